Source: an optimization exercise on an open RTL-to-GDS flow (aim: small area). Production flows keep margins and buffers that such runs may drop.
RTL that was checked went through simulation tests only; none was proved equivalent to the original.
Runs are listed by start time; runs that overlapped did not see each other's results, and the first one shown may already differ from the original design.
The series may have gaps, and a smaller design here may also do less where the tests do not look.
No functional check of the RTL was part of runs 2 to 7 and 16.
Power is estimated from default activity; no workload was simulated.

==> flow/run.sh <==
#!/bin/bash
# synth_recipe.tcl (not shown) runs the flow's synth.tcl, then flattens the netlist and writes it again
# the make line also repeats each setting of config.mk as NAME=value (left out here)
make -C /OpenROAD-flow-scripts/flow DESIGN_CONFIG=/design/flow/config.mk WORK_HOME=/design/flow/orfs CLKGATE_MAP_FILE= SYNTH_SCRIPT=/design/flow/synth_recipe.tcl finish
==> flow/config.mk <==
export PLATFORM = sky130hd
export DESIGN_NAME = tx_alc_guard
export DESIGN_NICKNAME = tx_alc_guard
export VERILOG_FILES = /design/flow/design.v
export SDC_FILE = /design/flow/constraint.sdc
export NUM_CORES = 4
export LEC_CHECK = 0
export CAP_MARGIN = 20
export CORE_MARGIN = 2
export CORE_UTILIZATION = 40
export SLEW_MARGIN = 20
==> flow/constraint.sdc <==
create_clock -name core_clock -period 10.0 [get_ports {aclk}]
set_input_delay 2.0000 -clock core_clock [delete_from_list [all_inputs] [get_ports {aclk}]]
set_output_delay 2.0000 -clock core_clock [all_outputs]
set_load 0.01 [all_outputs]
==> flow/design.v <==
`timescale 1ns / 1ps
package tag_pkg;
    localparam int TIME_BITS = 32;
    localparam int IN_BITS = 96;
    localparam int OUT_BITS = 32;
    localparam logic [16:0] GAIN_UP_Q16 = 17'd92682;
    localparam logic [16:0] GAIN_DOWN_Q16 = 17'd46341;
    typedef enum logic [2:0] {
        ACT_BEGIN = 3'd0,
        ACT_ACK   = 3'd1,
        ACT_AUDIO = 3'd2,
        ACT_TICK  = 3'd3,
        ACT_METER = 3'd4
    } action_t;
    typedef enum logic [1:0] {
        OUT_NONE  = 2'd0,
        OUT_TRIP  = 2'd1,
        OUT_RED   = 2'd2,
        OUT_CALIB = 2'd3
    } outcome_t;
    typedef enum logic [3:0] {
        TRIP_NONE      = 4'd0,
        TRIP_FAULT     = 4'd1,
        TRIP_CANCEL    = 4'd2,
        TRIP_METER_TO  = 4'd3,
        TRIP_ALC_PERS  = 4'd4,
        TRIP_CAL_TO    = 4'd5,
        TRIP_NO_AUDIO  = 4'd6,
        TRIP_BAD_METER = 4'd7,
        TRIP_RF        = 4'd8,
        TRIP_COMP      = 4'd9,
        TRIP_ALC_EXC   = 4'd10,
        TRIP_CAL_GAIN  = 4'd11,
        TRIP_ALC_MIN   = 4'd12
    } trip_t;
    typedef enum logic [2:0] {
        REG_MIN_GAIN  = 3'd0,
        REG_CAL_GAIN  = 3'd1,
        REG_MAX_GAIN  = 3'd2,
        REG_REDUCE    = 3'd3,
        REG_STOP      = 3'd4,
        REG_METER_TO  = 3'd5
    } reg_idx_t;
    typedef struct packed {
        logic [2:0]           action;
        logic [TIME_BITS-1:0] now;
        logic                 sid_nz;
        logic                 calibrate;
        logic                 fault;
        logic                 cancel;
        logic                 meter_ok;
        logic [9:0]           alc;
        logic                 comp_nz;
        logic                 rf_nz;
    } event_t;
    typedef struct packed {
        logic       accepted;
        logic [1:0] outcome;
        logic [3:0] trip_code;
        logic [15:0] gain;
        logic       running;
        logic       latched;
        logic       calib;
        logic       close_s;
    } result_t;
    function automatic logic age_ge(input logic [TIME_BITS-1:0] now,
                                    input logic [TIME_BITS-1:0] t,
                                    input logic [TIME_BITS-1:0] k);
        logic [TIME_BITS-1:0] d;
        d = now - t;
        age_ge = (now >= t) && (d >= k);
    endfunction
endpackage
`timescale 1ns / 1ps
module tag_front (
    input  logic                        aclk,
    input  logic                        aresetn,
    input  logic                        s_tvalid,
    output logic                        s_tready,
    input  logic [tag_pkg::IN_BITS-1:0] s_tdata,
    output logic                        q_valid,
    input  logic                        q_ready,
    output tag_pkg::event_t             q_event
);
    logic [51:0]     mem_reg [2];   
    logic            wr_ptr_reg, wr_ptr_next;
    logic            rd_ptr_reg, rd_ptr_next;
    logic [1:0]      cnt_reg, cnt_next;
    tag_pkg::event_t ev;
    logic            push, pop;
    always_comb begin
        ev.action    = s_tdata[2:0];
        ev.now       = s_tdata[34:3];
        ev.sid_nz    = |s_tdata[50:35];
        ev.calibrate = s_tdata[51];
        ev.fault     = s_tdata[52];
        ev.cancel    = s_tdata[53];
        ev.meter_ok  = s_tdata[54];
        ev.alc       = s_tdata[64:55];
        ev.comp_nz   = |s_tdata[74:65];
        ev.rf_nz     = |s_tdata[84:75];
    end
    assign s_tready = (cnt_reg != 2'd2);
    assign q_valid  = (cnt_reg != 2'd0);
    assign q_event  = mem_reg[rd_ptr_reg];
    assign push = s_tvalid && s_tready;
    assign pop  = q_valid && q_ready;
    always_comb begin
        wr_ptr_next = push ? ~wr_ptr_reg : wr_ptr_reg;
        rd_ptr_next = pop ? ~rd_ptr_reg : rd_ptr_reg;
        cnt_next    = cnt_reg + {1'b0, push} - {1'b0, pop};
    end
    always_ff @(posedge aclk) begin
        if (!aresetn) begin
            wr_ptr_reg <= 1'b0;
            rd_ptr_reg <= 1'b0;
            cnt_reg    <= 2'd0;
        end else begin
            wr_ptr_reg <= wr_ptr_next;
            rd_ptr_reg <= rd_ptr_next;
            cnt_reg    <= cnt_next;
        end
    end
    always_ff @(posedge aclk) begin
        if (push) begin
            mem_reg[wr_ptr_reg] <= ev;
        end
    end
endmodule
`timescale 1ns / 1ps
module tag_back (
    input  logic                aclk,
    input  logic                aresetn,
    input  logic                cfg_we,
    input  logic [2:0]          cfg_addr,
    input  logic [15:0]         cfg_wdata,
    input  logic                q_valid,
    output logic                q_ready,
    input  tag_pkg::event_t     q_event,
    output logic                m_tvalid,
    input  logic                m_tready,
    output logic [tag_pkg::OUT_BITS-1:0] m_tdata
);
    localparam int TB = tag_pkg::TIME_BITS;
    localparam int ST_STABLE = 0, ST_FIRST = 1, ST_LAST = 2, ST_HSINCE = 3,
        ST_RED = 4, ST_LHIGH = 5;
    logic [15:0] min_gain_reg, cal_gain_reg, max_gain_reg, tmo_reg;
    logic [9:0]  reduce_reg, stop_reg;
    logic        act_reg, act_next, latch_reg, latch_next, cal_reg, cal_next;
    logic [15:0] gain_reg, gain_next;
    logic [TB-1:0] start_reg, start_next, adj_reg, adj_next, mtime_reg, mtime_next;
    logic [TB-1:0] sv_reg [6];
    logic [TB-1:0] sv_next [6];
    logic [5:0]  sok_reg, sok_next;
    logic [3:0]  hc_reg, hc_next;
    logic        ov_reg;
    tag_pkg::result_t res_reg, res;
    logic [32:0] up_prod, dn_prod;
    logic [16:0] up_g, dn_g;
    assign up_prod = gain_reg * tag_pkg::GAIN_UP_Q16;
    assign dn_prod = gain_reg * tag_pkg::GAIN_DOWN_Q16;
    assign up_g = up_prod[32:16];
    assign dn_g = dn_prod[32:16];
    logic take;
    assign q_ready = !ov_reg || m_tready;
    assign take = q_valid && q_ready;
    always_comb begin
        logic [TB-1:0] now, ref_t, g0;
        logic first_ok, done, tick_trip, trip;
        logic [3:0] code;
        logic [1:0] oc;
        logic [15:0] g;
        now = q_event.now;
        act_next = act_reg; latch_next = latch_reg; cal_next = cal_reg;
        gain_next = gain_reg; start_next = start_reg; adj_next = adj_reg;
        mtime_next = mtime_reg; sok_next = sok_reg; hc_next = hc_reg;
        for (int i = 0; i < 6; i++) sv_next[i] = sv_reg[i];
        res = '0;
        trip = 1'b0; code = tag_pkg::TRIP_NONE; oc = tag_pkg::OUT_NONE;
        done = 1'b0; tick_trip = 1'b0; g = 16'd0; g0 = '0;
        first_ok = sok_reg[ST_FIRST];
        ref_t = sok_reg[ST_LAST] ? sv_reg[ST_LAST] : start_reg;
        if (act_reg) begin
            if (q_event.fault) begin tick_trip = 1'b1; code = tag_pkg::TRIP_FAULT; end
            else if (q_event.cancel) begin tick_trip = 1'b1; code = tag_pkg::TRIP_CANCEL; end
            else if (!tag_pkg::age_ge(now, mtime_reg, {{(TB-16){1'b0}}, tmo_reg}) == 1'b0
                     || now < mtime_reg) begin
                tick_trip = 1'b1; code = tag_pkg::TRIP_METER_TO;
            end else if (hc_reg >= 4'd3 && sok_reg[ST_HSINCE] &&
                         tag_pkg::age_ge(now, sv_reg[ST_HSINCE], TB'(1500))) begin
                tick_trip = 1'b1; code = tag_pkg::TRIP_ALC_PERS;
            end else if (cal_reg && tag_pkg::age_ge(now, start_reg, TB'(15000))) begin
                tick_trip = 1'b1; code = tag_pkg::TRIP_CAL_TO;
            end else if (tag_pkg::age_ge(now, ref_t, TB'(1500))) begin
                tick_trip = 1'b1; code = tag_pkg::TRIP_NO_AUDIO;
            end
        end
        unique case (q_event.action)
            tag_pkg::ACT_BEGIN: begin
                if (!act_reg && !latch_reg && q_event.sid_nz) begin
                    res.accepted = 1'b1;
                    act_next = 1'b1; cal_next = q_event.calibrate;
                    start_next = now; adj_next = now; mtime_next = now;
                    sok_next = '0; hc_next = '0;
                    for (int i = 0; i < 6; i++) sv_next[i] = '0;
                    if (q_event.calibrate) gain_next = cal_gain_reg;
                    else begin
                        g = (gain_reg < max_gain_reg) ? gain_reg : max_gain_reg;
                        gain_next = (g > min_gain_reg) ? g : min_gain_reg;
                    end
                end
            end
            tag_pkg::ACT_ACK: if (!act_reg) latch_next = 1'b0;
            tag_pkg::ACT_AUDIO: begin
                if (act_reg) begin
                    if (!sok_reg[ST_FIRST]) begin
                        sok_next[ST_FIRST] = 1'b1; sv_next[ST_FIRST] = now; adj_next = now;
                    end
                    sok_next[ST_LAST] = 1'b1; sv_next[ST_LAST] = now;
                end
            end
            tag_pkg::ACT_TICK: trip = tick_trip;
            tag_pkg::ACT_METER: begin
                if (act_reg) begin
                    if (!q_event.meter_ok) begin
                        trip = 1'b1; code = tag_pkg::TRIP_BAD_METER;
                    end else if (tick_trip) begin
                        trip = 1'b1;
                    end else begin
                        mtime_next = now;
                        if (cal_reg && q_event.rf_nz) begin
                            trip = 1'b1; code = tag_pkg::TRIP_RF;
                        end else if (q_event.comp_nz) begin
                            trip = 1'b1; code = tag_pkg::TRIP_COMP;
                        end else if (q_event.alc >= stop_reg) begin
                            trip = 1'b1; code = tag_pkg::TRIP_ALC_EXC;
                        end else if (cal_reg && (!first_ok ||
                                !tag_pkg::age_ge(now, sv_reg[ST_FIRST], TB'(600)) ||
                                !tag_pkg::age_ge(now, adj_reg, TB'(600)))) begin
                            sok_next[ST_HSINCE] = 1'b0; sok_next[ST_LHIGH] = 1'b0;
                            hc_next = '0; sok_next[ST_STABLE] = 1'b0;
                        end else if (q_event.alc < reduce_reg) begin
                            sok_next[ST_HSINCE] = 1'b0; sok_next[ST_LHIGH] = 1'b0;
                            hc_next = '0;
                            if (cal_reg) begin
                                if (!sok_reg[ST_LAST] || (now > sv_reg[ST_LAST] &&
                                        (now - sv_reg[ST_LAST]) > TB'(500))) begin
                                    sok_next[ST_STABLE] = 1'b0;
                                end else if (q_event.alc >= 10'd3) begin
                                    g0 = sok_reg[ST_STABLE] ? sv_reg[ST_STABLE] : now;
                                    if (!sok_reg[ST_STABLE]) begin
                                        sok_next[ST_STABLE] = 1'b1; sv_next[ST_STABLE] = now;
                                    end
                                    if (tag_pkg::age_ge(now, g0, TB'(1200)))
                                        oc = tag_pkg::OUT_CALIB;
                                end else begin
                                    sok_next[ST_STABLE] = 1'b0;
                                    if (gain_reg >= max_gain_reg) begin
                                        trip = 1'b1; code = tag_pkg::TRIP_CAL_GAIN;
                                    end else begin
                                        gain_next = (up_g < {1'b0, max_gain_reg}) ?
                                            up_g[15:0] : max_gain_reg;
                                        adj_next = now;
                                    end
                                end
                            end
                        end else begin
                            sok_next[ST_STABLE] = 1'b0;
                            g0 = sok_reg[ST_HSINCE] ? sv_reg[ST_HSINCE] : now;
                            if (!sok_reg[ST_HSINCE]) begin
                                sok_next[ST_HSINCE] = 1'b1; sv_next[ST_HSINCE] = now;
                            end
                            hc_next = hc_reg;
                            if (!sok_reg[ST_LHIGH] ||
                                    tag_pkg::age_ge(now, sv_reg[ST_LHIGH], TB'(200))) begin
                                if (hc_reg < 4'd15) hc_next = hc_reg + 4'd1;
                                sok_next[ST_LHIGH] = 1'b1; sv_next[ST_LHIGH] = now;
                            end
                            if (sok_reg[ST_RED] &&
                                    !tag_pkg::age_ge(now, sv_reg[ST_RED], TB'(400))) begin
                                done = 1'b1;
                            end else if (gain_reg <= min_gain_reg) begin
                                if (hc_next >= 4'd3 && tag_pkg::age_ge(now, g0, TB'(600))) begin
                                    trip = 1'b1; code = tag_pkg::TRIP_ALC_MIN;
                                end
                            end else begin
                                gain_next = (dn_g > {1'b0, min_gain_reg}) ?
                                    dn_g[15:0] : min_gain_reg;
                                adj_next = now;
                                sok_next[ST_RED] = 1'b1; sv_next[ST_RED] = now;
                                oc = tag_pkg::OUT_RED;
                                if (cal_reg) begin
                                    sok_next[ST_HSINCE] = 1'b0; sok_next[ST_LHIGH] = 1'b0;
                                    hc_next = '0;
                                end
                            end
                        end
                    end
                end
            end
            default: ;
        endcase
        if (trip) begin
            act_next = 1'b0; cal_next = 1'b0; latch_next = 1'b1;
            oc = tag_pkg::OUT_TRIP;
            res.trip_code = code; res.close_s = 1'b1;
            gain_next = gain_reg; adj_next = adj_reg; sok_next = sok_reg; hc_next = hc_reg;
            for (int i = 0; i < 6; i++) sv_next[i] = sv_reg[i];
            if (q_event.action == tag_pkg::ACT_METER && q_event.meter_ok && !tick_trip)
                mtime_next = now;
            else mtime_next = mtime_reg;
        end
        res.outcome = oc; res.gain = gain_next; res.running = act_next;
        res.latched = latch_next; res.calib = cal_next;
        if (done) res.outcome = tag_pkg::OUT_NONE;
    end
    always_ff @(posedge aclk) begin
        if (!aresetn) begin
            min_gain_reg <= 16'd16; cal_gain_reg <= 16'd1024; max_gain_reg <= 16'd32768;
            reduce_reg <= 10'd5; stop_reg <= 10'd10; tmo_reg <= 16'd1000;
        end else if (cfg_we) begin
            unique case (cfg_addr)
                tag_pkg::REG_MIN_GAIN: min_gain_reg <= cfg_wdata;
                tag_pkg::REG_CAL_GAIN: cal_gain_reg <= cfg_wdata;
                tag_pkg::REG_MAX_GAIN: max_gain_reg <= cfg_wdata;
                tag_pkg::REG_REDUCE:   reduce_reg <= cfg_wdata[9:0];
                tag_pkg::REG_STOP:     stop_reg <= cfg_wdata[9:0];
                tag_pkg::REG_METER_TO: tmo_reg <= cfg_wdata;
                default: ;
            endcase
        end
    end
    always_ff @(posedge aclk) begin
        if (!aresetn) begin
            act_reg <= 1'b0; latch_reg <= 1'b0; cal_reg <= 1'b0; gain_reg <= '0;
            start_reg <= '0; adj_reg <= '0; mtime_reg <= '0; sok_reg <= '0;
            hc_reg <= '0; ov_reg <= 1'b0;
        end else begin
            if (take) begin
                act_reg <= act_next; latch_reg <= latch_next; cal_reg <= cal_next;
                gain_reg <= gain_next; start_reg <= start_next; adj_reg <= adj_next;
                mtime_reg <= mtime_next; sok_reg <= sok_next; hc_reg <= hc_next;
            end
            if (take) ov_reg <= 1'b1;
            else if (m_tready) ov_reg <= 1'b0;
        end
    end
    always_ff @(posedge aclk) begin
        if (take) begin
            res_reg <= res;
            for (int i = 0; i < 6; i++) sv_reg[i] <= sv_next[i];
        end
    end
    assign m_tvalid = ov_reg;
    assign m_tdata = {5'd0, res_reg.close_s, res_reg.calib, res_reg.latched,
        res_reg.running, res_reg.gain, res_reg.trip_code, res_reg.outcome,
        res_reg.accepted};
endmodule
`timescale 1ns / 1ps
module tx_alc_guard (
    input  logic        aclk,
    input  logic        aresetn,
    input  logic        s_tvalid,
    output logic        s_tready,
    input  logic [95:0] s_tdata,   
    output logic        m_tvalid,
    input  logic        m_tready,
    output logic [31:0] m_tdata,   
    input  logic        cfg_we,
    input  logic [2:0]  cfg_addr,
    input  logic [15:0] cfg_wdata
);
    logic            q_valid, q_ready;
    tag_pkg::event_t q_event;
    tag_front u_front (
        .aclk(aclk), .aresetn(aresetn), .s_tvalid(s_tvalid), .s_tready(s_tready),
        .s_tdata(s_tdata), .q_valid(q_valid), .q_ready(q_ready), .q_event(q_event)
    );
    tag_back u_back (
        .aclk(aclk), .aresetn(aresetn), .cfg_we(cfg_we), .cfg_addr(cfg_addr),
        .cfg_wdata(cfg_wdata), .q_valid(q_valid), .q_ready(q_ready),
        .q_event(q_event), .m_tvalid(m_tvalid), .m_tready(m_tready), .m_tdata(m_tdata)
    );
endmodule
==> run notes, run 1 <==
status complete, no violations; Switching Share 48.6%; Avg Synthesized Cell Area 8.37 sq um; clock sinks 537; post-route ant nets 0; Final setup viols 0; Startpoint Class register; CTS tree done; maximum number of pins on one net before global-route repair 70; crit-path most repeated cell fa_1; number of buffers added on ports 137; top_reg_cell synth edfxtp_1; Max stage delay cell, worst path a311oi_1; slew at the pin with the worst max-slew slack 1080 ps; post-DP HPWL 134 mm; reg2reg setup slack approximately 950 ps; Final nets 6701; storage element area 14000 sq um; Yosys warning total 4; hold_buf cts 0; Hold Fails Final Rpt 0; postcts setup bufs 0; Top-Level Pins 154; clk latency of the worst-skew pair 660 ps; initial antenna violation count 5; final hold slack 455 ps; starting density of the core approximately 40%; H-tree levels 3; DR pass1 iterations 7; Int Power 7.41 mW; Fmax 0.111 GHz; Final GP Congestion 0.961; fraction of layout cells with a size suffix above 1 5.67%; RSZ-0062 raised after global routing false; min cycle time layout 9050 ps; total grt overflow 0; Reg power frac 20.0%; clock network fraction of total power roughly 18%; Cell Pwr Density 264 nW/um^2; worst hold path class register to register; GRT Util Overall 27.2%; Tot Pwr 14.4 mW; first-pass GRT wire length 264 mm; switching pwr roughly 7.0 mW; fin. max-slew vios 0; Die Y 354 um; post-synthesis sequential area ratio 28.5%; area of the multi-input gates around 32000 sq um; CP required 10510 ps; initial drt markers 3928; Slew headroom 28.1%; post-synthesis async set-or-reset flop share 0%; Leak 21.8 nW; CTS buffer count 68; CP max FO 28; Final Skew 42.7 ps; clock root cell clkbuf_16; crit end category register; post-synth cell types 103; WL/cell 22.9 um; Comb pwr share a little over three fifths; Max-cap violations 0; EDFF count, synth 323; Arr. time, crit path approximately 9600 ps; Tcrit/Tclk final 90.5%; vias in the first global route 43200; Syn Inst Count 5853; via count 45500; Vias/cell 5.97; WS Path Type register to register; # fillers ~12000; core area 122000 sq um; Largest register FFs 192; Max clock buf depth 3; standard-cell row count 128; worst vdd ir between 0.15 and 0.2 mV; drt drc 0; Setup TNS 0 ps; Area Overhead vs Synth 11.5%; Chip Width 354 um; Worst-path clk slew 60 ps; Die Area 125000 sq um; CP max stage delay 590 ps; total wire length 175 mm; #FFs+latches synth 537; Mapped Area 49000 sq um; CTS resizes 0
critical path, delay by kind of cell, from the launching register on:
kind / cells / cell delay (ps)
adders and majority gates: 8 / 3560
xor gates and xnor gates: 1 / 390
DFF: 1 / 570
buffers and inverters: 2 / 160
AOI/OAI and AO/OA: 13 / 2940
and+or+nand+nor: 8 / 1270
path summary, 6_finish.rpt:
check	startpoint	end	depth (start not counted)
max	u_back.gain_reg[2]	u_back.res_reg[10]	32
min	u_back.max_gain_reg[14]	u_back.max_gain_reg[14]	2
max reg2reg	u_back.gain_reg[2]	u_back.res_reg[10]	32
min reg2reg	u_back.max_gain_reg[14]	u_back.max_gain_reg[14]	2
cell families after synthesis:
group                    Yosys count  share of synthesized area [%]
flip-flops                       537                           28.5
AO/OA/AOI/OAI                   1714                           23.2
AND/OR/NAND/NOR                 1810                           17.6
adder cells (fa/ha/maj)          636                           17.1
buffers and inverters            774                           6.10
other                              1                        0.00765
XOR/XNOR                         157                           2.81
multiplexers                     224                           4.66
per-stage QoR:
| step | worst slack, ps | std cells | cell area, sq um | utilization, % |
|---|---|---|---|---|
| global placement | 941 | 7499 | 52400 | 43.0 |
| finish | 952 | 7626 | 54600 | 44.9 |
| floorplan | 363 | 5857 | 49000 | - |
| detailed placement | 1040 | 7499 | 52400 | 43.0 |
| global route | 368 | 7624 | 54600 | 44.9 |
| CTS | 1020 | 7623 | 54600 | 44.9 |
area by class of cell:
class,count,share of cell area (%)
clock inverters,43,0.820
inverters,547,3.77
clock buffers,81,3.29
well taps,1625,3.72
repair buffers,245,4.00
multi-input cells,4546,58.8
flip-flops and latches,537,25.6
diodes,2,0.00916
cell usage in the layout (no fill, tap or decap), types with 23 or more instances in the layout:
cell type	Yosys	routed
xnor2_1	101	101
or2_2	23	23
and2_1	45	45
inv_1	546	546
ha_1	583	583
fa_1	53	53
nand4_1	114	114
o21a_1	77	76
o21bai_1	35	35
o31ai_1	49	48
mux2_2	33	33
nor2b_1	63	63
buf_4	10	107
o2111ai_1	28	28
nor4_1	66	66
nand3_1	109	109
a21o_1	126	126
nor3_1	101	100
or3_1	30	30
o211ai_1	67	67
nor2_1	517	513
o21ai_0	325	325
xor2_1	56	56
nand2_1	540	538
a21oi_1	460	460
dfxtp_1	214	210
clkdlybuf4s50_1	0	137
and3_1	35	34
edfxtp_1	323	323
nand2b_1	59	59
a31oi_1	50	50
mux2i_1	191	190
a211oi_1	157	157
a22o_1	32	32
clkbuf_16	0	70
power by group through the flow:
stage / Clock (mW) / Sequential [mW] / Combinational, mW
final: 2.53 / 2.89 / 9.00
after global routing: 2.65 / 2.91 / 9.83
after CTS: 2.57 / 2.88 / 8.83
after detailed placement: 0 / 2.92 / 8.77
after floorplan: 0 / 2.85 / 6.18
after global placement: 0 / 2.92 / 8.73
metal layers:
metal,wire length [um],up-vias,GRT usage [%],part of all wire [%]
met3,12900,309,4.48,7.4
met1,78700,21900,37.8,45
met5,31,-,0,0.018
li1,-,21700,-,-
met2,76200,1592,42.3,44
met4,6850,4,9.87,3.9
synthesized netlist by cell type (all sizes together), types with 66 or more instances:
master  instances  share of area [%]
nand3         109                1.1
ha            583                 15
mux2i         191                3.9
nor3          102                1.1
nand4         115                1.5
nor4           66               0.84
o211ai         67                1.0
inv           546                4.2
dfxtp         214                8.7
nor2          518                4.0
clkbuf        182                1.4
nand2         540                4.1
o21ai         335                3.4
xnor2         101                1.8
a211oi        161                2.5
a21oi         464                4.8
a21o          126                1.9
o21a           78                1.2
edfxtp        323                 20
==> run 2: changes to the inputs <==
==> flow/design.v (replaced) <==
`timescale 1ns / 1ps
package tag_pkg;
    localparam int TIME_BITS = 32;
    localparam int IN_BITS = 96;
    localparam int OUT_BITS = 32;
    localparam logic [2:0] TY_IGN  = 3'd0;   
    localparam logic [2:0] TY_ACK  = 3'd1;
    localparam logic [2:0] TY_AUD  = 3'd2;
    localparam logic [2:0] TY_TICK = 3'd3;   
    localparam logic [2:0] TY_MET  = 3'd4;   
    localparam logic [2:0] TY_BEG  = 3'd5;   
    localparam logic [2:0] TY_BAD  = 3'd6;   
    localparam logic [2:0] TY_FC   = 3'd7;   
    localparam int EV_BITS = 3 + 1 + 1 + 10 + TIME_BITS;
    function automatic logic ge_u32(input logic [31:0] a, input logic [31:0] b);
        logic c;
        c = 1'b1;
        for (int i = 0; i < 32; i++) c = (a[i] & ~b[i]) | (a[i] & c) | (~b[i] & c);
        ge_u32 = c;
    endfunction
    function automatic logic ge_u17(input logic [16:0] a, input logic [16:0] b);
        logic c;
        c = 1'b1;
        for (int i = 0; i < 17; i++) c = (a[i] & ~b[i]) | (a[i] & c) | (~b[i] & c);
        ge_u17 = c;
    endfunction
    function automatic logic ge_u16(input logic [15:0] a, input logic [15:0] b);
        logic c;
        c = 1'b1;
        for (int i = 0; i < 16; i++) c = (a[i] & ~b[i]) | (a[i] & c) | (~b[i] & c);
        ge_u16 = c;
    endfunction
    function automatic logic ge_u10(input logic [9:0] a, input logic [9:0] b);
        logic c;
        c = 1'b1;
        for (int i = 0; i < 10; i++) c = (a[i] & ~b[i]) | (a[i] & c) | (~b[i] & c);
        ge_u10 = c;
    endfunction
    function automatic logic [32:0] sub_u32(input logic [31:0] a, input logic [31:0] b);
        logic c;
        logic [31:0] d;
        c = 1'b1;
        for (int i = 0; i < 32; i++) begin
            d[i] = a[i] ^ ~b[i] ^ c;
            c = (a[i] & ~b[i]) | ((a[i] ^ ~b[i]) & c);
        end
        sub_u32 = {c, d};
    endfunction
    function automatic logic [31:0] add_u32(input logic [31:0] a, input logic [31:0] b);
        logic c;
        logic [31:0] s;
        c = 1'b0;
        for (int i = 0; i < 32; i++) begin
            s[i] = a[i] ^ b[i] ^ c;
            c = (a[i] & b[i]) | ((a[i] ^ b[i]) & c);
        end
        add_u32 = s;
    endfunction
endpackage
`timescale 1ns / 1ps
module tag_front (
    input  logic                          aclk,
    input  logic                          aresetn,
    input  logic                          s_tvalid,
    output logic                          s_tready,
    input  logic [tag_pkg::IN_BITS-1:0]   s_tdata,
    output logic                          q_valid,
    input  logic                          q_ready,
    output logic [tag_pkg::EV_BITS-1:0]   q_event
);
    logic [tag_pkg::EV_BITS-1:0] mem_reg [2];
    logic [tag_pkg::EV_BITS-1:0] ev;
    logic       rd_ptr_reg;
    logic [1:0] cnt_reg;
    logic       push, pop, wr_ptr;
    logic [2:0] ty;
    logic       f, c, fc, x;
    always_comb begin
        f  = s_tdata[52];
        c  = s_tdata[53];
        fc = f | c;
        case (s_tdata[2:0])
            3'd0: ty = (|s_tdata[50:35]) ? tag_pkg::TY_BEG : tag_pkg::TY_IGN;
            3'd1: ty = tag_pkg::TY_ACK;
            3'd2: ty = tag_pkg::TY_AUD;
            3'd3: ty = fc ? tag_pkg::TY_FC : tag_pkg::TY_TICK;
            3'd4: ty = !s_tdata[54] ? tag_pkg::TY_BAD : (fc ? tag_pkg::TY_FC : tag_pkg::TY_MET);
            default: ty = tag_pkg::TY_IGN;
        endcase
        x = (s_tdata[2:0] == 3'd0) ? s_tdata[51] : (fc ? f : |s_tdata[84:75]);
        ev = {ty, x, |s_tdata[74:65], s_tdata[64:55], s_tdata[34:3]};
    end
    assign s_tready = !cnt_reg[1];
    assign q_valid  = cnt_reg[1] | cnt_reg[0];
    assign q_event  = mem_reg[rd_ptr_reg];
    assign push     = s_tvalid && s_tready;
    assign pop      = q_valid && q_ready;
    assign wr_ptr   = rd_ptr_reg ^ cnt_reg[0];
    always_ff @(posedge aclk) begin
        if (!aresetn) begin
            rd_ptr_reg <= 1'b0;
            cnt_reg    <= 2'd0;
        end else begin
            if (pop) rd_ptr_reg <= ~rd_ptr_reg;
            cnt_reg <= cnt_reg + {1'b0, push} - {1'b0, pop};
        end
    end
    always_ff @(posedge aclk) begin
        if (push) mem_reg[wr_ptr] <= ev;
    end
endmodule
`timescale 1ns / 1ps
module tag_back (
    input  logic                          aclk,
    input  logic                          aresetn,
    input  logic                          cfg_we,
    input  logic [2:0]                    cfg_addr,
    input  logic [15:0]                   cfg_wdata,
    input  logic                          q_valid,
    output logic                          q_ready,
    input  logic [tag_pkg::EV_BITS-1:0]   q_event,
    output logic                          m_tvalid,
    input  logic                          m_tready,
    output logic [tag_pkg::OUT_BITS-1:0]  m_tdata
);
    logic [15:0] min_gain_reg, cal_gain_reg, max_gain_reg, tmo_reg;
    logic [9:0]  reduce_reg, stop_reg;
    logic [15:0] wd0, wd1;
    logic [5:0]  cfg_en;
    assign wd0 = cfg_wdata & {16{aresetn}};
    assign wd1 = cfg_wdata | {16{!aresetn}};
    always_comb
        for (int k = 0; k < 6; k++)
            cfg_en[k] = !aresetn || (cfg_we && cfg_addr == 3'(k));
    always_ff @(posedge aclk) begin
        if (cfg_en[0]) min_gain_reg <= (wd1 & 16'h0010) | (wd0 & ~16'h0010);
        if (cfg_en[1]) cal_gain_reg <= (wd1 & 16'h0400) | (wd0 & ~16'h0400);
        if (cfg_en[2]) max_gain_reg <= (wd1 & 16'h8000) | (wd0 & ~16'h8000);
        if (cfg_en[3]) reduce_reg   <= (wd1[9:0] & 10'h005) | (wd0[9:0] & ~10'h005);
        if (cfg_en[4]) stop_reg     <= (wd1[9:0] & 10'h00a) | (wd0[9:0] & ~10'h00a);
        if (cfg_en[5]) tmo_reg      <= (wd1 & 16'h03e8) | (wd0 & ~16'h03e8);
    end
    logic        act_reg, latch_reg, cal_reg, ov_reg;
    logic [15:0] gain_reg;
    logic        aud_reg, red_reg, stab_reg;
    logic [1:0]  hc_reg;      
    logic [31:0] start_t, adj_t, mtime_t, last_t, stab_t, hs_t, lh_t, red_t;
    logic        res_acc;
    logic [1:0]  res_oc;
    logic [3:0]  res_code;
    logic [2:0]  ty;
    logic        x, comp;
    logic [9:0]  alc;
    logic [31:0] now;
    assign {ty, x, comp, alc, now} = q_event;
    logic take;
    assign q_ready = !ov_reg || m_tready;
    assign take = q_valid && q_ready;
    logic [32:0] n200, n400, n501, n600, n1200, n1500, n15000, dm;
    assign n200   = tag_pkg::sub_u32(now, 32'd200);
    assign n400   = tag_pkg::sub_u32(now, 32'd400);
    assign n501   = tag_pkg::sub_u32(now, 32'd501);
    assign n600   = tag_pkg::sub_u32(now, 32'd600);
    assign n1200  = tag_pkg::sub_u32(now, 32'd1200);
    assign n1500  = tag_pkg::sub_u32(now, 32'd1500);
    assign n15000 = tag_pkg::sub_u32(now, 32'd15000);
    assign dm     = tag_pkg::sub_u32(now, mtime_t);
    logic a_hs1500, a_st15000, a_last1500, a_adj600, a_last501, a_stab1200, a_lh200;
    logic a_red400, a_hs600, meter_to;
    assign a_hs1500   = n1500[32]  && tag_pkg::ge_u32(n1500[31:0], hs_t);
    assign a_st15000  = n15000[32] && tag_pkg::ge_u32(n15000[31:0], start_t);
    assign a_last1500 = n1500[32]  && tag_pkg::ge_u32(n1500[31:0], last_t);
    assign a_adj600   = n600[32]   && tag_pkg::ge_u32(n600[31:0], adj_t);
    assign a_last501  = n501[32]   && tag_pkg::ge_u32(n501[31:0], last_t);
    assign a_stab1200 = n1200[32]  && tag_pkg::ge_u32(n1200[31:0], stab_t);
    assign a_lh200    = n200[32]   && tag_pkg::ge_u32(n200[31:0], lh_t);
    assign a_red400   = n400[32]   && tag_pkg::ge_u32(n400[31:0], red_t);
    assign a_hs600    = n600[32]   && tag_pkg::ge_u32(n600[31:0], hs_t);
    assign meter_to   = !dm[32] || (|dm[31:16]) || tag_pkg::ge_u16(dm[15:0], tmo_reg);
    logic [31:0] g, x5, x45, x181, p;
    assign g    = {16'd0, gain_reg};
    assign x5   = tag_pkg::add_u32(g, g << 2);
    assign x45  = tag_pkg::add_u32(x5, x5 << 3);
    assign x181 = tag_pkg::add_u32(x45 << 2, g);
    assign p    = tag_pkg::add_u32(x181 << 8, x5);
    logic lt_gmax, le_gmin, gt_maxmin, lt_up, gt_dn;
    assign lt_gmax   = !tag_pkg::ge_u16(gain_reg, max_gain_reg);
    assign le_gmin   = tag_pkg::ge_u16(min_gain_reg, gain_reg);
    assign gt_maxmin = !tag_pkg::ge_u16(min_gain_reg, max_gain_reg);
    assign lt_up     = !tag_pkg::ge_u17(p[31:15], {1'b0, max_gain_reg});
    assign gt_dn     = !tag_pkg::ge_u16(min_gain_reg, p[31:16]);
    logic is_met, is_beg, is_aud;
    logic [3:0] tcode;
    logic tt, stop_c, low_c, alc3, nready, quiet, red_hold;
    logic [1:0] hc_inc;
    logic lh_up;
    logic beg_ok, mpath, up, down, trip11, trip12, calib, trip;
    logic [3:0] code;
    always_comb begin
        is_met = (ty == tag_pkg::TY_MET);
        is_beg = (ty == tag_pkg::TY_BEG);
        is_aud = (ty == tag_pkg::TY_AUD);
        if (meter_to) tcode = 4'd3;
        else if (hc_reg == 2'd3 && a_hs1500) tcode = 4'd4;
        else if (cal_reg && a_st15000) tcode = 4'd5;
        else if (a_last1500) tcode = 4'd6;
        else tcode = 4'd0;
        tt = (tcode != 4'd0);
        stop_c = tag_pkg::ge_u10(alc, stop_reg);
        low_c  = !tag_pkg::ge_u10(alc, reduce_reg);
        alc3   = (alc >= 10'd3);
        nready = cal_reg && !(aud_reg && a_adj600);
        quiet  = !aud_reg || a_last501;       
        red_hold = red_reg && !a_red400;
        lh_up  = (hc_reg == 2'd0) || a_lh200;
        hc_inc = (hc_reg == 2'd3) ? 2'd3 : hc_reg + 2'd1;
        beg_ok = is_beg && !act_reg && !latch_reg;
        mpath  = act_reg && is_met && !tt && !(cal_reg && x) && !comp && !stop_c && !nready;
        up     = mpath && low_c && cal_reg && !quiet && !alc3;
        down   = mpath && !low_c && !red_hold && !le_gmin;
        calib  = mpath && low_c && cal_reg && !quiet && alc3 && stab_reg && a_stab1200;
        trip11 = up && !lt_gmax;
        trip12 = mpath && !low_c && !red_hold && le_gmin &&
                 (lh_up ? hc_inc : hc_reg) == 2'd3 && a_hs600;
        trip = 1'b0;
        code = 4'd0;
        if (act_reg) begin
            unique case (ty)
                tag_pkg::TY_TICK: begin trip = tt; code = tcode; end
                tag_pkg::TY_FC:   begin trip = 1'b1; code = x ? 4'd1 : 4'd2; end
                tag_pkg::TY_BAD:  begin trip = 1'b1; code = 4'd7; end
                tag_pkg::TY_MET: begin
                    trip = 1'b1;
                    if (tt) code = tcode;
                    else if (cal_reg && x) code = 4'd8;
                    else if (comp) code = 4'd9;
                    else if (stop_c) code = 4'd10;
                    else if (trip11) code = 4'd11;
                    else if (trip12) code = 4'd12;
                    else trip = 1'b0;
                end
                default: ;
            endcase
        end
    end
    logic sel_cal, sel_min, sel_max, sel_up, sel_dn, gain_en;
    logic [15:0] gain_d;
    always_comb begin
        sel_cal = beg_ok && x;
        sel_min = (beg_ok && !x && (lt_gmax ? le_gmin : !gt_maxmin)) || (down && !gt_dn);
        sel_max = (beg_ok && !x && !lt_gmax && gt_maxmin) || (up && lt_gmax && !lt_up);
        sel_up  = up && lt_gmax && lt_up;
        sel_dn  = down && gt_dn;
        gain_en = !aresetn || (take && (sel_cal || sel_min || sel_max || sel_up || sel_dn));
        gain_d  = ({16{aresetn && sel_cal}} & cal_gain_reg) |
                  ({16{aresetn && sel_min}} & min_gain_reg) |
                  ({16{aresetn && sel_max}} & max_gain_reg) |
                  ({16{aresetn && sel_up}}  & p[30:15]) |
                  ({16{aresetn && sel_dn}}  & p[31:16]);
    end
    always_ff @(posedge aclk) begin
        if (gain_en) gain_reg <= gain_d;
    end
    always_ff @(posedge aclk) begin
        if (!aresetn) begin
            act_reg <= 1'b0; latch_reg <= 1'b0; cal_reg <= 1'b0; ov_reg <= 1'b0;
        end else begin
            if (take) begin
                if (beg_ok) begin
                    act_reg <= 1'b1; cal_reg <= x;
                end else if (trip) begin
                    act_reg <= 1'b0; cal_reg <= 1'b0; latch_reg <= 1'b1;
                end
                if (ty == tag_pkg::TY_ACK && !act_reg) latch_reg <= 1'b0;
            end
            if (take) ov_reg <= 1'b1;
            else if (m_tready) ov_reg <= 1'b0;
        end
    end
    always_ff @(posedge aclk) begin
        if (take) begin
            if (is_beg && !act_reg) begin
                start_t <= now; mtime_t <= now; last_t <= now; adj_t <= now;
                aud_reg <= 1'b0; red_reg <= 1'b0; stab_reg <= 1'b0; hc_reg <= 2'd0;
            end
            if (is_aud) begin
                last_t <= now; aud_reg <= 1'b1;
                if (!aud_reg) adj_t <= now;
            end
            if (ty == tag_pkg::TY_MET) begin
                mtime_t <= now;
                if (nready) begin
                    hc_reg <= 2'd0; stab_reg <= 1'b0;
                end else if (low_c) begin
                    hc_reg <= 2'd0;
                    if (cal_reg) begin
                        if (quiet) stab_reg <= 1'b0;
                        else if (alc3) begin
                            if (!stab_reg) begin stab_reg <= 1'b1; stab_t <= now; end
                        end else begin
                            stab_reg <= 1'b0; adj_t <= now;
                        end
                    end
                end else begin
                    stab_reg <= 1'b0;
                    if (hc_reg == 2'd0) hs_t <= now;
                    if (lh_up) begin hc_reg <= hc_inc; lh_t <= now; end
                    if (!red_hold && !le_gmin) begin
                        adj_t <= now; red_reg <= 1'b1; red_t <= now;
                        if (cal_reg) hc_reg <= 2'd0;
                    end
                end
            end
        end
    end
    always_ff @(posedge aclk) begin
        if (take) begin
            res_acc  <= beg_ok;
            res_code <= code;
            res_oc   <= trip ? 2'd1 : (down ? 2'd2 : (calib ? 2'd3 : 2'd0));
        end
    end
    assign m_tvalid = ov_reg;
    assign m_tdata = {5'd0, res_oc == 2'd1, cal_reg, latch_reg, act_reg, gain_reg, res_code,
        res_oc, res_acc};
endmodule
`timescale 1ns / 1ps
module tx_alc_guard (
    input  logic        aclk,
    input  logic        aresetn,
    input  logic        s_tvalid,
    output logic        s_tready,
    input  logic [95:0] s_tdata,
    output logic        m_tvalid,
    input  logic        m_tready,
    output logic [31:0] m_tdata,
    input  logic        cfg_we,
    input  logic [2:0]  cfg_addr,
    input  logic [15:0] cfg_wdata
);
    logic                        q_valid, q_ready;
    logic [tag_pkg::EV_BITS-1:0] q_event;
    tag_front u_front (
        .aclk(aclk), .aresetn(aresetn), .s_tvalid(s_tvalid), .s_tready(s_tready),
        .s_tdata(s_tdata), .q_valid(q_valid), .q_ready(q_ready), .q_event(q_event)
    );
    tag_back u_back (
        .aclk(aclk), .aresetn(aresetn), .cfg_we(cfg_we), .cfg_addr(cfg_addr),
        .cfg_wdata(cfg_wdata), .q_valid(q_valid), .q_ready(q_ready),
        .q_event(q_event), .m_tvalid(m_tvalid), .m_tready(m_tready), .m_tdata(m_tdata)
    );
endmodule
==> run 2 against run 1 <==
Synthesized cell count down 60%. Cell area fell by 38%. Utilization is 3.7 points higher. Power shrank 19%. Now fails the layout checks on setup timing. Setup slack worse by 2600 ps. Critical endpoint is now u_back.act_reg. Routed wire length fell by 54%. Largest power group unchanged. Worst hold slack improved by 99 ps. Fmax fell by 22%.
==> run notes, run 2 <==
Comb pwr share 58.3% (was 62.4%); R2R Path End u_back.act_reg (was u_back.res_reg[10]); Max stage delay cell, worst path fa_1 (was a311oi_1); total wire length 80.4 mm (was 175 mm); Hold Fails Final Rpt 0 (unchanged); Final nets 3043 (was 6701); Avg Synthesized Cell Area 12.2 sq um (was 8.37 sq um); Final setup viols 41 (was 0); leading cell type in the layout, fill and taps excluded edfxtp_1 (was ha_1); Top-Level Pins 154 (unchanged); number of diodes 0 (was 2); Chip Width 270 um (was 354 um); Leak 12.8 nW (was 21.8 nW); CP max stage delay 490 ps (was 590 ps); Reg power frac 25.4% (was 20.0%); synth cell count leaders edfxtp_1 (462), ha_1 (229), inv_1 (220) (was ha_1 (583), inv_1 (546), nand2_1 (540)); CP max FO 4 (was 28); slew at the pin with the worst max-slew slack 1080 ps (about the same); clk latency of the worst-skew pair 600 ps (was 660 ps); number of buffers added on ports 137 (unchanged); Area Overhead vs Synth 20.3% (was 11.5%); fraction of layout cells with a size suffix above 1 16.4% (was 5.67%); vias in the first global route 20900 (was 43200); Tot Pwr 11.7 mW (was 14.4 mW); Vias/cell 5.77 (was 5.97); starting density of the core 40.4% (was 40.3%); RSZ-0062 raised after global routing true (was false); worst setup slack after layout -1650 ps (was 952 ps); switching pwr 5.00 mW (was 7.00 mW); Fmax 0.0858 GHz (was 0.111 GHz); CTS buffer count 53 (was 68); placed instance count 3495 (was 7499); Worst-path clk slew 60 ps (about the same); total grt overflow 0 (unchanged); initial antenna violation count 1 (was 5); via count 20800 (was 45500); initial drt markers 1812 (was 3928); Startpoint Class register (unchanged); Final GP Congestion 0.923 (was 0.961); post-synth cell types 103 (unchanged); Cell Pwr Density 344 nW/um^2 (was 264 nW/um^2); Arr. time, crit path 12140 ps (was 9550 ps); core area 70000 sq um (was 122000 sq um); top_reg_cell synth edfxtp_1 (unchanged); fin. max-slew vios 0 (unchanged); #FFs+latches synth 470 (was 537); Switching Share 42.7% (was 48.6%); worst vdd ir 0.397 mV (was 0.153 mV); EDFF count, synth 462 (was 323); post-synthesis sequential area ratio 49.7% (was 28.5%); first-pass GRT wire length 124 mm (was 264 mm); cell with the most instances after synthesis edfxtp_1 (was ha_1); Max clock buf depth 3 (unchanged); Synth area leaders edfxtp_1 (49%), ha_1 (10%), fa_1 (5.4%), inv_1 (2.9%), mux2_2 (2.6%) (was edfxtp_1 (20%), ha_1 (15%), dfxtp_1 (8.7%), a21oi_1 (4.7%), inv_1 (4.2%)); Max-cap violations 0 (unchanged); worst hold path class register to register (unchanged); reg2reg setup slack -1650 ps (was 950 ps); Yosys warning total 2 (was 4); post-route ant nets 0 (unchanged); post-layout util 48.5% (was 44.9%); Die Y 270 um (was 354 um); CTS tree done (unchanged); hold_sp u_front.cnt_reg[0] (was u_back.max_gain_reg[14]); largest area contributor in the netlist edfxtp_1 (unchanged); GRT Util Overall 21.8% (was 27.2%); WS Path Type register to register (unchanged); H-tree levels 2 (was 3); Syn Inst Count 2324 (was 5853); Slew headroom 27.8% (was 28.1%); crit-path most repeated cell fa_2 (was fa_1); Yosys top cell area share 49.1% (was 19.8%); CP required 10490 ps (was 10510 ps); clock network fraction of total power 16.3% (was 17.5%); Largest register FFs 94 (was 192); DR pass1 iterations 6 (was 7); Layout Check Fails setup timing; hold path depth 2 (unchanged); post-synthesis async set-or-reset flop share 0% (unchanged); # fillers 6273 (was 12200); clock sinks 470 (was 537); maximum number of pins on one net before global-route repair 48 (was 70); min cycle time layout 11650 ps (was 9050 ps); post-DP HPWL 60.6 mm (was 134 mm); Non-Filler Instances 3599 (was 7626); clock root cell clkbuf_16 (unchanged); Hold EP u_back.ov_reg (was u_back.max_gain_reg[14]); Final Skew 14.8 ps (was 42.7 ps); Int Power 6.70 mW (was 7.41 mW); R2R depth 48 (was 32); Mapped Area 28300 sq um (was 49000 sq um); WL/cell 22.3 um (was 22.9 um); commonest cells after routing, fill and taps aside edfxtp_1 (462), ha_1 (226), inv_1 (215), clkdlybuf4s50_1 (136), nor2_1 (124) (was ha_1 (583), inv_1 (546), nand2_1 (538), nor2_1 (513), a21oi_1 (460)); standard-cell row count 97 (was 128); crit end category register (unchanged); status complete, but fails checks (was complete, no violations); drt drc 0 (unchanged); Tcrit/Tclk final 117% (was 90.5%); Die Area 72800 sq um (was 125000 sq um)
[run 2: worst max-delay path by stage]
stage | slack [ps] | cells past startpoint | start | end
after global placement | -1600 | 45 | register | u_back.res_oc[0]
after detailed placement | -1730 | 45 | register | u_back.res_oc[0]
after CTS | -1550 | 45 | register | u_back.res_oc[0]
after floorplan | -1300 | 47 | register | u_back.res_oc[0]
final | -1650 | 48 | register | u_back.act_reg
after global routing | -2000 | 47 | register | u_back.act_reg
[run 2: cell families (layout without fill, tap and decap cells)]
family / after synthesis / after routing / share of synthesized area, %
compound gates: 589 / 590 / 15.1
simple gates: 548 / 548 / 10.0
flops: 470 / 470 / 49.7
fa+ha+maj: 362 / 362 / 17.6
buf+inv: 260 / 590 / 3.86
mux: 88 / 88 / 3.62
xor+xnor: 6 / 6 / 0.186
other cells: 1 / 5 / 0.0133
[run 2: cell type report]
| type | count | area (sq um) | share of cell area (%) |
|---|---|---|---|
| Clock inverter | 36 | 295 | 0.869 |
| Timing Repair Buffer | 272 | 2530 | 7.45 |
| Multi-Input combinational cell | 1599 | 13700 | 40.4 |
| Sequential cell | 470 | 14000 | 41.3 |
| Inverter | 222 | 836 | 2.46 |
| Clock buffer | 60 | 1400 | 4.10 |
| Tap cell | 940 | 1180 | 3.46 |
[run 2: metal layers]
layer  GRT usage [%]  vias up  routed length, um
li1                -     9645                  -
met1            30.4    10400              36100
met2            36.2      616              38400
met3            2.52      110               4010
met5               0        -                  0
met4            5.39        0               1850
[run 2: what timing repair did]
action | 4_1_cts | 5_1_grt
gates resized for setup | 30 | 40
setup endpoints to repair | 41 | 169
setup buffers | 4 | 4
cloned | 2 | 0
hold buffers | 0 | 0
pin swaps | 25 | 23
[run 2: per-stage QoR]
step,hold slack (ps),instance area [sq um],setup TNS [ps],setup WS [ps]
3_5_place_dp,540,31900,-63030,-1730
4_1_cts,550,33800,-58530,-1550
6_report,553,34000,-61230,-1650
5_1_grt,581,34000,-97500,-2000
3_3_place_gp,510,31900,-57140,-1600
2_1_floorplan,488,28500,-43400,-1300
[run 2: power groups by stage]
stage	registers (mW)	clock network, mW	logic (mW)
4_1_cts	2.97	1.95	6.72
3_5_place_dp	3.01	0	6.60
5_1_grt	3.02	2.03	7.49
6_report	2.97	1.91	6.82
2_1_floorplan	2.95	0	4.23
3_3_place_gp	3.00	0	6.49
[run 2: critical path, delay by kind of cell (launching register included)]
kind / cells / cell delay [ps]
adders and majority gates: 32 / 8930
and+or+nand+nor: 7 / 850
AOI/OAI and AO/OA: 3 / 650
buffers and inverters: 5 / 520
DFF: 1 / 370
muxes: 1 / 200
==> run 3: changes to the inputs <==
--- a/flow/design.v
+++ b/flow/design.v
@@ -57,4 +57,40 @@
         add_u32 = s;
     endfunction
+    function automatic logic [9:0] add_u9(input logic [8:0] a, input logic [8:0] b,
+                                          input logic cin);
+        logic c;
+        logic [8:0] s;
+        c = cin;
+        for (int i = 0; i < 9; i++) begin
+            s[i] = a[i] ^ b[i] ^ c;
+            c = (a[i] & b[i]) | ((a[i] ^ b[i]) & c);
+        end
+        add_u9 = {c, s};
+    endfunction
+    function automatic logic carry_u15(input logic [14:0] a, input logic [14:0] b);
+        logic c;
+        c = 1'b0;
+        for (int i = 0; i < 15; i++) c = (a[i] & b[i]) | (a[i] & c) | (b[i] & c);
+        carry_u15 = c;
+    endfunction
+    function automatic logic [63:0] csa(input logic [31:0] a, input logic [31:0] b,
+                                        input logic [31:0] c);
+        csa = {a ^ b ^ c, ((a & b) | (a & c) | (b & c)) << 1};
+    endfunction
+    function automatic logic [32:0] add_la(input logic [31:0] a, input logic [31:0] b,
+                                           input logic cin);
+        logic c, c1;
+        logic [31:0] s, g, p;
+        g = a & b;
+        p = a ^ b;
+        c = cin;
+        for (int i = 0; i < 32; i += 2) begin
+            c1 = g[i] | (p[i] & c);
+            s[i] = p[i] ^ c;
+            s[i+1] = p[i+1] ^ c1;
+            c = g[i+1] | (p[i+1] & g[i]) | (p[i+1] & p[i] & c);
+        end
+        add_la = {c, s};
+    endfunction
 endpackage
 `timescale 1ns / 1ps
@@ -158,12 +194,12 @@
     assign take = q_valid && q_ready;
     logic [32:0] n200, n400, n501, n600, n1200, n1500, n15000, dm;
-    assign n200   = tag_pkg::sub_u32(now, 32'd200);
-    assign n400   = tag_pkg::sub_u32(now, 32'd400);
-    assign n501   = tag_pkg::sub_u32(now, 32'd501);
-    assign n600   = tag_pkg::sub_u32(now, 32'd600);
-    assign n1200  = tag_pkg::sub_u32(now, 32'd1200);
-    assign n1500  = tag_pkg::sub_u32(now, 32'd1500);
-    assign n15000 = tag_pkg::sub_u32(now, 32'd15000);
-    assign dm     = tag_pkg::sub_u32(now, mtime_t);
+    assign n200   = tag_pkg::add_la(now, ~32'd200, 1'b1);
+    assign n400   = tag_pkg::add_la(now, ~32'd400, 1'b1);
+    assign n501   = tag_pkg::add_la(now, ~32'd501, 1'b1);
+    assign n600   = tag_pkg::add_la(now, ~32'd600, 1'b1);
+    assign n1200  = tag_pkg::add_la(now, ~32'd1200, 1'b1);
+    assign n1500  = tag_pkg::add_la(now, ~32'd1500, 1'b1);
+    assign n15000 = tag_pkg::add_la(now, ~32'd15000, 1'b1);
+    assign dm     = tag_pkg::add_la(now, ~mtime_t, 1'b1);
     logic a_hs1500, a_st15000, a_last1500, a_adj600, a_last501, a_stab1200, a_lh200;
     logic a_red400, a_hs600, meter_to;
@@ -178,10 +214,16 @@
     assign a_hs600    = n600[32]   && tag_pkg::ge_u32(n600[31:0], hs_t);
     assign meter_to   = !dm[32] || (|dm[31:16]) || tag_pkg::ge_u16(dm[15:0], tmo_reg);
-    logic [31:0] g, x5, x45, x181, p;
-    assign g    = {16'd0, gain_reg};
-    assign x5   = tag_pkg::add_u32(g, g << 2);
-    assign x45  = tag_pkg::add_u32(x5, x5 << 3);
-    assign x181 = tag_pkg::add_u32(x45 << 2, g);
-    assign p    = tag_pkg::add_u32(x181 << 8, x5);
+    logic [31:0] g, s1, c1, s2, c2, s3, c3, s4, c4, s5, c5, p;
+    logic        c15;
+    assign g = {16'd0, gain_reg};
+    assign {s1, c1} = tag_pkg::csa(g, g << 2, g << 8);
+    assign {s2, c2} = tag_pkg::csa(g << 10, g << 12, g << 13);
+    assign {s3, c3} = tag_pkg::csa(s1, c1, s2);
+    assign {s4, c4} = tag_pkg::csa(s3, c3, c2);
+    assign {s5, c5} = tag_pkg::csa(s4, c4, g << 15);
+    assign c15 = tag_pkg::carry_u15(s5[14:0], c5[14:0]);
+    logic [32:0] p_sum;
+    assign p_sum = tag_pkg::add_la({15'd0, s5[31:15]}, {15'd0, c5[31:15]}, c15);
+    assign p = {p_sum[16:0], 15'd0};
     logic lt_gmax, le_gmin, gt_maxmin, lt_up, gt_dn;
     assign lt_gmax   = !tag_pkg::ge_u16(gain_reg, max_gain_reg);
==> run 3 against run 2 <==
The run now finishes clean. First-iteration DRC count is 3.9% higher. Synthesized cell count is 17% higher. Worst hold slack worse by 3.2 ps. Critical path depth is 18 lower. Register-to-register slack better by 2900 ps. Count of clock-buffer cells in the layout is 2 higher. Fmax is 33% higher. Clock skew is 22 ps higher. Critical endpoint is now u_back.gain_reg[15]. Largest cell class is now multi-input gates. Highest routed layer unchanged.
==> run notes, run 3 <==
via count 23000 (was 20800); WS Path Type register to register (unchanged); Final Skew 36.8 ps (was 14.8 ps); maximum number of pins on one net before global-route repair 50 (was 48); Max clock buf depth 3 (unchanged); Slew headroom 22.8% (was 27.8%); clock sinks 470 (unchanged); GRT Util Overall 21.7% (was 21.8%); largest area contributor in the netlist edfxtp_1 (unchanged); Worst-path clk slew 60 ps (about the same); standard-cell row count 101 (was 97); worst vdd ir 0.227 mV (was 0.397 mV); synth cell count leaders edfxtp_1 (462), inv_1 (232), nor2_1 (200) (was edfxtp_1 (462), ha_1 (229), inv_1 (220)); post-synthesis sequential area ratio 45.9% (was 49.7%); clk latency of the worst-skew pair 630 ps (was 600 ps); vias in the first global route 23700 (was 20900); Final nets 3303 (was 3043); CTS resizes 0 (was 30); drt drc 0 (unchanged); Setup TNS 0 ps (was -61230 ps); Final GP Congestion 0.904 (was 0.923); Leak 13.1 nW (was 12.8 nW); worst hold path class register to register (unchanged); fraction of layout cells with a size suffix above 1 8.09% (was 16.4%); Avg Synthesized Cell Area 11.3 sq um (was 12.2 sq um); Die Y 280 um (was 270 um); placed instance count 3833 (was 3495); Top-Level Pins 154 (unchanged); CTS tree done (unchanged); Hold Fails Final Rpt 0 (unchanged); Largest register FFs 94 (unchanged); CTS buffer count 53 (unchanged); total grt overflow 0 (unchanged); hold_buf cts 0 (unchanged); #FFs+latches synth 470 (unchanged); top_reg_cell synth edfxtp_1 (unchanged); first-pass GRT wire length 133 mm (was 124 mm); Area Overhead vs Synth 14.8% (was 20.3%); initial antenna violation count 0 (was 1); Final setup viols 0 (was 41); Tot Pwr 11.8 mW (was 11.7 mW); WL/cell 21.8 um (was 22.3 um); Tcrit/Tclk final 87.3% (was 117%); Startpoint Class register (unchanged); cell with the most instances after synthesis edfxtp_1 (unchanged); Chip Width 280 um (was 270 um); clock root cell clkbuf_16 (unchanged); Non-Filler Instances 3933 (was 3599); Cell Pwr Density 335 nW/um^2 (was 344 nW/um^2); starting density of the core 40.3% (was 40.4%); Mapped Area 30600 sq um (was 28300 sq um); delay-heaviest family, CP adder cells (unchanged); number of diodes 0 (unchanged); crit end category register (unchanged); Yosys top cell area share 45.4% (was 49.1%); commonest cells after routing, fill and taps aside edfxtp_1 (462), inv_1 (232), nor2_1 (198), ha_1 (194), nand2_1 (178) (was edfxtp_1 (462), ha_1 (226), inv_1 (215), clkdlybuf4s50_1 (136), nor2_1 (124)); status complete, no violations (was complete, but fails checks); slew at the pin with the worst max-slew slack 1160 ps (was 1080 ps); Synth area leaders edfxtp_1 (45%), ha_1 (7.9%), fa_1 (5.2%), inv_1 (2.8%), nor2_1 (2.5%) (was edfxtp_1 (49%), ha_1 (10%), fa_1 (5.4%), inv_1 (2.9%), mux2_2 (2.6%)); postcts setup bufs 0 (was 4); fin. max-slew vios 0 (unchanged); Die Area 78600 sq um (was 72800 sq um); Max-cap violations 0 (unchanged); CP required 10350 ps (was 10490 ps); Fmax 0.115 GHz (was 0.0858 GHz); core area 75800 sq um (was 70000 sq um); Arr. time, crit path 9080 ps (was 12140 ps); leading cell type in the layout, fill and taps excluded edfxtp_1 (unchanged); Max stage delay cell, worst path edfxtp_1 (was fa_1); Syn Inst Count 2716 (was 2324); post-synthesis async set-or-reset flop share 0% (unchanged); CP max stage delay 740 ps (was 490 ps); Yosys warning total 2 (unchanged); Vias/cell 5.85 (was 5.77); EDFF count, synth 462 (unchanged); H-tree levels 2 (unchanged); initial drt markers 1882 (was 1812); final hold slack 550 ps (was 553 ps); DR pass1 iterations 5 (was 6); total wire length 85.6 mm (was 80.4 mm); critical path buffer and inverter count 5 (unchanged); RSZ-0062 raised after global routing false (was true); post-route ant nets 0 (unchanged); number of buffers added on ports 137 (unchanged); post-synth cell types 114 (was 103); min cycle time layout 8730 ps (was 11650 ps); post-DP HPWL 64.2 mm (was 60.6 mm); CP max FO 16 (was 4)
[run 3: cell count changes after synthesis, sizes merged, moves of 35 or more]
cell | previous run | this run
a21oi | 78 | 135
nor2 | 130 | 203
xnor2 | 4 | 80
xor2 | 2 | 51
nand2 | 119 | 187
ha | 229 | 194
[run 3: stage by stage]
step	area, sq um	util (%)	worst slack (ps)
final	35100	46.3	1270
after global routing	35100	46.3	694
after CTS	35100	46.3	1200
after detailed placement	33200	43.9	1240
after global placement	33200	43.9	1320
after floorplan	30600	-	2180
[run 3: worst register-to-register path: cells and delay by family, from the launching register on]
kind,cells,cell delay [ps]
AOI/OAI and AO/OA,11,2170
adders and majority gates,9,4010
and+or+nand+nor,5,920
DFF,1,740
buffers and inverters,5,630
[run 3: layer usage]
layer / vias to the layer above / wire length, um / global-route usage, %
li1: 10700 / - / -
met1: 11400 / 37100 / 28.9
met2: 804 / 40800 / 36.5
met3: 136 / 5480 / 3.39
met4: 0 / 2220 / 6.28
met5: - / 0 / 0
[run 3: kinds of logic after synthesis]
family / after synthesis / share of synthesized area (%)
compound gates: 684 / 15.7
xor+xnor: 131 / 3.85
fa+ha+maj: 349 / 15.6
buf+inv: 291 / 4.16
flops: 470 / 45.9
mux: 90 / 3.54
other cells: 2 / 0.0246
simple gates: 699 / 11.2
[run 3: cell type report]
type	count	area [sq um]
clock inverters	38	420
fillers	6844	40700
repair buffers	186	1740
flip-flops and latches	470	14000
multi-input cells	1959	15300
clock buffers	62	1420
well taps	978	1220
inverters	240	901
[run 3: path summary, 6_finish.rpt]
path | from | endpoint | slack [ps] | cells after the start
max | u_back.gain_reg[6] | u_back.gain_reg[15] | 1270 | 30
max reg2reg | u_back.gain_reg[6] | u_back.gain_reg[15] | 1270 | 30
min reg2reg | u_back.cal_gain_reg[11] | u_back.gain_reg[11] | 550 | 2
min | u_back.cal_gain_reg[11] | u_back.gain_reg[11] | 550 | 2
[run 3: power by group]
part,total [mW],internal [mW],switching [mW],leakage (nW)
Sequential,3.03,2.75,0.286,4.37
Clock,2.05,1.23,0.822,0.912
Combinational,6.67,2.54,4.13,7.87
Total,11.7,6.52,5.23,13.1
==> run 4: changes to the inputs <==
--- a/flow/design.v
+++ b/flow/design.v
@@ -105,9 +105,8 @@
     output logic [tag_pkg::EV_BITS-1:0]   q_event
 );
-    logic [tag_pkg::EV_BITS-1:0] mem_reg [2];
+    logic [tag_pkg::EV_BITS-1:0] head_reg, tail_reg;
     logic [tag_pkg::EV_BITS-1:0] ev;
-    logic       rd_ptr_reg;
     logic [1:0] cnt_reg;
-    logic       push, pop, wr_ptr;
+    logic       push, pop;
     logic [2:0] ty;
     logic       f, c, fc, x;
@@ -129,19 +128,15 @@
     assign s_tready = !cnt_reg[1];
     assign q_valid  = cnt_reg[1] | cnt_reg[0];
-    assign q_event  = mem_reg[rd_ptr_reg];
+    assign q_event  = head_reg;
     assign push     = s_tvalid && s_tready;
     assign pop      = q_valid && q_ready;
-    assign wr_ptr   = rd_ptr_reg ^ cnt_reg[0];
     always_ff @(posedge aclk) begin
-        if (!aresetn) begin
-            rd_ptr_reg <= 1'b0;
-            cnt_reg    <= 2'd0;
-        end else begin
-            if (pop) rd_ptr_reg <= ~rd_ptr_reg;
-            cnt_reg <= cnt_reg + {1'b0, push} - {1'b0, pop};
-        end
+        if (!aresetn) cnt_reg <= 2'd0;
+        else cnt_reg <= cnt_reg + {1'b0, push} - {1'b0, pop};
     end
     always_ff @(posedge aclk) begin
-        if (push) mem_reg[wr_ptr] <= ev;
+        if (cnt_reg[1] ? pop : (push && (!cnt_reg[0] || pop)))
+            head_reg <= cnt_reg[1] ? tail_reg : ev;
+        if (push && cnt_reg[0] && !pop) tail_reg <= ev;
     end
 endmodule
@@ -193,5 +188,5 @@
     assign q_ready = !ov_reg || m_tready;
     assign take = q_valid && q_ready;
-    logic [32:0] n200, n400, n501, n600, n1200, n1500, n15000, dm;
+    logic [32:0] n200, n400, n501, n600, n1200, n1500, n15000;
     assign n200   = tag_pkg::add_la(now, ~32'd200, 1'b1);
     assign n400   = tag_pkg::add_la(now, ~32'd400, 1'b1);
@@ -201,5 +196,17 @@
     assign n1500  = tag_pkg::add_la(now, ~32'd1500, 1'b1);
     assign n15000 = tag_pkg::add_la(now, ~32'd15000, 1'b1);
-    assign dm     = tag_pkg::add_la(now, ~mtime_t, 1'b1);
+    logic [32:0] dl_sum;
+    logic [15:0] dl, hx, hmask;
+    logic        bl, he0, he1;
+    assign dl_sum = tag_pkg::add_la({16'd0, now[15:0]}, {16'd0, ~mtime_t[15:0]}, 1'b1);
+    assign dl = dl_sum[15:0];
+    assign bl = !dl_sum[16];
+    assign hx = now[31:16] ^ mtime_t[31:16];
+    always_comb begin
+        hmask[0] = 1'b1;
+        for (int i = 1; i < 16; i++) hmask[i] = hmask[i-1] & mtime_t[16+i-1];
+    end
+    assign he0 = (hx == 16'd0);
+    assign he1 = (hx == hmask) && !(hmask[15] && mtime_t[31]);
     logic a_hs1500, a_st15000, a_last1500, a_adj600, a_last501, a_stab1200, a_lh200;
     logic a_red400, a_hs600, meter_to;
@@ -213,16 +220,15 @@
     assign a_red400   = n400[32]   && tag_pkg::ge_u32(n400[31:0], red_t);
     assign a_hs600    = n600[32]   && tag_pkg::ge_u32(n600[31:0], hs_t);
-    assign meter_to   = !dm[32] || (|dm[31:16]) || tag_pkg::ge_u16(dm[15:0], tmo_reg);
-    logic [31:0] g, s1, c1, s2, c2, s3, c3, s4, c4, s5, c5, p;
+    assign meter_to   = !(bl ? he1 : he0) || tag_pkg::ge_u16(dl, tmo_reg);
+    logic [31:0] g, x5, s1, c1, s2, c2, p;
+    logic [32:0] x5_sum, p_sum;
     logic        c15;
     assign g = {16'd0, gain_reg};
-    assign {s1, c1} = tag_pkg::csa(g, g << 2, g << 8);
-    assign {s2, c2} = tag_pkg::csa(g << 10, g << 12, g << 13);
-    assign {s3, c3} = tag_pkg::csa(s1, c1, s2);
-    assign {s4, c4} = tag_pkg::csa(s3, c3, c2);
-    assign {s5, c5} = tag_pkg::csa(s4, c4, g << 15);
-    assign c15 = tag_pkg::carry_u15(s5[14:0], c5[14:0]);
-    logic [32:0] p_sum;
-    assign p_sum = tag_pkg::add_la({15'd0, s5[31:15]}, {15'd0, c5[31:15]}, c15);
+    assign x5_sum = tag_pkg::add_la(g, g << 2, 1'b0);
+    assign x5 = x5_sum[31:0];
+    assign {s1, c1} = tag_pkg::csa(x5, x5 << 10, x5 << 13);
+    assign {s2, c2} = tag_pkg::csa(s1, c1, g << 8);
+    assign c15 = tag_pkg::carry_u15(s2[14:0], c2[14:0]);
+    assign p_sum = tag_pkg::add_la({15'd0, s2[31:15]}, {15'd0, c2[31:15]}, c15);
     assign p = {p_sum[16:0], 15'd0};
     logic lt_gmax, le_gmin, gt_maxmin, lt_up, gt_dn;
==> run 4 against run 3 <==
Cell area down 2.3%. Worst hold slack worse by 29 ps. Critical path type unchanged. Power down 8.8%. Sequential share of layout area up 0.82 points. Die area down 2.6%. Fmax down 7.3%. Sequential cell count down 2. Routed wire length up 2.2%. Synthesized cell count up 0.15%. Clock power down 4%. Critical path depth up 1. Sequential power about the same.
==> run notes, run 4 <==
Area Overhead vs Synth 15.2% (was 14.8%); maximum number of pins on one net before global-route repair 48 (was 50); initial antenna violation count 0 (unchanged); met1 Track Usage GR 31.8% (was 28.9%); Cell Pwr Density 313 nW/um^2 (was 335 nW/um^2); clock root cell clkbuf_16 (unchanged); Final Skew 32.3 ps (was 36.8 ps); #FFs+latches synth 468 (was 470); Hold EP u_back.latch_reg (was u_back.gain_reg[11]); hold_buf cts 0 (unchanged); Tcrit/Tclk final 94.2% (was 87.3%); crit-path most repeated cell a21o_1; post-synthesis async set-or-reset flop share 0% (unchanged); WS Path Type register to register (unchanged); GRT Util Overall 22.3% (was 21.7%); standard-cell row count 100 (was 101); CP max stage delay 740 ps (about the same); RSZ-0062 raised after global routing false (unchanged); EDFF count, synth 462 (unchanged); Syn Inst Count 2720 (was 2716); DR pass1 iterations 6 (was 5); CTS buffer count 54 (was 53); Die Area 76600 sq um (was 78600 sq um); Vias/cell 5.91 (was 5.85); final hold slack 522 ps (was 550 ps); min cycle time layout 9420 ps (was 8730 ps); largest area contributor in the netlist edfxtp_1 (unchanged); Yosys top cell area share 46.6% (was 45.4%); post-DP HPWL 64.7 mm (was 64.2 mm); R2R Path End u_back.gain_reg[2] (was u_back.gain_reg[15]); Setup TNS 0 ps (unchanged); Worst-path clk slew 60 ps (about the same); reg2reg setup slack 580 ps (was 1270 ps); WL/cell 22.4 um (was 21.8 um); Yosys warning total 2 (unchanged); cell with the most instances after synthesis edfxtp_1 (unchanged); Synth area leaders edfxtp_1 (47%), ha_1 (7.4%), xnor2_1 (3.2%), fa_1 (2.8%), inv_1 (2.4%) (was edfxtp_1 (45%), ha_1 (7.9%), fa_1 (5.2%), inv_1 (2.8%), nor2_1 (2.5%)); hold path depth 2 (unchanged); crit end category register (unchanged); clk latency of the worst-skew pair 620 ps (was 630 ps); Top-Level Pins 154 (unchanged); Max clock buf depth 3 (unchanged); clock sinks 468 (was 470); Avg Synthesized Cell Area 10.9 sq um (was 11.3 sq um); top_reg_cell synth edfxtp_1 (unchanged); H-tree levels 2 (unchanged); post-synth cell types 100 (was 114); number of diodes 0 (unchanged); Chip Width 277 um (was 280 um); vias in the first global route 22700 (was 23700); first-pass GRT wire length 134 mm (was 133 mm); CP required 10320 ps (was 10350 ps); Arr. time, crit path 9740 ps (was 9080 ps); hold_sp u_back.latch_reg (was u_back.cal_gain_reg[11]); GR Util met3 3.41% (was 3.39%); Tot Pwr 10.7 mW (was 11.8 mW); slew at the pin with the worst max-slew slack 1080 ps (was 1160 ps); worst hold path class register to register (unchanged); fin. max-slew vios 0 (unchanged); Startpoint Class register (unchanged); critical path buffer and inverter count 0 (was 5); Die Y 277 um (was 280 um); reg-to-reg critical path startpoint u_back.gain_reg[0] (was u_back.gain_reg[6]); Final GP Congestion 0.908 (was 0.904); Slew headroom 28.0% (was 22.8%); R2R depth 31 (was 30); CTS tree done (unchanged); pre-CTS setup slack 544 ps (was 1240 ps); Max-cap violations 0 (unchanged); total wire length 87.5 mm (was 85.6 mm); post-layout util 46.3% (about the same); worst setup slack after layout 584 ps (was 1270 ps); CP max FO 7 (was 16); met2 Use GR 35.6% (was 36.5%); leading cell type in the layout, fill and taps excluded edfxtp_1 (unchanged); post-synthesis sequential area ratio 47.0% (was 45.9%); drt drc 0 (unchanged); synth cell count leaders edfxtp_1 (462), inv_1 (188), nor2_1 (186) (was edfxtp_1 (462), inv_1 (232), nor2_1 (200)); Final setup viols 0 (unchanged); Max stage delay cell, worst path fa_1 (was edfxtp_1); delay-heaviest family, CP compound AO/OA/AOI/OAI gates (was adder cells); post-route ant nets 0 (unchanged); number of buffers added on ports 137 (unchanged); commonest cells after routing, fill and taps aside edfxtp_1 (462), inv_1 (187), nor2_1 (183), nand2_1 (183), ha_1 (175) (was edfxtp_1 (462), inv_1 (232), nor2_1 (198), ha_1 (194), nand2_1 (178)); Final nets 3233 (was 3303); core area 74100 sq um (was 75800 sq um); Most Crowded Layer GR met2 (unchanged); Mapped Area 29800 sq um (was 30600 sq um); starting density of the core 40.2% (was 40.3%); Fmax 0.106 GHz (was 0.115 GHz); Leak 12.5 nW (was 13.1 nW); fraction of layout cells with a size suffix above 1 9.50% (was 8.09%); initial drt markers 2186 (was 1882); total grt overflow 0 (unchanged); status complete, no violations (unchanged); Hold Fails Final Rpt 0 (unchanged); worst vdd ir 0.291 mV (was 0.227 mV); via count 23100 (was 23000)
## run 4: cell types whose count changed after synthesis, moves of 28 or more
cell,before,now
a22oi_1,36,64
clkbuf_1,14,42
fa_1,79,41
inv_1,232,188
mux2_1,28,0
mux2_2,18,60
o22ai_1,52,89
xnor2_1,77,109
## run 4: timing repair
item | CTS | global route
setup buffers | 0 | 0
gates resized for setup | 0 | 2
setup endpoints to repair | 0 | 12
## run 4: layout make-up
class                      count  area (sq um)
multi-input combinational   1980         14700
sequential                   468         14000
clock inverter                36           363
timing repair buffer         203          1910
clock buffer                  60          1370
inverter                     190           713
tap                          969          1210
fill                        6809         39800
## run 4: metrics by stage
step	instance area, sq um	cells
floorplan	29800	2725
global placement	32500	3808
detailed placement	32500	3809
CTS	34200	3905
global route	34300	3906
finish	34300	3906
## run 4: per-layer routing
metal	up-vias	wire length [um]
met3	115	6110
li1	10800	-
met5	-	0
met2	800	39200
met4	0	2070
met1	11400	40100
## run 4: how the worst max path moves through the flow
stage | slack (ps) | start | cells after the start | end
floorplan | 1300 | u_back.gain_reg[0] | 34 | u_back.gain_reg[7]
global placement | 550 | u_back.gain_reg[0] | 32 | u_back.gain_reg[10]
detailed placement | 540 | u_back.gain_reg[0] | 32 | u_back.gain_reg[10]
CTS | 460 | u_back.gain_reg[0] | 32 | u_back.gain_reg[10]
global route | 20 | u_back.gain_reg[0] | 32 | u_back.gain_reg[2]
finish | 580 | u_back.gain_reg[0] | 31 | u_back.gain_reg[2]
## run 4: worst reg2reg max path, delay by kind of cell, from the launching register on
kind	cells	cell delay, ps
compound gates	19	5280
xor+xnor	1	340
fa+ha+maj	7	2820
flops	1	380
mux	1	110
simple gates	3	240
## run 4: kinds of logic (layout without fill, tap and decap cells)
group / count (synthesis) / after routing / synth area share [%]
AOI/OAI and AO/OA: 760 / 760 / 17.9
xor gates and xnor gates: 142 / 142 / 4.18
adders and majority gates: 277 / 277 / 12.2
buffers and inverters: 277 / 489 / 3.91
DFF: 468 / 468 / 47.0
muxes: 66 / 66 / 2.47
other: 2 / 7 / 0.0252
and+or+nand+nor: 728 / 728 / 12.3
## run 4: power by group
| part | leakage (nW) | internal [mW] | switching (mW) | total, mW |
|---|---|---|---|---|
| Clock | 0.853 | 1.14 | 0.824 | 1.97 |
| Combinational | 7.28 | 2.24 | 3.51 | 5.75 |
| Sequential | 4.37 | 2.69 | 0.317 | 3.00 |
==> run 5: changes to the inputs <==
--- a/flow/config.mk
+++ b/flow/config.mk
@@ -9,3 +9,6 @@
 export CORE_MARGIN = 2
 export CORE_UTILIZATION = 40
+export CTS_BUF_LIST = sky130_fd_sc_hd__clkbuf_8
+export CTS_CLUSTER_DIAMETER = 60
+export CTS_CLUSTER_SIZE = 18
 export SLEW_MARGIN = 20
==> run 5 against run 4 <==
Setup slack gained 69 ps. Cell count shrank 0.44%. Power shrank 5.8%. Sequential power is essentially flat. Non-clock buffer count is the same. Clock skew grew 19 ps. Global-route usage shrank 0.14 points. Via count shrank 0.20%. Register-to-register slack gained 70 ps. First-iteration DRC count shrank 2.8%. Die area is the same. Critical path depth is the same. Critical path type unchanged.
==> run notes, run 5 <==
Mapped Area 29800 sq um (unchanged); post-synth cell types 100 (unchanged); status complete, no violations (unchanged); standard-cell row count 100 (unchanged); Slew headroom 27.2% (was 28.0%); Area Overhead vs Synth 12.8% (was 15.2%); slew at the pin with the worst max-slew slack 1090 ps (was 1080 ps); post-synthesis compound-gate area fraction 17.9% (unchanged); maximum number of pins on one net before global-route repair 48 (unchanged); R2R depth 31 (unchanged); largest area contributor in the netlist edfxtp_1 (unchanged); initial antenna violation count 1 (was 0); min cycle time layout 9350 ps (was 9420 ps); post-layout util 45.3% (was 46.3%); total wire length 86.9 mm (was 87.5 mm); Final nets 3224 (was 3233); top_reg_cell synth edfxtp_1 (unchanged); postcts setup bufs 0 (unchanged); mux contribution to synthesized area 2.47% (unchanged); Final GP Congestion 0.908 (unchanged); crit end category register (unchanged); initial drt markers 2124 (was 2186); Yosys top cell area share 46.6% (unchanged); R2R Path End u_back.gain_reg[2] (unchanged); #FFs+latches synth 468 (unchanged); Cell Pwr Density 301 nW/um^2 (was 313 nW/um^2); starting density of the core 40.2% (unchanged); area share of xor/xnor cells in the synthesized design 4.18% (unchanged); Fmax 0.107 GHz (was 0.106 GHz); largest family of logic cells by synthesized area compound AO/OA/AOI/OAI gates (unchanged); Max clock buf depth 3 (unchanged); GRT Util Overall 22.2% (was 22.3%); Avg Synthesized Cell Area 10.9 sq um (unchanged); synth cell count leaders edfxtp_1 (462), inv_1 (188), nor2_1 (186) (unchanged); Yosys warning total 2 (unchanged); WL/cell 22.3 um (was 22.4 um); vias in the first global route 22500 (was 22700); CTS buffer count 45 (was 54); Tcrit/Tclk final 93.5% (was 94.2%); core area 74100 sq um (unchanged); cell with the most instances after synthesis edfxtp_1 (unchanged); Max-cap violations 0 (unchanged); adder-cell share of the synthesized area 12.2% (unchanged); Final setup viols 0 (unchanged); Non-Filler Instances 3889 (was 3906); crit-path most repeated cell a21o_1 (unchanged); Setup TNS 0 ps (unchanged); Final Skew 51.1 ps (was 32.3 ps); post-synthesis async set-or-reset flop share 0% (unchanged); post-synthesis simple-gate area fraction 12.3% (unchanged); placed instance count 3809 (unchanged); post-route ant nets 0 (unchanged); clk latency of the worst-skew pair 690 ps (was 620 ps); fraction of layout cells with a size suffix above 1 9.29% (was 9.50%); Worst Setup EP u_back.gain_reg[2] (unchanged); fin. max-slew vios 0 (unchanged); post-synthesis sequential area ratio 47.0% (unchanged); commonest cells after routing, fill and taps aside edfxtp_1 (462), inv_1 (190), nor2_1 (183), nand2_1 (183), ha_1 (175) (was edfxtp_1 (462), inv_1 (187), nor2_1 (183), nand2_1 (183), ha_1 (175)); Worst-path clk slew 110 ps (was 60 ps); reg-to-reg critical path startpoint u_back.gain_reg[0] (unchanged); RSZ-0062 raised after global routing false (unchanged); CP max stage delay 730 ps (was 740 ps); Startpoint Class register (unchanged); Max stage delay cell, worst path fa_1 (unchanged); Syn Inst Count 2720 (unchanged); CTS tree done (unchanged); Synth area leaders edfxtp_1 (47%), ha_1 (7.4%), xnor2_1 (3.2%), fa_1 (2.8%), inv_1 (2.4%) (unchanged); Leak 12.2 nW (was 12.5 nW); CP max FO 7 (unchanged); Chip Width 277 um (unchanged); Die Area 76600 sq um (unchanged); drt drc 0 (unchanged); total grt overflow 0 (unchanged); reg2reg setup slack 650 ps (was 580 ps); clock root cell clkbuf_8 (was clkbuf_16); Arr. time, crit path 9740 ps (about the same); Top-Level Pins 154 (unchanged); DR pass1 iterations 6 (unchanged); CP required 10390 ps (was 10320 ps); H-tree levels 2 (unchanged); crit path launch u_back.gain_reg[0] (unchanged); clock sinks 468 (unchanged); number of buffers added on ports 137 (unchanged); WS Path Type register to register (unchanged); first-pass GRT wire length 133 mm (was 134 mm); # fillers 6890 (was 6809); via count 23000 (was 23100); worst vdd ir 0.294 mV (was 0.291 mV); Die Y 277 um (unchanged); worst hold path class register to register (unchanged); Vias/cell 5.92 (was 5.91); EDFF count, synth 462 (unchanged); Hold Fails Final Rpt 0 (unchanged); leading cell type in the layout, fill and taps excluded edfxtp_1 (unchanged); post-DP HPWL 64.7 mm (unchanged)
==> run 5: layer usage <==
metal | up-vias | track usage [%] | wire [um]
li1 | 10700 | - | -
met4 | 0 | 5.37 | 1800
met1 | 11400 | 31.7 | 39900
met3 | 117 | 3.19 | 5870
met5 | - | 0 | 0
met2 | 820 | 35.6 | 39300
==> run 5: worst min-delay path by stage <==
stage	from	end	slack, ps	cells past startpoint
after global placement	u_back.latch_reg	u_back.latch_reg	500	2
after global routing	u_back.latch_reg	u_back.latch_reg	560	2
after CTS	u_back.latch_reg	u_back.latch_reg	520	2
final	u_back.latch_reg	u_back.latch_reg	530	2
after floorplan	u_back.latch_reg	u_back.latch_reg	460	2
after detailed placement	u_back.latch_reg	u_back.latch_reg	500	2
==> run 5: power by group <==
part           internal (mW)  leakage [nW]  switching, mW  total, mW
clock network          0.599         0.511          0.758       1.36
registers               2.68          4.37          0.318       3.00
logic                   2.24          7.28           3.50       5.74
total                   5.52          12.2           4.57       10.1
==> run 5: cell type report <==
type                       instances  area [sq um]  share of cell area, %
multi-input combinational       1980         14700                   43.9
clock buffer                      47           647                   1.93
antenna                            2          5.00                 0.0149
timing repair buffer             203          1910                   5.68
tap                              969          1210                   3.61
inverter                         190           713                   2.12
clock inverter                    30           369                   1.10
sequential                       468         14000                   41.7
==> run 5: kinds of logic after synthesis <==
family	after synthesis
AOI/OAI and AO/OA	760
DFF	468
xor gates and xnor gates	142
adders and majority gates	277
muxes	66
buffers and inverters	277
other	2
and+or+nand+nor	728
==> run 5: metrics by stage <==
stage / setup slack (ps) / instance area [sq um] / hold slack [ps] / power (mW)
3_5_place_dp: 544 / 32500 / 502 / 8.69
2_1_floorplan: 1300 / 29800 / 463 / 6.81
6_report: 653 / 33600 / 527 / 10.1
3_3_place_gp: 552 / 32500 / 498 / 8.55
4_1_cts: 453 / 33500 / 522 / 10.1
5_1_grt: 67.6 / 33600 / 557 / 10.8
==> run 5: worst max-delay path, delay by kind of cell (launching register included) <==
family | cells | cell delay [ps]
AO/OA/AOI/OAI | 20 | 5300
adder cells (fa/ha/maj) | 7 | 3030
flip-flops | 1 | 400
AND/OR/NAND/NOR | 3 | 240
multiplexers | 1 | 100
==> run 5: repair_timing <==
action	4_1_cts	5_1_grt
hold buffers	0	0
resized for setup	0	3
endpoints found under the setup margin	0	12
==> run 6: changes to the inputs <==
--- a/flow/config.mk
+++ b/flow/config.mk
@@ -9,6 +9,6 @@
 export CORE_MARGIN = 2
 export CORE_UTILIZATION = 40
-export CTS_BUF_LIST = sky130_fd_sc_hd__clkbuf_8
-export CTS_CLUSTER_DIAMETER = 60
-export CTS_CLUSTER_SIZE = 18
+export CTS_BUF_LIST = sky130_fd_sc_hd__clkbuf_16
+export CTS_CLUSTER_DIAMETER = 100
+export CTS_CLUSTER_SIZE = 30
 export SLEW_MARGIN = 20
==> run 6 against run 5 <==
Still clean on timing, DRC and antenna. Sequential share of layout area grew 0.18 points. Sequential power about the same. Global-route usage is 0.18 points lower. Combinational power about the same. Fmax is 0.15% lower. Largest power group unchanged.
==> run notes, run 6 <==
Max-cap violations 0 (unchanged); synth cell count leaders edfxtp_1 (462), inv_1 (188), nor2_1 (186) (unchanged); crit end category register (unchanged); Final setup viols 0 (unchanged); Hold EP u_back.latch_reg (unchanged); starting density of the core 40.2% (unchanged); first-pass GRT wire length 133 mm (about the same); Yosys top cell area share 46.6% (unchanged); R2R depth 31 (unchanged); via count 23000 (about the same); Die Y 277 um (unchanged); CTS tree done (unchanged); Synth area leaders edfxtp_1 (47%), ha_1 (7.4%), xnor2_1 (3.2%), fa_1 (2.8%), inv_1 (2.4%) (unchanged); Fmax 0.107 GHz (about the same); hold path depth 2 (unchanged); Final GP Congestion 0.908 (unchanged); largest area contributor in the netlist edfxtp_1 (unchanged); Mapped Area 29800 sq um (unchanged); GRT Util Overall 22.0% (was 22.2%); Cell Pwr Density 299 nW/um^2 (was 301 nW/um^2); post-synth cell types 100 (unchanged); Vias/cell 5.97 (was 5.92); Hold Fails Final Rpt 0 (unchanged); Startpoint Class register (unchanged); cell with the most instances after synthesis edfxtp_1 (unchanged); reg-to-reg critical path startpoint u_back.gain_reg[0] (unchanged); Syn Inst Count 2720 (unchanged); number of diodes 0 (was 2); Area Overhead vs Synth 12.3% (was 12.8%); Slew headroom 27.5% (was 27.2%); standard-cell row count 100 (unchanged); Yosys warning total 2 (unchanged); placed cell area 32500 sq um (unchanged); post-DP HPWL 64.7 mm (unchanged); Final nets 3204 (was 3224); initial antenna violation count 0 (was 1); Chip Width 277 um (unchanged); vias in the first global route 22300 (was 22500); Max clock buf depth 3 (unchanged); H-tree levels 1 (was 2); total grt overflow 0 (unchanged); R2R Path End u_back.gain_reg[7] (was u_back.gain_reg[2]); EDFF count, synth 462 (unchanged); Top-Level Pins 154 (unchanged); WL/cell 22.5 um (was 22.3 um); CP max stage delay 740 ps (was 730 ps); RSZ-0062 raised after global routing false (unchanged); Die Area 76600 sq um (unchanged); status complete, no violations (unchanged); clock sinks 468 (unchanged); Arr. time, crit path 9650 ps (was 9740 ps); Tcrit/Tclk final 93.6% (was 93.5%); Avg Synthesized Cell Area 10.9 sq um (unchanged); fraction of layout cells with a size suffix above 1 8.35% (was 9.29%); min cycle time layout 9360 ps (was 9350 ps); Max stage delay cell, worst path fa_1 (unchanged); slew at the pin with the worst max-slew slack 1080 ps (was 1090 ps); CTS buffer count 25 (was 45); WS Path Type register to register (unchanged); drt drc 0 (unchanged); worst vdd ir 0.288 mV (was 0.294 mV); Final Skew 54.7 ps (was 51.1 ps); #FFs+latches synth 468 (unchanged); initial drt markers 2249 (was 2124); post-route ant nets 0 (unchanged); reg2reg setup slack 640 ps (was 650 ps); top_reg_cell synth edfxtp_1 (unchanged); maximum number of pins on one net before global-route repair 48 (unchanged); core area 74100 sq um (unchanged); DR pass1 iterations 6 (unchanged); crit-path most repeated cell a21o_1 (unchanged); Worst-path clk slew 110 ps (about the same); Leak 12.1 nW (was 12.2 nW); CP required 10290 ps (was 10390 ps); total wire length 86.6 mm (was 86.9 mm); CP max FO 11 (was 7); post-synthesis async set-or-reset flop share 0% (unchanged); leading cell type in the layout, fill and taps excluded edfxtp_1 (unchanged); clk latency of the worst-skew pair 620 ps (was 690 ps); Setup TNS 0 ps (unchanged); post-route cell area 33400 sq um (was 33600 sq um); worst hold path class register to register (unchanged); commonest cells after routing, fill and taps aside edfxtp_1 (462), inv_1 (190), nor2_1 (183), nand2_1 (183), ha_1 (175) (unchanged); clock root cell clkbuf_16 (was clkbuf_8); hold_sp u_back.latch_reg (unchanged); number of buffers added on ports 137 (unchanged); post-synthesis sequential area ratio 47.0% (unchanged); fin. max-slew vios 0 (unchanged)
==> run 6: cell counts after synthesis <==
Identical to the previous run, type by type.
==> run 6: layout make-up <==
cell class / count / area, sq um
clock inverters: 20 / 251
repair buffers: 203 / 1910
inverters: 190 / 713
fillers: 6899 / 40600
flip-flops and latches: 468 / 14000
multi-input cells: 1980 / 14700
well taps: 969 / 1210
clock buffers: 25 / 626
==> run 6: worst max-delay path, delay by kind of cell, from the launching register on <==
kind,cells,cell delay (ps)
simple gates,4,360
compound gates,20,5240
fa+ha+maj,7,3050
flops,1,410
==> run 6: report_power, final <==
part | internal, mW | switching, mW | total [mW]
Combinational | 2.24 | 3.51 | 5.75
Sequential | 2.68 | 0.315 | 2.99
Clock | 0.506 | 0.744 | 1.25
==> run 6: timing repair <==
action / 4_1_cts / 5_1_grt
hold buffers: 0 / 0
setup endpoints to repair: 0 / 12
hold endpoints to repair: 0 / 0
setup buffers: 0 / 0
resized for setup: 0 / 3
==> run 6: cells by family after synthesis <==
family | Yosys count | synth area share [%]
DFF | 468 | 47.0
buffers and inverters | 277 | 3.91
AOI/OAI and AO/OA | 760 | 17.9
and+or+nand+nor | 728 | 12.3
other | 2 | 0.0252
xor gates and xnor gates | 142 | 4.18
adders and majority gates | 277 | 12.2
muxes | 66 | 2.47
==> run 6: stage by stage <==
stage	setup slack, ps	hold slack, ps	instances	util (%)	power (mW)
floorplan	1300	463	2725	-	6.81
global placement	552	498	3808	43.8	8.55
detailed placement	544	502	3809	43.9	8.69
CTS	455	522	3854	45.1	9.97
global route	66.1	557	3855	45.1	10.7
finish	639	528	3855	45.1	10.0
==> run 6: metal layers <==
metal / vias up / wire (um) / global-route usage [%]
met1: 11400 / 40200 / 31.9
met3: 80 / 5770 / 2.62
met4: 0 / 1500 / 4.54
li1: 10700 / - / -
met5: - / 0 / 0
met2: 837 / 39200 / 35.5
==> run 6: how the worst max path moves through the flow <==
stage	from	endpoint	slack, ps	cells after the start
floorplan	u_back.gain_reg[0]	u_back.gain_reg[7]	1300	34
global placement	u_back.gain_reg[0]	u_back.gain_reg[10]	550	32
detailed placement	u_back.gain_reg[0]	u_back.gain_reg[10]	540	32
CTS	u_back.gain_reg[0]	u_back.gain_reg[10]	450	32
global route	u_back.gain_reg[0]	u_back.gain_reg[2]	70	31
finish	u_back.gain_reg[0]	u_back.gain_reg[7]	640	31
==> run 7: changes to the inputs <==
==> flow/flow/run.sh (new file) <==
#!/bin/bash
set -euo pipefail
bash standard.sh \
  BUFFER_PORTS_ARGS="-buffer_cell sky130_fd_sc_hd__buf_1" \
  CTS_ARGS="-sink_clustering_enable -repair_clock_nets -dont_use_dummy_load -buf_list sky130_fd_sc_hd__clkbuf_16 -sink_clustering_size 30 -sink_clustering_max_diameter 100" \
  finish > flow.log 2>&1
==> flow/standard.sh (new file) <==
#!/bin/bash
# synth_recipe.tcl (not shown) runs the flow's synth.tcl, then flattens the netlist and writes it again
# the make line also repeats each setting of config.mk as NAME=value (left out here)
make -C /OpenROAD-flow-scripts/flow DESIGN_CONFIG=/design/flow/config.mk WORK_HOME=/design/flow/orfs CLKGATE_MAP_FILE= SYNTH_SCRIPT=/design/flow/synth_recipe.tcl "${@:-finish}"
--- a/flow/config.mk
+++ b/flow/config.mk
@@ -9,6 +9,3 @@
 export CORE_MARGIN = 2
 export CORE_UTILIZATION = 40
-export CTS_BUF_LIST = sky130_fd_sc_hd__clkbuf_16
-export CTS_CLUSTER_DIAMETER = 100
-export CTS_CLUSTER_SIZE = 30
 export SLEW_MARGIN = 20
removed: flow/run.sh
==> run 7 against run 6 <==
Die area did not move. Cell count down 0.42%. Critical path type unchanged. Routed wire length decreased by 0.94%. Register-to-register slack got worse by 100 ps.
==> run notes, run 7 <==
status complete, no violations (unchanged); Slew headroom 27.1% (was 27.5%); Comb pwr share 58.7% (was 57.6%); CTS tree done (unchanged); Max clock buf depth 3 (unchanged); CTS resizes 0 (unchanged); Final setup viols 0 (unchanged); clock sinks 468 (unchanged); clock root cell clkbuf_16 (unchanged); Synth area leaders edfxtp_1 (47%), ha_1 (7.4%), xnor2_1 (3.2%), fa_1 (2.8%), inv_1 (2.4%) (unchanged); CTS buffer count 24 (was 25); total wire length 85.8 mm (was 86.6 mm); leading cell type in the layout, fill and taps excluded edfxtp_1 (unchanged); number of buffers added on ports 137 (unchanged); Fmax 0.106 GHz (was 0.107 GHz); worst hold path class register to register (unchanged); RSZ-0062 raised after global routing false (unchanged); first-pass GRT wire length 131 mm (was 133 mm); Yosys warning total 2 (unchanged); Switching Share 45.5% (was 45.7%); clk latency of the worst-skew pair 620 ps (about the same); WL/cell 22.4 um (was 22.5 um); Yosys top cell area share 46.6% (unchanged); post-route ant nets 0 (unchanged); reg2reg setup slack 530 ps (was 640 ps); EDFF count, synth 462 (unchanged); post-route cell area 32300 sq um (was 33400 sq um); Tcrit/Tclk final 94.7% (was 93.6%); H-tree levels 1 (unchanged); via count 22800 (was 23000); top_reg_cell synth edfxtp_1 (unchanged); crit path launch u_back.gain_reg[0] (unchanged); Startpoint Class register (unchanged); initial drt markers 2295 (was 2249); Max stage delay cell, worst path fa_1 (unchanged); standard-cell row count 100 (unchanged); crit-path most repeated cell a21o_1 (unchanged); largest area contributor in the netlist edfxtp_1 (unchanged); WS Path Type register to register (unchanged); Non-Filler Instances 3839 (was 3855); core area 74100 sq um (unchanged); #FFs+latches synth 468 (unchanged); Chip Width 277 um (unchanged); min cycle time layout 9470 ps (was 9360 ps); Top-Level Pins 154 (unchanged); total grt overflow 0 (unchanged); placed instance count 3812 (was 3809); CP max stage delay 700 ps (was 740 ps); synth cell count leaders edfxtp_1 (462), inv_1 (188), nor2_1 (186) (unchanged); # fillers 6959 (was 6899); fraction of layout cells with a size suffix above 1 7.98% (was 8.35%); postcts setup bufs 0 (unchanged); CP required 10270 ps (was 10290 ps); cell with the most instances after synthesis edfxtp_1 (unchanged); Vias/cell 5.94 (was 5.97); starting density of the core 40.2% (unchanged); CP max FO 11 (unchanged); post-DP HPWL 64.6 mm (was 64.7 mm); Mapped Area 29800 sq um (unchanged); worst vdd ir 0.230 mV (was 0.288 mV); post-synthesis async set-or-reset flop share 0% (unchanged); post-synth cell types 100 (unchanged); Worst-path clk slew 90 ps (was 110 ps); drt drc 0 (unchanged); Syn Inst Count 2720 (unchanged); Int Power 5.30 mW (was 5.43 mW); Leak 11.6 nW (was 12.1 nW); Area Overhead vs Synth 8.62% (was 12.3%); Reg power frac 30.6% (was 29.9%); Final nets 3207 (was 3204); hold_sp u_front.tail_reg[24] (was u_back.latch_reg); maximum number of pins on one net before global-route repair 48 (unchanged); Max-cap violations 0 (unchanged); Die Area 76600 sq um (unchanged); Avg Synthesized Cell Area 10.9 sq um (unchanged); GRT Util Overall 21.8% (was 22.0%); hold_buf cts 0 (unchanged); Die Y 277 um (unchanged); placed cell area 31700 sq um (was 32500 sq um); slew at the pin with the worst max-slew slack 1090 ps (was 1080 ps); Hold Fails Final Rpt 0 (unchanged); Final GP Congestion 0.919 (was 0.908); Setup TNS 0 ps (unchanged); Cell Pwr Density 301 nW/um^2 (was 299 nW/um^2); Arr. time, crit path 9740 ps (was 9650 ps); Final Skew 86.0 ps (was 54.7 ps); reg-to-reg critical path startpoint u_back.gain_reg[0] (unchanged); commonest cells after routing, fill and taps aside edfxtp_1 (462), inv_1 (187), nor2_1 (183), nand2_1 (183), ha_1 (175) (was edfxtp_1 (462), inv_1 (190), nor2_1 (183), nand2_1 (183), ha_1 (175)); crit end category register (unchanged); vias in the first global route 22200 (was 22300); DR pass1 iterations 7 (was 6); fin. max-slew vios 0 (unchanged); initial antenna violation count 1 (was 0); switching pwr 4.43 mW (was 4.57 mW); post-synthesis sequential area ratio 47.0% (unchanged); clock network fraction of total power 10.7% (was 12.5%)
[run 7: logic make-up (layout without fill, tap and decap cells)]
kind of cell               Yosys count  in the layout  synth area share (%)
AOI/OAI and AO/OA                  760            760                  17.9
and+or+nand+nor                    728            728                  12.3
DFF                                468            468                  47.0
adders and majority gates          277            277                  12.2
buffers and inverters              277            421                  3.91
xor gates and xnor gates           142            142                  4.18
muxes                               66             66                  2.47
other                                2              8                0.0252
[run 7: final cells by class]
class | instances | area (sq um) | share of cell area [%]
multi-input cells | 1980 | 14700 | 45.6
inverters | 190 | 713 | 2.21
flip-flops and latches | 468 | 14000 | 43.3
repair buffers | 207 | 1070 | 3.32
clock buffers | 24 | 601 | 1.86
well taps | 969 | 1210 | 3.75
diodes | 1 | 2.50 | 0.00774
[run 7: layer usage]
metal,part of all wire (%),wire [um],global-route usage (%),vias up
met1,46,39600,31.5,11200
met5,0,0,0,-
li1,-,-,-,10700
met4,2.9,2450,5.98,0
met3,6.6,5650,2.76,116
met2,44,38100,34.5,836
[run 7: final timing paths]
check | endpoint | cells after the start
worst max-delay path | u_back.gain_reg[7] | 31
worst min-delay path | u_front.head_reg[24] | 1
worst max register to register | u_back.gain_reg[7] | 31
worst min register to register | u_front.head_reg[24] | 1
[run 7: power by group through the flow]
stage	Sequential (mW)	Combinational [mW]	Clock (mW)
2_1_floorplan	2.97	3.84	0
3_3_place_gp	3.00	5.53	0
3_5_place_dp	3.02	5.61	0
4_1_cts	2.97	5.66	1.07
5_1_grt	3.02	6.28	1.13
6_report	2.98	5.72	1.04
[run 7: stage by stage]
step	total power [mW]	hold slack, ps	util [%]	setup slack [ps]
2_1_floorplan	6.81	463	-	1300
3_3_place_gp	8.53	495	42.7	544
3_5_place_dp	8.62	524	42.7	492
4_1_cts	9.70	544	43.5	398
5_1_grt	10.4	571	43.6	26.9
6_report	9.73	552	43.6	534
[run 7: worst max-delay path, delay by kind of cell (launching register included)]
family	cells	cell delay (ps)
compound gates	20	5270
fa+ha+maj	7	3050
flops	1	400
simple gates	4	390
==> run 8: changes to the inputs <==
--- a/flow/design.v
+++ b/flow/design.v
@@ -19,4 +19,10 @@
         ge_u32 = c;
     endfunction
+    function automatic logic ge_u33(input logic [32:0] a, input logic [32:0] b);
+        logic c;
+        c = 1'b1;
+        for (int i = 0; i < 33; i++) c = (a[i] & ~b[i]) | (a[i] & c) | (~b[i] & c);
+        ge_u33 = c;
+    endfunction
     function automatic logic ge_u17(input logic [16:0] a, input logic [16:0] b);
         logic c;
@@ -177,4 +183,5 @@
     logic [1:0]  hc_reg;      
     logic [31:0] start_t, adj_t, mtime_t, last_t, stab_t, hs_t, lh_t, red_t;
+    logic        lh_nb;
     logic        res_acc;
     logic [1:0]  res_oc;
@@ -188,6 +195,5 @@
     assign q_ready = !ov_reg || m_tready;
     assign take = q_valid && q_ready;
-    logic [32:0] n200, n400, n501, n600, n1200, n1500, n15000;
-    assign n200   = tag_pkg::add_la(now, ~32'd200, 1'b1);
+    logic [32:0] n400, n501, n600, n1200, n1500, n15000;
     assign n400   = tag_pkg::add_la(now, ~32'd400, 1'b1);
     assign n501   = tag_pkg::add_la(now, ~32'd501, 1'b1);
@@ -217,5 +223,5 @@
     assign a_last501  = n501[32]   && tag_pkg::ge_u32(n501[31:0], last_t);
     assign a_stab1200 = n1200[32]  && tag_pkg::ge_u32(n1200[31:0], stab_t);
-    assign a_lh200    = n200[32]   && tag_pkg::ge_u32(n200[31:0], lh_t);
+    assign a_lh200    = tag_pkg::ge_u33(n600, {lh_nb, lh_t});
     assign a_red400   = n400[32]   && tag_pkg::ge_u32(n400[31:0], red_t);
     assign a_hs600    = n600[32]   && tag_pkg::ge_u32(n600[31:0], hs_t);
@@ -353,5 +359,5 @@
                     stab_reg <= 1'b0;
                     if (hc_reg == 2'd0) hs_t <= now;
-                    if (lh_up) begin hc_reg <= hc_inc; lh_t <= now; end
+                    if (lh_up) begin hc_reg <= hc_inc; {lh_nb, lh_t} <= n400; end
                     if (!red_hold && !le_gmin) begin
                         adj_t <= now; red_reg <= 1'b1; red_t <= now;
==> flow/flow/run.sh (replaced) <==
#!/bin/bash
set -euo pipefail
bash standard.sh \
  BUFFER_PORTS_ARGS="-buffer_cell sky130_fd_sc_hd__buf_1" \
  CTS_ARGS="-sink_clustering_enable -repair_clock_nets -dont_use_dummy_load -buf_list sky130_fd_sc_hd__clkbuf_16 -sink_clustering_size 24 -sink_clustering_max_diameter 80" \
  finish > flow.log 2>&1
==> run 8 against run 7 <==
Power is 1.1% higher. Sequential cell count up 1. Count of clock-buffer cells in the layout up 6. Cell area down 2.4%. Synthesized area down 2.9%. Critical path type unchanged.
==> run notes, run 8 <==
Final setup viols 0 (unchanged); clock sinks 469 (was 468); RSZ-0062 raised after global routing false (unchanged); post-synthesis async set-or-reset flop share 0% (unchanged); total wire length 78.8 mm (was 85.8 mm); worst vdd ir 0.345 mV (was 0.230 mV); total grt overflow 0 (unchanged); Slew headroom 30.0% (was 27.1%); Mapped Area 28900 sq um (was 29800 sq um); CP max stage delay 700 ps (about the same); Yosys top cell area share 48.1% (was 46.6%); vias in the first global route 21600 (was 22200); initial antenna violation count 2 (was 1); post-layout util 44.1% (was 43.6%); via count 21700 (was 22800); Syn Inst Count 2583 (was 2720); CTS resizes 0 (unchanged); DR pass1 iterations 7 (unchanged); Die Area 74400 sq um (was 76600 sq um); Fmax 0.104 GHz (was 0.106 GHz); #FFs+latches synth 469 (was 468); EDFF count, synth 463 (was 462); maximum number of pins on one net before global-route repair 50 (was 48); Yosys warning total 2 (unchanged); pre-CTS setup slack 561 ps (was 492 ps); clk latency of the worst-skew pair 630 ps (was 620 ps); Max stage delay cell, worst path maj3_1 (was fa_1); post-synth cell types 89 (was 100); storage element area 14000 sq um (about the same); slew at the pin with the worst max-slew slack 1040 ps (was 1090 ps); placed cell area 30800 sq um (was 31700 sq um); number of buffers added on ports 137 (unchanged); GRT Util Overall 20.9% (was 21.8%); switching pwr 4.39 mW (was 4.43 mW); final hold slack 507 ps (was 552 ps); Comb pwr share 58.3% (was 58.7%); Non-Filler Instances 3690 (was 3839); area of the multi-input gates 13900 sq um (was 14700 sq um); Switching Share 44.6% (was 45.5%); synth cell count leaders edfxtp_1 (463), inv_1 (201), nor2_1 (186) (was edfxtp_1 (462), inv_1 (188), nor2_1 (186)); CP max FO 15 (was 11); Chip Width 273 um (was 277 um); Final GP Congestion 0.921 (was 0.919); Arr. time, crit path 10040 ps (was 9740 ps); core area 71500 sq um (was 74100 sq um); post-DP HPWL 60.8 mm (was 64.6 mm); cell with the most instances after synthesis edfxtp_1 (unchanged); Tcrit/Tclk final 95.7% (was 94.7%); largest area contributor in the netlist edfxtp_1 (unchanged); H-tree levels 1 (unchanged); drt drc 0 (unchanged); post-synthesis sequential area ratio 48.5% (was 47.0%); top_reg_cell synth edfxtp_1 (unchanged); clock network fraction of total power 11.8% (was 10.7%); Hold Fails Final Rpt 0 (unchanged); initial drt markers 1745 (was 2295); worst hold path class register to register (unchanged); crit-path most repeated cell maj3_1 (was a21o_1); CTS tree done (unchanged); Synth area leaders edfxtp_1 (48%), ha_1 (7.0%), mux2_2 (3.1%), xnor2_1 (2.9%), fa_1 (2.8%) (was edfxtp_1 (47%), ha_1 (7.4%), xnor2_1 (3.2%), fa_1 (2.8%), inv_1 (2.4%)); Die Y 273 um (was 277 um); commonest cells after routing, fill and taps aside edfxtp_1 (463), inv_1 (200), nor2_1 (183), ha_1 (161), nand2_1 (155) (was edfxtp_1 (462), inv_1 (187), nor2_1 (183), nand2_1 (183), ha_1 (175)); Reg power frac 30.0% (was 30.6%); postcts setup bufs 0 (unchanged); Leak 11.4 nW (was 11.6 nW); Top-Level Pins 154 (unchanged); WS Path Type register to register (unchanged); Worst-path clk slew 90 ps (about the same); status complete, no violations (unchanged); Vias/cell 5.87 (was 5.94); fin. max-slew vios 0 (unchanged); clock root cell clkbuf_16 (unchanged); Area Overhead vs Synth 9.15% (was 8.62%); Max-cap violations 0 (unchanged); hold_buf cts 0 (unchanged); standard-cell row count 98 (was 100); first-pass GRT wire length 123 mm (was 131 mm); CP required 10460 ps (was 10270 ps); Avg Synthesized Cell Area 11.2 sq um (was 10.9 sq um); # fillers 6642 (was 6959); crit end category register (unchanged); Final Skew 55.7 ps (was 86.0 ps); Cell Pwr Density 312 nW/um^2 (was 301 nW/um^2); CTS buffer count 30 (was 24); leading cell type in the layout, fill and taps excluded edfxtp_1 (unchanged); Tot Pwr 9.84 mW (was 9.73 mW); starting density of the core 40.4% (was 40.2%); post-route cell area 31500 sq um (was 32300 sq um); WL/cell 21.4 um (was 22.4 um); post-route ant nets 0 (unchanged); Max clock buf depth 3 (unchanged); min cycle time layout 9570 ps (was 9470 ps); worst setup slack after layout 425 ps (was 534 ps); Setup TNS 0 ps (unchanged); Final nets 3063 (was 3207); Int Power 5.45 mW (was 5.30 mW); placed instance count 3658 (was 3812); fraction of layout cells with a size suffix above 1 8.03% (was 7.98%); Startpoint Class register (unchanged)
-- run 8: cell count changes in the layout (fill, tap and decap cells not counted), moves of 14 or more --
cell	change
ha_1	-14
maj3_1	+16
mux2_2	+19
nand2_1	-28
o211ai_1	-16
o21ai_0	-44
-- run 8: power by group through the flow --
stage | logic [mW] | clock network (mW) | registers, mW
after global placement | 5.53 | 0 | 2.98
after global routing | 6.30 | 1.24 | 2.99
after floorplan | 4.03 | 0 | 2.97
after CTS | 5.70 | 1.18 | 2.95
after detailed placement | 5.65 | 0 | 2.99
final | 5.73 | 1.16 | 2.95
-- run 8: layer usage --
metal	vias to the layer above	share of wire [%]	GRT usage, %
met3	124	5.7	2.51
met4	2	2.5	5.54
met1	10700	44	28.4
li1	10100	-	-
met5	-	0.015	0
met2	720	48	35.4
-- run 8: final timing paths --
kind	from	endpoint	slack [ps]	cells after the start
max	u_back.gain_reg[2]	u_back.gain_reg[8]	430	29
min reg2reg	u_front.tail_reg[24]	u_front.head_reg[24]	510	1
max reg2reg	u_back.gain_reg[2]	u_back.gain_reg[8]	430	29
min	u_front.tail_reg[24]	u_front.head_reg[24]	510	1
-- run 8: kinds of logic after synthesis --
logic type / share of synthesized area, %
AO/OA/AOI/OAI: 15.7
XOR/XNOR: 4.03
adder cells (fa/ha/maj): 12.4
buffers and inverters: 3.87
flip-flops: 48.5
multiplexers: 3.72
other: 0.0260
AND/OR/NAND/NOR: 11.7
-- run 8: worst max-delay path: cells and delay by family, from the launching register on --
family	cells	cell delay (ps)
DFF	1	540
muxes	1	400
xor gates and xnor gates	1	450
and+or+nand+nor	2	320
AOI/OAI and AO/OA	13	2800
adders and majority gates	12	4870
-- run 8: layout make-up --
type | instances | share of cell area (%)
Sequential cell | 469 | 44.5
Multi-Input combinational cell | 1843 | 43.9
Tap cell | 950 | 3.77
Timing Repair Buffer | 193 | 3.03
Inverter | 204 | 2.43
Clock buffer | 30 | 2.38
Antenna cell | 1 | 0.00793
==> run 9: changes to the inputs <==
==> flow/flow/run.sh (replaced) <==
#!/bin/bash
set -euo pipefail
bash standard.sh \
  BUFFER_PORTS_ARGS="-buffer_cell sky130_fd_sc_hd__buf_1" \
  CTS_ARGS="-sink_clustering_enable -repair_clock_nets -dont_use_dummy_load -buf_list sky130_fd_sc_hd__clkbuf_16 -sink_clustering_size 30 -sink_clustering_max_diameter 100" \
  finish > flow.log 2>&1
==> run 9 against run 8 <==
Routed wire length is 0.11% higher. Cell area shrank 0.39%. Sequential cell count stayed put. Utilization fell by 0.17 points. Count of clock-buffer cells in the layout decreased by 5. Cell count is 0.14% lower. Non-clock buffer count did not move.
==> run notes, run 9 <==
Max stage delay cell, worst path fa_1 (was maj3_1); leading cell type in the layout, fill and taps excluded edfxtp_1 (unchanged); Avg Synthesized Cell Area 11.2 sq um (unchanged); via count 21500 (was 21700); EDFF count, synth 463 (unchanged); slew at the pin with the worst max-slew slack 1020 ps (was 1040 ps); standard-cell row count 98 (unchanged); post-synth cell types 89 (unchanged); clk latency of the worst-skew pair 620 ps (was 630 ps); initial antenna violation count 2 (unchanged); Max clock buf depth 3 (unchanged); Cell Pwr Density 310 nW/um^2 (was 312 nW/um^2); fin. max-slew vios 0 (unchanged); post-layout util 44.0% (was 44.1%); vias in the first global route 21500 (was 21600); post-synthesis async set-or-reset flop share 0% (unchanged); Final nets 3058 (was 3063); initial drt markers 1832 (was 1745); Final Skew 99.0 ps (was 55.7 ps); Mapped Area 28900 sq um (unchanged); maximum number of pins on one net before global-route repair 50 (unchanged); min cycle time layout 9300 ps (was 9570 ps); Final setup viols 0 (unchanged); Setup TNS 0 ps (unchanged); # fillers 6655 (was 6642); Hold Fails Final Rpt 0 (unchanged); #FFs+latches synth 469 (unchanged); Yosys warning total 2 (unchanged); Worst-path clk slew 80 ps (was 90 ps); crit end category register (unchanged); worst vdd ir 0.341 mV (was 0.345 mV); Final GP Congestion 0.921 (unchanged); DR pass1 iterations 6 (was 7); CP required 10400 ps (was 10460 ps); clock root cell clkbuf_16 (unchanged); Slew headroom 31.6% (was 30.0%); worst hold path class register to register (unchanged); Synth area leaders edfxtp_1 (48%), ha_1 (7.0%), mux2_2 (3.1%), xnor2_1 (2.9%), fa_1 (2.8%) (unchanged); synth cell count leaders edfxtp_1 (463), inv_1 (201), nor2_1 (186) (unchanged); largest area contributor in the netlist edfxtp_1 (unchanged); top_reg_cell synth edfxtp_1 (unchanged); Arr. time, crit path 9700 ps (was 10040 ps); Vias/cell 5.83 (was 5.87); Chip Width 273 um (unchanged); CTS tree done (unchanged); fraction of layout cells with a size suffix above 1 7.90% (was 8.03%); final hold slack 519 ps (was 507 ps); cell with the most instances after synthesis edfxtp_1 (unchanged); hold_buf cts 0 (unchanged); commonest cells after routing, fill and taps aside edfxtp_1 (463), inv_1 (200), nor2_1 (183), ha_1 (161), nand2_1 (155) (unchanged); GRT Util Overall 20.9% (about the same); clock sinks 469 (unchanged); drt drc 0 (unchanged); postcts setup bufs 0 (unchanged); Syn Inst Count 2583 (unchanged); number of buffers added on ports 137 (unchanged); Yosys top cell area share 48.1% (unchanged); core area 71500 sq um (unchanged); Leak 11.3 nW (was 11.4 nW); post-DP HPWL 60.8 mm (unchanged); Tcrit/Tclk final 93.0% (was 95.7%); post-route ant nets 0 (unchanged); RSZ-0062 raised after global routing false (unchanged); Startpoint Class register (unchanged); Area Overhead vs Synth 8.72% (was 9.15%); Die Y 273 um (unchanged); WS Path Type register to register (unchanged); Fmax 0.107 GHz (was 0.104 GHz); Top-Level Pins 154 (unchanged); CP max FO 15 (unchanged); starting density of the core 40.4% (unchanged); post-synthesis sequential area ratio 48.5% (unchanged); total grt overflow 0 (unchanged); CP max stage delay 540 ps (was 700 ps); WL/cell 21.4 um (about the same); CTS buffer count 25 (was 30); H-tree levels 1 (unchanged); Die Area 74400 sq um (unchanged); status complete, no violations (unchanged); Max-cap violations 0 (unchanged); first-pass GRT wire length 123 mm (about the same); total wire length 78.9 mm (was 78.8 mm)
[run 9: changes by cell type in the layout (fill, tap and decap cells not counted), sizes merged]
cell    delta
clkbuf     -5
[run 9: cell families after synthesis]
group | synth area share, %
xor+xnor | 4.03
flops | 48.5
other cells | 0.0260
fa+ha+maj | 12.4
buf+inv | 3.87
simple gates | 11.7
compound gates | 15.7
mux | 3.72
[run 9: metrics by stage]
stage	area (sq um)	power (mW)	cells	worst slack, ps
floorplan	28900	7.00	2588	1470
global placement	30800	8.51	3658	642
detailed placement	30800	8.64	3658	561
CTS	31400	9.73	3683	518
global route	31400	10.4	3685	115
finish	31400	9.73	3685	696
[run 9: report_power, final]
group          internal (mW)  switching (mW)  total, mW
sequential              2.68           0.270       2.95
combinational           2.25            3.48       5.73
clock                  0.445           0.614       1.06
total                   5.37            4.37       9.73
[run 9: worst max-delay path: cells and delay by family, from the launching register on]
kind / cells / cell delay [ps]
adders and majority gates: 12 / 4690
AOI/OAI and AO/OA: 13 / 2800
DFF: 1 / 520
xor gates and xnor gates: 1 / 450
muxes: 1 / 340
and+or+nand+nor: 2 / 320
[run 9: path summary, 6_finish.rpt]
kind / start / to / slack (ps) / cells past startpoint
max: u_back.gain_reg[2] / u_back.gain_reg[8] / 700 / 29
min: u_front.tail_reg[27] / u_front.head_reg[27] / 520 / 1
max reg2reg: u_back.gain_reg[2] / u_back.gain_reg[8] / 700 / 29
min reg2reg: u_front.tail_reg[27] / u_front.head_reg[27] / 520 / 1
[run 9: layout make-up]
class                      count  area, sq um  share of cell area, %
clock buffer                  25          626                   1.99
multi-input combinational   1843        13900                   44.1
inverter                     204          766                   2.44
sequential                   469        14000                   44.6
antenna                        1         2.50                0.00796
timing repair buffer         193          956                   3.04
tap                          950         1190                   3.78
[run 9: routing by layer]
| metal | GRT usage (%) | routed length (um) | vias to the layer above |
|---|---|---|---|
| met1 | 28.7 | 35300 | 10600 |
| met5 | 0 | 12 | - |
| met3 | 2.05 | 3830 | 96 |
| li1 | - | - | 10100 |
| met4 | 4.74 | 1690 | 2 |
| met2 | 35.7 | 38100 | 650 |
[run 9: what timing repair did]
item	in CTS	in global routing
setup endpoints to repair	0	1
gates resized for setup	0	1
hold endpoints to repair	0	0
==> run 10: changes to the inputs <==
==> flow/flow/run.sh (replaced) <==
#!/bin/bash
# The standard layout (standard.sh) with three changes:
#  - synthesis runs flow/synth.tcl: synth_recipe.tcl with an area-oriented ABC script
#  - ports are buffered with the smallest buffer (buf_1)
#  - clock tree synthesis clusters the flip-flops explicitly and adds no dummy loads
# make's full output goes to flow.log; ORFS's per-step logs stay under orfs/logs.
set -euo pipefail
here=$(pwd)
bash standard.sh \
  SYNTH_SCRIPT="$here/flow/synth.tcl" \
  BUFFER_PORTS_ARGS="-buffer_cell sky130_fd_sc_hd__buf_1" \
  CTS_ARGS="-sink_clustering_enable -repair_clock_nets -dont_use_dummy_load -buf_list sky130_fd_sc_hd__clkbuf_16 -sink_clustering_size 24 -sink_clustering_max_diameter 80" \
  finish > flow.log 2>&1
==> flow/flow/abc_area.script (new file) <==
strash
&get -n
&fraig -x
&put
scorr
dc2
dretime
strash
dch -f
map -a
mfs2
strash
&get -n
&dch -f
&nf {D}
&put
buffer -c
upsize -c {D}
dnsize -c {D}
==> flow/flow/synth.tcl (new file) <==
# synth_recipe.tcl with one change: the final ABC mapping uses abc_area.script (beside this
# file) in place of ORFS's speed script. Registers are mapped before ABC and stay as they are.
proc synth {args} { yosys synth -nofsm -noshare {*}$args }
set ::my_abc_script [file join [file dirname [file normalize [info script]]] abc_area.script]
proc abc {args} {
  set i [lsearch $args -script]
  if {$i >= 0} {
    set args [lreplace $args $i [expr {$i + 1}] -script $::my_abc_script]
  }
  yosys abc {*}$args
}
source $::env(SCRIPTS_DIR)/synth.tcl
# left out here: clear keep_hierarchy, flatten, clean up, hide names made inside functions, write 1_2_yosys.v
==> run 10 against run 9 <==
Utilization grew 0.32 points. Clock power grew 5%. Sequential cell count is the same. Combinational power shrank about 20%. Via count shrank 13%. Cell count shrank 10%. Critical endpoint is now u_back.gain_reg[10]. Sequential share of layout area grew 3.3 points.
==> run notes, run 10 <==
post-layout util 44.3% (was 44.0%); Worst-path clk slew 70 ps (was 80 ps); GRT Util Overall 18.7% (was 20.9%); Vias/cell 5.63 (was 5.83); fin. max-slew vios 0 (unchanged); Slew headroom 28.2% (was 31.6%); top sig layer met5 (unchanged); Max clock buf depth 3 (unchanged); number of buffers added on ports 137 (unchanged); Comb pwr share 52.4% (was 58.8%); first-pass GRT wire length 105 mm (was 123 mm); Hold Fails Final Rpt 0 (unchanged); clk latency of the worst-skew pair 610 ps (was 620 ps); worst setup slack after layout 787 ps (was 696 ps); Area Overhead vs Synth 9.19% (was 8.72%); WS Path Type register to register (unchanged); core area 66100 sq um (was 71500 sq um); post-synthesis async set-or-reset flop share 0% (unchanged); critical path buffer and inverter count 2 (was 0); clock root cell clkbuf_16 (unchanged); post-route ant nets 0 (unchanged); Final GP Congestion 0.870 (was 0.921); WL/cell 19.8 um (was 21.4 um); final hold slack 528 ps (was 519 ps); starting density of the core 40.6% (was 40.4%); EDFF count, synth 463 (unchanged); Syn Inst Count 2290 (was 2583); pre-CTS setup slack 495 ps (was 561 ps); standard-cell row count 94 (was 98); Tcrit/Tclk final 92.1% (was 93.0%); Synth area leaders edfxtp_1 (52%), ha_1 (7.5%), inv_1 (3.3%), fa_1 (3.1%), xnor2_1 (3.0%) (was edfxtp_1 (48%), ha_1 (7.0%), mux2_2 (3.1%), xnor2_1 (2.9%), fa_1 (2.8%)); adder-cell share of the synthesized area 10.8% (was 12.4%); crit path launch u_back.gain_reg[1] (was u_back.gain_reg[2]); vias in the first global route 19000 (was 21500); slew at the pin with the worst max-slew slack 1080 ps (was 1020 ps); Non-Filler Instances 3307 (was 3685); via count 18600 (was 21500); drt drc 0 (unchanged); H-tree levels 1 (unchanged); Final nets 2767 (was 3058); hold_sp u_back.ov_reg (was u_front.tail_reg[27]); hold_buf cts 0 (unchanged); Int Power 5.06 mW (was 5.37 mW); placed cell area 28500 sq um (was 30800 sq um); clock network fraction of total power 12.6% (was 10.9%); Fmax 0.109 GHz (was 0.107 GHz); switching pwr 3.74 mW (was 4.37 mW); worst vdd ir 0.300 mV (was 0.341 mV); M1 WL 30.7 mm (was 35.3 mm); Leak 10.9 nW (was 11.3 nW); cell with the most instances after synthesis edfxtp_1 (unchanged); Max stage delay cell, worst path fa_1 (unchanged); CP max FO 16 (was 15); mux contribution to synthesized area 2.56% (was 3.72%); Reg power frac 35.0% (was 30.3%); worst hold path class register to register (unchanged); post-synth cell types 75 (was 89); largest family of logic cells by synthesized area compound AO/OA/AOI/OAI gates (unchanged); metal2 WL 30.6 mm (was 38.1 mm); Tot Pwr 8.80 mW (was 9.73 mW); post-route cell area 29300 sq um (was 31400 sq um); CTS tree done (unchanged); Switching Share 42.6% (was 44.8%); Avg Synthesized Cell Area 11.7 sq um (was 11.2 sq um); post-synthesis compound-gate area fraction 18.2% (was 15.7%); reg-to-reg critical path startpoint u_back.gain_reg[1] (was u_back.gain_reg[2]); DR pass1 iterations 6 (unchanged); CTS buffer count 28 (was 25); area share of xor/xnor cells in the synthesized design 4.34% (was 4.03%); top_reg_cell synth edfxtp_1 (unchanged); maximum number of pins on one net before global-route repair 54 (was 50); CP required 10340 ps (was 10400 ps); Final Skew 74.5 ps (was 99.0 ps); status complete, no violations (unchanged); Final setup viols 0 (unchanged); delay-heaviest family, CP compound AO/OA/AOI/OAI gates (was adder cells); Yosys warning total 2 (unchanged); largest area contributor in the netlist edfxtp_1 (unchanged); post-DP HPWL 49.0 mm (was 60.8 mm); Top-Level Pins 154 (unchanged); number of diodes 0 (was 1); total wire length 65.5 mm (was 78.9 mm); synth cell count leaders edfxtp_1 (463), inv_1 (237), ha_1 (161) (was edfxtp_1 (463), inv_1 (201), nor2_1 (186)); total grt overflow 0 (unchanged); placed instance count 3276 (was 3658); clock sinks 469 (unchanged); fraction of layout cells with a size suffix above 1 6.96% (was 7.90%); WL met3 2.85 mm (was 3.83 mm); initial antenna violation count 2 (unchanged); Die Y 263 um (was 273 um); Setup TNS 0 ps (unchanged); Arr. time, crit path 9550 ps (was 9700 ps); Cell Pwr Density 301 nW/um^2 (was 310 nW/um^2); crit end category register (unchanged); Yosys top cell area share 51.9% (was 48.1%); post-synthesis sequential area ratio 52.3% (was 48.5%); Chip Width 263 um (was 273 um); Mapped Area 26800 sq um (was 28900 sq um); initial drt markers 1538 (was 1832); min cycle time layout 9210 ps (was 9300 ps); leading cell type in the layout, fill and taps excluded edfxtp_1 (unchanged); Max-cap violations 0 (unchanged); CP max stage delay 640 ps (was 540 ps); post-synthesis simple-gate area fraction 7.37% (was 11.7%); RSZ-0062 raised after global routing false (unchanged); commonest cells after routing, fill and taps aside edfxtp_1 (463), inv_1 (236), ha_1 (161), a21oi_1 (147), buf_1 (136) (was edfxtp_1 (463), inv_1 (200), nor2_1 (183), ha_1 (161), nand2_1 (155)); Die Area 69100 sq um (was 74400 sq um); #FFs+latches synth 469 (unchanged); Startpoint Class register (unchanged)
-- run 10: cell count changes in the layout (fill, tap and decap cells not counted), moves of 36 or more --
cell      change
maj3_1       -66
a21oi_1      +39
nand2b_1     -36
o22ai_1      +37
inv_1        +36
a22oi_1      +53
a22o_1       +45
nor2_1       -85
-- run 10: worst min-delay path, delay by kind of cell, from the launching register on --
kind	cells	cell delay, ps
flops	1	330
simple gates	1	90
compound gates	1	60
-- run 10: final cells by class --
class                      instances  area (sq um)
inverter                         239           897
fill                            6190         36800
sequential                       469         14000
tap                              864          1080
clock buffer                      28           701
timing repair buffer             172           811
multi-input combinational       1535         11800
-- run 10: repair_timing --
| item | 4_1_cts | 5_1_grt |
|---|---|---|
| gates resized for setup | 0 | 9 |
| endpoints found under the hold margin | 0 | 0 |
| setup endpoints to repair | 0 | 16 |
| setup buffers | 0 | 1 |
-- run 10: kinds of logic (layout without fill, tap and decap cells) --
kind of cell    count (synthesis)  in the layout
xor+xnor                      132            132
simple gates                  405            405
mux                            61             61
buf+inv                       291            439
other cells                     2              7
fa+ha+maj                     209            209
compound gates                721            721
flops                         469            469
-- run 10: final timing paths --
check | endpoint | slack, ps | cells after the start
setup reg to reg | u_back.gain_reg[10] | 790 | 43
hold / removal | u_back.ov_reg | 530 | 2
setup / recovery | u_back.gain_reg[10] | 790 | 43
hold reg to reg | u_back.ov_reg | 530 | 2
-- run 10: power by group through the flow --
| stage | Clock, mW | Sequential (mW) | Combinational (mW) |
|---|---|---|---|
| 2_1_floorplan | 0 | 2.99 | 3.42 |
| 3_3_place_gp | 0 | 3.11 | 4.44 |
| 3_5_place_dp | 0 | 3.12 | 4.52 |
| 4_1_cts | 1.15 | 3.08 | 4.56 |
| 5_1_grt | 1.21 | 3.13 | 5.17 |
| 6_report | 1.11 | 3.08 | 4.61 |
-- run 10: layer usage --
layer  vias up  track usage, %
met5         -               0
met4         4            3.91
met3        80            2.49
met2       456            30.9
met1      9106            26.2
li1       8987               -
==> run 11: changes to the inputs <==
--- a/flow/flow/run.sh
+++ b/flow/flow/run.sh
@@ -10,4 +10,4 @@
   SYNTH_SCRIPT="$here/flow/synth.tcl" \
   BUFFER_PORTS_ARGS="-buffer_cell sky130_fd_sc_hd__buf_1" \
-  CTS_ARGS="-sink_clustering_enable -repair_clock_nets -dont_use_dummy_load -buf_list sky130_fd_sc_hd__clkbuf_16 -sink_clustering_size 24 -sink_clustering_max_diameter 80" \
+  CTS_ARGS="-sink_clustering_enable -repair_clock_nets -dont_use_dummy_load -buf_list sky130_fd_sc_hd__clkbuf_16 -sink_clustering_size 28 -sink_clustering_max_diameter 90" \
   finish > flow.log 2>&1
==> run 11 against run 10 <==
Clock power barely moved. Power fell by 0.28%. Sequential power barely moved. Largest power group unchanged. Largest cell class unchanged. Non-clock buffer count did not move.
==> run notes, run 11 <==
post-DP HPWL 49.0 mm (unchanged); post-synth cell types 75 (unchanged); Final Skew 66.2 ps (was 74.5 ps); CP max stage delay 640 ps (about the same); clk latency of the worst-skew pair 610 ps (about the same); Setup TNS 0 ps (unchanged); Area Overhead vs Synth 9.04% (was 9.19%); min cycle time layout 9250 ps (was 9210 ps); commonest cells after routing, fill and taps aside edfxtp_1 (463), inv_1 (236), ha_1 (161), a21oi_1 (147), buf_1 (136) (unchanged); CP max FO 16 (unchanged); standard-cell row count 94 (unchanged); Vias/cell 5.65 (was 5.63); Yosys warning total 2 (unchanged); EDFF count, synth 463 (unchanged); slew at the pin with the worst max-slew slack 1060 ps (was 1080 ps); hold_buf cts 0 (unchanged); worst hold path class register to register (unchanged); #FFs+latches synth 469 (unchanged); CTS tree done (unchanged); Fmax 0.108 GHz (was 0.109 GHz); Max-cap violations 0 (unchanged); Die Area 69100 sq um (unchanged); number of buffers added on ports 137 (unchanged); Tcrit/Tclk final 92.5% (was 92.1%); Tot Pwr 8.78 mW (was 8.80 mW); leading cell type in the layout, fill and taps excluded edfxtp_1 (unchanged); WL/cell 19.8 um (about the same); Final nets 2766 (was 2767); Arr. time, crit path 9570 ps (was 9550 ps); worst vdd ir 0.261 mV (was 0.300 mV); post-layout util 44.2% (was 44.3%); Syn Inst Count 2290 (unchanged); pre-CTS setup slack 495 ps (unchanged); Worst-path clk slew 100 ps (was 70 ps); cell with the most instances after synthesis edfxtp_1 (unchanged); post-route cell area 29200 sq um (was 29300 sq um); Hold Fails Final Rpt 0 (unchanged); Non-Filler Instances 3306 (was 3307); Leak 10.9 nW (about the same); starting density of the core 40.6% (unchanged); RSZ-0062 raised after global routing false (unchanged); DR pass1 iterations 5 (was 6); Slew headroom 29.1% (was 28.2%); number of diodes 0 (unchanged); clock sinks 469 (unchanged); Top-Level Pins 154 (unchanged); fraction of layout cells with a size suffix above 1 6.84% (was 6.96%); H-tree levels 1 (unchanged); Avg Synthesized Cell Area 11.7 sq um (unchanged); core area 66100 sq um (unchanged); drt drc 0 (unchanged); post-synthesis sequential area ratio 52.3% (unchanged); Mapped Area 26800 sq um (unchanged); Max clock buf depth 3 (unchanged); crit end category register (unchanged); top_reg_cell synth edfxtp_1 (unchanged); CTS buffer count 27 (was 28); first-pass GRT wire length 105 mm (unchanged); # fillers 6182 (was 6190); Synth area leaders edfxtp_1 (52%), ha_1 (7.5%), inv_1 (3.3%), fa_1 (3.1%), xnor2_1 (3.0%) (unchanged); initial antenna violation count 2 (unchanged); worst setup slack after layout 751 ps (was 787 ps); GRT Util Overall 18.6% (was 18.7%); placed instance count 3276 (unchanged); maximum number of pins on one net before global-route repair 54 (unchanged); largest area contributor in the netlist edfxtp_1 (unchanged); WS Path Type register to register (unchanged); Max stage delay cell, worst path fa_1 (unchanged); vias in the first global route 19000 (about the same); Final setup viols 0 (unchanged); Cell Pwr Density 300 nW/um^2 (was 301 nW/um^2); status complete, no violations (unchanged); total grt overflow 0 (unchanged); clock root cell clkbuf_16 (unchanged); Chip Width 263 um (unchanged); initial drt markers 1470 (was 1538); final hold slack 528 ps (about the same); total wire length 65.4 mm (was 65.5 mm); post-synthesis async set-or-reset flop share 0% (unchanged); via count 18700 (was 18600); Die Y 263 um (unchanged); synth cell count leaders edfxtp_1 (463), inv_1 (237), ha_1 (161) (unchanged); placed cell area 28500 sq um (unchanged); CP required 10320 ps (was 10340 ps); post-route ant nets 0 (unchanged); Startpoint Class register (unchanged); fin. max-slew vios 0 (unchanged); Final GP Congestion 0.870 (unchanged); Yosys top cell area share 51.9% (unchanged)
run 11: repair_timing:
action,in CTS,in global routing
setup buffers,0,1
setup endpoints to repair,0,16
resized for setup,0,7
run 11: critical path, delay by kind of cell (launching register included):
kind	cells	cell delay (ps)
fa+ha+maj	7	3240
flops	1	550
buf+inv	2	310
simple gates	8	610
compound gates	26	4240
run 11: path summary, 6_finish.rpt:
check / from / endpoint / slack, ps / cells after the start
setup / recovery: u_back.gain_reg[1] / u_back.gain_reg[10] / 750 / 43
hold reg to reg: u_back.ov_reg / u_back.ov_reg / 530 / 2
hold / removal: u_back.ov_reg / u_back.ov_reg / 530 / 2
setup reg to reg: u_back.gain_reg[1] / u_back.gain_reg[10] / 750 / 43
run 11: final cells by class:
cell class	count	area (sq um)	area share [%]
inverters	239	897	3.07
multi-input cells	1535	11700	40.2
clock buffers	27	676	2.31
repair buffers	172	811	2.77
well taps	864	1080	3.70
flip-flops and latches	469	14000	48.0
run 11: report_power, final:
group	internal [mW]	switching (mW)
sequential	2.70	0.375
combinational	1.85	2.76
clock	0.479	0.615
total	5.03	3.75
run 11: routing by layer:
metal  track usage (%)  wire length, um
met1              26.2            30600
met2              30.9            30600
met3              2.36             2920
met4              3.86             1350
met5                 0               26
run 11: logic make-up after synthesis:
group | count (synthesis) | share of synthesized area [%]
buffers and inverters | 291 | 4.35
other | 2 | 0.0280
AO/OA/AOI/OAI | 721 | 18.2
multiplexers | 61 | 2.56
AND/OR/NAND/NOR | 405 | 7.37
adder cells (fa/ha/maj) | 209 | 10.8
flip-flops | 469 | 52.3
XOR/XNOR | 132 | 4.34
==> run 12: changes to the inputs <==
--- a/flow/flow/run.sh
+++ b/flow/flow/run.sh
@@ -11,3 +11,4 @@
   BUFFER_PORTS_ARGS="-buffer_cell sky130_fd_sc_hd__buf_1" \
   CTS_ARGS="-sink_clustering_enable -repair_clock_nets -dont_use_dummy_load -buf_list sky130_fd_sc_hd__clkbuf_16 -sink_clustering_size 28 -sink_clustering_max_diameter 90" \
+  GPL_TIMING_DRIVEN=0 \
   finish > flow.log 2>&1
==> run 12 against run 11 <==
Power rose by 2.1%. Routed wire length rose by 5.8%. Worst hold slack better by 29 ps. Sequential power about the same. Utilization rose by 0.59 points. Largest cell class unchanged.
==> run notes, run 12 <==
Mapped Area 26800 sq um (unchanged); R2R depth 44 (was 43); DR pass1 iterations 6 (was 5); status complete, no violations (unchanged); Final Skew 62.3 ps (was 66.2 ps); cell with the most instances after synthesis edfxtp_1 (unchanged); Comb pwr share 53.1% (was 52.5%); Chip Width 263 um (unchanged); CP max stage delay 640 ps (about the same); first-pass GRT wire length 109 mm (was 105 mm); vias in the first global route 19200 (was 19000); Top-Level Pins 154 (unchanged); Reg power frac 34.6% (was 35.1%); clk latency of the worst-skew pair 610 ps (about the same); fraction of layout cells with a size suffix above 1 7.70% (was 6.84%); number of buffers added on ports 137 (unchanged); largest area contributor in the netlist edfxtp_1 (unchanged); Synth area leaders edfxtp_1 (52%), ha_1 (7.5%), inv_1 (3.3%), fa_1 (3.1%), xnor2_1 (3.0%) (unchanged); Final GP Congestion 0.861 (was 0.870); Tcrit/Tclk final 93.2% (was 92.5%); switching pwr 3.87 mW (was 3.75 mW); synth cell count leaders edfxtp_1 (463), inv_1 (237), ha_1 (161) (unchanged); maximum number of pins on one net before global-route repair 33 (was 54); starting density of the core 40.6% (unchanged); Fmax 0.107 GHz (was 0.108 GHz); WS Path Type register to register (unchanged); Avg Synthesized Cell Area 11.7 sq um (unchanged); CP required 10280 ps (was 10320 ps); Non-Filler Instances 3346 (was 3306); via count 19200 (was 18700); commonest cells after routing, fill and taps aside edfxtp_1 (463), inv_1 (236), ha_1 (161), a21oi_1 (147), buf_1 (139) (was edfxtp_1 (463), inv_1 (236), ha_1 (161), a21oi_1 (147), buf_1 (136)); Yosys warning total 2 (unchanged); Leak 11.0 nW (was 10.9 nW); EDFF count, synth 463 (unchanged); H-tree levels 1 (unchanged); hold_sp u_front.tail_reg[14] (was u_back.ov_reg); core area 66100 sq um (unchanged); reg-to-reg critical path startpoint u_back.gain_reg[0] (was u_back.gain_reg[1]); worst vdd ir 0.294 mV (was 0.261 mV); Cell Pwr Density 303 nW/um^2 (was 300 nW/um^2); Max-cap violations 0 (unchanged); clock sinks 469 (unchanged); total grt overflow 0 (unchanged); Startpoint Class register (unchanged); clock network fraction of total power 12.3% (was 12.5%); GRT Util Overall 19.6% (was 18.6%); Yosys top cell area share 51.9% (unchanged); Arr. time, crit path 9600 ps (was 9570 ps); slew at the pin with the worst max-slew slack 957 ps (was 1060 ps); top_reg_cell synth edfxtp_1 (unchanged); post-synthesis sequential area ratio 52.3% (unchanged); WL/cell 20.7 um (was 19.8 um); initial drt markers 1418 (was 1470); CP max FO 10 (was 16); final hold slack 557 ps (was 528 ps); Area Overhead vs Synth 10.5% (was 9.04%); Switching Share 43.1% (was 42.7%); clock root cell clkbuf_16 (unchanged); Tot Pwr 8.96 mW (was 8.78 mW); Max clock buf depth 3 (unchanged); crit path launch u_back.gain_reg[0] (was u_back.gain_reg[1]); standard-cell row count 94 (unchanged); RSZ-0062 raised after global routing false (unchanged); Die Area 69100 sq um (unchanged); worst hold path class register to register (unchanged); R2R Path End u_back.gain_reg[14] (was u_back.gain_reg[10]); post-route ant nets 0 (unchanged); CTS tree done (unchanged); #FFs+latches synth 469 (unchanged); Syn Inst Count 2290 (unchanged); Final setup viols 0 (unchanged); Final nets 2805 (was 2766); # fillers 6139 (was 6182); Int Power 5.09 mW (was 5.03 mW); Slew headroom 35.8% (was 29.1%); Vias/cell 5.73 (was 5.65); Hold EP u_front.head_reg[14] (was u_back.ov_reg); post-synthesis async set-or-reset flop share 0% (unchanged); reg2reg setup slack 680 ps (was 750 ps); total wire length 69.2 mm (was 65.4 mm); fin. max-slew vios 0 (unchanged); Hold Fails Final Rpt 0 (unchanged); CTS buffer count 27 (unchanged); post-synth cell types 75 (unchanged); Worst-path clk slew 90 ps (was 100 ps); hold path depth 1 (was 2); Die Y 263 um (unchanged); drt drc 0 (unchanged); leading cell type in the layout, fill and taps excluded edfxtp_1 (unchanged); placed instance count 3315 (was 3276); crit-path most repeated cell a21oi_1; initial antenna violation count 2 (unchanged); crit end category register (unchanged); Max stage delay cell, worst path fa_2 (was fa_1); min cycle time layout 9320 ps (was 9250 ps); post-DP HPWL 53.6 mm (was 49.0 mm)
run 12: how the worst max path moves through the flow:
stage / end / slack (ps) / cells past startpoint
4_1_cts: u_back.gain_reg[14] / 110 / 44
5_1_grt: u_back.gain_reg[14] / 2 / 44
6_report: u_back.gain_reg[14] / 680 / 44
3_5_place_dp: u_back.gain_reg[14] / 220 / 44
2_1_floorplan: u_back.gain_reg[0] / 1710 / 43
3_3_place_gp: u_back.lh_t[0] / -1030 / 25
run 12: kinds of logic (layout without fill, tap and decap cells):
family | count (synthesis) | after routing | synth area share [%]
adder cells (fa/ha/maj) | 209 | 209 | 10.8
AND/OR/NAND/NOR | 405 | 405 | 7.37
XOR/XNOR | 132 | 132 | 4.34
flip-flops | 469 | 469 | 52.3
AO/OA/AOI/OAI | 721 | 721 | 18.2
buffers and inverters | 291 | 477 | 4.35
multiplexers | 61 | 61 | 2.56
other | 2 | 8 | 0.0280
run 12: area by class of cell:
type / count / area (sq um) / share of cell area, %
Tap cell: 864 / 1080 / 3.65
Timing Repair Buffer: 159 / 850 / 2.87
Buffer: 52 / 274 / 0.925
Antenna cell: 1 / 2.50 / 0.00845
Sequential cell: 469 / 14000 / 47.3
Multi-Input combinational cell: 1535 / 11800 / 39.9
Clock buffer: 27 / 676 / 2.28
Inverter: 239 / 900 / 3.04
run 12: layer usage:
metal / track usage [%] / wire length (um)
met5: 0 / 13
met4: 4.48 / 1340
met3: 2.42 / 3560
met2: 32.3 / 32300
met1: 27.7 / 32100
run 12: critical path: cells and delay by family, from the launching register on:
| family | cells | cell delay (ps) |
|---|---|---|
| buffers and inverters | 2 | 310 |
| and+or+nand+nor | 7 | 600 |
| AOI/OAI and AO/OA | 27 | 4230 |
| adders and majority gates | 8 | 3350 |
| DFF | 1 | 510 |
run 12: power by group through the flow:
stage	Clock, mW	Combinational, mW	Sequential [mW]
detailed placement	0	4.64	3.15
CTS	1.13	4.68	3.10
finish	1.10	4.76	3.10
floorplan	0	3.42	2.99
global placement	0	4.48	3.16
global route	1.18	5.32	3.15
run 12: metrics by stage:
| stage | instance area (sq um) | util [%] | setup TNS (ps) | setup WS, ps |
|---|---|---|---|---|
| after global routing | 29600 | 44.8 | 0 | 1.95 |
| after CTS | 29500 | 44.7 | 0 | 108 |
| after floorplan | 26800 | - | 0 | 1710 |
| after global placement | 28400 | 43.0 | -33530 | -1030 |
| final | 29600 | 44.8 | 0 | 676 |
| after detailed placement | 28800 | 43.6 | 0 | 224 |
run 12: what timing repair did:
item | 4_1_cts | 5_1_grt
hold buffers | 0 | 0
setup endpoints to repair | 0 | 16
setup buffers | 0 | 3
hold endpoints to repair | 0 | 0
resized for setup | 0 | 15
==> run 13: changes to the inputs <==
--- a/flow/flow/run.sh
+++ b/flow/flow/run.sh
@@ -10,5 +10,4 @@
   SYNTH_SCRIPT="$here/flow/synth.tcl" \
   BUFFER_PORTS_ARGS="-buffer_cell sky130_fd_sc_hd__buf_1" \
-  CTS_ARGS="-sink_clustering_enable -repair_clock_nets -dont_use_dummy_load -buf_list sky130_fd_sc_hd__clkbuf_16 -sink_clustering_size 28 -sink_clustering_max_diameter 90" \
-  GPL_TIMING_DRIVEN=0 \
+  CTS_ARGS="-sink_clustering_enable -repair_clock_nets -dont_use_dummy_load -buf_list sky130_fd_sc_hd__clkbuf_8 -root_buf sky130_fd_sc_hd__clkbuf_16 -sink_clustering_size 14 -sink_clustering_max_diameter 60" \
   finish > flow.log 2>&1
==> run 13 against run 12 <==
Sequential power is essentially flat. Clock skew grew 15 ps. Setup slack gained 82 ps. Register-to-register slack gained 80 ps. Critical path depth shrank 1. Largest power group unchanged. First-iteration DRC count grew 4.7%. Still clean. Critical path type unchanged. Cell area shrank 1.3%. Sequential cell count is the same. Utilization shrank 0.58 points. Via count shrank 2.0%.
==> run notes, run 13 <==
Chip Width 263 um (unchanged); total wire length 65.8 mm (was 69.2 mm); Synth area leaders edfxtp_1 (52%), ha_1 (7.5%), inv_1 (3.3%), fa_1 (3.1%), xnor2_1 (3.0%) (unchanged); largest area contributor in the netlist edfxtp_1 (unchanged); WL/cell 19.8 um (was 20.7 um); Leak 10.9 nW (was 11.0 nW); starting density of the core 40.6% (unchanged); reg2reg setup slack 760 ps (was 680 ps); worst hold path class register to register (unchanged); Die Area 69100 sq um (unchanged); reg-to-reg critical path startpoint u_back.gain_reg[1] (was u_back.gain_reg[0]); post-route ant nets 0 (unchanged); clk latency of the worst-skew pair 580 ps (was 610 ps); commonest cells after routing, fill and taps aside edfxtp_1 (463), inv_1 (236), ha_1 (161), a21oi_1 (147), buf_1 (136) (was edfxtp_1 (463), inv_1 (236), ha_1 (161), a21oi_1 (147), buf_1 (139)); EDFF count, synth 463 (unchanged); Hold EP u_back.ov_reg (was u_front.head_reg[14]); Max clock buf depth 3 (unchanged); RSZ-0062 raised after global routing false (unchanged); GRT Util Overall 18.9% (was 19.6%); Die Y 263 um (unchanged); slew at the pin with the worst max-slew slack 1080 ps (was 957 ps); Area Overhead vs Synth 9.07% (was 10.5%); DR pass1 iterations 5 (was 6); Mapped Area 26800 sq um (unchanged); clock root cell clkbuf_16 (unchanged); CTS tree done (unchanged); R2R Path End u_back.gain_reg[10] (was u_back.gain_reg[14]); Top-Level Pins 154 (unchanged); CP required 10290 ps (was 10280 ps); initial antenna violation count 2 (unchanged); crit end category register (unchanged); min cycle time layout 9240 ps (was 9320 ps); fraction of layout cells with a size suffix above 1 7.56% (was 7.70%); standard-cell row count 94 (unchanged); CTS buffer count 45 (was 27); Final GP Congestion 0.870 (was 0.861); fin. max-slew vios 0 (unchanged); Slew headroom 28.1% (was 35.8%); Fmax 0.108 GHz (was 0.107 GHz); number of buffers added on ports 137 (unchanged); CP max FO 16 (was 10); CP max stage delay 640 ps (about the same); R2R depth 43 (was 44); Syn Inst Count 2290 (unchanged); top_reg_cell synth edfxtp_1 (unchanged); Avg Synthesized Cell Area 11.7 sq um (unchanged); placed instance count 3276 (was 3315); Yosys warning total 2 (unchanged); M1 WL 30.4 mm (was 32.1 mm); pre-CTS setup slack 495 ps (was 224 ps); Setup TNS 0 ps (unchanged); core area 66100 sq um (unchanged); post-layout util 44.2% (was 44.8%); worst setup slack after layout 758 ps (was 676 ps); Final Skew 76.9 ps (was 62.3 ps); Startpoint Class register (unchanged); Max-cap violations 0 (unchanged); number of diodes 0 (was 1); Vias/cell 5.65 (was 5.73); initial drt markers 1485 (was 1418); Cell Pwr Density 300 nW/um^2 (was 303 nW/um^2); post-synthesis async set-or-reset flop share 0% (unchanged); Tcrit/Tclk final 92.4% (was 93.2%); clock sinks 469 (unchanged); synth cell count leaders edfxtp_1 (463), inv_1 (237), ha_1 (161) (unchanged); worst vdd ir 0.298 mV (was 0.294 mV); cell with the most instances after synthesis edfxtp_1 (unchanged); total grt overflow 0 (unchanged); hold_buf cts 0 (unchanged); WL met3 3.34 mm (was 3.56 mm); Final setup viols 0 (unchanged); hold_sp u_back.ov_reg (was u_front.tail_reg[14]); vias in the first global route 19100 (was 19200); via count 18800 (was 19200); # fillers 6206 (was 6139); Hold Fails Final Rpt 0 (unchanged); metal2 WL 30.5 mm (was 32.3 mm); status complete, no violations (unchanged); post-DP HPWL 49.0 mm (was 53.6 mm); Yosys top cell area share 51.9% (unchanged); leading cell type in the layout, fill and taps excluded edfxtp_1 (unchanged); H-tree levels 2 (was 1); postcts setup bufs 0 (unchanged); Max stage delay cell, worst path fa_1 (was fa_2); Non-Filler Instances 3323 (was 3346); post-synthesis sequential area ratio 52.3% (unchanged); top sig layer met5 (unchanged); Arr. time, crit path 9530 ps (was 9600 ps); first-pass GRT wire length 105 mm (was 109 mm); WS Path Type register to register (unchanged); post-synth cell types 75 (unchanged); Worst-path clk slew 80 ps (was 90 ps); maximum number of pins on one net before global-route repair 54 (was 33); Final nets 2783 (was 2805); drt drc 0 (unchanged); #FFs+latches synth 469 (unchanged); hold path depth 2 (was 1)
==> run 13: cell types whose count changed in the layout (fill, tap and decap cells not counted), moves of 3 or more <==
cell,before,now
clkbuf_8,0,40
clkbuf_1,25,0
clkbuf_16,27,5
buf_4,19,32
buf_2,9,0
buf_12,8,1
o21ai_2,6,1
buf_6,4,0
o21ai_1,19,23
buf_1,139,136
buf_8,3,0
==> run 13: logic make-up (layout without fill, tap and decap cells) <==
kind of cell,count (synthesis),in the layout,synth area share [%]
xor gates and xnor gates,132,132,4.34
AOI/OAI and AO/OA,721,721,18.2
other,2,7,0.0280
muxes,61,61,2.56
DFF,469,469,52.3
and+or+nand+nor,405,405,7.37
buffers and inverters,291,455,4.35
adders and majority gates,209,209,10.8
==> run 13: report_power, final <==
group	leakage, nW	switching (mW)	internal (mW)
combinational	6.16	2.76	1.86
sequential	4.37	0.375	2.70
clock	0.349	0.634	0.449
==> run 13: worst max-delay path by stage <==
stage | slack, ps | end | start
floorplan | 1710 | u_back.gain_reg[0] | u_back.gain_reg[0]
global placement | 590 | u_back.gain_reg[0] | u_back.gain_reg[1]
detailed placement | 490 | u_back.gain_reg[0] | u_back.gain_reg[1]
CTS | 430 | u_back.gain_reg[0] | u_back.gain_reg[1]
global route | 30 | u_back.gain_reg[6] | u_back.gain_reg[0]
finish | 760 | u_back.gain_reg[10] | u_back.gain_reg[1]
==> run 13: cell type report <==
cell class                      instances  area [sq um]  share of cell area [%]
Clock buffer                           45           676                    2.31
Inverter                              239           897                    3.07
Multi-Input combinational cell       1535         11800                    40.2
Sequential cell                       469         14000                    48.0
Tap cell                              864          1080                    3.70
Timing Repair Buffer                  171           803                    2.75
==> run 13: worst max-delay path: cells and delay by family (launching register included) <==
kind | cells | cell delay, ps
buf+inv | 2 | 310
simple gates | 8 | 610
flops | 1 | 540
fa+ha+maj | 7 | 3240
compound gates | 26 | 4250
==> run 13: repair_timing <==
item                       in CTS  in global routing
hold endpoints to repair        0                  0
resized for setup               0                  9
setup endpoints to repair       0                 16
==> run 13: metrics by stage <==
step / area, sq um / hold WS (ps) / power, mW
final: 29200 / 529 / 8.78
after CTS: 29100 / 527 / 8.77
after floorplan: 26800 / 487 / 6.41
after global placement: 28500 / 499 / 7.55
after detailed placement: 28500 / 510 / 7.64
after global routing: 29200 / 564 / 9.50
==> run 13: routing by layer <==
metal  track usage [%]  vias up
met4              4.79        4
met1              26.2     9159
met2              30.8      509
li1                  -     9011
met5                 0        -
met3              3.29      100
==> run 14: changes to the inputs <==
--- a/flow/flow/run.sh
+++ b/flow/flow/run.sh
@@ -10,4 +10,4 @@
   SYNTH_SCRIPT="$here/flow/synth.tcl" \
   BUFFER_PORTS_ARGS="-buffer_cell sky130_fd_sc_hd__buf_1" \
-  CTS_ARGS="-sink_clustering_enable -repair_clock_nets -dont_use_dummy_load -buf_list sky130_fd_sc_hd__clkbuf_8 -root_buf sky130_fd_sc_hd__clkbuf_16 -sink_clustering_size 14 -sink_clustering_max_diameter 60" \
+  CTS_ARGS="-sink_clustering_enable -repair_clock_nets -dont_use_dummy_load -buf_list sky130_fd_sc_hd__clkbuf_8 -root_buf sky130_fd_sc_hd__clkbuf_16 -sink_clustering_size 17 -sink_clustering_max_diameter 70" \
   finish > flow.log 2>&1
==> run 14 against run 13 <==
Critical endpoint unchanged. Routed wire length is essentially flat. Global-route usage is 0.051 points lower. Critical path depth unchanged. Critical path type unchanged.
==> run notes, run 14 <==
status complete, no violations (unchanged); Startpoint Class register (unchanged); vias in the first global route 19100 (unchanged); # fillers 6202 (was 6206); total grt overflow 0 (unchanged); slew at the pin with the worst max-slew slack 1060 ps (was 1080 ps); Setup TNS 0 ps (unchanged); reg-to-reg critical path startpoint u_back.gain_reg[1] (unchanged); worst vdd ir 0.255 mV (was 0.298 mV); WS Path Type register to register (unchanged); starting density of the core 40.6% (unchanged); Max clock buf depth 3 (unchanged); initial drt markers 1434 (was 1485); Die Area 69100 sq um (unchanged); DR pass1 iterations 6 (was 5); Chip Width 263 um (unchanged); core area 66100 sq um (unchanged); placed instance count 3276 (unchanged); Hold Fails Final Rpt 0 (unchanged); hold_buf cts 0 (unchanged); worst hold path class register to register (unchanged); drt drc 0 (unchanged); min cycle time layout 9300 ps (was 9240 ps); GRT Util Overall 18.9% (about the same); RSZ-0062 raised after global routing false (unchanged); Area Overhead vs Synth 8.75% (was 9.07%); Leak 10.8 nW (was 10.9 nW); cell with the most instances after synthesis edfxtp_1 (unchanged); post-route ant nets 0 (unchanged); Arr. time, crit path 9560 ps (was 9530 ps); fraction of layout cells with a size suffix above 1 7.33% (was 7.56%); area of the multi-input gates 11700 sq um (was 11800 sq um); post-synthesis sequential area ratio 52.3% (unchanged); R2R depth 43 (unchanged); Avg Synthesized Cell Area 11.7 sq um (unchanged); Cell Pwr Density 299 nW/um^2 (was 300 nW/um^2); post-synth cell types 75 (unchanged); Fmax 0.107 GHz (was 0.108 GHz); Slew headroom 29.3% (was 28.1%); Final Skew 75.9 ps (was 76.9 ps); clock root cell clkbuf_16 (unchanged); Synth area leaders edfxtp_1 (52%), ha_1 (7.5%), inv_1 (3.3%), fa_1 (3.1%), xnor2_1 (3.0%) (unchanged); CTS tree done (unchanged); leading cell type in the layout, fill and taps excluded edfxtp_1 (unchanged); Vias/cell 5.64 (was 5.65); Final setup viols 0 (unchanged); WL/cell 19.8 um (about the same); maximum number of pins on one net before global-route repair 54 (unchanged); clock sinks 469 (unchanged); CP max stage delay 650 ps (was 640 ps); top_reg_cell synth edfxtp_1 (unchanged); post-synthesis async set-or-reset flop share 0% (unchanged); Tcrit/Tclk final 93.0% (was 92.4%); via count 18700 (was 18800); clk latency of the worst-skew pair 580 ps (about the same); R2R Path End u_back.gain_reg[10] (unchanged); Worst-path clk slew 100 ps (was 80 ps); Max stage delay cell, worst path fa_1 (unchanged); standard-cell row count 94 (unchanged); crit path launch u_back.gain_reg[1] (unchanged); CP required 10250 ps (was 10290 ps); Yosys top cell area share 51.9% (unchanged); number of buffers added on ports 137 (unchanged); Mapped Area 26800 sq um (unchanged); CTS buffer count 39 (was 45); Die Y 263 um (unchanged); Final nets 2778 (was 2783); crit end category register (unchanged); fin. max-slew vios 0 (unchanged); Top-Level Pins 154 (unchanged); Non-Filler Instances 3319 (was 3323); crit-path most repeated cell o21bai_1; #FFs+latches synth 469 (unchanged); largest area contributor in the netlist edfxtp_1 (unchanged); total wire length 65.9 mm (was 65.8 mm); first-pass GRT wire length 105 mm (about the same); Max-cap violations 0 (unchanged); Yosys warning total 2 (unchanged); EDFF count, synth 463 (unchanged); initial antenna violation count 2 (unchanged); Syn Inst Count 2290 (unchanged); Final GP Congestion 0.870 (unchanged); Worst Setup EP u_back.gain_reg[10] (unchanged); synth cell count leaders edfxtp_1 (463), inv_1 (237), ha_1 (161) (unchanged); post-DP HPWL 49.0 mm (unchanged); H-tree levels 2 (unchanged); storage element area 14000 sq um (unchanged); CP max FO 16 (unchanged); commonest cells after routing, fill and taps aside edfxtp_1 (463), inv_1 (236), ha_1 (161), a21oi_1 (146), buf_1 (136) (was edfxtp_1 (463), inv_1 (236), ha_1 (161), a21oi_1 (147), buf_1 (136)); reg2reg setup slack 700 ps (was 760 ps)
run 14: cell counts after synthesis:
No cell type changed its count.
run 14: worst max-delay path, delay by kind of cell (launching register included):
family	cells	cell delay, ps
AOI/OAI and AO/OA	26	4280
adders and majority gates	7	3240
buffers and inverters	2	310
DFF	1	550
and+or+nand+nor	8	620
run 14: cell type report:
cell class	count	area share, %
well taps	864	3.71
flip-flops and latches	469	48.1
clock buffers	39	2.03
inverters	239	3.08
multi-input cells	1535	40.3
diodes	1	0.00858
repair buffers	172	2.78
run 14: repair_timing:
| action | in CTS | in global routing |
|---|---|---|
| setup endpoints to repair | 0 | 16 |
| setup buffers | 0 | 1 |
| resized for setup | 0 | 7 |
run 14: worst min-delay path by stage:
stage                    startpoint                   end  slack (ps)  cells after the start
4_1_cts               u_back.ov_reg         u_back.ov_reg         530                      2
5_1_grt        u_front.tail_reg[23]  u_front.head_reg[23]         550                      1
6_report              u_back.ov_reg         u_back.ov_reg         530                      2
3_5_place_dp          u_back.ov_reg         u_back.ov_reg         510                      2
3_3_place_gp          u_back.ov_reg         u_back.ov_reg         500                      2
2_1_floorplan      u_back.latch_reg      u_back.latch_reg         490                      1
run 14: cell families after synthesis:
logic type               count (synthesis)  synth area share, %
XOR/XNOR                               132                 4.34
other                                    2               0.0280
AO/OA/AOI/OAI                          721                 18.2
buffers and inverters                  291                 4.35
flip-flops                             469                 52.3
AND/OR/NAND/NOR                        405                 7.37
multiplexers                            61                 2.56
adder cells (fa/ha/maj)                209                 10.8
run 14: metal layers:
layer | wire (um) | track usage, %
met5 | 26 | 0
met1 | 30400 | 26.0
met2 | 30600 | 30.9
met4 | 1330 | 4.31
met3 | 3430 | 3.53
run 14: stage by stage:
| step | utilization, % | setup WS (ps) | total power, mW | cell area [sq um] | hold WS, ps |
|---|---|---|---|---|---|
| floorplan | - | 1710 | 6.41 | 26800 | 487 |
| global placement | 43.1 | 594 | 7.55 | 28500 | 499 |
| detailed placement | 43.1 | 495 | 7.64 | 28500 | 510 |
| CTS | 44.0 | 421 | 8.71 | 29100 | 530 |
| global route | 44.1 | 15.3 | 9.42 | 29100 | 554 |
| finish | 44.1 | 696 | 8.70 | 29200 | 530 |
run 14: where the power goes:
| group | internal (mW) | switching (mW) |
|---|---|---|
| clock | 0.398 | 0.626 |
| combinational | 1.85 | 2.75 |
| sequential | 2.70 | 0.376 |
| total | 4.95 | 3.75 |
==> run 15: changes to the inputs <==
--- a/flow/flow/run.sh
+++ b/flow/flow/run.sh
@@ -3,5 +3,6 @@
 #  - synthesis runs flow/synth.tcl: synth_recipe.tcl with an area-oriented ABC script
 #  - ports are buffered with the smallest buffer (buf_1)
-#  - clock tree synthesis clusters the flip-flops explicitly and adds no dummy loads
+#  - clock tree synthesis clusters the flip-flops explicitly (clkbuf_8 leaves, clkbuf_16
+#    root) and adds no dummy loads
 # make's full output goes to flow.log; ORFS's per-step logs stay under orfs/logs.
 set -euo pipefail
==> run 15 against run 14 <==
Combinational power is essentially flat. Setup slack is the same. Global-route usage is the same. Sequential cell count is the same. Count of clock-buffer cells in the layout is the same. Utilization is the same. Critical endpoint unchanged.
==> run notes, run 15 <==
R2R Path End u_back.gain_reg[10] (unchanged); Final Skew 75.9 ps (unchanged); Final GP Congestion 0.870 (unchanged); fin. max-slew vios 0 (unchanged); drt drc 0 (unchanged); Arr. time, crit path 9560 ps (about the same); Most Crowded Layer GR met2 (unchanged); Setup TNS 0 ps (unchanged); DR pass1 iterations 6 (unchanged); WL/cell 19.8 um (unchanged); initial drt markers 1434 (unchanged); total wire length 65.9 mm (unchanged); largest family of logic cells by synthesized area compound AO/OA/AOI/OAI gates (unchanged); CP max FO 16 (unchanged); post-synthesis async set-or-reset flop share 0% (unchanged); post-DP HPWL 49.0 mm (unchanged); reg-to-reg critical path startpoint u_back.gain_reg[1] (unchanged); GRT Util Overall 18.9% (unchanged); Chip Width 263 um (unchanged); crit-path most repeated cell o21bai_1 (unchanged); Leak 10.8 nW (unchanged); Synth area leaders edfxtp_1 (52%), ha_1 (7.5%), inv_1 (3.3%), fa_1 (3.1%), xnor2_1 (3.0%) (unchanged); H-tree levels 2 (unchanged); Vias/cell 5.64 (unchanged); core area 66100 sq um (unchanged); total grt overflow 0 (unchanged); Final nets 2778 (unchanged); Tcrit/Tclk final 93.0% (unchanged); Cell Pwr Density 299 nW/um^2 (unchanged); clk latency of the worst-skew pair 580 ps (about the same); vias in the first global route 19100 (unchanged); initial antenna violation count 2 (unchanged); Final setup viols 0 (unchanged); Top-Level Pins 154 (unchanged); Yosys top cell area share 51.9% (unchanged); clock sinks 469 (unchanged); largest area contributor in the netlist edfxtp_1 (unchanged); standard-cell row count 94 (unchanged); starting density of the core 40.6% (unchanged); EDFF count, synth 463 (unchanged); slew at the pin with the worst max-slew slack 1060 ps (unchanged); via count 18700 (unchanged); first-pass GRT wire length 105 mm (unchanged); worst vdd ir 0.255 mV (unchanged); Hold EP u_back.ov_reg (unchanged); WS Path Type register to register (unchanged); worst hold path class register to register (unchanged); area share of xor/xnor cells in the synthesized design 4.34% (unchanged); # fillers 6202 (unchanged); R2R depth 43 (unchanged); RSZ-0062 raised after global routing false (unchanged); Mapped Area 26800 sq um (unchanged); adder-cell share of the synthesized area 10.8% (unchanged); critical path buffer and inverter count 2 (unchanged); Fmax 0.107 GHz (unchanged); maximum number of pins on one net before global-route repair 54 (unchanged); CTS tree done (unchanged); met2 Use GR 30.9% (unchanged); CTS buffer count 39 (unchanged); delay-heaviest family, CP compound AO/OA/AOI/OAI gates (unchanged); Max clock buf depth 3 (unchanged); Worst-path clk slew 100 ps (about the same); clock root cell clkbuf_16 (unchanged); Die Area 69100 sq um (unchanged); Yosys warning total 2 (unchanged); met1 Track Usage GR 26.0% (unchanged); cell with the most instances after synthesis edfxtp_1 (unchanged); Startpoint Class register (unchanged); placed instance count 3276 (unchanged); post-synthesis compound-gate area fraction 18.2% (unchanged); post-synth cell types 75 (unchanged); Area Overhead vs Synth 8.75% (unchanged); status complete, no violations (unchanged); fraction of layout cells with a size suffix above 1 7.33% (unchanged); Slew headroom 29.3% (unchanged); hold_sp u_back.ov_reg (unchanged); number of buffers added on ports 137 (unchanged); crit end category register (unchanged); synth cell count leaders edfxtp_1 (463), inv_1 (237), ha_1 (161) (unchanged); hold_buf cts 0 (unchanged); GR Util met3 3.53% (unchanged); mux contribution to synthesized area 2.56% (unchanged); commonest cells after routing, fill and taps aside edfxtp_1 (463), inv_1 (236), ha_1 (161), a21oi_1 (146), buf_1 (136) (unchanged); post-route ant nets 0 (unchanged); post-synthesis simple-gate area fraction 7.37% (unchanged); min cycle time layout 9300 ps (unchanged); Avg Synthesized Cell Area 11.7 sq um (unchanged); CP max stage delay 650 ps (about the same); reg2reg setup slack 700 ps (about the same); leading cell type in the layout, fill and taps excluded edfxtp_1 (unchanged); CP required 10250 ps (about the same); #FFs+latches synth 469 (unchanged); Hold Fails Final Rpt 0 (unchanged); Non-Filler Instances 3319 (unchanged); hold path depth 2 (unchanged); Max-cap violations 0 (unchanged); top_reg_cell synth edfxtp_1 (unchanged); post-synthesis sequential area ratio 52.3% (unchanged); Die Y 263 um (unchanged); Syn Inst Count 2290 (unchanged); Max stage delay cell, worst path fa_1 (unchanged)
==> run 15: cell counts in the layout (fill, tap and decap cells not counted) <==
No cell type changed its count.
==> run 15: what timing repair did <==
| action | CTS | global route |
|---|---|---|
| setup endpoints to repair | 0 | 16 |
| setup buffers | 0 | 1 |
| resized for setup | 0 | 7 |
==> run 15: area by class of cell <==
class / instances / area (sq um) / area share, %
timing repair buffer: 172 / 811 / 2.78
clock buffer: 39 / 593 / 2.03
sequential: 469 / 14000 / 48.1
antenna: 1 / 2.50 / 0.00858
multi-input combinational: 1535 / 11700 / 40.3
tap: 864 / 1080 / 3.71
inverter: 239 / 897 / 3.08
==> run 15: worst max-delay path by stage <==
stage | slack, ps | to | cells past startpoint | from
2_1_floorplan | 1710 | u_back.gain_reg[0] | 43 | u_back.gain_reg[0]
6_report | 700 | u_back.gain_reg[10] | 43 | u_back.gain_reg[1]
3_3_place_gp | 590 | u_back.gain_reg[0] | 41 | u_back.gain_reg[1]
5_1_grt | 20 | u_back.gain_reg[10] | 44 | u_back.gain_reg[0]
3_5_place_dp | 490 | u_back.gain_reg[0] | 41 | u_back.gain_reg[1]
4_1_cts | 420 | u_back.gain_reg[0] | 41 | u_back.gain_reg[1]
==> run 15: per-layer routing <==
layer  share of wire (%)  vias up
li1                    -     8999
met1                  46     9155
met2                  47      457
met3                 5.2       88
met4                 2.0        4
met5               0.039        -
==> run 15: stage by stage <==
stage          setup slack, ps  area, sq um  utilization, %  hold slack [ps]  power, mW
5_1_grt                   15.3        29100            44.1              554       9.42
3_3_place_gp               594        28500            43.1              499       7.55
4_1_cts                    421        29100            44.0              530       8.71
2_1_floorplan             1710        26800               -              487       6.41
3_5_place_dp               495        28500            43.1              510       7.64
6_report                   696        29200            44.1              530       8.70
==> run 15: worst register-to-register path, delay by kind of cell, from the launching register on <==
kind | cells | cell delay [ps]
adders and majority gates | 7 | 3250
and+or+nand+nor | 8 | 620
DFF | 1 | 550
buffers and inverters | 2 | 310
AOI/OAI and AO/OA | 26 | 4290
==> run 15: report_power, final <==
part,leakage [nW],total (mW),switching (mW),internal [mW]
Clock,0.306,1.02,0.626,0.398
Combinational,6.16,4.60,2.75,1.85
Sequential,4.37,3.08,0.376,2.70
Total,10.8,8.70,3.75,4.95
==> run 15: kinds of logic after synthesis <==
group / after synthesis
flops: 469
simple gates: 405
other cells: 2
buf+inv: 291
compound gates: 721
xor+xnor: 132
fa+ha+maj: 209
mux: 61
==> run 16: changes to the inputs <==
--- a/flow/design.v
+++ b/flow/design.v
@@ -227,15 +227,13 @@
     assign a_hs600    = n600[32]   && tag_pkg::ge_u32(n600[31:0], hs_t);
     assign meter_to   = !(bl ? he1 : he0) || tag_pkg::ge_u16(dl, tmo_reg);
-    logic [31:0] g, x5, s1, c1, s2, c2, p;
-    logic [32:0] x5_sum, p_sum;
-    logic        c15;
+    logic [31:0] g, x5, x45, x181, p;
+    logic [32:0] p_sum, x45s;
     assign g = {16'd0, gain_reg};
-    assign x5_sum = tag_pkg::add_la(g, g << 2, 1'b0);
-    assign x5 = x5_sum[31:0];
-    assign {s1, c1} = tag_pkg::csa(x5, x5 << 10, x5 << 13);
-    assign {s2, c2} = tag_pkg::csa(s1, c1, g << 8);
-    assign c15 = tag_pkg::carry_u15(s2[14:0], c2[14:0]);
-    assign p_sum = tag_pkg::add_la({15'd0, s2[31:15]}, {15'd0, c2[31:15]}, c15);
-    assign p = {p_sum[16:0], 15'd0};
+    assign x5   = tag_pkg::add_u32(g, g << 2);
+    assign x45s = tag_pkg::add_la(x5, x5 << 3, 1'b0);
+    assign x45  = x45s[31:0];
+    assign x181 = tag_pkg::add_u32(x45 << 2, g);
+    assign p_sum = tag_pkg::add_la(x181 << 8, x5, 1'b0);
+    assign p = p_sum[31:0];
     logic lt_gmax, le_gmin, gt_maxmin, lt_up, gt_dn;
     assign lt_gmax   = !tag_pkg::ge_u16(gain_reg, max_gain_reg);
==> run 16 against run 15 <==
Combinational power up 21%. Critical path type unchanged. Synthesized area down 0.53%. Fmax down 4.2%. Non-clock buffer count up 35. First-iteration DRC count up 2.7%.
==> run notes, run 16 <==
Vias/cell 5.65 (was 5.64); CP required 10280 ps (was 10250 ps); H-tree levels 2 (unchanged); CTS tree done (unchanged); Top-Level Pins 154 (unchanged); clk latency of the worst-skew pair 580 ps (about the same); post-synthesis simple-gate area fraction 7.62% (was 7.37%); Die Area 68700 sq um (was 69100 sq um); Syn Inst Count 2251 (was 2290); Max clock buf depth 3 (unchanged); Switching Share 43.0% (was 43.1%); mux contribution to synthesized area 2.61% (was 2.56%); Max stage delay cell, worst path fa_1 (unchanged); Reg power frac 31.9% (was 35.4%); slew at the pin with the worst max-slew slack 1080 ps (was 1060 ps); hold_buf cts 0 (unchanged); Leak 10.9 nW (was 10.8 nW); total grt overflow 0 (unchanged); Worst-path clk slew 110 ps (was 100 ps); largest family of logic cells by synthesized area compound AO/OA/AOI/OAI gates (unchanged); Final Skew 132 ps (was 75.9 ps); starting density of the core 40.5% (was 40.6%); Arr. time, crit path 9990 ps (was 9560 ps); worst vdd ir 0.246 mV (was 0.255 mV); maximum number of pins on one net before global-route repair 53 (was 54); CTS buffer count 40 (was 39); Die Y 262 um (was 263 um); Fmax 0.103 GHz (was 0.107 GHz); RSZ-0062 raised after global routing true (was false); post-synth cell types 80 (was 75); Startpoint Class register (unchanged); Comb pwr share 57.4% (was 52.9%); status complete, no violations (unchanged); switching pwr 4.15 mW (was 3.75 mW); CP max stage delay 520 ps (was 650 ps); core area 65900 sq um (was 66100 sq um); crit end category register (unchanged); post-synthesis compound-gate area fraction 18.0% (was 18.2%); number of buffers added on ports 137 (unchanged); clock sinks 469 (unchanged); Area Overhead vs Synth 10.5% (was 8.75%); post-layout util 44.7% (was 44.1%); initial antenna violation count 1 (was 2); min cycle time layout 9710 ps (was 9300 ps); post-synthesis sequential area ratio 52.6% (was 52.3%); WS Path Type register to register (unchanged); initial drt markers 1473 (was 1434); via count 18700 (about the same); commonest cells after routing, fill and taps aside edfxtp_1 (463), inv_1 (216), ha_1 (148), a21oi_1 (143), buf_1 (136) (was edfxtp_1 (463), inv_1 (236), ha_1 (161), a21oi_1 (146), buf_1 (136)); top_reg_cell synth edfxtp_1 (unchanged); adder-cell share of the synthesized area 10.6% (was 10.8%); Slew headroom 25.9% (was 29.3%); #FFs+latches synth 469 (unchanged); CP max FO 8 (was 16); worst hold path class register to register (unchanged); Final setup viols 0 (unchanged); post-DP HPWL 47.6 mm (was 49.0 mm); Chip Width 262 um (was 263 um); fin. max-slew vios 0 (unchanged); Avg Synthesized Cell Area 11.8 sq um (was 11.7 sq um); EDFF count, synth 463 (unchanged); Int Power 5.51 mW (was 4.95 mW); leading cell type in the layout, fill and taps excluded edfxtp_1 (unchanged); GRT Util Overall 18.7% (was 18.9%); Hold Fails Final Rpt 0 (unchanged); total wire length 64.4 mm (was 65.9 mm); crit-path most repeated cell fa_2 (was o21bai_1); Cell Pwr Density 328 nW/um^2 (was 299 nW/um^2); Tcrit/Tclk final 97.1% (was 93.0%); area share of xor/xnor cells in the synthesized design 4.40% (was 4.34%); clock root cell clkbuf_16 (unchanged); Final nets 2767 (was 2778); largest area contributor in the netlist edfxtp_1 (unchanged); Final GP Congestion 0.874 (was 0.870); standard-cell row count 94 (unchanged); post-route ant nets 0 (unchanged); Synth area leaders edfxtp_1 (52%), ha_1 (7.1%), xnor2_1 (3.4%), fa_1 (3.2%), inv_1 (3.1%) (was edfxtp_1 (52%), ha_1 (7.5%), inv_1 (3.3%), fa_1 (3.1%), xnor2_1 (3.0%)); fraction of layout cells with a size suffix above 1 10.1% (was 7.33%); number of diodes 0 (was 1); Yosys warning total 2 (unchanged); post-synthesis async set-or-reset flop share 0% (unchanged); DR pass1 iterations 6 (unchanged); first-pass GRT wire length 103 mm (was 105 mm); Mapped Area 26700 sq um (was 26800 sq um); Yosys top cell area share 52.1% (was 51.9%); cell with the most instances after synthesis edfxtp_1 (unchanged); Tot Pwr 9.66 mW (was 8.70 mW); drt drc 0 (unchanged); synth cell count leaders edfxtp_1 (463), inv_1 (220), ha_1 (152) (was edfxtp_1 (463), inv_1 (237), ha_1 (161)); Max-cap violations 0 (unchanged); clock network fraction of total power 10.7% (was 11.8%); vias in the first global route 19300 (was 19100); WL/cell 19.4 um (was 19.8 um)
run 16: cell types whose count changed after synthesis, sizes merged, moves of 10 or more:
cell / before / now
inv: 239 / 222
o221ai: 30 / 41
a22oi: 107 / 82
nor2: 103 / 86
xnor2: 93 / 103
run 16: cell type report:
class | count | area, sq um
multi-input cells | 1512 | 11800
well taps | 864 | 1080
flip-flops and latches | 469 | 14000
clock buffers | 40 | 607
repair buffers | 207 | 1090
inverters | 222 | 836
fillers | 6091 | 36400
run 16: through the flow:
stage                     setup WS, ps  hold WS (ps)  instance area [sq um]  std cells  TNS (ps)
after floorplan                    398           487                  26700       2256         0
after global placement            -348           501                  28600       3268     -4010
after detailed placement          -406           504                  28600       3268     -4730
after CTS                         25.8           483                  29300       3311         0
after global routing             -38.9           498                  29400       3314      -135
final                              286           475                  29400       3314         0
run 16: path summary, 6_finish.rpt:
check / from / end / slack, ps / cells after the start
worst max-delay path: u_back.gain_reg[2] / u_back.gain_reg[14] / 290 / 43
worst max register to register: u_back.gain_reg[2] / u_back.gain_reg[14] / 290 / 43
worst min-delay path: u_front.tail_reg[42] / u_front.head_reg[42] / 470 / 1
worst min register to register: u_front.tail_reg[42] / u_front.head_reg[42] / 470 / 1
run 16: power by group through the flow:
stage               clock network [mW]  registers (mW)  logic, mW
finish                            1.03            3.08       5.55
global route                      1.13            3.14       6.17
CTS                               1.08            3.08       5.40
detailed placement                   0            3.13       5.30
global placement                     0            3.11       5.22
floorplan                            0            2.98       3.64
run 16: kinds of logic after synthesis:
| kind of cell | count (synthesis) |
|---|---|
| XOR/XNOR | 133 |
| AO/OA/AOI/OAI | 703 |
| buffers and inverters | 277 |
| adder cells (fa/ha/maj) | 201 |
| flip-flops | 469 |
| multiplexers | 62 |
| other | 2 |
| AND/OR/NAND/NOR | 404 |
run 16: routing by layer:
layer  routed length (um)  global-route usage [%]
met5                   11                       0
met4                 1480                    5.29
met3                 2840                    2.34
met2                30500                    31.2
met1                29500                    25.5
run 16: what timing repair did:
action	4_1_cts	5_1_grt
setup endpoints to repair	16	16
pin swaps	4	15
resized for setup	15	30
setup buffers	1	2
endpoints found under the hold margin	0	0
cloned	2	0
run 16: worst max-delay path: cells and delay by family, from the launching register on:
family / cells / cell delay, ps
AOI/OAI and AO/OA: 18 / 2420
DFF: 1 / 360
buffers and inverters: 3 / 190
adders and majority gates: 20 / 6270
and+or+nand+nor: 2 / 230

## static timing again, ports no longer ideal
The results above use ideal ports. As a check the final layouts listed here were re-extracted and re-timed, cells and wires unchanged.
Step 1 sets driving cells, clkbuf_16 on the clock port and buf_2 on the other inputs (assumed; they add their load-dependent delay and slew).
Step 2 times the ports against the registers' clock, not the clock port: input delays grow and output delays shrink by t, the midpoint of the rising clock arrivals with the driver on.
a / b / c = ideal / step 1 / step 2; a / b = the first two.
run	t (ns)	slack for setup (ns)	worst setup path at the end
run 1	0.709	0.952 / 0.952 / 0.952	register to register
run 2	0.653	-1.651 / -1.651 / -1.651	register to register
run 3	0.673	1.271 / 1.271 / 1.271	register to register
run 4	0.671	0.584 / 0.584 / 0.584	register to register
run 5	0.723	0.653 / 0.653 / 0.653	register to register
run 6	0.659	0.639 / 0.639 / 0.639	register to register
run 7	0.641	0.534 / 0.534 / 0.534	register to register
run 8	0.659	0.425 / 0.425 / 0.425	register to register
run 9	0.633	0.696 / 0.696 / 0.696	register to register
run 10	0.636	0.787 / 0.787 / 0.787	register to register
run 11	0.631	0.751 / 0.751 / 0.751	register to register
run 12	0.633	0.676 / 0.676 / 0.676	register to register
run 13	0.605	0.758 / 0.758 / 0.758	register to register
run 14	0.601	0.696 / 0.696 / 0.696	register to register
run 15	0.601	0.696 / 0.696 / 0.696	register to register
run 16	0.572	0.286 / 0.286 / 0.286	register to register
